From an optimization exercise on the open Yosys and OpenROAD flow, aimed at small area; shortcuts taken in it are not production practice. RTL that was checked went through simulation tests only; none was proved equivalent to the original. The runs stand in the order in which they began. Some may have run side by side, so a run need not build on the results above it, and the first need not be the original design. The series may have gaps, and a smaller design here may also do less where the tests do not look. No functional check of the RTL was part of runs 1, 5, 6, 8 and 19. Power figures rest on the tool's default switching activity, not on a simulated workload. The flow treats the clock pin as an ideal source, which a real chip does not have.

==> flow/design.v <==
module moving_average_mc #(
  parameter int DATA_WIDTH      = 16,
  parameter int CHANNELS        = 4,
  parameter int MAX_WINDOW_LOG2 = 5,
  localparam int CW = (CHANNELS > 1) ? $clog2(CHANNELS) : 1,
  localparam int WW = $clog2(MAX_WINDOW_LOG2 + 1)
) (
  input  logic                  clk,
  input  logic                  reset,
  input  logic [DATA_WIDTH-1:0] input_data,
  input  logic [CW-1:0]         input_channel,
  input  logic                  enable,
  input  logic [WW-1:0]         window,
  output logic [DATA_WIDTH-1:0] output_data,
  output logic [CW-1:0]         output_channel,
  output logic                  output_data_valid,
  output logic                  output_primed
);
  localparam int L  = MAX_WINDOW_LOG2;
  localparam int MW = 1 << L;
  localparam int AW = DATA_WIDTH + L;
  localparam int FW = L + 1;
  logic [WW-1:0]                win_c, cur_win;
  logic                         clear;
  logic [L-1:0]                 wptr [CHANNELS];
  logic [FW-1:0]                fill [CHANNELS];
  logic signed [AW-1:0]         acc  [CHANNELS];
  logic signed [DATA_WIDTH-1:0] hist [CHANNELS*MW];
  logic [FW-1:0]                eff_fill, new_fill, w_fill;
  logic [L-1:0]                 eff_wptr, w_span;
  logic [CW+L-1:0]              rd_idx, wr_idx;
  logic signed [DATA_WIDTH-1:0] x_old;
  logic                         s1_valid, s1_primed;
  logic signed [DATA_WIDTH-1:0] s1_data, s1_old;
  logic [CW-1:0]                s1_ch;
  logic [WW-1:0]                s1_win;
  logic                         s2_valid, s2_primed;
  logic [DATA_WIDTH-1:0]        s2_data;
  logic [CW-1:0]                s2_ch;
  logic signed [AW-1:0]         ext_data, ext_old, acc_sum, rnd, rounded;
  logic [DATA_WIDTH-1:0]        avg;
  always_comb begin
    win_c    = (window > WW'(L)) ? WW'(L) : window;
    clear    = (win_c != cur_win);
    eff_fill = clear ? '0 : fill[input_channel];
    eff_wptr = clear ? '0 : wptr[input_channel];
    w_span   = L'(1) << win_c;
    w_fill   = FW'(1) << win_c;
    wr_idx   = {input_channel, eff_wptr};
    rd_idx   = {input_channel, eff_wptr - w_span};
    x_old    = (eff_fill >= w_fill) ? hist[rd_idx] : '0;
    new_fill = (eff_fill == FW'(MW)) ? eff_fill : eff_fill + FW'(1);
  end
  always_ff @(posedge clk) begin
    if (enable) hist[wr_idx] <= input_data;
  end
  always_ff @(posedge clk or posedge reset) begin
    if (reset) begin
      cur_win   <= '0;
      s1_valid  <= 1'b0;
      s1_primed <= 1'b0;
      s1_data   <= '0;
      s1_old    <= '0;
      s1_ch     <= '0;
      s1_win    <= '0;
      for (int c = 0; c < CHANNELS; c++) begin
        wptr[c] <= '0;
        fill[c] <= '0;
      end
    end else begin
      cur_win  <= win_c;
      s1_valid <= enable;
      if (clear) begin
        for (int c = 0; c < CHANNELS; c++) begin
          wptr[c] <= '0;
          fill[c] <= '0;
        end
      end
      if (enable) begin
        wptr[input_channel] <= eff_wptr + L'(1);
        fill[input_channel] <= new_fill;
        s1_data             <= input_data;
        s1_old              <= x_old;
        s1_ch               <= input_channel;
        s1_win              <= win_c;
        s1_primed           <= (new_fill >= w_fill);
      end
    end
  end
  always_comb begin
    ext_data = {{L{s1_data[DATA_WIDTH-1]}}, s1_data};
    ext_old  = {{L{s1_old[DATA_WIDTH-1]}}, s1_old};
    acc_sum  = acc[s1_ch] + ext_data - ext_old;
    rnd      = '0;
    rounded  = acc_sum + rnd;
    avg      = DATA_WIDTH'(rounded >>> s1_win);
  end
  always_ff @(posedge clk or posedge reset) begin
    if (reset) begin
      s2_valid  <= 1'b0;
      s2_primed <= 1'b0;
      s2_data   <= '0;
      s2_ch     <= '0;
      for (int c = 0; c < CHANNELS; c++) acc[c] <= '0;
    end else begin
      s2_valid <= s1_valid;
      if (clear) begin
        for (int c = 0; c < CHANNELS; c++) acc[c] <= '0;
      end else if (s1_valid) begin
        acc[s1_ch] <= acc_sum;
      end
      if (s1_valid) begin
        s2_data   <= avg;
        s2_ch     <= s1_ch;
        s2_primed <= s1_primed;
      end
    end
  end
  always_ff @(posedge clk or posedge reset) begin
    if (reset) begin
      output_data_valid <= 1'b0;
      output_data       <= '0;
      output_channel    <= '0;
      output_primed     <= 1'b0;
    end else begin
      output_data_valid <= s2_valid;
      if (s2_valid) begin
        output_data    <= s2_data;
        output_channel <= s2_ch;
        output_primed  <= s2_primed;
      end
    end
  end
endmodule
==> flow/run.sh <==
#!/bin/bash
# synth_recipe.tcl (not shown) runs the flow's synth.tcl, then flattens the netlist and writes it again
# the make line also repeats each setting of config.mk as NAME=value (left out here)
make -C /OpenROAD-flow-scripts/flow DESIGN_CONFIG=/design/flow/config.mk WORK_HOME=/design/flow/orfs CLKGATE_MAP_FILE= SYNTH_SCRIPT=/design/flow/synth_recipe.tcl finish
==> flow/config.mk <==
export PLATFORM = sky130hd
export DESIGN_NAME = moving_average_mc
export DESIGN_NICKNAME = moving_average_mc
export VERILOG_FILES = /design/flow/design.v
export SDC_FILE = /design/flow/constraint.sdc
export NUM_CORES = 4
export LEC_CHECK = 0
export CAP_MARGIN = 20
export CORE_MARGIN = 2
export CORE_UTILIZATION = 40
export SLEW_MARGIN = 20
==> flow/constraint.sdc <==
create_clock -name core_clock -period 8.0 [get_ports {clk}]
set_input_delay 1.6000 -clock core_clock [delete_from_list [all_inputs] [get_ports {clk}]]
set_output_delay 1.6000 -clock core_clock [all_outputs]
set_load 0.01 [all_outputs]
==> results of run 1 <==
kinds of logic after synthesis:
group | count (synthesis) | share of synthesized area (%)
AOI/OAI and AO/OA | 288 | 2.05
and+or+nand+nor | 571 | 2.71
adders and majority gates | 62 | 1.04
muxes | 752 | 18.3
buffers and inverters | 331 | 1.52
DFF | 2258 | 74.1
xor gates and xnor gates | 31 | 0.301
worst paths after layout:
kind	from	cells after the start	slack (ps)	end
max in group asynchronous	reset	3	5220	s1_old[6]
min reg2reg	output_data[15]	1	500	output_data[15]
min	output_data[15]	1	500	output_data[15]
min in group asynchronous	reset	2	1240	wptr[0][0]
max	window[0]	16	1670	s1_old[0]
max reg2reg	wptr[3][0]	13	2720	s1_old[0]
critical path, delay by kind of cell:
| family | cells | cell delay [ps] |
|---|---|---|
| AOI/OAI and AO/OA | 2 | 680 |
| xor gates and xnor gates | 1 | 160 |
| muxes | 3 | 1400 |
| adders and majority gates | 2 | 1230 |
| and+or+nand+nor | 2 | 350 |
| buffers and inverters | 6 | 1570 |
through the flow:
step	hold slack, ps	worst slack, ps
CTS	507	1760
global route	521	1570
detailed placement	495	819
finish	503	1670
global placement	487	817
floorplan	352	662
flip-flops by register name (all words and copies together) (netlist names), 2 cells and up:
| signal | flops |
|---|---|
| acc | 84 |
| cur_win | 3 |
| fill | 24 |
| hist | 2048 |
| output_channel | 2 |
| output_data | 16 |
| s1_ch | 2 |
| s1_data | 16 |
| s1_old | 16 |
| s1_win | 3 |
| s2_ch | 2 |
| s2_data | 16 |
| wptr | 20 |
power by group through the flow:
stage / registers, mW / logic, mW / clock network, mW
3_5_place_dp: 13.4 / 3.08 / 0
2_1_floorplan: 13.3 / 1.87 / 0
6_report: 13.1 / 3.07 / 10.3
3_3_place_gp: 13.4 / 3.05 / 0
4_1_cts: 13.1 / 3.09 / 10.5
5_1_grt: 13.1 / 3.27 / 10.9
cells in the final DEF, fill, tap and decap left out, types with 47 or more instances in the layout:
| cell | instances |
|---|---|
| a21oi_1 | 107 |
| buf_4 | 212 |
| clkbuf_1 | 47 |
| clkbuf_16 | 220 |
| clkinv_1 | 47 |
| dfrtp_1 | 210 |
| edfxtp_1 | 2048 |
| inv_1 | 81 |
| mux4_2 | 714 |
| nand2_1 | 245 |
| nor2_1 | 151 |
area by class of cell:
| class | count | area (um2) | share of cell area, % |
|---|---|---|---|
| clock buffers | 276 | 5810 | 5.65 |
| well taps | 2992 | 3740 | 3.65 |
| multi-input cells | 1704 | 22200 | 21.6 |
| inverters | 83 | 324 | 0.316 |
| flip-flops and latches | 2258 | 66800 | 65.0 |
| clock inverters | 137 | 1360 | 1.32 |
| repair buffers | 269 | 2460 | 2.39 |
| diodes | 9 | 22.5 | 0.0219 |
routing by layer:
| layer | global-route usage (%) | up-vias | wire length, um |
|---|---|---|---|
| met5 | 0 | - | 32 |
| met4 | 5.06 | 6 | 5120 |
| met3 | 3.66 | 301 | 18400 |
| met2 | 31.5 | 1884 | 110000 |
| met1 | 29.3 | 24200 | 97700 |
| li1 | - | 18200 | - |
==> metrics.md, run 1 <==
| Metric | Value |
|---|---|
| RD Place Congestion | `0.805` |
| Max Root-Sink Buffers | `3` |
| Cells after Synth | `4293` |
| Ys flop type | `edfxtp_1` |
| RSZ-0062 raised after global routing | `no` |
| Synthesized area | `0.0901 mm2` |
| Synth top cells by count | `edfxtp_1 (2048), mux4_2 (714), nand2_1 (245)` |
| Hold Violations, Final | `0` |
| Resized cells post-CTS | `0` |
| Die Span Y | `479 um` |
| DRC viols | `0` |
| Reg power frac | `49.5%` |
| Clk_skew | `69.5 ps` |
| Sw frac | `24.4%` |
| Clk slew on worst S/H paths | `60 ps` |
| Post-DP HPWL | `135 mm` |
| Clock Power Share | `38.9%` |
| Cell accounting for the most synthesized area | `edfxtp_1` |
| Data required, critical path | `8760 ps` |
| Die width | `479 um` |
| I/O Buffers | `43` |
| Fmax | `0.158 GHz` |
| Clk Latency, worst-skew pair | `890 ps` |
| Drt pass-1 iters | `5` |
| Seq/Total Area, Yosys | `74.1%` |
| DR iter-0 viols | `5304` |
| Syn nets | `4379` |
| Final core occ | `45.7%` |
| Fill cells | `18600` |
| Slowest cell on the critical path | `fa_4` |
| Ys Warns | `4` |
| Number of flops mapped to enable cells by yosys | `2048` |
| Final setup vio count | `0` |
| Synth Register Bits | `2258` |
| Cts bufs inserted | `219` |
| Pint | `20.0 mW` |
| Combinational power share | `11.6%` |
| Overall power | `26.5 mW` |
| Final ANT Viol Nets | `0` |
| First-pass GRT wire length | `332 mm` |
| Share of layout cells above drive strength 1 | `29.0%` |
| GR Overflow Total | `0` |
| Count of pins over their slew limit | `0` |
| Max_slew headroom | `25.2%` |
| Pleak | `33.0 nW` |
| Critical Path Source Type | `input port` |
| Worst Setup End Kind | `register` |
| Core Box Area | `0.224 mm2` |
| Max H-tree Level | `4` |
| Cell area power density | `258 mW/mm2` |
| FFs w/ async S/R, synth | `9.30%` |
| Kind of critical path | `input port to register` |
| Setup tns final | `0 ps` |
| Number of I/O pins | `44` |
| Tightest Hold Check Type | `register to register` |
| Netlist cell types | `69` |
| VDD IR-drop max | `0.207 mV` |
| Initial antenna violation count | `14` |
| Routed len/inst | `29.9 um` |
| Max-cap violations | `0` |
| Final period utilization | `79.1%` |
| Largest net degree at the start of global routing | `150` |
| Dpl cells | `7304` |
| Status | `finished clean` |
| Data arrival time of the worst path | `7090 ps` |
| Crit-path max FO | `58` |
| Post-Syn Area per Cell | `21.0 um2` |
| Overall Global Routing Usage | `20.1%` |
| Vias post-DR | `44600` |
| Min cycle time layout | `6330 ps` |
| Most frequent cell after synthesis | `edfxtp_1` |
| Non-Filler Instances | `7728` |
| Area delta synth->final | `13.9%` |
| Design area | `0.103 mm2` |
| CTS root buf | `clkbuf_16` |
| Vias in the first global route | `44600` |
| CTS tree | `done` |
| Synth top area share | `68.2%` |
| Cts hold-fix bufs | `0` |
| Std cell rows | `174` |
| # Post-CTS Setup Buffers | `0` |
| Slew @ Worst Pin | `1120 ps` |
| DP Area | `0.0954 mm2` |
| CP max stage delay | `1070 ps` |
| CTS sink count | `2258` |
| WL final | `231 mm` |
| Final #Nets | `4621` |
| Via-per-instance ratio | `5.77` |
| Worst path cell trace | `clkdlybuf4s50_1 > nor2_1 > xnor2_1 > o32a_2 > nor2b_1 > inv_1 > ha_4 > inv_2 > fa_4 > buf_12 > buf_12 > buf_12 > mux4_2 > mux4_2 > mux4_2 > a221o_1` |
| Initial Util | `40.1%` |
| Sw power | `6.45 mW` |
| Top post-synthesis cells by area | `edfxtp_1 (68%), mux4_2 (18%), dfrtp_1 (5.8%)` |
| Die Area | `0.229 mm2` |
==> run 2: changes to the inputs <==
==> flow/design.v (replaced) <==
module moving_average_mc #(
  parameter int DATA_WIDTH      = 16,
  parameter int CHANNELS        = 4,
  parameter int MAX_WINDOW_LOG2 = 5,
  localparam int CW = (CHANNELS > 1) ? $clog2(CHANNELS) : 1,
  localparam int WW = $clog2(MAX_WINDOW_LOG2 + 1)
) (
  input  logic                  clk,
  input  logic                  reset,
  input  logic [DATA_WIDTH-1:0] input_data,
  input  logic [CW-1:0]         input_channel,
  input  logic                  enable,
  input  logic [WW-1:0]         window,
  output logic [DATA_WIDTH-1:0] output_data,
  output logic [CW-1:0]         output_channel,
  output logic                  output_data_valid,
  output logic                  output_primed
);
  localparam int L  = MAX_WINDOW_LOG2;
  localparam int MW = 1 << L;
  localparam int AW = DATA_WIDTH + L;
  localparam int FW = L + 1;
  logic [WW-1:0]                win_c, cur_win;
  logic                         clear;
  logic [FW-1:0]                fill [CHANNELS];
  logic signed [AW-1:0]         acc  [CHANNELS];
  logic [DATA_WIDTH-1:0]        sr   [CHANNELS][MW];
  logic [FW-1:0]                eff_fill, new_fill, w_fill;
  logic [DATA_WIDTH-1:0]        tap;
  logic signed [DATA_WIDTH-1:0] x_old;
  logic signed [AW-1:0]         base, acc_new;
  logic [DATA_WIDTH-1:0]        avg;
  logic                         primed;
  logic                         v1, v2;
  logic [DATA_WIDTH-1:0]        s1_data, s2_data;
  logic [CW-1:0]                s1_ch, s2_ch;
  logic                         s1_primed, s2_primed;
  always_comb begin
    win_c    = (window > WW'(L)) ? WW'(L) : window;
    clear    = (win_c != cur_win);
    eff_fill = clear ? '0 : fill[input_channel];
    w_fill   = FW'(1) << win_c;
    tap      = sr[input_channel][0];
    for (int k = 1; k <= L; k++)
      if (win_c == WW'(k)) tap = sr[input_channel][(1 << k) - 1];
    x_old    = (eff_fill >= w_fill) ? tap : '0;
    base     = (eff_fill == '0) ? '0 : acc[input_channel];
    acc_new  = base + {{L{input_data[DATA_WIDTH-1]}}, input_data} - {{L{x_old[DATA_WIDTH-1]}}, x_old};
    new_fill = (eff_fill == FW'(MW)) ? eff_fill : eff_fill + FW'(1);
    primed   = (new_fill >= w_fill);
    avg      = DATA_WIDTH'(acc_new >>> win_c);
  end
  always_ff @(posedge clk) begin
    for (int c = 0; c < CHANNELS; c++) begin
      if (enable && input_channel == CW'(c)) begin
        sr[c][0] <= input_data;
        for (int i = 1; i < MW; i++) sr[c][i] <= sr[c][i-1];
        acc[c] <= acc_new;
      end
    end
  end
  always_ff @(posedge clk or posedge reset) begin
    if (reset) begin
      cur_win <= '0;
      for (int c = 0; c < CHANNELS; c++) fill[c] <= '0;
    end else begin
      cur_win <= win_c;
      if (clear) begin
        for (int c = 0; c < CHANNELS; c++) fill[c] <= '0;
      end
      if (enable) fill[input_channel] <= new_fill;
    end
  end
  always_ff @(posedge clk or posedge reset) begin
    if (reset) begin
      v1                <= 1'b0;
      v2                <= 1'b0;
      output_data_valid <= 1'b0;
      s1_data           <= '0;
      s1_ch             <= '0;
      s1_primed         <= 1'b0;
      s2_data           <= '0;
      s2_ch             <= '0;
      s2_primed         <= 1'b0;
      output_data       <= '0;
      output_channel    <= '0;
      output_primed     <= 1'b0;
    end else begin
      v1                <= enable;
      v2                <= v1;
      output_data_valid <= v2;
      if (enable) begin
        s1_data   <= avg;
        s1_ch     <= input_channel;
        s1_primed <= primed;
      end
      s2_data        <= s1_data;
      s2_ch          <= s1_ch;
      s2_primed      <= s1_primed;
      output_data    <= s2_data;
      output_channel <= s2_ch;
      output_primed  <= s2_primed;
    end
  end
endmodule
==> run 2 against run 1 <==
  * Cell count down 24%
  * Design area down 19%
  * Utilization about the same
  * Global-route usage down 7.6 points
  * Via count down 37%
  * Sequential share of layout area up 14 points
  * Register-to-register slack worse by 630 ps
  * Synthesized cell count down 29%
  * Non-clock buffer count down 145
  * Clock-buffer cell count down 14
  * Critical path type unchanged
  * Critical endpoint is now s1_data[8]
  * Largest cell class unchanged
==> metrics.md, run 2 <==
| Metric | Value |
|---|---|
| Status | `finished clean` |
| Vias in the first global route | `28700 (-36%)` |
| DR iter-0 viols | `2317 (-56%)` |
| Count of pins over their slew limit | `0 (unchanged)` |
| Cts bufs inserted | `207 (-5.5%)` |
| Min cycle time layout | `7070 ps (+742 ps)` |
| Multi-input logic area | `0.00671 mm2 (-70%)` |
| Initial Util | `40.2% (+0.067 points)` |
| Post-DP HPWL | `66.3 mm (-51%)` |
| Synthesized area | `0.0735 mm2 (-18%)` |
| Worst hold path cell count | `0 (-1)` |
| Max-cap violations | `0 (unchanged)` |
| Final setup vio count | `0 (unchanged)` |
| Dpl cells | `5476 (-25%)` |
| Max reg flops | `2048 (unchanged)` |
| Non-Filler Instances | `5856 (-24%)` |
| R2R cell count | `25 (+12)` |
| Slew @ Worst Pin | `1120 ps (+3.23 ps)` |
| Share of layout cells above drive strength 1 | `14.7% (-14 points)` |
| Number of I/O pins | `44 (unchanged)` |
| Clk slew on worst S/H paths | `60 ps (about the same)` |
| Cts hold-fix bufs | `0 (unchanged)` |
| Synth top cells by count | `edfxtp_1 (2132), nand2_1 (128), mux4_2 (124)` |
| Commonest non-fill, non-tap cell in the layout | `edfxtp_1` |
| CTS tree | `done` |
| Std cell rows | `157 (-9.8%)` |
| Most frequent cell after synthesis | `edfxtp_1` |
| Largest regs | `sr (2048), acc (84), fill (24)` |
| Core Box Area | `0.183 mm2 (-19%)` |
| Seq/Total Area, Yosys | `90.1% (+16 points)` |
| Data arrival time of the worst path | `7800 ps (+710 ps)` |
| # Post-CTS Setup Buffers | `0 (unchanged)` |
| Overall Global Routing Usage | `12.5% (-7.6 points)` |
| Uppermost layer routed | `met5` |
| Final ANT Viol Nets | `0 (unchanged)` |
| Top post-synthesis cells by area | `edfxtp_1 (87%), mux4_2 (3.8%), dfrtp_1 (3.0%)` |
| Largest net degree at the start of global routing | `179 (+19%)` |
| Ys flop type | `edfxtp_1` |
| Die Span Y | `433 um (-9.6%)` |
| Max H-tree Level | `4 (unchanged)` |
| Via-per-instance ratio | `4.83 (-16%)` |
| I/O Buffers | `43 (unchanged)` |
| Fmax | `0.141 GHz (-10%)` |
| Final #Nets | `3381 (-27%)` |
| Worst Setup End Kind | `register` |
| Routed len/inst | `20.0 um (-33%)` |
| Fill cells | `15000 (-19%)` |
| CP max stage delay | `630 ps (-440 ps)` |
| VDD IR-drop max | `0.181 mV (-13%)` |
| Slowest cell on the critical path | `clkdlybuf4s50_1` |
| Worst R2R Setup Slack | `2090 ps (-630 ps)` |
| Fin Hold WS | `348 ps (-156 ps)` |
| Tightest Hold Check Type | `register to register` |
| Data required, critical path | `8730 ps (-30 ps)` |
| Clk_skew | `24.1 ps (-45.4 ps)` |
| Synth Register Bits | `2219 (-1.7%)` |
| Met2 wire length | `53.8 mm (-51%)` |
| First-pass GRT wire length | `178 mm (-46%)` |
| WL final | `117 mm (-49%)` |
| Pleak | `27.0 nW (-18%)` |
| Die Area | `0.187 mm2 (-18%)` |
| Crit-path max FO | `9 (-84%)` |
| Register area | `0.0662 mm2 (-0.83%)` |
| Number of flops mapped to enable cells by yosys | `2132 (+4.1%)` |
| Ys Warns | `4 (unchanged)` |
| GR Overflow Total | `0 (unchanged)` |
| Max Root-Sink Buffers | `3 (unchanged)` |
| CTS root buf | `clkbuf_16` |
| Initial antenna violation count | `5 (-9)` |
| R2R Path End | `s1_data[8]` |
| Drt pass-1 iters | `5 (unchanged)` |
| DRC viols | `0 (unchanged)` |
| Top reg by flops | `sr` |
| Metal3 WL | `5.16 mm (-72%)` |
| Resized cells post-CTS | `0 (unchanged)` |
| Synth top area share | `87.1% (+19 points)` |
| Hold Violations, Final | `0 (unchanged)` |
| FFs w/ async S/R, synth | `3.92% (-5.4 points)` |
| Cell accounting for the most synthesized area | `edfxtp_1` |
| Max_slew headroom | `25.2% (+0.060 points)` |
| Cells after Synth | `3038 (-29%)` |
| Syn nets | `3118 (-29%)` |
| Critical Path Source Type | `input port` |
| Vias post-DR | `28300 (-37%)` |
| Worst reg2reg startpoint | `cur_win[0]` |
| Final period utilization | `88.4% (+9.3 points)` |
| Netlist cell types | `74 (+7.2%)` |
| Most frequent cells in the layout | `edfxtp_1 (2132), clkbuf_16 (209), nand2_1 (128), mux4_2 (124), dfrtp_1 (87)` |
| Die width | `433 um (-9.6%)` |
| Met1 Wirelength | `55.6 mm (-43%)` |
| Clk Latency, worst-skew pair | `810 ps (-80 ps)` |
| Kind of critical path | `input port to register` |
| Area delta synth->final | `13.8%` |
| CTS sink count | `2219 (-1.7%)` |
| RD Place Congestion | `0.855 (+6.2%)` |
| RSZ-0062 raised after global routing | `no` |
| Hold Crit Start | `s2_data[12]` |
| Post-Syn Area per Cell | `24.2 um2 (+15%)` |
| Hold path endpoint | `output_data[12]` |
| Cell area power density | `283 mW/mm2 (+9.7%)` |
==> run 2: changes by cell type in the layout (fill, tap and decap cells not counted), moves of 24 or more <==
cell      change
nand2_1     -117
buf_4       -142
nor2_1      -114
a21oi_1      -76
mux4_2      -590
dfrtp_1     -123
inv_1        -24
edfxtp_1     +84
nor2_2       -38
nor2b_1      -37
==> run 2: critical path: cells and delay by family <==
family	cells	cell delay, ps
adder cells (fa/ha/maj)	3	1030
AND/OR/NAND/NOR	7	1420
buffers and inverters	3	910
AO/OA/AOI/OAI	11	2210
multiplexers	1	340
XOR/XNOR	1	250
==> run 2: per-stage QoR <==
step,setup slack [ps],util [%],total power [mW],setup TNS [ps],cell area (um2)
2_1_floorplan,-2930,-,14.4,-6163040,73600
6_report,929,45.8,23.6,0,83600
5_1_grt,678,45.8,24.5,0,83600
3_3_place_gp,141,42.3,14.8,0,77300
3_5_place_dp,120,42.3,14.9,0,77300
4_1_cts,987,45.7,24.0,0,83600
==> run 2: worst max path at each step <==
stage | from | end | slack (ps) | depth (start not counted)
after global routing | window[0] | s1_data[8] | 680 | 27
after floorplan | input_channel[0] | acc[3][0] | -2930 | 8
final | window[1] | s1_data[8] | 930 | 26
after CTS | window[1] | s1_data[8] | 990 | 26
after detailed placement | window[1] | s1_data[8] | 120 | 26
after global placement | window[1] | s1_data[8] | 140 | 26
==> run 2: layout make-up <==
class	count	area share, %
Antenna cell	1	0.00299
Clock buffer	262	6.52
Clock inverter	116	0.983
Inverter	63	0.302
Multi-Input combinational cell	686	8.03
Sequential cell	2219	79.2
Tap cell	2385	3.57
Timing Repair Buffer	124	1.41
==> run 2: logic make-up after synthesis <==
| kind of cell | count (synthesis) | synth area share, % |
|---|---|---|
| flops | 2219 | 90.1 |
| simple gates | 256 | 1.62 |
| fa+ha+maj | 56 | 1.16 |
| compound gates | 199 | 1.84 |
| mux | 150 | 4.17 |
| xor+xnor | 25 | 0.308 |
| buf+inv | 133 | 0.792 |
==> run 2: where the power goes <==
part,internal (mW),total (mW),leakage [nW],switching [mW]
sequential,13.2,13.3,20.7,0.141
combinational,0.451,1.29,3.28,0.835
clock,5.03,9.03,3.06,4.00
total,18.7,23.6,27.0,4.98
==> run 2: routing by layer <==
layer,track usage [%],vias up
li1,-,12800
met4,3.72,2
met3,2.56,210
met2,19.1,568
met1,18.2,14700
met5,0,-
==> run 3: changes to the inputs <==
--- a/flow/config.mk
+++ b/flow/config.mk
@@ -7,5 +7,6 @@
 export LEC_CHECK = 0
 export CAP_MARGIN = 20
 export CORE_MARGIN = 2
-export CORE_UTILIZATION = 40
+export CORE_UTILIZATION = 60
+export CTS_BUF_LIST = sky130_fd_sc_hd__clkbuf_4 sky130_fd_sc_hd__clkbuf_8
 export SLEW_MARGIN = 20
==> run 3 against run 2 <==
  * Clock-buffer cell count rose by 213
  * Cell count fell by 9.7%
  * Die area fell by 33%
  * Synthesized cell count did not move
  * Utilization rose by 22 points
  * Clock skew rose by 38 ps
  * The layout now fails its checks (slew limit)
  * Worst hold slack got worse by 10 ps
  * Non-clock buffer count fell by 16
  * Largest power group unchanged
  * Largest cell class unchanged
  * Highest routed layer unchanged
  * Combinational power barely moved
==> metrics.md, run 3 <==
| Metric | Value |
|---|---|
| Status | `complete, but fails checks` |
| SO Viols | `slew limit` |
| Final ANT Viol Nets | `0 (unchanged)` |
| DRC viols | `0 (unchanged)` |
| Clk slew on worst S/H paths | `60 ps (about the same)` |
| Fin Hold WS | `337 ps (-10.3 ps)` |
| Largest net degree at the start of global routing | `174 (-2.8%)` |
| Dpl cells | `4699 (-14%)` |
| Netlist cell types | `74 (unchanged)` |
| Overall Global Routing Usage | `19.4% (+6.9 points)` |
| Data required, critical path | `8800 ps (+70 ps)` |
| Drt pass-1 iters | `7 (+2)` |
| First-pass GRT wire length | `181 mm (+1.5%)` |
| Worst Setup End Kind | `register` |
| Commonest non-fill, non-tap cell in the layout | `edfxtp_1` |
| I/O Buffers | `43 (unchanged)` |
| Max-cap violations | `0 (unchanged)` |
| Multi-input logic area | `0.00671 mm2 (unchanged)` |
| Max H-tree Level | `5 (+1)` |
| Initial antenna violation count | `6 (+1)` |
| Fin worst setup slack | `1140 ps (+216 ps)` |
| WL final | `119 mm (+1.9%)` |
| Largest regs | `sr (2048), acc (84), fill (24)` |
| Top post-synthesis cells by area | `edfxtp_1 (87%), mux4_2 (3.8%), dfrtp_1 (3.0%)` |
| Synth top area share | `87.1% (unchanged)` |
| Number of I/O pins | `44 (unchanged)` |
| Pleak | `27.2 nW (+0.88%)` |
| Ys flop type | `edfxtp_1` |
| Buf/Inv on CP | `5 (+2)` |
| Register area | `0.0662 mm2 (unchanged)` |
| Final setup vio count | `0 (unchanged)` |
| Area delta synth->final | `12.5%` |
| Die Area | `0.125 mm2 (-33%)` |
| Final period utilization | `85.7% (-2.7 points)` |
| # Post-CTS Setup Buffers | `0 (unchanged)` |
| Data arrival time of the worst path | `7660 ps (-140 ps)` |
| Non-Filler Instances | `5286 (-9.7%)` |
| Count of pins over their slew limit | `69 (+69)` |
| Met1 Wirelength | `54.9 mm (-1.1%)` |
| Tightest Hold Check Type | `register to register` |
| CTS sink count | `2219 (unchanged)` |
| Syn nets | `3118 (unchanged)` |
| Max Root-Sink Buffers | `4 (+1)` |
| Vias post-DR | `29100 (+2.8%)` |
| Most frequent cell after synthesis | `edfxtp_1` |
| Core Box Area | `0.122 mm2 (-33%)` |
| Max_slew headroom | `-6.15% (-31 points)` |
| Most frequent cells in the layout | `edfxtp_1 (2132), clkbuf_8 (355), nand2_1 (128), mux4_2 (124), clkbuf_4 (120)` |
| Min cycle time layout | `6860 ps (-216 ps)` |
| Max reg flops | `2048 (unchanged)` |
| Cts bufs inserted | `348 (+68%)` |
| RSZ-0062 raised after global routing | `no` |
| Crit-path max FO | `19 (+10)` |
| Std cell rows | `128 (-18%)` |
| Synthesized area | `0.0735 mm2 (unchanged)` |
| Post-DP HPWL | `64.7 mm (-2.4%)` |
| Hold Violations, Final | `0 (unchanged)` |
| Fmax | `0.146 GHz (+3.1%)` |
| Die width | `354 um (-18%)` |
| Cts hold-fix bufs | `0 (unchanged)` |
| Uppermost layer routed | `met5` |
| Clk Latency, worst-skew pair | `970 ps (+160 ps)` |
| Kind of critical path | `input port to register` |
| Clk_skew | `62.6 ps (+38.5 ps)` |
| Post-Syn Area per Cell | `24.2 um2 (unchanged)` |
| Synth Register Bits | `2219 (unchanged)` |
| Slew @ Worst Pin | `1590 ps (+471 ps)` |
| Final #Nets | `3506 (+3.7%)` |
| CP max stage delay | `630 ps (about the same)` |
| Number of flops mapped to enable cells by yosys | `2132 (unchanged)` |
| Cell accounting for the most synthesized area | `edfxtp_1` |
| Cell area power density | `282 mW/mm2 (-0.43%)` |
| DR iter-0 viols | `2646 (+14%)` |
| Synth top cells by count | `edfxtp_1 (2132), nand2_1 (128), mux4_2 (124)` |
| Share of layout cells above drive strength 1 | `20.0% (+5.3 points)` |
| Routed len/inst | `22.6 um (+13%)` |
| CTS tree | `done` |
| FFs w/ async S/R, synth | `3.92% (unchanged)` |
| GR Overflow Total | `0 (unchanged)` |
| Cells after Synth | `3038 (unchanged)` |
| DP Worst Slack | `233 ps (+113 ps)` |
| Slowest cell on the critical path | `a2111oi_1` |
| Ys Warns | `4 (unchanged)` |
| Die Span Y | `354 um (-18%)` |
| Top reg by flops | `sr` |
| RD Place Congestion | `0.866 (+1.2%)` |
| Metal3 WL | `6.97 mm (+35%)` |
| CP delay by family, top | `compound AO/OA/AOI/OAI gates` |
| Seq/Total Area, Yosys | `90.1% (unchanged)` |
| VDD IR-drop max | `0.175 mV (-3.5%)` |
| Fill cells | `7620 (-49%)` |
| Via-per-instance ratio | `5.50 (+14%)` |
| Initial Util | `60.4% (+20 points)` |
| Critical Path Source Type | `input port` |
| Met2 wire length | `53.4 mm (-0.65%)` |
| Vias in the first global route | `29900 (+4.2%)` |
| Resized cells post-CTS | `0 (unchanged)` |
| CTS root buf | `clkbuf_8` |
## run 3: cell counts after synthesis
Identical to the previous run, type by type.
## run 3: report_power, final
group | switching (mW) | internal [mW] | leakage (nW)
clock | 3.94 | 4.74 | 3.36
combinational | 0.825 | 0.442 | 3.22
sequential | 0.143 | 13.2 | 20.7
## run 3: path summary, 6_finish.rpt
check | slack, ps | cells after the start | from | end
setup / recovery | 1140 | 27 | window[0] | s1_data[13]
hold / removal | 340 | 0 | s2_ch[1] | output_channel[1]
setup reg to reg | 2010 | 25 | cur_win[1] | s1_data[13]
hold reg to reg | 340 | 0 | s2_ch[1] | output_channel[1]
max in group asynchronous | 5710 | 3 | reset | s2_data[2]
min in group asynchronous | 1010 | 2 | reset | s2_data[15]
## run 3: per-layer routing
metal / vias up / GRT usage, %
met5: - / 0
met3: 266 / 4.62
met2: 815 / 27.6
li1: 13100 / -
met4: 2 / 8.52
met1: 14900 / 29.1
## run 3: layout make-up
type / count / area share [%]
diodes: 3 / 0.00908
clock buffers: 475 / 7.00
clock inverters: 107 / 0.662
inverters: 63 / 0.307
multi-input cells: 686 / 8.12
flip-flops and latches: 2219 / 80.1
well taps: 1625 / 2.46
repair buffers: 108 / 1.35
## run 3: metrics by stage
| step | setup TNS (ps) | area, um2 | util, % | power [mW] |
|---|---|---|---|---|
| after global placement | 0 | 76200 | 62.6 | 14.8 |
| final | 0 | 82600 | 67.9 | 23.3 |
| after CTS | 0 | 82600 | 67.9 | 23.6 |
| after global routing | 0 | 82600 | 67.9 | 24.2 |
| after floorplan | -6163040 | 73600 | - | 14.4 |
| after detailed placement | 0 | 76300 | 62.6 | 14.8 |
## run 3: cells by family (layout without fill, tap and decap cells)
group                    Yosys count  after routing  share of synthesized area, %
flip-flops                      2219           2219                          90.1
AND/OR/NAND/NOR                  256            256                          1.62
multiplexers                     150            150                          4.17
XOR/XNOR                          25             25                         0.308
other                              0              3                             0
buffers and inverters            133            753                         0.792
AO/OA/AOI/OAI                    199            199                          1.84
adder cells (fa/ha/maj)           56             56                          1.16
==> run 4: changes to the inputs <==
--- a/flow/config.mk
+++ b/flow/config.mk
@@ -8,5 +8,6 @@
 export CAP_MARGIN = 20
 export CORE_MARGIN = 2
 export CORE_UTILIZATION = 60
-export CTS_BUF_LIST = sky130_fd_sc_hd__clkbuf_4 sky130_fd_sc_hd__clkbuf_8
+export CTS_BUF_LIST = sky130_fd_sc_hd__clkbuf_8
+export CTS_CLUSTER_SIZE = 30
 export SLEW_MARGIN = 20
==> run 4 against run 3 <==
  * Still fails the layout checks on slew limit
  * Register-to-register slack worse by 90 ps
  * Synthesized area stayed put
  * Utilization is 0.37 points lower
  * Flip-flop and latch count stayed put
  * Clock skew is 4.5 ps lower
==> metrics.md, run 4 <==
| Metric | Value |
|---|---|
| Buf/Inv on CP | `5 (unchanged)` |
| Uppermost layer routed | `met5` |
| Data required, critical path | `8810 ps (about the same)` |
| Initial antenna violation count | `6 (unchanged)` |
| Final ANT Viol Nets | `0 (unchanged)` |
| Max-cap violations | `0 (unchanged)` |
| Clk_skew | `58.1 ps (-4.53 ps)` |
| Cells after Synth | `3038 (unchanged)` |
| Post-DP HPWL | `64.7 mm (unchanged)` |
| Sw power | `4.91 mW (about the same)` |
| Core Box Area | `0.122 mm2 (unchanged)` |
| CTS sink count | `2219 (unchanged)` |
| Crit-path max FO | `19 (unchanged)` |
| Die width | `354 um (unchanged)` |
| DR iter-0 viols | `2662 (+0.60%)` |
| Synthesized area | `0.0735 mm2 (unchanged)` |
| Metal3 WL | `6.77 mm (-2.8%)` |
| FFs w/ async S/R, synth | `3.92% (unchanged)` |
| Max_slew headroom | `-3.59% (+2.6 points)` |
| Die Span Y | `354 um (unchanged)` |
| Reg power frac | `58.7% (+1.4 points)` |
| Combinational power share | `5.6% (+0.2 points)` |
| Multi-input logic area | `0.00671 mm2 (unchanged)` |
| Ys flop type | `edfxtp_1` |
| Met1 Wirelength | `55.4 mm (+0.86%)` |
| Clock Power Share | `35.7% (-1.6 points)` |
| CP max stage delay | `620 ps (about the same)` |
| Register area | `0.0662 mm2 (unchanged)` |
| SO Viols | `slew limit` |
| Clk slew on worst S/H paths | `60 ps (about the same)` |
| Slowest cell on the critical path | `a2111oi_1` |
| Overall Global Routing Usage | `19.3% (-0.026 points)` |
| Cts bufs inserted | `348 (unchanged)` |
| Cell accounting for the most synthesized area | `edfxtp_1` |
| Critical Path Source Type | `input port` |
| Cell area power density | `276 mW/mm2 (-1.9%)` |
| Drt pass-1 iters | `5 (-2)` |
| Count of pins over their slew limit | `65 (-5.8%)` |
| CTS tree | `done` |
| Post-Syn Area per Cell | `24.2 um2 (unchanged)` |
| Min cycle time layout | `6940 ps (+88.9 ps)` |
| WL final | `119 mm (about the same)` |
| Sw frac | `21.6% (+0.53 points)` |
| Worst Setup End Kind | `register` |
| Max Root-Sink Buffers | `4 (unchanged)` |
| Largest regs | `sr (2048), acc (84), fill (24)` |
| Share of layout cells above drive strength 1 | `16.7% (-3.3 points)` |
| First-pass GRT wire length | `181 mm (-0.12%)` |
| Hold Violations, Final | `0 (unchanged)` |
| Routed len/inst | `22.6 um (about the same)` |
| Data arrival time of the worst path | `7750 ps (+90 ps)` |
| Cts hold-fix bufs | `0 (unchanged)` |
| Vias post-DR | `29100 (+0.12%)` |
| Fill cells | `7689 (+0.91%)` |
| Area delta synth->final | `11.9%` |
| DRC viols | `0 (unchanged)` |
| # Post-CTS Setup Buffers | `0 (unchanged)` |
| Fin worst setup slack | `1060 ps (-88.9 ps)` |
| Via-per-instance ratio | `5.50 (+0.14%)` |
| Tightest Hold Check Type | `register to register` |
| Largest net degree at the start of global routing | `174 (unchanged)` |
| Number of I/O pins | `44 (unchanged)` |
| Die Area | `0.125 mm2 (unchanged)` |
| Final period utilization | `86.8% (+1.1 points)` |
| Final #Nets | `3506 (unchanged)` |
| Max reg flops | `2048 (unchanged)` |
| Std cell rows | `128 (unchanged)` |
| Slew @ Worst Pin | `1550 ps (-38.3 ps)` |
| Top reg by flops | `sr` |
| Status | `complete, but fails checks` |
| Synth Register Bits | `2219 (unchanged)` |
| Final setup vio count | `0 (unchanged)` |
| Top post-synthesis cells by area | `edfxtp_1 (87%), mux4_2 (3.8%), dfrtp_1 (3.0%)` |
| Met2 wire length | `53.2 mm (-0.46%)` |
| VDD IR-drop max | `0.185 mV (+6.1%)` |
| Netlist cell types | `74 (unchanged)` |
| Most frequent cell after synthesis | `edfxtp_1` |
| CP delay by family, top | `compound AO/OA/AOI/OAI gates` |
| Ys Warns | `4 (unchanged)` |
| RSZ-0062 raised after global routing | `no` |
| Initial Util | `60.4% (unchanged)` |
| Pleak | `27.3 nW (+0.32%)` |
| Synth top area share | `87.1% (unchanged)` |
| Pint | `17.8 mW (-3.1%)` |
| Number of flops mapped to enable cells by yosys | `2132 (unchanged)` |
| Max H-tree Level | `5 (unchanged)` |
| Kind of critical path | `input port to register` |
| GR Overflow Total | `0 (unchanged)` |
| Fmax | `0.144 GHz (-1.3%)` |
| Clk Latency, worst-skew pair | `970 ps (about the same)` |
| Seq/Total Area, Yosys | `90.1% (unchanged)` |
| CTS root buf | `clkbuf_8` |
| I/O Buffers | `43 (unchanged)` |
| DP Worst Slack | `233 ps (unchanged)` |
| Most frequent cells in the layout | `edfxtp_1 (2132), clkbuf_8 (355), inv_1 (177), nand2_1 (128), mux4_2 (124)` |
| Syn nets | `3118 (unchanged)` |
| Vias in the first global route | `29900 (-0.060%)` |
| Synth top cells by count | `edfxtp_1 (2132), nand2_1 (128), mux4_2 (124)` |
| Commonest non-fill, non-tap cell in the layout | `edfxtp_1` |
| Resized cells post-CTS | `0 (unchanged)` |
| Final core occ | `67.5% (-0.37 points)` |
| RD Place Congestion | `0.866 (unchanged)` |
[run 4: cell types whose count changed in the layout (fill, tap and decap cells not counted)]
cell and change:
diode_2 -1, clkbuf_4 -120, inv_1 +120
[run 4: cell type report]
| class | instances | area share [%] |
|---|---|---|
| timing repair buffer | 108 | 1.35 |
| inverter | 63 | 0.309 |
| antenna | 2 | 0.00609 |
| clock inverter | 227 | 1.21 |
| clock buffer | 355 | 5.94 |
| sequential | 2219 | 80.5 |
| multi-input combinational | 686 | 8.16 |
| tap | 1625 | 2.47 |
[run 4: worst paths after layout]
path	from	end	slack, ps	cells past startpoint
max	window[0]	s1_data[13]	1060	27
max reg2reg	cur_win[1]	s1_data[13]	1920	25
min reg2reg	s2_ch[1]	output_channel[1]	340	0
max in group asynchronous	reset	s2_data[2]	5730	3
min in group asynchronous	reset	s2_data[15]	1010	2
min	s2_ch[1]	output_channel[1]	340	0
[run 4: per-stage QoR]
| step | setup TNS [ps] | hold WS (ps) | instance area (um2) | total power [mW] | cells |
|---|---|---|---|---|---|
| after floorplan | -6163040 | 331 | 73600 | 14.4 | 3038 |
| after global placement | 0 | 339 | 76200 | 14.8 | 4699 |
| after detailed placement | 0 | 338 | 76300 | 14.8 | 4699 |
| after CTS | 0 | 333 | 82100 | 23.0 | 5281 |
| after global routing | 0 | 345 | 82200 | 23.7 | 5284 |
| final | 0 | 336 | 82200 | 22.7 | 5285 |
[run 4: cells by family (layout without fill, tap and decap cells)]
group | after synthesis | after routing | share of synthesized area [%]
DFF | 2219 | 2219 | 90.1
and+or+nand+nor | 256 | 256 | 1.62
AOI/OAI and AO/OA | 199 | 199 | 1.84
muxes | 150 | 150 | 4.17
buffers and inverters | 133 | 753 | 0.792
adders and majority gates | 56 | 56 | 1.16
xor gates and xnor gates | 25 | 25 | 0.308
other | 0 | 2 | 0
[run 4: power by group through the flow]
stage	combinational, mW	clock [mW]	sequential [mW]
5_1_grt	1.39	8.92	13.4
2_1_floorplan	0.753	0	13.6
6_report	1.27	8.11	13.3
3_3_place_gp	1.26	0	13.6
3_5_place_dp	1.27	0	13.6
4_1_cts	1.28	8.41	13.3
[run 4: layer usage]
metal / track usage, % / vias to the layer above
met4: 8.42 / 2
met2: 27.5 / 811
li1: - / 13000
met3: 4.66 / 268
met5: 0 / -
met1: 29.1 / 15000
==> run 5: changes to the inputs <==
--- a/flow/design.v
+++ b/flow/design.v
@@ -26,7 +26,6 @@
   logic signed [AW-1:0]         acc  [CHANNELS];
   logic [DATA_WIDTH-1:0]        sr   [CHANNELS][MW];
   logic [FW-1:0]                eff_fill, new_fill, w_fill;
-  logic [DATA_WIDTH-1:0]        tap;
   logic signed [DATA_WIDTH-1:0] x_old;
   logic signed [AW-1:0]         base, acc_new;
   logic [DATA_WIDTH-1:0]        avg;
@@ -40,10 +39,11 @@
     clear    = (win_c != cur_win);
     eff_fill = clear ? '0 : fill[input_channel];
     w_fill   = FW'(1) << win_c;
-    tap      = sr[input_channel][0];
-    for (int k = 1; k <= L; k++)
-      if (win_c == WW'(k)) tap = sr[input_channel][(1 << k) - 1];
-    x_old    = (eff_fill >= w_fill) ? tap : '0;
+    x_old    = '0;
+    for (int c = 0; c < CHANNELS; c++)
+      for (int k = 0; k <= L; k++)
+        if (input_channel == CW'(c) && win_c == WW'(k) && eff_fill >= w_fill)
+          x_old = x_old | sr[c][(1 << k) - 1];
     base     = (eff_fill == '0) ? '0 : acc[input_channel];
     acc_new  = base + {{L{input_data[DATA_WIDTH-1]}}, input_data} - {{L{x_old[DATA_WIDTH-1]}}, x_old};
     new_fill = (eff_fill == FW'(MW)) ? eff_fill : eff_fill + FW'(1);
--- a/flow/config.mk
+++ b/flow/config.mk
@@ -8,6 +8,7 @@
 export CAP_MARGIN = 20
 export CORE_MARGIN = 2
 export CORE_UTILIZATION = 60
-export CTS_BUF_LIST = sky130_fd_sc_hd__clkbuf_8
-export CTS_CLUSTER_SIZE = 30
-export SLEW_MARGIN = 20
+export CTS_BUF_LIST = sky130_fd_sc_hd__clkbuf_16
+export CTS_CLUSTER_DIAMETER = 60
+export CTS_CLUSTER_SIZE = 25
+export SLEW_MARGIN = 30
==> run 5 against run 4 <==
  * The run now finishes clean
  * Synthesized area fell by 0.57%
  * Clock power fell by 8.4%
  * Clock skew fell by 8.9 ps
  * Via count rose by 5.7%
  * Utilization barely moved
  * Sequential power barely moved
  * Combinational power rose by 13%
  * Largest cell class unchanged
==> metrics.md, run 5 <==
| Metric | Value |
|---|---|
| Final setup vio count | `0 (unchanged)` |
| Non-Filler Instances | `5260 (-0.47%)` |
| Count of pins over their slew limit | `0 (-100%)` |
| Die width | `353 um (-0.28%)` |
| CTS tree | `done` |
| DR iter-0 viols | `3560 (+34%)` |
| Initial antenna violation count | `14 (+8)` |
| Clk Latency, worst-skew pair | `770 ps (-200 ps)` |
| Data required, critical path | `8650 ps (-160 ps)` |
| Slowest cell on the critical path | `a2111oi_1` |
| Pint | `17.4 mW (-2.2%)` |
| Max reg flops | `2048 (unchanged)` |
| Synth Register Bits | `2219 (unchanged)` |
| Number of flops mapped to enable cells by yosys | `2132 (unchanged)` |
| GR Overflow Total | `0 (unchanged)` |
| # Post-CTS Setup Buffers | `0 (unchanged)` |
| Core Box Area | `0.121 mm2 (-0.40%)` |
| DP Area | `0.0772 mm2 (+1.2%)` |
| R2R Path End | `s1_data[15]` |
| Largest net degree at the start of global routing | `185 (+6.3%)` |
| WL final | `140 mm (+18%)` |
| Cts bufs inserted | `134 (-61%)` |
| Share of layout cells above drive strength 1 | `14.6% (-2.1 points)` |
| Die Area | `0.125 mm2 (-0.56%)` |
| Final period utilization | `94.0% (+7.2 points)` |
| Sw frac | `21.5% (-0.075 points)` |
| RSZ-0062 raised after global routing | `no` |
| CP most frequent cell | `buf_4` |
| Most frequent cells in the layout | `edfxtp_1 (2132), buf_4 (214), clkbuf_16 (141), nand2_1 (113)` |
| CTS sink count | `2219 (unchanged)` |
| Clk_skew | `49.1 ps (-8.94 ps)` |
| Ys flop type | `edfxtp_1` |
| Sw power | `4.78 mW (-2.6%)` |
| Fin worst setup slack | `479 ps (-577 ps)` |
| R2R cell count | `32 (+28%)` |
| Vias post-DR | `30800 (+5.7%)` |
| VDD IR-drop max | `0.252 mV (+36%)` |
| Design area | `0.0819 mm2 (-0.40%)` |
| Final ANT Viol Nets | `0 (unchanged)` |
| Reg power frac | `60.0% (+1.3 points)` |
| Synth top area share | `87.6% (+0.50 points)` |
| Cells after Synth | `3192 (+5.1%)` |
| Fmax | `0.133 GHz (-7.7%)` |
| Resized cells post-CTS | `0 (unchanged)` |
| CTS root buf | `clkbuf_16` |
| Drt pass-1 iters | `6 (+1)` |
| Cell accounting for the most synthesized area | `edfxtp_1` |
| Clock Power Share | `33.5% (-2.2 points)` |
| Hold Violations, Final | `0 (unchanged)` |
| Synthesized area | `0.0730 mm2 (-0.57%)` |
| Top post-synthesis cells by area | `edfxtp_1 (88%), dfrtp_1 (3.0%), a22oi_1 (0.89%)` |
| Max Root-Sink Buffers | `3 (-1)` |
| Worst R2R Setup Slack | `1060 ps (-860 ps)` |
| Hold Crit Start | `v1` |
| FFs w/ async S/R, synth | `3.92% (unchanged)` |
| Std cell rows | `128 (unchanged)` |
| Syn nets | `3272 (+4.9%)` |
| Post-Syn Area per Cell | `22.9 um2 (-5.4%)` |
| Crit-path max FO | `8 (-11)` |
| Seq/Total Area, Yosys | `90.6% (+0.51 points)` |
| Via-per-instance ratio | `5.85 (+6.2%)` |
| Cts hold-fix bufs | `0 (unchanged)` |
| Most frequent cell after synthesis | `edfxtp_1` |
| CP max stage delay | `490 ps (-130 ps)` |
| Dpl cells | `5013 (+6.7%)` |
| Clk slew on worst S/H paths | `80 ps (+20 ps)` |
| Worst reg2reg startpoint | `cur_win[0]` |
| RD Place Congestion | `0.959 (+11%)` |
| Pleak | `26.9 nW (-1.4%)` |
| Max-cap violations | `0 (unchanged)` |
| Min cycle time layout | `7520 ps (+577 ps)` |
| Commonest non-fill, non-tap cell in the layout | `edfxtp_1` |
| Top reg by flops | `sr` |
| Tightest Hold Check Type | `register to register` |
| Kind of critical path | `input port to register` |
| Number of I/O pins | `44 (unchanged)` |
| Vias in the first global route | `30200 (+1.1%)` |
| Post-DP HPWL | `88.3 mm (+36%)` |
| Buf/Inv on CP | `8 (+3)` |
| Die Span Y | `353 um (-0.28%)` |
| Combinational power share | `6.5% (+0.9 points)` |
| DRC viols | `0 (unchanged)` |
| Largest regs | `sr (2048), acc (84), fill (24)` |
| CP delay by family, top | `compound AO/OA/AOI/OAI gates` |
| Slew @ Worst Pin | `993 ps (-561 ps)` |
| Max_slew headroom | `33.8% (+37 points)` |
| Cell area power density | `271 mW/mm2 (-1.9%)` |
| Status | `finished clean` |
| Final #Nets | `3608 (+2.9%)` |
| Worst hold path cell count | `0 (unchanged)` |
| I/O Buffers | `43 (unchanged)` |
| Data arrival time of the worst path | `8170 ps (+420 ps)` |
| Netlist cell types | `72 (-2.7%)` |
| Overall Global Routing Usage | `22.7% (+3.4 points)` |
| Max H-tree Level | `4 (-1)` |
| Routed len/inst | `26.6 um (+18%)` |
| Worst Setup End Kind | `register` |
| Fill cells | `7796 (+1.4%)` |
| First-pass GRT wire length | `204 mm (+13%)` |
| Hold path endpoint | `v2` |
| Critical Path Source Type | `input port` |
| Ys Warns | `4 (unchanged)` |
| Initial Util | `60.3% (-0.10 points)` |
| DP Worst Slack | `-261 ps (-494 ps)` |
| Synth top cells by count | `edfxtp_1 (2132), nand2_1 (113), a22oi_1 (87), dfrtp_1 (87), nor2_1 (72)` |
| Area delta synth->final | `12.1%` |
==> run 5: cell types whose count changed after synthesis, moves of 18 or more <==
cell	before	now
a22oi_1	6	87
mux4_2	124	26
clkbuf_1	24	42
a21oi_1	32	62
nor2_1	37	72
a22o_1	0	22
a221oi_1	2	21
==> run 5: cell families (layout without fill, tap and decap cells) <==
logic type | Yosys count | count (layout) | synth area share, %
AND/OR/NAND/NOR | 304 | 304 | 1.94
buffers and inverters | 152 | 593 | 0.841
multiplexers | 69 | 69 | 1.46
adder cells (fa/ha/maj) | 56 | 56 | 1.16
other | 0 | 2 | 0
flip-flops | 2219 | 2219 | 90.6
AO/OA/AOI/OAI | 366 | 366 | 3.62
XOR/XNOR | 26 | 26 | 0.353
==> run 5: area by class of cell <==
| cell class | instances | area, um2 | share of cell area (%) |
|---|---|---|---|
| Tap cell | 1625 | 2030 | 2.48 |
| Sequential cell | 2219 | 66200 | 80.9 |
| Multi-Input combinational cell | 821 | 6280 | 7.67 |
| Inverter | 74 | 294 | 0.359 |
| Clock buffer | 141 | 3530 | 4.31 |
| Clock inverter | 100 | 1060 | 1.29 |
| Timing Repair Buffer | 278 | 2480 | 3.02 |
| Antenna cell | 2 | 5.00 | 0.00611 |
==> run 5: per-stage QoR <==
stage,hold WS [ps],setup TNS [ps],power (mW),utilization (%)
final,354,0,22.2,67.5
after global placement,334,-2770,15.0,63.6
after CTS,355,0,22.4,67.4
after global routing,359,0,23.0,67.5
after detailed placement,335,-1480,15.0,63.6
after floorplan,331,-6072530,14.4,-
==> run 5: power by group through the flow <==
stage	clock network, mW	logic (mW)	registers, mW
detailed placement	0	1.45	13.6
global placement	0	1.42	13.6
floorplan	0	0.709	13.6
CTS	7.64	1.45	13.3
global route	8.04	1.57	13.4
finish	7.43	1.44	13.3
==> run 5: layer usage <==
layer	global-route usage, %	routed length, um	share of wire [%]	vias up
met5	0	92	0.066	-
met4	7.21	4220	3.0	16
met3	4.05	8380	6.0	251
met2	34.6	65100	46	940
met1	34.2	62300	44	16100
li1	-	-	-	13400
==> run 5: how the worst max path moves through the flow <==
stage               slack, ps  cells after the start        startpoint           to
global placement         -330                     33         window[1]  s1_data[15]
detailed placement       -260                     33         window[1]  s1_data[15]
finish                    480                     33         window[1]  s1_data[15]
floorplan               -2890                      8  input_channel[0]    acc[3][0]
CTS                       520                     33         window[1]  s1_data[15]
global route              100                     33         window[1]  s1_data[15]
==> run 6: changes to the inputs <==
--- a/flow/config.mk
+++ b/flow/config.mk
@@ -8,7 +8,7 @@
 export CAP_MARGIN = 20
 export CORE_MARGIN = 2
 export CORE_UTILIZATION = 60
-export CTS_BUF_LIST = sky130_fd_sc_hd__clkbuf_16
-export CTS_CLUSTER_DIAMETER = 60
-export CTS_CLUSTER_SIZE = 25
+export CTS_BUF_LIST = sky130_fd_sc_hd__clkbuf_8 sky130_fd_sc_hd__clkbuf_16
+export CTS_CLUSTER_DIAMETER = 50
+export CTS_CLUSTER_SIZE = 20
 export SLEW_MARGIN = 30
==> run 6 against run 5 <==
  * Still clean
  * Clock-buffer cell count is 31 higher
  * Via count up 0.69%
  * Combinational power about the same
  * Flip-flop and latch count stayed put
  * Cell count rose by 0.82%
  * Die area unchanged
  * First-iteration DRC count is 1.1% higher
  * Critical endpoint is now s1_data[13]
==> metrics.md, run 6 <==
| Metric | Value |
|---|---|
| Max_slew headroom | `28.6% (-5.2 points)` |
| Netlist cell types | `72 (unchanged)` |
| Worst R2R Setup Slack | `940 ps (-120 ps)` |
| Most frequent cell after synthesis | `edfxtp_1` |
| Number of flops mapped to enable cells by yosys | `2132 (unchanged)` |
| Crit-path max FO | `8 (unchanged)` |
| DP Worst Slack | `-261 ps (unchanged)` |
| Final ANT Viol Nets | `0 (unchanged)` |
| Setup tns final | `0 ps (unchanged)` |
| Post-Syn Area per Cell | `22.9 um2 (unchanged)` |
| Fin worst setup slack | `378 ps (-101 ps)` |
| Largest family of logic cells by synthesized area | `compound AO/OA/AOI/OAI gates` |
| Largest regs | `sr (2048), acc (84), fill (24)` |
| CTS tree | `done` |
| Count of pins over their slew limit | `0 (unchanged)` |
| Die Span Y | `353 um (unchanged)` |
| Cells after Synth | `3192 (unchanged)` |
| Post-DP HPWL | `88.3 mm (unchanged)` |
| Routed len/inst | `26.6 um (-0.14%)` |
| Tightest Hold Check Type | `register to register` |
| Max H-tree Level | `4 (unchanged)` |
| Final #Nets | `3635 (+0.75%)` |
| Reg power frac | `57.1% (-2.9 points)` |
| Combinational power share | `6.2% (-0.3 points)` |
| Xor and xnor area share after synthesis | `0.353% (unchanged)` |
| Final core occ | `68.4% (+0.87 points)` |
| Cts bufs inserted | `162 (+21%)` |
| Syn nets | `3272 (unchanged)` |
| Ys flop type | `edfxtp_1` |
| Simple-gate share of the synthesized area | `1.94% (unchanged)` |
| CP most frequent cell | `buf_4` |
| FFs w/ async S/R, synth | `3.92% (unchanged)` |
| Initial antenna violation count | `12 (-2)` |
| Cts hold-fix bufs | `0 (unchanged)` |
| Synthesized area | `0.0730 mm2 (unchanged)` |
| Synth top cells by count | `edfxtp_1 (2132), nand2_1 (113), a22oi_1 (87), dfrtp_1 (87), nor2_1 (72)` |
| Max reg flops | `2048 (unchanged)` |
| Core Box Area | `0.121 mm2 (unchanged)` |
| VDD IR-drop max | `0.238 mV (-5.5%)` |
| Data arrival time of the worst path | `8300 ps (+130 ps)` |
| RD Place Congestion | `0.959 (unchanged)` |
| GR Overflow Total | `0 (unchanged)` |
| Min cycle time layout | `7620 ps (+101 ps)` |
| DRC viols | `0 (unchanged)` |
| Status | `finished clean` |
| Area delta synth->final | `13.5%` |
| Compound-gate portion of the synthesized area | `3.62% (unchanged)` |
| Sw frac | `21.4% (-0.12 points)` |
| Vias in the first global route | `30600 (+1.2%)` |
| CP max stage delay | `560 ps (+70 ps)` |
| Commonest non-fill, non-tap cell in the layout | `edfxtp_1` |
| Largest net degree at the start of global routing | `185 (unchanged)` |
| CTS root buf | `clkbuf_16` |
| WL final | `141 mm (+0.68%)` |
| Pint | `18.4 mW (+5.3%)` |
| Cell accounting for the most synthesized area | `edfxtp_1` |
| Synth top area share | `87.6% (unchanged)` |
| Clk_skew | `41.0 ps (-8.08 ps)` |
| Top reg by flops | `sr` |
| Top post-synthesis cells by area | `edfxtp_1 (88%), dfrtp_1 (3.0%), a22oi_1 (0.89%)` |
| Data required, critical path | `8680 ps (+30 ps)` |
| Overall Global Routing Usage | `22.9% (+0.21 points)` |
| # Post-CTS Setup Buffers | `0 (unchanged)` |
| Die Area | `0.125 mm2 (unchanged)` |
| Initial Util | `60.3% (unchanged)` |
| Number of I/O pins | `44 (unchanged)` |
| Kind of critical path | `input port to register` |
| Slew @ Worst Pin | `1070 ps (+78.4 ps)` |
| CTS sink count | `2219 (unchanged)` |
| Ys Warns | `4 (unchanged)` |
| Pleak | `27.4 nW (+1.8%)` |
| Share of layout cells above drive strength 1 | `15.7% (+1.1 points)` |
| Clock Power Share | `36.7% (+3.2 points)` |
| Buf/Inv on CP | `7 (-1)` |
| Clk Latency, worst-skew pair | `790 ps (+20 ps)` |
| First-pass GRT wire length | `205 mm (+0.72%)` |
| Cell area power density | `282 mW/mm2 (+3.8%)` |
| Final period utilization | `95.3% (+1.3 points)` |
| Overall power | `23.3 mW (+5.2%)` |
| Vias post-DR | `31000 (+0.69%)` |
| Sw power | `5.00 mW (+4.6%)` |
| Max-cap violations | `0 (unchanged)` |
| Mux contribution to synthesized area | `1.46% (unchanged)` |
| Die width | `353 um (unchanged)` |
| DR iter-0 viols | `3599 (+1.1%)` |
| Critical Path Source Type | `input port` |
| Clk slew on worst S/H paths | `70 ps (about the same)` |
| Final setup vio count | `0 (unchanged)` |
| Seq/Total Area, Yosys | `90.6% (unchanged)` |
| Adder-cell share of the synthesized area | `1.16% (unchanged)` |
| I/O Buffers | `43 (unchanged)` |
| Drt pass-1 iters | `6 (unchanged)` |
| Fmax | `0.131 GHz (-1.3%)` |
| Worst Setup End Kind | `register` |
| Resized cells post-CTS | `0 (unchanged)` |
| RSZ-0062 raised after global routing | `no` |
| Hold Violations, Final | `0 (unchanged)` |
| CP delay by family, top | `compound AO/OA/AOI/OAI gates` |
| Most frequent cells in the layout | `edfxtp_1 (2132), buf_4 (214), clkbuf_16 (171), nand2_1 (113)` |
| Via-per-instance ratio | `5.84 (-0.12%)` |
| Max Root-Sink Buffers | `3 (unchanged)` |
| Std cell rows | `128 (unchanged)` |
| Slowest cell on the critical path | `a2111oi_0` |
| Synth Register Bits | `2219 (unchanged)` |
[run 6: cells by family after synthesis]
logic type	count (synthesis)
xor+xnor	26
compound gates	366
simple gates	304
mux	69
buf+inv	152
flops	2219
fa+ha+maj	56
[run 6: final timing paths]
kind | to | cells after the start | startpoint
min | output_data[6] | 0 | s2_data[6]
min reg2reg | output_data[6] | 0 | s2_data[6]
max in group asynchronous | output_data[15] | 3 | reset
min in group asynchronous | output_data_valid | 2 | reset
max | s1_data[13] | 32 | window[1]
max reg2reg | s1_data[13] | 31 | cur_win[0]
[run 6: through the flow]
stage,area (um2),hold WS [ps],std cells
finish,82900,341,5303
global route,82900,352,5302
CTS,82800,338,5298
detailed placement,77200,335,5013
global placement,77100,334,5012
floorplan,73200,331,3192
[run 6: layout make-up]
cell class | count | area (um2)
Clock inverter | 113 | 1380
Timing Repair Buffer | 277 | 2450
Tap cell | 1625 | 2030
Multi-Input combinational cell | 821 | 6280
Sequential cell | 2219 | 66200
Fill cell | 7669 | 38300
Inverter | 74 | 294
Clock buffer | 172 | 4290
Antenna cell | 2 | 5.00
[run 6: power by group through the flow]
stage | logic [mW] | clock network [mW] | registers [mW]
2_1_floorplan | 0.709 | 0 | 13.6
3_3_place_gp | 1.42 | 0 | 13.6
3_5_place_dp | 1.45 | 0 | 13.6
4_1_cts | 1.45 | 8.80 | 13.3
5_1_grt | 1.57 | 9.21 | 13.4
6_report | 1.44 | 8.57 | 13.3
[run 6: metal layers]
| layer | GRT usage (%) | wire length [um] | up-vias | share of wire, % |
|---|---|---|---|---|
| met4 | 7.03 | 3520 | 12 | 2.5 |
| met2 | 35.0 | 66100 | 964 | 47 |
| li1 | - | - | 13500 | - |
| met1 | 34.5 | 63300 | 16200 | 45 |
| met3 | 4.19 | 8030 | 236 | 5.7 |
| met5 | 0 | 64 | - | 0.045 |
==> run 7: changes to the inputs <==
--- a/flow/design.v
+++ b/flow/design.v
@@ -25,7 +25,8 @@
   logic [FW-1:0]                fill [CHANNELS];
   logic signed [AW-1:0]         acc  [CHANNELS];
   logic [DATA_WIDTH-1:0]        sr   [CHANNELS][MW];
-  logic [FW-1:0]                eff_fill, new_fill, w_fill;
+  logic [FW-1:0]                eff_fill, new_fill;
+  logic                         full;
   logic signed [DATA_WIDTH-1:0] x_old;
   logic signed [AW-1:0]         base, acc_new;
   logic [DATA_WIDTH-1:0]        avg;
@@ -38,16 +39,16 @@
     win_c    = (window > WW'(L)) ? WW'(L) : window;
     clear    = (win_c != cur_win);
     eff_fill = clear ? '0 : fill[input_channel];
-    w_fill   = FW'(1) << win_c;
+    full     = eff_fill[win_c];
     x_old    = '0;
     for (int c = 0; c < CHANNELS; c++)
       for (int k = 0; k <= L; k++)
-        if (input_channel == CW'(c) && win_c == WW'(k) && eff_fill >= w_fill)
+        if (input_channel == CW'(c) && win_c == WW'(k) && full)
           x_old = x_old | sr[c][(1 << k) - 1];
     base     = (eff_fill == '0) ? '0 : acc[input_channel];
     acc_new  = base + {{L{input_data[DATA_WIDTH-1]}}, input_data} - {{L{x_old[DATA_WIDTH-1]}}, x_old};
-    new_fill = (eff_fill == FW'(MW)) ? eff_fill : eff_fill + FW'(1);
-    primed   = (new_fill >= w_fill);
+    new_fill = full ? eff_fill : eff_fill + FW'(1);
+    primed   = new_fill[win_c];
     avg      = DATA_WIDTH'(acc_new >>> win_c);
   end
   always_ff @(posedge clk) begin
@@ -71,17 +72,19 @@
       if (enable) fill[input_channel] <= new_fill;
     end
   end
+  always_ff @(posedge clk) begin
+    s1_data   <= avg;
+    s1_ch     <= input_channel;
+    s1_primed <= primed;
+    s2_data   <= s1_data;
+    s2_ch     <= s1_ch;
+    s2_primed <= s1_primed;
+  end
   always_ff @(posedge clk or posedge reset) begin
     if (reset) begin
       v1                <= 1'b0;
       v2                <= 1'b0;
       output_data_valid <= 1'b0;
-      s1_data           <= '0;
-      s1_ch             <= '0;
-      s1_primed         <= 1'b0;
-      s2_data           <= '0;
-      s2_ch             <= '0;
-      s2_primed         <= 1'b0;
       output_data       <= '0;
       output_channel    <= '0;
       output_primed     <= 1'b0;
@@ -89,17 +92,11 @@
       v1                <= enable;
       v2                <= v1;
       output_data_valid <= v2;
-      if (enable) begin
-        s1_data   <= avg;
-        s1_ch     <= input_channel;
-        s1_primed <= primed;
+      if (v2) begin
+        output_data    <= s2_data;
+        output_channel <= s2_ch;
+        output_primed  <= s2_primed;
       end
-      s2_data        <= s1_data;
-      s2_ch          <= s1_ch;
-      s2_primed      <= s1_primed;
-      output_data    <= s2_data;
-      output_channel <= s2_ch;
-      output_primed  <= s2_primed;
     end
   end
 endmodule
==> flow/config.mk (replaced) <==
export PLATFORM = sky130hd
export DESIGN_NAME = moving_average_mc
export DESIGN_NICKNAME = moving_average_mc
export VERILOG_FILES = /design/flow/design.v
export SDC_FILE = /design/flow/constraint.sdc
export NUM_CORES = 4
export LEC_CHECK = 0
export CAP_MARGIN = 20
export CORE_MARGIN = 2
export CORE_UTILIZATION = 50
export CTS_BUF_LIST = sky130_fd_sc_hd__clkbuf_16
export CTS_CLUSTER_DIAMETER = 70
export CTS_CLUSTER_SIZE = 30
export GPL_TIMING_DRIVEN = 0
export SLEW_MARGIN = 20
==> run 7 against run 6 <==
  * Still clean
  * Sequential power is essentially flat
  * Sequential share of layout area rose by 1.1 points
  * Setup slack got worse by 220 ps
  * Design area fell by 1.6%
==> metrics.md, run 7 <==
| Metric | Value |
|---|---|
| Fmax | `0.128 GHz (-2.8%)` |
| Fill cells | `10300 (+34%)` |
| Critical path origin | `input_channel[1]` |
| Largest regs | `sr (2048), acc (84), fill (24)` |
| Largest family of logic cells by synthesized area | `compound AO/OA/AOI/OAI gates` |
| Worst R2R Setup Slack | `1370 ps (+430 ps)` |
| Final setup vio count | `0 (unchanged)` |
| Vias post-DR | `29400 (-5.0%)` |
| Adder-cell share of the synthesized area | `0.965% (-0.20 points)` |
| R2R Path End | `s1_data[11]` |
| Pleak | `26.0 nW (-5.0%)` |
| Core Box Area | `0.144 mm2 (+19%)` |
| WL final | `132 mm (-6.4%)` |
| Synth top area share | `88.1% (+0.51 points)` |
| Final #Nets | `3366 (-7.4%)` |
| Clk_skew | `39.1 ps (-1.94 ps)` |
| CTS root buf | `clkbuf_16` |
| Multi-input logic area | `0.00628 mm2 (about the same)` |
| Xor and xnor area share after synthesis | `0.253% (-0.10 points)` |
| Largest net degree at the start of global routing | `37 (-80%)` |
| Commonest non-fill, non-tap cell in the layout | `edfxtp_1` |
| DP Worst Slack | `-1690 ps (-1420 ps)` |
| Simple-gate share of the synthesized area | `1.82% (-0.13 points)` |
| Die Span Y | `385 um (+9.1%)` |
| Data arrival time of the worst path | `8500 ps (+200 ps)` |
| Most frequent cell after synthesis | `edfxtp_1` |
| Post-Syn Area per Cell | `23.7 um2 (+3.7%)` |
| Routed len/inst | `24.9 um (-6.4%)` |
| Worst Setup End Kind | `register` |
| Max H-tree Level | `3 (-1)` |
| Critical Path End | `s1_data[11]` |
| DP Area | `0.0773 mm2 (+0.14%)` |
| Initial Util | `50.5% (-9.8 points)` |
| RD Place Congestion | `0.849 (-11%)` |
| Worst hold path cell count | `0 (unchanged)` |
| Cell accounting for the most synthesized area | `edfxtp_1` |
| Count of pins over their slew limit | `0 (unchanged)` |
| CTS tree | `done` |
| Hold Violations, Final | `0 (unchanged)` |
| Overall Global Routing Usage | `17.8% (-5.1 points)` |
| Max Root-Sink Buffers | `3 (unchanged)` |
| VDD IR-drop max | `0.206 mV (-13%)` |
| Final period utilization | `98.0% (+2.7 points)` |
| Final core occ | `56.7% (-12 points)` |
| Share of layout cells above drive strength 1 | `13.6% (-2.1 points)` |
| Area delta synth->final | `12.3%` |
| Kind of critical path | `input port to register` |
| Drt pass-1 iters | `6 (unchanged)` |
| Fin worst setup slack | `158 ps (-220 ps)` |
| Ys flop type | `edfxtp_1` |
| Die width | `385 um (+9.1%)` |
| Final ANT Viol Nets | `0 (unchanged)` |
| Status | `finished clean` |
| Cell area power density | `256 mW/mm2 (-9.0%)` |
| Syn nets | `3129 (-4.4%)` |
| Top reg by flops | `sr` |
| DR iter-0 viols | `3402 (-5.5%)` |
| CTS sink count | `2219 (unchanged)` |
| Ys Warns | `4 (unchanged)` |
| Worst reg2reg startpoint | `cur_win[0]` |
| Crit-path max FO | `10 (+2)` |
| R2R cell count | `21 (-32%)` |
| Clk slew on worst S/H paths | `100 ps (+30 ps)` |
| Mux contribution to synthesized area | `2.62% (+1.2 points)` |
| Critical Path Source Type | `input port` |
| Slew @ Worst Pin | `1190 ps (+116 ps)` |
| Register area | `0.0660 mm2 (-0.29%)` |
| Top post-synthesis cells by area | `edfxtp_1 (88%), dfrtp_1 (1.7%), mux4_2 (1.7%)` |
| Max_slew headroom | `20.9% (-7.7 points)` |
| Cts bufs inserted | `112 (-31%)` |
| FFs w/ async S/R, synth | `2.21% (-1.7 points)` |
| Number of I/O pins | `44 (unchanged)` |
| Vias in the first global route | `28900 (-5.4%)` |
| Post-DP HPWL | `86.3 mm (-2.2%)` |
| Synth Register Bits | `2219 (unchanged)` |
| First-pass GRT wire length | `193 mm (-5.9%)` |
| Design area | `0.0816 mm2 (-1.6%)` |
| Setup tns final | `0 ps (unchanged)` |
| Max reg flops | `2048 (unchanged)` |
| Max-cap violations | `0 (unchanged)` |
| Cells after Synth | `3061 (-4.1%)` |
| Min cycle time layout | `7840 ps (+220 ps)` |
| Clk Latency, worst-skew pair | `770 ps (-20 ps)` |
| Synth top cells by count | `edfxtp_1 (2132), nand2_1 (81), o21ai_0 (55)` |
| Number of flops mapped to enable cells by yosys | `2132 (unchanged)` |
| Via-per-instance ratio | `5.55 (-5.0%)` |
| Compound-gate portion of the synthesized area | `2.77% (-0.85 points)` |
| Netlist cell types | `77 (+6.9%)` |
| Initial antenna violation count | `13 (+1)` |
| Seq/Total Area, Yosys | `90.9% (+0.26 points)` |
| I/O Buffers | `42 (-2.3%)` |
| Die Area | `0.148 mm2 (+19%)` |
| Synthesized area | `0.0726 mm2 (-0.57%)` |
| Data required, critical path | `8650 ps (-30 ps)` |
| GR Overflow Total | `0 (unchanged)` |
| Most frequent cells in the layout | `edfxtp_1 (2132), clkbuf_16 (113), nand2_1 (78), buf_12 (66)` |
| DRC viols | `0 (unchanged)` |
| Std cell rows | `139 (+8.6%)` |
| Tightest Hold Check Type | `register to register` |
==> run 7: changes by cell type after synthesis, sizes merged, moves of 25 or more <==
cell	before	now
dfrtp	87	49
dfxtp	0	38
o22ai	37	6
mux4	28	55
nand2	113	81
a22oi	88	36
o21ai	30	55
nor2	72	41
==> run 7: cell type report <==
| cell class | count | area share, % |
|---|---|---|
| diodes | 4 | 0.0123 |
| clock buffers | 113 | 3.47 |
| inverters | 51 | 0.258 |
| clock inverters | 99 | 1.57 |
| plain buffers | 69 | 0.557 |
| flip-flops and latches | 2219 | 80.9 |
| repair buffers | 124 | 2.59 |
| well taps | 1903 | 2.92 |
| multi-input cells | 721 | 7.70 |
==> run 7: worst min-delay path by stage <==
stage,to,start
after floorplan,s2_ch[0],s1_ch[0]
after global placement,s2_data[10],s1_data[10]
after detailed placement,s2_data[4],s1_data[4]
after CTS,s2_data[13],s1_data[13]
after global routing,s2_data[13],s1_data[13]
final,s2_data[13],s1_data[13]
==> run 7: logic make-up (layout without fill, tap and decap cells) <==
kind of cell,count (synthesis),in the layout
AND/OR/NAND/NOR,263,263
multiplexers,116,116
adder cells (fa/ha/maj),44,44
flip-flops,2219,2219
AO/OA/AOI/OAI,277,277
buffers and inverters,121,456
XOR/XNOR,21,21
other,0,4
==> run 7: power breakdown <==
part           switching [mW]  internal (mW)  leakage (nW)  total, mW
Sequential              0.111           13.1          20.5       13.2
Clock                    3.85           3.06          2.00       6.91
Combinational           0.536          0.294          3.52      0.830
==> run 7: metrics by stage <==
stage / total power, mW / cells / hold WS (ps)
finish: 20.9 / 5303 / 335
global route: 21.6 / 5300 / 342
CTS: 21.1 / 5298 / 338
detailed placement: 14.2 / 5086 / 312
global placement: 14.3 / 5006 / 317
floorplan: 13.9 / 3061 / 310
==> run 7: worst max-delay path: stages <==
cell and delay (ps):
clkdlybuf4s50_1 640, buf_8 200, clkbuf_4 400, clkbuf_2 450, buf_16 200, buf_2 220
buf_12 210, clkbuf_4 420, nor2_1 90, a21oi_1 220, nor2_1 70, nor3_1 350
fa_1 500, ha_1 360, o21ai_0 330, a31oi_2 100, o311a_1 380, o21a_1 260
o41ai_2 350, xnor2_2 230, mux4_2 520, mux2_2 280
==> run 7: repair_timing <==
item                       CTS  global route
setup buffers                0             2
resized for setup           18            40
hold buffers                 0             0
setup endpoints to repair   46            19
gates cloned                 0             0
==> run 7: metal layers <==
metal  wire length, um  vias to the layer above  track usage, %
met2             59000                      983            26.4
met4              4720                        8            5.86
met3              8070                      239            2.94
met5                54                        -               0
met1             60100                    15400            27.2
li1                  -                    12800               -
==> run 8: changes to the inputs <==
--- a/flow/design.v
+++ b/flow/design.v
@@ -29,16 +29,17 @@
   logic                         full;
   logic signed [DATA_WIDTH-1:0] x_old;
   logic signed [AW-1:0]         base, acc_new;
-  logic [DATA_WIDTH-1:0]        avg;
   logic                         primed;
   logic                         v1, v2;
-  logic [DATA_WIDTH-1:0]        s1_data, s2_data;
+  logic signed [AW-1:0]         s1_sum;
+  logic [WW-1:0]                s1_win;
+  logic [DATA_WIDTH-1:0]        s2_data;
   logic [CW-1:0]                s1_ch, s2_ch;
   logic                         s1_primed, s2_primed;
   always_comb begin
     win_c    = (window > WW'(L)) ? WW'(L) : window;
     clear    = (win_c != cur_win);
-    eff_fill = clear ? '0 : fill[input_channel];
+    eff_fill = fill[input_channel];
     full     = eff_fill[win_c];
     x_old    = '0;
     for (int c = 0; c < CHANNELS; c++)
@@ -46,10 +47,10 @@
         if (input_channel == CW'(c) && win_c == WW'(k) && full)
           x_old = x_old | sr[c][(1 << k) - 1];
     base     = (eff_fill == '0) ? '0 : acc[input_channel];
-    acc_new  = base + {{L{input_data[DATA_WIDTH-1]}}, input_data} - {{L{x_old[DATA_WIDTH-1]}}, x_old};
-    new_fill = full ? eff_fill : eff_fill + FW'(1);
+    acc_new  = {{L{input_data[DATA_WIDTH-1]}}, input_data};
+    if (!clear) acc_new = acc_new + base - {{L{x_old[DATA_WIDTH-1]}}, x_old};
+    new_fill = clear ? FW'(1) : full ? eff_fill : eff_fill + FW'(1);
     primed   = new_fill[win_c];
-    avg      = DATA_WIDTH'(acc_new >>> win_c);
   end
   always_ff @(posedge clk) begin
     for (int c = 0; c < CHANNELS; c++) begin
@@ -73,10 +74,11 @@
     end
   end
   always_ff @(posedge clk) begin
-    s1_data   <= avg;
+    s1_sum    <= acc_new;
+    s1_win    <= win_c;
     s1_ch     <= input_channel;
     s1_primed <= primed;
-    s2_data   <= s1_data;
+    s2_data   <= DATA_WIDTH'(s1_sum >>> s1_win);
     s2_ch     <= s1_ch;
     s2_primed <= s1_primed;
   end
--- a/flow/config.mk
+++ b/flow/config.mk
@@ -7,9 +7,8 @@
 export LEC_CHECK = 0
 export CAP_MARGIN = 20
 export CORE_MARGIN = 2
-export CORE_UTILIZATION = 50
+export CORE_UTILIZATION = 40
 export CTS_BUF_LIST = sky130_fd_sc_hd__clkbuf_16
 export CTS_CLUSTER_DIAMETER = 70
 export CTS_CLUSTER_SIZE = 30
-export GPL_TIMING_DRIVEN = 0
 export SLEW_MARGIN = 20
==> run 8 against run 7 <==
  * Worst hold slack better by 4.7 ps
  * Clock power down 1%
  * Critical path type unchanged
  * Sequential share of layout area up 1.3 points
  * Largest cell class unchanged
  * Combinational power down 11%
  * Sequential power about the same
  * Routed wire length down 9.1%
  * Non-clock buffer count down 97
  * Power down 0.78%
  * Still clean
==> metrics.md, run 8 <==
| Metric | Value |
|---|---|
| Largest regs | `sr (2048), acc (84), fill (24)` |
| GR Overflow Total | `0 (unchanged)` |
| Post-Syn Area per Cell | `23.5 um2 (-0.81%)` |
| Die Area | `0.185 mm2 (+25%)` |
| Routed len/inst | `21.1 um (-15%)` |
| Max reg flops | `2048 (unchanged)` |
| Top reg by flops | `sr` |
| Critical Path Source Type | `input port` |
| Cts bufs inserted | `109 (-2.7%)` |
| Top post-synthesis cells by area | `edfxtp_1 (88%), dfrtp_1 (1.7%), mux4_2 (1.5%)` |
| Cell area power density | `258 mW/mm2 (+0.55%)` |
| CP delay by family, top | `compound AO/OA/AOI/OAI gates` |
| Die Span Y | `431 um (+12%)` |
| Initial Util | `40.3% (-10 points)` |
| Synth Register Bits | `2227 (+0.36%)` |
| Non-Filler Instances | `5692 (+7.3%)` |
| Final setup vio count | `0 (unchanged)` |
| RSZ-0062 raised after global routing | `no` |
| Slowest cell on the critical path | `clkdlybuf4s50_1` |
| Core Box Area | `0.181 mm2 (+26%)` |
| Post-DP HPWL | `71.7 mm (-17%)` |
| Resized cells post-CTS | `0 (-18)` |
| Multi-input logic area | `0.00612 mm2 (-2.6%)` |
| VDD IR-drop max | `0.204 mV (-0.72%)` |
| Max_slew headroom | `1.23% (-20 points)` |
| Count of pins over their slew limit | `0 (unchanged)` |
| Cell accounting for the most synthesized area | `edfxtp_1` |
| Final ANT Viol Nets | `0 (unchanged)` |
| Ys flop type | `edfxtp_1` |
| First-pass GRT wire length | `178 mm (-8.0%)` |
| Overall power | `20.7 mW (-0.78%)` |
| Data required, critical path | `8500 ps (-150 ps)` |
| Slew @ Worst Pin | `1480 ps (+295 ps)` |
| Syn nets | `3161 (+1.0%)` |
| Buf/Inv on CP | `2 (-6)` |
| CTS tree | `done` |
| Via-per-instance ratio | `4.99 (-10%)` |
| Most frequent cell after synthesis | `edfxtp_1` |
| Share of layout cells above drive strength 1 | `10.9% (-2.7 points)` |
| Fmax | `0.143 GHz (+12%)` |
| Vias post-DR | `28400 (-3.5%)` |
| Kind of critical path | `input port to register` |
| Seq/Total Area, Yosys | `90.9% (about the same)` |
| Vias in the first global route | `27500 (-4.9%)` |
| Tightest Hold Check Type | `register to register` |
| Ys Warns | `4 (unchanged)` |
| Number of I/O pins | `44 (unchanged)` |
| Max Root-Sink Buffers | `3 (unchanged)` |
| Most frequent cells in the layout | `edfxtp_1 (2132), clkbuf_16 (112), nand2_1 (94), a22oi_1 (82), inv_1 (65)` |
| Cells after Synth | `3093 (+1.0%)` |
| RD Place Congestion | `0.840 (-1.1%)` |
| Min cycle time layout | `6980 ps (-866 ps)` |
| FFs w/ async S/R, synth | `2.20% (-0.0079 points)` |
| Cts hold-fix bufs | `0 (unchanged)` |
| DR iter-0 viols | `3190 (-6.2%)` |
| Crit-path max FO | `12 (+2)` |
| Overall Global Routing Usage | `12.7% (-5.1 points)` |
| Register area | `0.0662 mm2 (+0.24%)` |
| Dpl cells | `5486 (+7.9%)` |
| CTS sink count | `2227 (+0.36%)` |
| Worst Setup End Kind | `register` |
| DRC viols | `0 (unchanged)` |
| WL final | `120 mm (-9.1%)` |
| Clk Latency, worst-skew pair | `780 ps (about the same)` |
| Die width | `431 um (+12%)` |
| I/O Buffers | `43 (+2.4%)` |
| Hold Violations, Final | `0 (unchanged)` |
| Final #Nets | `3295 (-2.1%)` |
| Clk slew on worst S/H paths | `100 ps (about the same)` |
| Final period utilization | `87.2% (-11 points)` |
| Initial antenna violation count | `12 (-1)` |
| Max-cap violations | `0 (unchanged)` |
| Worst path cell trace | `clkdlybuf4s50_1 > nor3b_1 > buf_4 > and3_1 > a222oi_1 > o311ai_0 > a221oi_1 > o211a_1 > nand4_1 > fa_1 > fa_1 > nand2b_1 > a21oi_1 > o2111ai_1 > a211oi_1 > nor3_1 > o21ai_0 > nor3b_1` |
| # Post-CTS Setup Buffers | `0 (unchanged)` |
| Max H-tree Level | `3 (unchanged)` |
| Clk_skew | `55.9 ps (+16.8 ps)` |
| Netlist cell types | `72 (-6.5%)` |
| Std cell rows | `156 (+12%)` |
| Drt pass-1 iters | `8 (+2)` |
| Fill cells | `15100 (+47%)` |
| CTS root buf | `clkbuf_16` |
| Pleak | `25.4 nW (-2.5%)` |
| Status | `finished clean` |
| Data arrival time of the worst path | `7480 ps (-1020 ps)` |
| CP max stage delay | `710 ps (+70 ps)` |
| Synth top area share | `87.9% (-0.20 points)` |
| Largest net degree at the start of global routing | `282 (+660%)` |
| Number of flops mapped to enable cells by yosys | `2132 (unchanged)` |
| Synthesized area | `0.0728 mm2 (+0.23%)` |
| Commonest non-fill, non-tap cell in the layout | `edfxtp_1` |
| Synth top cells by count | `edfxtp_1 (2132), nand2_1 (94), a22oi_1 (82)` |
| Area delta synth->final | `10.6%` |
run 8: changes by cell type after synthesis, sizes merged, moves of 13 or more:
cell	delta
o21ai	-14
a211oi	+19
a22oi	+46
a222oi	-17
nand2	+13
run 8: cell families (layout without fill, tap and decap cells):
group / after synthesis / after routing / synth area share (%)
DFF: 2227 / 2227 / 90.9
AOI/OAI and AO/OA: 281 / 281 / 2.83
and+or+nand+nor: 274 / 274 / 1.85
buffers and inverters: 133 / 360 / 0.725
muxes: 116 / 116 / 2.51
adders and majority gates: 44 / 44 / 0.963
xor gates and xnor gates: 18 / 18 / 0.217
other: 0 / 2 / 0
run 8: layer usage:
layer | track usage [%] | vias up | share of wire (%) | routed length [um]
met3 | 1.98 | 153 | 4.8 | 5760
met4 | 3.80 | 6 | 2.2 | 2670
met1 | 19.0 | 15000 | 47 | 56900
li1 | - | 12600 | - | -
met5 | 0 | - | 0.037 | 44
met2 | 19.2 | 624 | 46 | 54600
run 8: final timing paths:
check | from | to | slack, ps | depth (start not counted)
min | s1_ch[1] | s2_ch[1] | 340 | 0
min reg2reg | s1_ch[1] | s2_ch[1] | 340 | 0
min in group asynchronous | reset | output_data[11] | 1320 | 3
max | window[1] | acc[3][20] | 1020 | 18
max reg2reg | fill[3][1] | acc[3][20] | 2300 | 17
max in group asynchronous | reset | v2 | 6070 | 3
run 8: final cells by class:
cell class,instances,area share (%)
clock buffer,112,3.48
multi-input combinational,733,7.61
timing repair buffer,96,1.13
tap,2370,3.68
sequential,2227,82.2
inverter,60,0.398
antenna,2,0.00622
clock inverter,92,1.48
run 8: power breakdown:
group          total [mW]  internal (mW)  switching, mW
clock network        6.81           2.98           3.83
registers            13.2           13.1          0.133
logic               0.737          0.250          0.487
total                20.7           16.3           4.45
run 8: worst register-to-register path: cells and delay by family (launching register included):
family                   cells  cell delay [ps]
buffers and inverters        1               40
AND/OR/NAND/NOR              6             1650
adder cells (fa/ha/maj)      2              840
flip-flops                   1              390
multiplexers                 1              550
AO/OA/AOI/OAI                7             1940
run 8: through the flow:
stage | area, um2 | setup TNS, ps | worst slack [ps] | utilization, % | hold WS, ps
6_report | 80500 | 0 | 1020 | 44.5 | 340
5_1_grt | 80500 | 0 | 635 | 44.5 | 351
4_1_cts | 80500 | 0 | 1170 | 44.5 | 343
3_5_place_dp | 76500 | 0 | 375 | 42.3 | 315
3_3_place_gp | 76500 | 0 | 520 | 42.3 | 316
2_1_floorplan | 72800 | -559230 | -1040 | - | 310
==> run 9: changes to the inputs <==
--- a/flow/design.v
+++ b/flow/design.v
@@ -29,17 +29,16 @@
   logic                         full;
   logic signed [DATA_WIDTH-1:0] x_old;
   logic signed [AW-1:0]         base, acc_new;
+  logic [DATA_WIDTH-1:0]        avg;
   logic                         primed;
   logic                         v1, v2;
-  logic signed [AW-1:0]         s1_sum;
-  logic [WW-1:0]                s1_win;
-  logic [DATA_WIDTH-1:0]        s2_data;
+  logic [DATA_WIDTH-1:0]        s1_data, s2_data;
   logic [CW-1:0]                s1_ch, s2_ch;
   logic                         s1_primed, s2_primed;
   always_comb begin
     win_c    = (window > WW'(L)) ? WW'(L) : window;
     clear    = (win_c != cur_win);
-    eff_fill = fill[input_channel];
+    eff_fill = clear ? '0 : fill[input_channel];
     full     = eff_fill[win_c];
     x_old    = '0;
     for (int c = 0; c < CHANNELS; c++)
@@ -47,10 +46,10 @@
         if (input_channel == CW'(c) && win_c == WW'(k) && full)
           x_old = x_old | sr[c][(1 << k) - 1];
     base     = (eff_fill == '0) ? '0 : acc[input_channel];
-    acc_new  = {{L{input_data[DATA_WIDTH-1]}}, input_data};
-    if (!clear) acc_new = acc_new + base - {{L{x_old[DATA_WIDTH-1]}}, x_old};
-    new_fill = clear ? FW'(1) : full ? eff_fill : eff_fill + FW'(1);
+    acc_new  = base + {{L{input_data[DATA_WIDTH-1]}}, input_data} - {{L{x_old[DATA_WIDTH-1]}}, x_old};
+    new_fill = full ? eff_fill : eff_fill + FW'(1);
     primed   = new_fill[win_c];
+    avg      = DATA_WIDTH'(acc_new >>> win_c);
   end
   always_ff @(posedge clk) begin
     for (int c = 0; c < CHANNELS; c++) begin
@@ -74,11 +73,10 @@
     end
   end
   always_ff @(posedge clk) begin
-    s1_sum    <= acc_new;
-    s1_win    <= win_c;
+    s1_data   <= avg;
     s1_ch     <= input_channel;
     s1_primed <= primed;
-    s2_data   <= DATA_WIDTH'(s1_sum >>> s1_win);
+    s2_data   <= s1_data;
     s2_ch     <= s1_ch;
     s2_primed <= s1_primed;
   end
==> run 9 against run 8 <==
  * Sequential power barely moved
  * Combinational power is 0.9% lower
  * Synthesized area shrank 0.23%
  * Critical path depth rose by 3
  * Routed wire length rose by 0.85%
  * Global-route usage grew 0.16 points
  * Maximum frequency shrank 5.7%
  * Clock-buffer cell count is 1 higher
  * Sequential share of layout area is 0.40 points lower
  * Critical endpoint is now s1_data[11]
  * Highest routed layer unchanged
==> metrics.md, run 9 <==
| Metric | Value |
|---|---|
| Design area | `0.0807 mm2 (+0.24%)` |
| Die Area | `0.185 mm2 (-0.22%)` |
| Critical path origin | `window[0]` |
| Final setup vio count | `0 (unchanged)` |
| I/O Buffers | `43 (unchanged)` |
| WL final | `121 mm (+0.85%)` |
| Commonest non-fill, non-tap cell in the layout | `edfxtp_1` |
| CTS tree | `done` |
| Routed len/inst | `21.2 um (+0.56%)` |
| Seq/Total Area, Yosys | `90.9% (about the same)` |
| FFs w/ async S/R, synth | `2.21% (+0.0079 points)` |
| Tightest Hold Check Type | `register to register` |
| DRC viols | `0 (unchanged)` |
| Global route hottest layer | `met1` |
| Slowest cell on the critical path | `nor3_2` |
| GR Overflow Total | `0 (unchanged)` |
| Post-DP HPWL | `71.6 mm (-0.19%)` |
| Critical Path End | `s1_data[11]` |
| Die width | `430 um (-0.11%)` |
| Min cycle time layout | `7400 ps (+421 ps)` |
| Cells after Synth | `3061 (-1.0%)` |
| Std cell rows | `156 (unchanged)` |
| Largest regs | `sr (2048), acc (84), fill (24)` |
| Slew @ Worst Pin | `1160 ps (-323 ps)` |
| Initial antenna violation count | `13 (+1)` |
| Worst Setup End Kind | `register` |
| DP Area | `0.0767 mm2 (+0.23%)` |
| CTS sink count | `2219 (-0.36%)` |
| Resized cells post-CTS | `0 (unchanged)` |
| Clk_skew | `51.3 ps (-4.66 ps)` |
| Data required, critical path | `8640 ps (+140 ps)` |
| Final ANT Viol Nets | `0 (unchanged)` |
| GR Util met3 | `2.63% (+0.65 points)` |
| CP max stage delay | `800 ps (+90 ps)` |
| Cts bufs inserted | `109 (unchanged)` |
| CTS root buf | `clkbuf_16` |
| Max Root-Sink Buffers | `3 (unchanged)` |
| Max_slew headroom | `22.5% (+21 points)` |
| Worst R2R Setup Slack | `1600 ps (-700 ps)` |
| Via-per-instance ratio | `4.97 (-0.45%)` |
| Kind of critical path | `input port to register` |
| Netlist cell types | `77 (+6.9%)` |
| Clk slew on worst S/H paths | `90 ps (about the same)` |
| Met2 usage | `19.0% (-0.20 points)` |
| Max reg flops | `2048 (unchanged)` |
| Fmax | `0.135 GHz (-5.7%)` |
| Overall Global Routing Usage | `12.8% (+0.16 points)` |
| Largest net degree at the start of global routing | `156 (-45%)` |
| Setup tns final | `0 ps (unchanged)` |
| Hold Violations, Final | `0 (unchanged)` |
| Count of pins over their slew limit | `0 (unchanged)` |
| Post-Syn Area per Cell | `23.7 um2 (+0.82%)` |
| Status | `finished clean` |
| Initial Util | `40.2% (-0.048 points)` |
| Die Span Y | `430 um (-0.11%)` |
| Syn nets | `3129 (-1.0%)` |
| Buf/Inv on CP | `3 (+1)` |
| Synth Register Bits | `2219 (-0.36%)` |
| Ys Warns | `4 (unchanged)` |
| Core Box Area | `0.181 mm2 (-0.11%)` |
| Clk Latency, worst-skew pair | `760 ps (-20 ps)` |
| Max H-tree Level | `3 (unchanged)` |
| RSZ-0062 raised after global routing | `no` |
| VDD IR-drop max | `0.176 mV (-14%)` |
| Crit-path max FO | `11 (-1)` |
| DR iter-0 viols | `3290 (+3.1%)` |
| Cts hold-fix bufs | `0 (unchanged)` |
| Synth top cells by count | `edfxtp_1 (2132), nand2_1 (81), o21ai_0 (55)` |
| Pleak | `25.5 nW (+0.41%)` |
| Drt pass-1 iters | `6 (-2)` |
| Ys flop type | `edfxtp_1` |
| Cell area power density | `257 mW/mm2 (-0.27%)` |
| Final period utilization | `92.5% (+5.3 points)` |
| Worst path cell trace | `clkdlybuf4s50_1 > xor2_1 > nor4b_1 > a22oi_1 > or3_1 > nor3_2 > a222oi_1 > nand4_1 > ha_1 > inv_1 > ha_1 > inv_1 > fa_1 > nand2b_1 > a31oi_1 > o311a_1 > o21a_1 > o21a_1 > nor2_1 > mux4_2 > mux2_2` |
| Number of flops mapped to enable cells by yosys | `2132 (unchanged)` |
| Critical path depth | `21 (+3)` |
| Worst reg2reg startpoint | `fill[3][4]` |
| Synth top area share | `88.1% (+0.20 points)` |
| # Post-CTS Setup Buffers | `0 (unchanged)` |
| Share of layout cells above drive strength 1 | `12.4% (+1.5 points)` |
| First-pass GRT wire length | `179 mm (+0.67%)` |
| Data arrival time of the worst path | `8040 ps (+560 ps)` |
| Vias post-DR | `28400 (-0.17%)` |
| Critical Path Source Type | `input port` |
| RD Place Congestion | `0.858 (+2.2%)` |
| Top reg by flops | `sr` |
| CP delay by family, top | `simple AND/OR/NAND/NOR gates` |
| Cell accounting for the most synthesized area | `edfxtp_1` |
| Number of I/O pins | `44 (unchanged)` |
| R2R Path End | `s1_data[11]` |
| Max-cap violations | `0 (unchanged)` |
| Synthesized area | `0.0726 mm2 (-0.23%)` |
| Vias in the first global route | `27800 (+0.96%)` |
| Area delta synth->final | `11.1%` |
| M1 GR Usage | `19.1% (+0.022 points)` |
| R2R cell count | `22 (+5)` |
| Most frequent cells in the layout | `edfxtp_1 (2132), clkbuf_16 (113), buf_4 (80), nand2_1 (78), o21ai_0 (55)` |
| Top post-synthesis cells by area | `edfxtp_1 (88%), dfrtp_1 (1.7%), mux4_2 (1.7%)` |
| Overall power | `20.7 mW (about the same)` |
| Most frequent cell after synthesis | `edfxtp_1` |
| Final #Nets | `3309 (+0.42%)` |
==> run 9: worst min path at each step <==
| stage | from | to | slack, ps | cells past startpoint |
|---|---|---|---|---|
| after floorplan | s1_ch[0] | s2_ch[0] | 310 | 0 |
| after global placement | s1_primed | s2_primed | 320 | 0 |
| after detailed placement | s1_data[14] | s2_data[14] | 310 | 0 |
| after CTS | s1_primed | s2_primed | 340 | 0 |
| after global routing | s1_primed | s2_primed | 340 | 0 |
| final | s1_primed | s2_primed | 340 | 0 |
==> run 9: logic make-up after synthesis <==
logic type,after synthesis,share of synthesized area (%)
flops,2219,90.9
compound gates,277,2.77
simple gates,263,1.82
buf+inv,121,0.691
mux,116,2.62
fa+ha+maj,44,0.965
xor+xnor,21,0.253
==> run 9: per-stage QoR <==
step           util [%]  hold WS, ps  setup WS (ps)  instances
6_report           44.7          336            604       5708
5_1_grt            44.7          344            247       5705
4_1_cts            44.7          338            760       5705
3_5_place_dp       42.5          312          -34.2       5500
3_3_place_gp       42.4          316           22.4       5499
2_1_floorplan         -          310          -2910       3061
==> run 9: layout make-up <==
cell class | count | area [um2]
Antenna cell | 3 | 7.51
Fill cell | 14900 | 99900
Multi-Input combinational cell | 721 | 6160
Inverter | 51 | 208
Tap cell | 2370 | 2970
Timing Repair Buffer | 139 | 1340
Sequential cell | 2219 | 66000
Clock inverter | 92 | 1160
Clock buffer | 113 | 2830
==> run 9: routing by layer <==
| layer | vias to the layer above | share of wire (%) |
|---|---|---|
| met2 | 734 | 45 |
| met5 | - | 0.030 |
| li1 | 12700 | - |
| met4 | 6 | 2.7 |
| met1 | 14700 | 47 |
| met3 | 169 | 6.0 |
==> run 9: where the power goes <==
| group | switching [mW] | internal (mW) |
|---|---|---|
| Clock | 3.81 | 3.03 |
| Combinational | 0.480 | 0.250 |
| Sequential | 0.117 | 13.1 |
==> run 10: changes to the inputs <==
--- a/flow/design.v
+++ b/flow/design.v
@@ -29,27 +29,28 @@
   logic                         full;
   logic signed [DATA_WIDTH-1:0] x_old;
   logic signed [AW-1:0]         base, acc_new;
-  logic [DATA_WIDTH-1:0]        avg;
   logic                         primed;
   logic                         v1, v2;
-  logic [DATA_WIDTH-1:0]        s1_data, s2_data;
+  logic signed [AW-1:0]         s1_sum;
+  logic [WW-1:0]                s1_win;
+  logic [DATA_WIDTH-1:0]        s2_data;
   logic [CW-1:0]                s1_ch, s2_ch;
   logic                         s1_primed, s2_primed;
   always_comb begin
     win_c    = (window > WW'(L)) ? WW'(L) : window;
     clear    = (win_c != cur_win);
-    eff_fill = clear ? '0 : fill[input_channel];
+    eff_fill = fill[input_channel];
     full     = eff_fill[win_c];
     x_old    = '0;
     for (int c = 0; c < CHANNELS; c++)
-      for (int k = 0; k <= L; k++)
+      for (int k = 1; k <= L; k++)
         if (input_channel == CW'(c) && win_c == WW'(k) && full)
           x_old = x_old | sr[c][(1 << k) - 1];
     base     = (eff_fill == '0) ? '0 : acc[input_channel];
-    acc_new  = base + {{L{input_data[DATA_WIDTH-1]}}, input_data} - {{L{x_old[DATA_WIDTH-1]}}, x_old};
-    new_fill = full ? eff_fill : eff_fill + FW'(1);
+    acc_new  = {{L{input_data[DATA_WIDTH-1]}}, input_data};
+    if (!clear && win_c != '0) acc_new = acc_new + base - {{L{x_old[DATA_WIDTH-1]}}, x_old};
+    new_fill = clear ? FW'(1) : full ? eff_fill : eff_fill + FW'(1);
     primed   = new_fill[win_c];
-    avg      = DATA_WIDTH'(acc_new >>> win_c);
   end
   always_ff @(posedge clk) begin
     for (int c = 0; c < CHANNELS; c++) begin
@@ -73,10 +74,11 @@
     end
   end
   always_ff @(posedge clk) begin
-    s1_data   <= avg;
+    s1_sum    <= acc_new;
+    s1_win    <= win_c;
     s1_ch     <= input_channel;
     s1_primed <= primed;
-    s2_data   <= s1_data;
+    s2_data   <= DATA_WIDTH'(s1_sum >>> s1_win);
     s2_ch     <= s1_ch;
     s2_primed <= s1_primed;
   end
==> run 10 against run 9 <==
  * Synthesized area down 0.37%
  * Sequential share of layout area up 0.64 points
  * Die area down 0.36%
  * Combinational power down 9.0%
  * Critical path depth down 1
  * Clock skew about the same
  * Cell count about the same
  * Critical path type unchanged
==> metrics.md, run 10 <==
| Metric | Value |
|---|---|
| Status | `finished clean` |
| Synth top area share | `88.5% (+0.32 points)` |
| Max H-tree Level | `3 (unchanged)` |
| Cells after Synth | `3087 (+0.85%)` |
| Vias post-DR | `28700 (+1.2%)` |
| Die Span Y | `429 um (-0.18%)` |
| Area delta synth->final | `10.9%` |
| RSZ-0062 raised after global routing | `no` |
| GR Overflow Total | `0 (unchanged)` |
| Overall power | `20.6 mW (-0.48%)` |
| Critical Path Source Type | `input port` |
| Overall Global Routing Usage | `13.8% (+1.0 points)` |
| Tightest Hold Check Type | `register to register` |
| CTS root buf | `clkbuf_16` |
| Min cycle time layout | `6760 ps (-637 ps)` |
| Cell accounting for the most synthesized area | `edfxtp_1` |
| Routed len/inst | `22.7 um (+7.0%)` |
| Top reg by flops | `sr` |
| Initial Util | `40.2% (-0.061 points)` |
| Max reg flops | `2048 (unchanged)` |
| Ys Warns | `4 (unchanged)` |
| Max-cap violations | `0 (unchanged)` |
| FFs w/ async S/R, synth | `2.20% (-0.0079 points)` |
| Cts bufs inserted | `108 (-0.92%)` |
| Largest net degree at the start of global routing | `197 (+26%)` |
| Resized cells post-CTS | `0 (unchanged)` |
| VDD IR-drop max | `0.204 mV (+16%)` |
| CTS sink count | `2227 (+0.36%)` |
| Top post-synthesis cells by area | `edfxtp_1 (88%), dfrtp_1 (1.7%), dfxtp_1 (1.3%)` |
| Final ANT Viol Nets | `0 (unchanged)` |
| Compound-gate portion of the synthesized area | `2.82% (+0.052 points)` |
| Count of pins over their slew limit | `0 (unchanged)` |
| Synth top cells by count | `edfxtp_1 (2132), nand2_1 (113), inv_1 (66)` |
| Largest regs | `sr (2048), acc (84), fill (24)` |
| Worst R2R Setup Slack | `2310 ps (+710 ps)` |
| Max Root-Sink Buffers | `3 (unchanged)` |
| DP Worst Slack | `662 ps (+696 ps)` |
| # Post-CTS Setup Buffers | `0 (unchanged)` |
| Most frequent cell after synthesis | `edfxtp_1` |
| Final setup vio count | `0 (unchanged)` |
| Commonest non-fill, non-tap cell in the layout | `edfxtp_1` |
| Initial antenna violation count | `14 (+1)` |
| Std cell rows | `156 (unchanged)` |
| Die Area | `0.184 mm2 (-0.36%)` |
| Final #Nets | `3317 (+0.24%)` |
| Adder-cell share of the synthesized area | `0.968% (+0.0036 points)` |
| Simple-gate share of the synthesized area | `1.75% (-0.068 points)` |
| RD Place Congestion | `1.01 (+17%)` |
| Seq/Total Area, Yosys | `91.4% (+0.56 points)` |
| Uppermost layer routed | `met5` |
| Ys flop type | `edfxtp_1` |
| Vias in the first global route | `27700 (-0.18%)` |
| I/O Buffers | `43 (unchanged)` |
| Number of flops mapped to enable cells by yosys | `2132 (unchanged)` |
| Xor and xnor area share after synthesis | `0.216% (-0.037 points)` |
| Clk Latency, worst-skew pair | `790 ps (+30 ps)` |
| Cts hold-fix bufs | `0 (unchanged)` |
| Met2 wire length | `55.4 mm (+2.6%)` |
| Data arrival time of the worst path | `7270 ps (-770 ps)` |
| Most frequent cells in the layout | `edfxtp_1 (2132), nand2_1 (110), clkbuf_16 (108), inv_1 (67), buf_4 (66)` |
| WL final | `129 mm (+7.0%)` |
| CTS tree | `done` |
| Data required, critical path | `8510 ps (-130 ps)` |
| Drt pass-1 iters | `6 (unchanged)` |
| Metal3 WL | `8.14 mm (+13%)` |
| Clk slew on worst S/H paths | `100 ps (about the same)` |
| Synth Register Bits | `2227 (+0.36%)` |
| Share of layout cells above drive strength 1 | `10.8% (-1.6 points)` |
| Post-Syn Area per Cell | `23.4 um2 (-1.2%)` |
| Number of I/O pins | `44 (unchanged)` |
| DR iter-0 viols | `3173 (-3.6%)` |
| Worst Setup End Kind | `register` |
| Die width | `429 um (-0.18%)` |
| Clk_skew | `51.0 ps (-0.225 ps)` |
| Cell area power density | `257 mW/mm2 (about the same)` |
| DRC viols | `0 (unchanged)` |
| Via-per-instance ratio | `5.02 (+1.2%)` |
| Syn nets | `3155 (+0.83%)` |
| Met1 Wirelength | `60.9 mm (+7.8%)` |
| Crit-path max FO | `14 (+3)` |
| Hold Violations, Final | `0 (unchanged)` |
| Post-DP HPWL | `81.4 mm (+14%)` |
| Slew @ Worst Pin | `1090 ps (-69.7 ps)` |
| Final period utilization | `84.5% (-8.0 points)` |
| Synthesized area | `0.0724 mm2 (-0.37%)` |
| Core Box Area | `0.180 mm2 (-0.22%)` |
| Max_slew headroom | `27.4% (+4.9 points)` |
| Fin worst setup slack | `1240 ps (+637 ps)` |
| Mux contribution to synthesized area | `2.05% (-0.57 points)` |
| Fmax | `0.148 GHz (+9.4%)` |
| Largest family of logic cells by synthesized area | `compound AO/OA/AOI/OAI gates` |
| First-pass GRT wire length | `189 mm (+5.4%)` |
| Pleak | `25.4 nW (-0.32%)` |
| Netlist cell types | `69 (-10%)` |
| Kind of critical path | `input port to register` |
run 10: final timing paths:
check                      cells after the start                end        from
setup / recovery                              20         acc[2][18]   window[2]
hold / removal                                 0                 v2          v1
setup reg to reg                              19         acc[2][18]  fill[3][4]
hold reg to reg                                0                 v2          v1
max in group asynchronous                      3  output_data_valid       reset
min in group asynchronous                      3     output_data[8]       reset
run 10: kinds of logic after synthesis:
| logic type | count (synthesis) |
|---|---|
| XOR/XNOR | 17 |
| AO/OA/AOI/OAI | 283 |
| multiplexers | 108 |
| buffers and inverters | 134 |
| flip-flops | 2227 |
| AND/OR/NAND/NOR | 274 |
| adder cells (fa/ha/maj) | 44 |
run 10: through the flow:
step | setup TNS, ps | hold WS [ps] | instance area [um2] | instances | util (%)
after floorplan | -5519010 | 310 | 72500 | 3087 | -
after global placement | 0 | 339 | 76200 | 5507 | 42.3
after detailed placement | 0 | 340 | 76200 | 5507 | 42.3
after CTS | 0 | 386 | 80200 | 5708 | 44.5
after global routing | 0 | 396 | 80200 | 5711 | 44.5
final | 0 | 379 | 80200 | 5712 | 44.5
run 10: layer usage:
| layer | vias to the layer above | track usage, % |
|---|---|---|
| met5 | - | 0 |
| met4 | 2 | 5.47 |
| met3 | 252 | 2.65 |
| met2 | 877 | 19.9 |
| met1 | 15000 | 20.9 |
| li1 | 12600 | - |
run 10: critical path: stages:
cell	delay, ps
clkdlybuf4s50_1	770
nor3b_1	230
and3_1	350
a222oi_1	270
o21ai_1	120
a221o_1	270
a221oi_1	230
nand4_1	250
ha_1	340
inv_1	60
ha_1	180
inv_1	70
fa_1	450
nor2b_1	190
o31a_1	240
o2111ai_1	300
a211oi_1	490
o31ai_1	160
and3_1	200
o31ai_1	490
run 10: power by group:
group	total [mW]	internal (mW)	leakage, nW	switching, mW
Combinational	0.664	0.220	2.91	0.443
Clock	6.78	2.98	1.91	3.80
Sequential	13.2	13.1	20.6	0.136
run 10: final cells by class:
class	count	area [um2]
Fill cell	14900	99900
Sequential cell	2227	66200
Multi-Input combinational cell	726	5720
Tap cell	2370	2970
Clock buffer	108	2700
Clock inverter	93	1240
Timing Repair Buffer	120	1180
Inverter	66	263
Antenna cell	2	5.00
==> run 11: changes to the inputs <==
==> flow/flow/run.sh (new file) <==
#!/bin/bash
# The standard layout, with clock tree synthesis told not to add dummy loads for balancing.
set -euo pipefail
cd "$(dirname "$0")/.."
export CTS_ARGS="-sink_clustering_enable -repair_clock_nets -sink_clustering_size 30 -sink_clustering_max_diameter 70 -buf_list sky130_fd_sc_hd__clkbuf_16 -dont_use_dummy_load"
bash standard.sh finish > standard.log 2>&1
==> flow/standard.sh (new file) <==
#!/bin/bash
# synth_recipe.tcl (not shown) runs the flow's synth.tcl, then flattens the netlist and writes it again
# the make line also repeats each setting of config.mk as NAME=value (left out here)
make -C /OpenROAD-flow-scripts/flow DESIGN_CONFIG=/design/flow/config.mk WORK_HOME=/design/flow/orfs CLKGATE_MAP_FILE= SYNTH_SCRIPT=/design/flow/synth_recipe.tcl "${@:-finish}"
removed: flow/run.sh
==> run 11 against run 10 <==
  * Routed wire length decreased by 0.26%
  * Clock-buffer cell count unchanged
  * Power decreased by 5.7%
  * Synthesized cell count unchanged
  * Design area decreased by 1.6%
  * Sequential power about the same
  * Highest routed layer unchanged
==> metrics.md, run 11 <==
| Metric | Value |
|---|---|
| Critical Path Source Type | `input port` |
| Top post-synthesis cells by area | `edfxtp_1 (88%), dfrtp_1 (1.7%), dfxtp_1 (1.3%)` |
| GR Overflow Total | `0 (unchanged)` |
| Data required, critical path | `8480 ps (-30 ps)` |
| Largest net degree at the start of global routing | `197 (unchanged)` |
| Cts hold-fix bufs | `0 (unchanged)` |
| Post-DP HPWL | `81.4 mm (unchanged)` |
| RD Place Congestion | `1.01 (unchanged)` |
| Slew @ Worst Pin | `1190 ps (+106 ps)` |
| Ys flop type | `edfxtp_1` |
| Min cycle time layout | `6760 ps (-4.49 ps)` |
| Hold Violations, Final | `0 (unchanged)` |
| Worst Setup End Kind | `register` |
| VDD IR-drop max | `0.183 mV (-10%)` |
| Clk_skew | `94.5 ps (+43.4 ps)` |
| Overall Global Routing Usage | `13.8% (-0.014 points)` |
| Fill cells | `15000 (+0.69%)` |
| Data arrival time of the worst path | `7240 ps (-30 ps)` |
| Setup tns final | `0 ps (unchanged)` |
| Area delta synth->final | `9.17%` |
| Die Span Y | `429 um (unchanged)` |
| First-pass GRT wire length | `188 mm (-0.26%)` |
| Top reg by flops | `sr` |
| Core Box Area | `0.180 mm2 (unchanged)` |
| Largest regs | `sr (2048), acc (84), fill (24)` |
| Final #Nets | `3317 (unchanged)` |
| Max reg flops | `2048 (unchanged)` |
| DP Worst Slack | `662 ps (unchanged)` |
| Seq/Total Area, Yosys | `91.4% (unchanged)` |
| Slowest cell on the critical path | `clkdlybuf4s50_1` |
| Number of I/O pins | `44 (unchanged)` |
| Commonest non-fill, non-tap cell in the layout | `edfxtp_1` |
| Clk slew on worst S/H paths | `90 ps (about the same)` |
| Resized cells post-CTS | `0 (unchanged)` |
| Max H-tree Level | `3 (unchanged)` |
| Post-Syn Area per Cell | `23.4 um2 (unchanged)` |
| Kind of critical path | `input port to register` |
| Syn nets | `3155 (unchanged)` |
| Netlist cell types | `69 (unchanged)` |
| Std cell rows | `156 (unchanged)` |
| Vias post-DR | `28600 (-0.50%)` |
| Share of layout cells above drive strength 1 | `8.78% (-2.0 points)` |
| Final period utilization | `84.4% (about the same)` |
| # Post-CTS Setup Buffers | `0 (unchanged)` |
| Count of pins over their slew limit | `0 (unchanged)` |
| RSZ-0062 raised after global routing | `no` |
| CTS sink count | `2227 (unchanged)` |
| Final ANT Viol Nets | `0 (unchanged)` |
| Cell accounting for the most synthesized area | `edfxtp_1` |
| Synth Register Bits | `2227 (unchanged)` |
| Most frequent cells in the layout | `edfxtp_1 (2132), nand2_1 (110), clkbuf_16 (108), buf_4 (66), nor2_1 (64)` |
| Vias in the first global route | `27600 (-0.36%)` |
| FFs w/ async S/R, synth | `2.20% (unchanged)` |
| Via-per-instance ratio | `5.08 (+1.2%)` |
| DR iter-0 viols | `3128 (-1.4%)` |
| Synth top area share | `88.5% (unchanged)` |
| Fin worst setup slack | `1240 ps (+4.49 ps)` |
| Initial Util | `40.2% (unchanged)` |
| Cts bufs inserted | `108 (unchanged)` |
| Drt pass-1 iters | `5 (-1)` |
| Die Area | `0.184 mm2 (unchanged)` |
| Fmax | `0.148 GHz (about the same)` |
| Most frequent cell after synthesis | `edfxtp_1` |
| Synthesized area | `0.0724 mm2 (unchanged)` |
| Final setup vio count | `0 (unchanged)` |
| WL final | `129 mm (-0.26%)` |
| Clk Latency, worst-skew pair | `760 ps (-30 ps)` |
| Max Root-Sink Buffers | `3 (unchanged)` |
| Die width | `429 um (unchanged)` |
| CP max stage delay | `790 ps (+20 ps)` |
| CTS root buf | `clkbuf_16` |
| Number of flops mapped to enable cells by yosys | `2132 (unchanged)` |
| Final core occ | `43.9% (-0.69 points)` |
| Routed len/inst | `23.0 um (+1.4%)` |
| Cells after Synth | `3087 (unchanged)` |
| Overall power | `19.5 mW (-5.7%)` |
| I/O Buffers | `43 (unchanged)` |
| Cell area power density | `246 mW/mm2 (-4.2%)` |
| Initial antenna violation count | `12 (-2)` |
| Crit-path max FO | `14 (unchanged)` |
| Pleak | `24.8 nW (-2.3%)` |
| CTS tree | `done` |
| Max_slew headroom | `20.4% (-7.0 points)` |
| Status | `finished clean` |
| Synth top cells by count | `edfxtp_1 (2132), nand2_1 (113), inv_1 (66)` |
| Max-cap violations | `0 (unchanged)` |
| Worst path cell trace | `clkdlybuf4s50_1 > nor3b_1 > and3_1 > a222oi_1 > o21ai_1 > a221o_1 > a221oi_1 > nand4_1 > ha_1 > inv_1 > ha_1 > inv_1 > fa_1 > nor2b_1 > o31a_1 > o2111ai_1 > a211oi_1 > o31ai_1 > and3_1 > o31ai_1` |
| Tightest Hold Check Type | `register to register` |
| DRC viols | `0 (unchanged)` |
| Ys Warns | `4 (unchanged)` |
[run 11: worst paths after layout]
| check | startpoint | to | slack (ps) | cells after the start |
|---|---|---|---|---|
| worst max-delay path | window[2] | acc[2][18] | 1240 | 20 |
| worst min-delay path | sr[119][10] | sr[120][10] | 340 | 0 |
| worst max register to register | fill[3][4] | acc[2][18] | 2310 | 16 |
| max in group asynchronous | reset | output_data_valid | 5980 | 3 |
| worst min register to register | sr[119][10] | sr[120][10] | 340 | 0 |
| min in group asynchronous | reset | output_data[8] | 1340 | 3 |
[run 11: power by group]
part | internal, mW | total, mW | switching [mW]
combinational | 0.220 | 0.664 | 0.443
sequential | 13.1 | 13.2 | 0.136
clock | 2.40 | 5.60 | 3.20
total | 15.7 | 19.5 | 3.78
[run 11: kinds of logic after synthesis]
kind of cell,synth area share [%]
flops,91.4
compound gates,2.82
simple gates,1.75
buf+inv,0.750
mux,2.05
fa+ha+maj,0.968
xor+xnor,0.216
[run 11: area by class of cell]
class,count,area [um2],area share (%)
Multi-Input combinational cell,726,5720,7.24
Inverter,66,263,0.333
Tap cell,2370,2970,3.75
Timing Repair Buffer,120,1180,1.50
Clock buffer,108,2700,3.42
Antenna cell,1,2.50,0.00317
Sequential cell,2227,66200,83.8
[run 11: worst max-delay path, delay by kind of cell]
| kind | cells | cell delay (ps) |
|---|---|---|
| buffers and inverters | 3 | 920 |
| adders and majority gates | 3 | 960 |
| AOI/OAI and AO/OA | 9 | 2540 |
| and+or+nand+nor | 5 | 1210 |
[run 11: routing by layer]
metal  vias to the layer above  share of wire [%]  GRT usage [%]
li1                      12500                  -              -
met1                     14900                 47           20.8
met2                       910                 43           19.9
met3                       246                6.4           2.65
met4                         2                3.8           5.35
met5                         -             0.0085              0
[run 11: per-stage QoR]
stage          hold WS [ps]  std cells  area [um2]
4_1_cts                 339       5615       78900
3_3_place_gp            339       5507       76200
6_report                342       5618       79000
5_1_grt                 337       5618       79000
3_5_place_dp            340       5507       76200
2_1_floorplan           310       3087       72500
==> run 12: changes to the inputs <==
==> flow/config.mk (replaced) <==
export PLATFORM = sky130hd
export DESIGN_NAME = moving_average_mc
export DESIGN_NICKNAME = moving_average_mc
export VERILOG_FILES = /design/flow/design.v
export SDC_FILE = /design/flow/constraint.sdc
export NUM_CORES = 4
export LEC_CHECK = 0
export CAP_MARGIN = 10
export CORE_MARGIN = 2
export CORE_UTILIZATION = 40
export SLEW_MARGIN = 10
==> run 12 against run 11 <==
  * Synthesized cell count unchanged
  * Still clean on timing, DRC and antenna
  * Sequential share of layout area rose by 0.050 points
  * Routed wire length fell by 0.12%
  * Clock power about the same
  * Flip-flop and latch count is the same
  * Critical path type unchanged
  * Maximum frequency down 0.52%
  * Critical path depth unchanged
  * Highest routed layer unchanged
  * Largest cell class unchanged
==> metrics.md, run 12 <==
| Metric | Value |
|---|---|
| Worst R2R Setup Slack | `2330 ps (+20 ps)` |
| Final ANT Viol Nets | `0 (unchanged)` |
| Hold Crit Start | `sr[119][10]` |
| Die Area | `0.184 mm2 (unchanged)` |
| Cts hold-fix bufs | `0 (unchanged)` |
| Tightest Hold Check Type | `register to register` |
| Data arrival time of the worst path | `7270 ps (+30 ps)` |
| Cell accounting for the most synthesized area | `edfxtp_1` |
| Synth Register Bits | `2227 (unchanged)` |
| Uppermost layer routed | `met5` |
| Drt pass-1 iters | `5 (unchanged)` |
| Vias in the first global route | `27600 (unchanged)` |
| RSZ-0062 raised after global routing | `no` |
| Cts bufs inserted | `108 (unchanged)` |
| Max Root-Sink Buffers | `3 (unchanged)` |
| Initial Util | `40.2% (unchanged)` |
| Clk_skew | `97.1 ps (+2.69 ps)` |
| Min cycle time layout | `6790 ps (+35.1 ps)` |
| RD Place Congestion | `1.01 (unchanged)` |
| Worst Setup End Kind | `register` |
| Cell area power density | `246 mW/mm2 (about the same)` |
| R2R cell count | `16 (unchanged)` |
| Status | `finished clean` |
| Kind of critical path | `input port to register` |
| # Post-CTS Setup Buffers | `0 (unchanged)` |
| WL final | `129 mm (-0.12%)` |
| Crit-path max FO | `14 (unchanged)` |
| Final period utilization | `84.9% (+0.44 points)` |
| Met1 Wirelength | `60.4 mm (-0.26%)` |
| Hold Violations, Final | `0 (unchanged)` |
| Critical Path Source Type | `input port` |
| I/O Buffers | `43 (unchanged)` |
| Fmax | `0.147 GHz (-0.52%)` |
| Overall Global Routing Usage | `13.8% (unchanged)` |
| Top reg by flops | `sr` |
| Number of flops mapped to enable cells by yosys | `2132 (unchanged)` |
| Syn nets | `3155 (unchanged)` |
| Top post-synthesis cells by area | `edfxtp_1 (88%), dfrtp_1 (1.7%), dfxtp_1 (1.3%)` |
| Via-per-instance ratio | `5.09 (about the same)` |
| Setup tns final | `0 ps (unchanged)` |
| Vias post-DR | `28600 (+0.098%)` |
| Final setup vio count | `0 (unchanged)` |
| Data required, critical path | `8480 ps (about the same)` |
| Die width | `429 um (unchanged)` |
| Cells after Synth | `3087 (unchanged)` |
| Die Span Y | `429 um (unchanged)` |
| Pint | `15.7 mW (about the same)` |
| Max reg flops | `2048 (unchanged)` |
| Dpl cells | `5507 (unchanged)` |
| R2R Path End | `acc[2][18]` |
| Count of pins over their slew limit | `0 (unchanged)` |
| Final core occ | `43.8% (about the same)` |
| Synthesized area | `0.0724 mm2 (unchanged)` |
| Max_slew headroom | `18.6% (-1.8 points)` |
| First-pass GRT wire length | `188 mm (unchanged)` |
| Most frequent cell after synthesis | `edfxtp_1` |
| Clk Latency, worst-skew pair | `760 ps (about the same)` |
| Slew @ Worst Pin | `1220 ps (+26.4 ps)` |
| Synth top cells by count | `edfxtp_1 (2132), nand2_1 (113), inv_1 (66)` |
| Worst reg2reg startpoint | `fill[3][4]` |
| Area delta synth->final | `9.11% (about the same)` |
| Largest net degree at the start of global routing | `197 (unchanged)` |
| Netlist cell types | `69 (unchanged)` |
| Ys flop type | `edfxtp_1` |
| GR Overflow Total | `0 (unchanged)` |
| DRC viols | `0 (unchanged)` |
| Reg power frac | `67.9% (about the same)` |
| Final #Nets | `3315 (-0.060%)` |
| Initial antenna violation count | `12 (unchanged)` |
| Number of I/O pins | `44 (unchanged)` |
| Combinational power share | `3.4% (about the same)` |
| Max-cap violations | `0 (unchanged)` |
| Most frequent cells in the layout | `edfxtp_1 (2132), nand2_1 (110), clkbuf_16 (108), buf_4 (66), nor2_1 (64)` |
| Core Box Area | `0.180 mm2 (unchanged)` |
| FFs w/ async S/R, synth | `2.20% (unchanged)` |
| Worst hold path cell count | `0 (unchanged)` |
| Max H-tree Level | `3 (unchanged)` |
| CTS sink count | `2227 (unchanged)` |
| Pleak | `24.8 nW (about the same)` |
| Clk slew on worst S/H paths | `90 ps (about the same)` |
| Metal3 WL | `8.22 mm (-0.15%)` |
| Met2 wire length | `55.3 mm (-0.13%)` |
| Routed len/inst | `23.0 um (-0.14%)` |
| Post-Syn Area per Cell | `23.4 um2 (unchanged)` |
| Std cell rows | `156 (unchanged)` |
| Post-DP HPWL | `81.4 mm (unchanged)` |
| Ys Warns | `4 (unchanged)` |
| CTS tree | `done` |
| Sw power | `3.77 mW (-0.19%)` |
| Clock Power Share | `28.7% (about the same)` |
| Share of layout cells above drive strength 1 | `8.69% (-0.087 points)` |
| Sw frac | `19.4% (-0.029 points)` |
| CTS root buf | `clkbuf_16` |
| Seq/Total Area, Yosys | `91.4% (unchanged)` |
| Hold path endpoint | `sr[120][10]` |
| Fill cells | `15000 (+0.067%)` |
| Resized cells post-CTS | `0 (unchanged)` |
| Non-Filler Instances | `5619 (+0.018%)` |
| DR iter-0 viols | `3141 (+0.42%)` |
| Largest regs | `sr (2048), acc (84), fill (24)` |
| VDD IR-drop max | `0.183 mV (about the same)` |
| Commonest non-fill, non-tap cell in the layout | `edfxtp_1` |
| Synth top area share | `88.5% (unchanged)` |
==> run 12: cell types whose count changed in the layout (fill, tap and decap cells not counted), sizes merged <==
cell   before  now
buf        79   77
diode       1    4
==> run 12: worst max-delay path by stage <==
stage,startpoint,endpoint,cells past startpoint,slack (ps)
CTS,window[2],acc[2][18],20,1460
detailed placement,window[2],acc[2][18],20,660
floorplan,input_channel[1],acc[3][0],6,-2650
global placement,window[2],acc[2][18],20,740
finish,window[2],acc[2][18],20,1210
global route,window[2],acc[0][18],20,860
==> run 12: final cells by class <==
| cell class | count | area (um2) | area share [%] |
|---|---|---|---|
| Multi-Input combinational cell | 726 | 5720 | 7.24 |
| Antenna cell | 4 | 10.0 | 0.0127 |
| Sequential cell | 2227 | 66200 | 83.8 |
| Clock buffer | 108 | 2700 | 3.42 |
| Inverter | 66 | 263 | 0.333 |
| Tap cell | 2370 | 2970 | 3.76 |
| Timing Repair Buffer | 118 | 1130 | 1.43 |
==> run 12: power by group through the flow <==
stage / Sequential (mW) / Combinational [mW] / Clock [mW]
6_report: 13.2 / 0.661 / 5.59
5_1_grt: 13.2 / 0.737 / 6.21
4_1_cts: 13.2 / 0.677 / 5.84
3_5_place_dp: 13.5 / 0.673 / 0
3_3_place_gp: 13.5 / 0.666 / 0
2_1_floorplan: 13.5 / 0.418 / 0
==> run 12: critical path, stage by stage <==
cell and delay, ps:
clkdlybuf4s50_1 770, nor3b_1 240, and3_1 350, a222oi_1 300, o21ai_1 130, a221o_1 270
a221oi_1 230, nand4_1 230, ha_1 330, inv_1 60, ha_1 180, inv_1 70
fa_1 450, nor2b_1 200, o31a_1 240, o2111ai_1 290, a211oi_1 470, o31ai_1 160
and3_1 200, o31ai_1 490
==> run 12: routing by layer <==
| metal | up-vias | global-route usage, % |
|---|---|---|
| met5 | - | 0 |
| met4 | 2 | 5.35 |
| met3 | 238 | 2.65 |
| met2 | 870 | 19.9 |
| met1 | 15000 | 20.8 |
| li1 | 12500 | - |
==> run 12: per-stage QoR <==
step / hold WS (ps) / instance area, um2 / power (mW) / setup slack (ps)
2_1_floorplan: 310 / 72500 / 13.9 / -2650
3_3_place_gp: 339 / 76200 / 14.1 / 737
3_5_place_dp: 340 / 76200 / 14.1 / 662
4_1_cts: 339 / 78900 / 19.7 / 1460
5_1_grt: 337 / 78900 / 20.2 / 862
6_report: 343 / 79000 / 19.5 / 1210
==> run 12: logic make-up after synthesis <==
kind of cell    share of synthesized area (%)
compound gates                           2.82
xor+xnor                                0.216
fa+ha+maj                               0.968
buf+inv                                 0.750
flops                                    91.4
mux                                      2.05
simple gates                             1.75
==> run 13: changes to the inputs <==
==> flow/flow/run.sh (replaced) <==
#!/bin/bash
# The standard layout, with clock tree synthesis told not to add dummy loads for balancing.
set -euo pipefail
cd "$(dirname "$0")/.."
export CTS_ARGS="-sink_clustering_enable -repair_clock_nets -sink_clustering_size 30 -sink_clustering_max_diameter 100 -buf_list sky130_fd_sc_hd__clkbuf_16 -dont_use_dummy_load"
bash standard.sh finish > standard.log 2>&1
--- a/flow/config.mk
+++ b/flow/config.mk
@@ -5,7 +5,7 @@
 export SDC_FILE = /design/flow/constraint.sdc
 export NUM_CORES = 4
 export LEC_CHECK = 0
-export CAP_MARGIN = 10
+export CAP_MARGIN = 20
 export CORE_MARGIN = 2
 export CORE_UTILIZATION = 40
-export SLEW_MARGIN = 10
+export SLEW_MARGIN = 20
==> run 13 against run 12 <==
  * First-iteration DRC count increased by 1.8%
  * Global-route usage decreased by 0.068 points
  * Setup slack got worse by 110 ps
  * Routed wire length decreased by 0.12%
  * Sequential power about the same
==> metrics.md, run 13 <==
| Metric | Value |
|---|---|
| Reg power frac | `69.8% (+1.9 points)` |
| Max_slew headroom | `25.5% (+6.9 points)` |
| Max-cap violations | `0 (unchanged)` |
| FFs w/ async S/R, synth | `2.20% (unchanged)` |
| Final period utilization | `86.2% (+1.3 points)` |
| Synthesized area | `0.0724 mm2 (unchanged)` |
| Cells after Synth | `3087 (unchanged)` |
| Kind of critical path | `input port to register` |
| Largest regs | `sr (2048), acc (84), fill (24)` |
| Via-per-instance ratio | `5.09 (about the same)` |
| Number of I/O pins | `44 (unchanged)` |
| Worst Setup End Kind | `register` |
| Worst R2R Setup Slack | `2300 ps (-30 ps)` |
| Drt pass-1 iters | `8 (+3)` |
| Initial antenna violation count | `11 (-1)` |
| Pleak | `24.6 nW (-1.0%)` |
| Max Root-Sink Buffers | `3 (unchanged)` |
| Max H-tree Level | `3 (unchanged)` |
| CTS tree | `done` |
| Number of flops mapped to enable cells by yosys | `2132 (unchanged)` |
| Vias in the first global route | `27400 (-0.75%)` |
| Clk Latency, worst-skew pair | `740 ps (-20 ps)` |
| Top post-synthesis cells by area | `edfxtp_1 (88%), dfrtp_1 (1.7%), dfxtp_1 (1.3%)` |
| Seq/Total Area, Yosys | `91.4% (unchanged)` |
| Final setup vio count | `0 (unchanged)` |
| I/O Buffers | `43 (unchanged)` |
| Routed len/inst | `23.0 um (+0.24%)` |
| Ys flop type | `edfxtp_1` |
| Sw power | `3.69 mW (-2.3%)` |
| # Post-CTS Setup Buffers | `0 (unchanged)` |
| Netlist cell types | `69 (unchanged)` |
| Initial Util | `40.2% (unchanged)` |
| Data arrival time of the worst path | `7310 ps (+40 ps)` |
| Fin Hold WS | `364 ps (+21.4 ps)` |
| Fill cells | `15000 (+0.25%)` |
| Tightest Hold Check Type | `register to register` |
| CTS sink count | `2227 (unchanged)` |
| Pint | `15.2 mW (-2.9%)` |
| Post-Syn Area per Cell | `23.4 um2 (unchanged)` |
| Clk_skew | `66.1 ps (-31.0 ps)` |
| Die Area | `0.184 mm2 (unchanged)` |
| Slew @ Worst Pin | `1120 ps (-103 ps)` |
| Cell area power density | `241 mW/mm2 (-2.2%)` |
| Synth top area share | `88.5% (unchanged)` |
| Commonest non-fill, non-tap cell in the layout | `edfxtp_1` |
| DR iter-0 viols | `3197 (+1.8%)` |
| Largest net degree at the start of global routing | `197 (unchanged)` |
| CTS root buf | `clkbuf_16` |
| Share of layout cells above drive strength 1 | `8.16% (-0.54 points)` |
| Clock Power Share | `26.7% (-2.0 points)` |
| Min cycle time layout | `6900 ps (+107 ps)` |
| Crit-path max FO | `14 (unchanged)` |
| DRC viols | `0 (unchanged)` |
| Core Box Area | `0.180 mm2 (unchanged)` |
| Cts hold-fix bufs | `0 (unchanged)` |
| Hold Violations, Final | `0 (unchanged)` |
| Cell accounting for the most synthesized area | `edfxtp_1` |
| Post-DP HPWL | `81.4 mm (unchanged)` |
| Count of pins over their slew limit | `0 (unchanged)` |
| Top reg by flops | `sr` |
| Overall Global Routing Usage | `13.8% (-0.068 points)` |
| WL final | `129 mm (-0.12%)` |
| Critical Path Source Type | `input port` |
| Std cell rows | `156 (unchanged)` |
| Die width | `429 um (unchanged)` |
| Most frequent cell after synthesis | `edfxtp_1` |
| Ys Warns | `4 (unchanged)` |
| Synth Register Bits | `2227 (unchanged)` |
| Data required, critical path | `8420 ps (-60 ps)` |
| First-pass GRT wire length | `187 mm (-0.30%)` |
| Area delta synth->final | `8.42%` |
| RD Place Congestion | `1.01 (unchanged)` |
| Fmax | `0.145 GHz (-1.6%)` |
| GR Overflow Total | `0 (unchanged)` |
| Register area | `0.0662 mm2 (about the same)` |
| Clk slew on worst S/H paths | `110 ps (+20 ps)` |
| Overall power | `18.9 mW (-2.8%)` |
| VDD IR-drop max | `0.155 mV (-15%)` |
| RSZ-0062 raised after global routing | `no` |
| Vias post-DR | `28500 (-0.30%)` |
| Most frequent cells in the layout | `edfxtp_1 (2132), nand2_1 (110), clkbuf_16 (86), buf_4 (66), nor2_1 (64)` |
| Die Span Y | `429 um (unchanged)` |
| Final ANT Viol Nets | `0 (unchanged)` |
| Max reg flops | `2048 (unchanged)` |
| Synth top cells by count | `edfxtp_1 (2132), nand2_1 (113), inv_1 (66)` |
| Sw frac | `19.5% (+0.10 points)` |
| Syn nets | `3155 (unchanged)` |
| Resized cells post-CTS | `0 (unchanged)` |
| Combinational power share | `3.5% (about the same)` |
| Multi-input logic area | `0.00572 mm2 (unchanged)` |
| Status | `finished clean` |
| Final #Nets | `3295 (-0.60%)` |
| Cts bufs inserted | `86 (-20%)` |
## run 13: cell types whose count changed in the layout (fill, tap and decap cells not counted)
cell and change:
buf_16 +2, clkbuf_16 -22, dfxtp_1 -1, dfxtp_2 +1
## run 13: worst max-delay path, stage by stage
cell	delay (ps)
clkdlybuf4s50_1	780
nor3b_1	240
and3_1	350
a222oi_1	280
o21ai_1	130
a221o_1	270
a221oi_1	240
nand4_1	260
ha_1	350
inv_1	60
ha_1	180
inv_1	70
fa_1	450
nor2b_1	180
o31a_1	240
o2111ai_1	290
a211oi_1	470
o31ai_1	160
and3_1	200
o31ai_1	500
## run 13: kinds of logic after synthesis
family          count (synthesis)  synth area share [%]
compound gates                283                  2.82
xor+xnor                       17                 0.216
fa+ha+maj                      44                 0.968
buf+inv                       134                 0.750
flops                        2227                  91.4
mux                           108                  2.05
simple gates                  274                  1.75
## run 13: final cells by class
cell class	instances	area share, %
antenna	4	0.0128
clock buffer	86	2.74
inverter	66	0.335
multi-input combinational	726	7.29
sequential	2227	84.3
tap	2370	3.78
timing repair buffer	120	1.51
## run 13: worst paths after layout
| path | start | to | cells after the start |
|---|---|---|---|
| setup / recovery | window[2] | acc[0][18] | 20 |
| hold / removal | sr[94][13] | sr[95][13] | 0 |
| setup reg to reg | fill[3][4] | acc[0][18] | 16 |
| hold reg to reg | sr[94][13] | sr[95][13] | 0 |
| max in group asynchronous | reset | output_data_valid | 3 |
| min in group asynchronous | reset | output_data[3] | 3 |
## run 13: through the flow
stage | instance area (um2) | util, % | cells | TNS, ps | setup WS (ps)
after floorplan | 72500 | - | 3087 | -5519010 | -2650
after global placement | 76200 | 42.3 | 5507 | 0 | 737
after detailed placement | 76200 | 42.3 | 5507 | 0 | 662
after CTS | 78400 | 43.5 | 5593 | 0 | 1350
after global routing | 78500 | 43.5 | 5597 | 0 | 785
final | 78500 | 43.5 | 5599 | 0 | 1100
## run 13: power by group through the flow
| stage | combinational (mW) | clock [mW] | sequential [mW] |
|---|---|---|---|
| 4_1_cts | 0.677 | 5.28 | 13.2 |
| 3_5_place_dp | 0.673 | 0 | 13.5 |
| 2_1_floorplan | 0.418 | 0 | 13.5 |
| 5_1_grt | 0.739 | 5.63 | 13.2 |
| 6_report | 0.664 | 5.05 | 13.2 |
| 3_3_place_gp | 0.666 | 0 | 13.5 |
## run 13: layer usage
layer  up-vias  GRT usage, %  wire length (um)
met2       886          19.8             55300
li1      12400             -                 -
met5         -             0                 0
met3       228          2.28              7780
met4         0          5.49              5020
met1     14900          20.9             60700
==> run 14: changes to the inputs <==
==> flow/flow/run.sh (replaced) <==
#!/bin/bash
# The standard layout, with the smallest buffer on the ports and clock tree synthesis told not
# to add dummy loads for balancing.
set -euo pipefail
cd "$(dirname "$0")/.."
export BUFFER_PORTS_ARGS="-buffer_cell sky130_fd_sc_hd__buf_1"
export CTS_ARGS="-sink_clustering_enable -repair_clock_nets -sink_clustering_size 30 -sink_clustering_max_diameter 70 -buf_list sky130_fd_sc_hd__clkbuf_16 -dont_use_dummy_load"
bash standard.sh finish > standard.log 2>&1
==> run 14 against run 13 <==
  * Still clean on timing, DRC and antenna
  * Routed wire length shrank 2.5%
  * Synthesized cell count did not move
  * Sequential power is essentially flat
  * Die area unchanged
  * Utilization increased by 0.078 points
  * Largest power group unchanged
  * Highest routed layer is now met5
==> metrics.md, run 14 <==
| Metric | Value |
|---|---|
| Largest regs | `sr (2048), acc (84), fill (24)` |
| Synth top area share | `88.5% (unchanged)` |
| Vias post-DR | `28200 (-1.0%)` |
| Cell area power density | `246 mW/mm2 (+2.1%)` |
| Most frequent cells in the layout | `edfxtp_1 (2132), nand2_1 (110), clkbuf_16 (105), nor2_1 (64), inv_1 (61)` |
| RD Place Congestion | `0.946 (-6.1%)` |
| Max H-tree Level | `3 (unchanged)` |
| First-pass GRT wire length | `184 mm (-1.7%)` |
| Hold Violations, Final | `0 (unchanged)` |
| Drt pass-1 iters | `11 (+3)` |
| R2R Path End | `acc[3][18]` |
| Largest net degree at the start of global routing | `195 (-1.0%)` |
| FFs w/ async S/R, synth | `2.20% (unchanged)` |
| Critical Path Source Type | `input port` |
| Metal3 WL | `6.35 mm (-18%)` |
| Number of flops mapped to enable cells by yosys | `2132 (unchanged)` |
| Clk Latency, worst-skew pair | `760 ps (+20 ps)` |
| Synth top cells by count | `edfxtp_1 (2132), nand2_1 (113), inv_1 (66)` |
| GR Overflow Total | `0 (unchanged)` |
| Hold path endpoint | `s2_ch[1]` |
| Post-DP HPWL | `78.0 mm (-4.2%)` |
| Most frequent cell after synthesis | `edfxtp_1` |
| CTS root buf | `clkbuf_16` |
| Cell accounting for the most synthesized area | `edfxtp_1` |
| Dpl cells | `5497 (-0.18%)` |
| CTS tree | `done` |
| Netlist cell types | `69 (unchanged)` |
| Via-per-instance ratio | `5.03 (-1.2%)` |
| Cts hold-fix bufs | `0 (unchanged)` |
| Routed len/inst | `22.4 um (-2.6%)` |
| Max Root-Sink Buffers | `3 (unchanged)` |
| Tightest Hold Check Type | `register to register` |
| # Post-CTS Setup Buffers | `0 (unchanged)` |
| Die Span Y | `429 um (unchanged)` |
| Crit-path max FO | `13 (-1)` |
| Status | `finished clean` |
| Post-Syn Area per Cell | `23.4 um2 (unchanged)` |
| Final setup vio count | `0 (unchanged)` |
| Max reg flops | `2048 (unchanged)` |
| Cells after Synth | `3087 (unchanged)` |
| R2R cell count | `19 (+3)` |
| Ys flop type | `edfxtp_1` |
| Std cell rows | `156 (unchanged)` |
| CTS sink count | `2227 (unchanged)` |
| WL final | `126 mm (-2.5%)` |
| Ys Warns | `4 (unchanged)` |
| Clk_skew | `86.9 ps (+20.8 ps)` |
| Final period utilization | `85.5% (-0.76 points)` |
| Resized cells post-CTS | `0 (unchanged)` |
| Non-Filler Instances | `5606 (+0.13%)` |
| Max_slew headroom | `28.3% (+2.7 points)` |
| Commonest non-fill, non-tap cell in the layout | `edfxtp_1` |
| Slew @ Worst Pin | `1080 ps (-41.2 ps)` |
| Fin Hold WS | `341 ps (-23.6 ps)` |
| Worst reg2reg startpoint | `fill[3][3]` |
| Met2 wire length | `53.5 mm (-3.2%)` |
| Fmax | `0.146 GHz (+0.89%)` |
| RSZ-0062 raised after global routing | `no` |
| VDD IR-drop max | `0.161 mV (+3.7%)` |
| Data required, critical path | `8440 ps (+20 ps)` |
| Min cycle time layout | `6840 ps (-60.9 ps)` |
| Die Area | `0.184 mm2 (unchanged)` |
| Syn nets | `3155 (unchanged)` |
| Fill cells | `15100 (+0.47%)` |
| Number of I/O pins | `44 (unchanged)` |
| Final #Nets | `3303 (+0.24%)` |
| DP Area | `0.0759 mm2 (-0.40%)` |
| Overall Global Routing Usage | `13.4% (-0.33 points)` |
| Area delta synth->final | `8.62%` |
| Design area | `0.0786 mm2 (+0.18%)` |
| Core Box Area | `0.180 mm2 (unchanged)` |
| Clk slew on worst S/H paths | `100 ps (about the same)` |
| Data arrival time of the worst path | `7280 ps (-30 ps)` |
| Uppermost layer routed | `met5` |
| I/O Buffers | `43 (unchanged)` |
| Count of pins over their slew limit | `0 (unchanged)` |
| Final ANT Viol Nets | `0 (unchanged)` |
| Top post-synthesis cells by area | `edfxtp_1 (88%), dfrtp_1 (1.7%), dfxtp_1 (1.3%)` |
| Share of layout cells above drive strength 1 | `8.38% (+0.23 points)` |
| Max-cap violations | `0 (unchanged)` |
| Top reg by flops | `sr` |
| DR iter-0 viols | `3210 (+0.41%)` |
| Vias in the first global route | `27300 (-0.24%)` |
| Initial Util | `40.2% (unchanged)` |
| Seq/Total Area, Yosys | `91.4% (unchanged)` |
| Hold Crit Start | `s1_ch[1]` |
| Worst hold path cell count | `0 (unchanged)` |
| Synth Register Bits | `2227 (unchanged)` |
| Die width | `429 um (unchanged)` |
| DRC viols | `0 (unchanged)` |
| Met1 Wirelength | `61.8 mm (+1.7%)` |
| Cts bufs inserted | `105 (+22%)` |
| Synthesized area | `0.0724 mm2 (unchanged)` |
| Pleak | `24.6 nW (+0.27%)` |
| Worst R2R Setup Slack | `2070 ps (-230 ps)` |
| Worst Setup End Kind | `register` |
| Kind of critical path | `input port to register` |
| Initial antenna violation count | `12 (+1)` |
## run 14: cell count changes in the layout (fill, tap and decap cells not counted), sizes merged
| cell | previous run | this run |
|---|---|---|
| clkdlybuf4s50 | 41 | 0 |
| diode | 4 | 3 |
| clkbuf | 86 | 107 |
| buf | 79 | 107 |
## run 14: through the flow
step	setup TNS (ps)	total power, mW	setup slack, ps	util, %
3_5_place_dp	0	14.1	536	42.1
2_1_floorplan	-5519010	13.9	-2650	-
3_3_place_gp	0	14.1	623	42.1
5_1_grt	0	20.1	791	43.6
4_1_cts	0	19.6	1300	43.6
6_report	0	19.3	1160	43.6
## run 14: kinds of logic (layout without fill, tap and decap cells)
family / after synthesis / after routing / synth area share, %
flip-flops: 2227 / 2227 / 91.4
AO/OA/AOI/OAI: 283 / 283 / 2.82
AND/OR/NAND/NOR: 274 / 274 / 1.75
buffers and inverters: 134 / 280 / 0.750
multiplexers: 108 / 108 / 2.05
adder cells (fa/ha/maj): 44 / 44 / 0.968
XOR/XNOR: 17 / 17 / 0.216
other: 0 / 3 / 0
## run 14: area by class of cell
| class | instances | area, um2 | area share [%] |
|---|---|---|---|
| Antenna cell | 3 | 7.51 | 0.00955 |
| Clock buffer | 105 | 2630 | 3.34 |
| Inverter | 66 | 263 | 0.334 |
| Multi-Input combinational cell | 726 | 5730 | 7.29 |
| Sequential cell | 2227 | 66200 | 84.2 |
| Tap cell | 2370 | 2970 | 3.77 |
| Timing Repair Buffer | 109 | 835 | 1.06 |
## run 14: worst max path at each step
stage / start / to / slack, ps / cells after the start
finish: window[1] / acc[3][18] / 1160 / 18
global route: window[1] / acc[3][18] / 790 / 18
CTS: window[1] / acc[3][18] / 1300 / 18
detailed placement: input_channel[1] / acc[2][17] / 540 / 18
global placement: input_channel[1] / acc[0][17] / 620 / 18
floorplan: input_channel[1] / acc[3][0] / -2650 / 6
## run 14: critical path: stages
cell	delay, ps
buf_1	440
nor3b_1	620
nand2_1	310
nor2_1	640
a221oi_1	240
nand4_1	260
ha_1	270
inv_1	50
ha_1	180
inv_1	70
fa_1	450
nor2b_1	170
o31a_1	220
o2111ai_1	270
a211oi_1	540
o31ai_1	160
and3_1	210
o31ai_1	560
## run 14: power breakdown
part           switching [mW]  total [mW]  internal [mW]
sequential              0.129        13.2           13.1
combinational           0.442       0.630          0.188
clock                    3.19        5.53           2.34
## run 14: per-layer routing
| layer | vias up | track usage, % |
|---|---|---|
| met5 | - | 0 |
| met4 | 4 | 4.99 |
| met3 | 201 | 2.11 |
| met2 | 750 | 19.0 |
| met1 | 14800 | 20.9 |
| li1 | 12500 | - |
==> run 15: changes to the inputs <==
--- a/flow/config.mk
+++ b/flow/config.mk
@@ -8,4 +8,5 @@
 export CAP_MARGIN = 20
 export CORE_MARGIN = 2
 export CORE_UTILIZATION = 40
+export GPL_TIMING_DRIVEN = 0
 export SLEW_MARGIN = 20
==> run 15 against run 14 <==
  * Clock power rose by 0.7%
  * Critical endpoint is now acc[1][20]
  * Combinational power rose by 11%
  * Via count rose by 1.7%
  * Still clean
  * Utilization rose by 0.70 points
  * Maximum frequency fell by 12%
  * Worst hold slack got worse by 11 ps
  * First-iteration DRC count rose by 2.9%
  * Cell count rose by 1.4%
  * Power rose by 0.45%
  * Design area rose by 1.6%
==> metrics.md, run 15 <==
| Metric | Value |
|---|---|
| Status | `finished clean` |
| Critical Path Source Type | `input port` |
| R2R cell count | `20 (+1)` |
| Synth top area share | `88.5% (unchanged)` |
| Post-DP HPWL | `81.6 mm (+4.6%)` |
| Pleak | `25.1 nW (+2.0%)` |
| First-pass GRT wire length | `185 mm (+0.22%)` |
| Worst hold path cell count | `0 (unchanged)` |
| Clk slew on worst S/H paths | `60 ps (-40 ps)` |
| Worst Setup End Kind | `register` |
| Ant. Diodes | `0 (-3)` |
| Number of flops mapped to enable cells by yosys | `2132 (unchanged)` |
| Final #Nets | `3382 (+2.4%)` |
| Synth Register Bits | `2227 (unchanged)` |
| Post-Syn Area per Cell | `23.4 um2 (unchanged)` |
| Synth top cells by count | `edfxtp_1 (2132), nand2_1 (113), inv_1 (66)` |
| RSZ-0062 raised after global routing | `no` |
| Commonest non-fill, non-tap cell in the layout | `edfxtp_1` |
| Vias post-DR | `28700 (+1.7%)` |
| Tightest Hold Check Type | `register to register` |
| CTS root buf | `clkbuf_16` |
| Synthesized area | `0.0724 mm2 (unchanged)` |
| Via-per-instance ratio | `5.05 (+0.35%)` |
| Core Box Area | `0.180 mm2 (unchanged)` |
| Min cycle time layout | `7740 ps (+905 ps)` |
| Max_slew headroom | `21.5% (-6.8 points)` |
| Kind of critical path | `input port to register` |
| DRC viols | `0 (unchanged)` |
| Worst R2R Setup Slack | `1300 ps (-770 ps)` |
| Initial Util | `40.2% (unchanged)` |
| R2R Path End | `acc[1][20]` |
| Drt pass-1 iters | `6 (-5)` |
| Initial antenna violation count | `16 (+4)` |
| Design area | `0.0799 mm2 (+1.6%)` |
| Ys Warns | `4 (unchanged)` |
| Routed len/inst | `22.3 um (-0.52%)` |
| Syn nets | `3155 (unchanged)` |
| Fmax | `0.129 GHz (-12%)` |
| Most frequent cell after synthesis | `edfxtp_1` |
| RD Place Congestion | `0.842 (-11%)` |
| Overall Global Routing Usage | `13.5% (+0.056 points)` |
| Number of I/O pins | `44 (unchanged)` |
| Share of layout cells above drive strength 1 | `9.48% (+1.1 points)` |
| Most frequent cells in the layout | `edfxtp_1 (2132), nand2_1 (110), clkbuf_16 (106), buf_12 (66), nor2_1 (62)` |
| Cell area power density | `243 mW/mm2 (-1.1%)` |
| Final setup vio count | `0 (unchanged)` |
| Std cell rows | `156 (unchanged)` |
| VDD IR-drop max | `0.212 mV (+31%)` |
| Max-cap violations | `0 (unchanged)` |
| Die Span Y | `429 um (unchanged)` |
| Hold path endpoint | `s2_primed` |
| Largest regs | `sr (2048), acc (84), fill (24)` |
| Non-Filler Instances | `5682 (+1.4%)` |
| Max H-tree Level | `3 (unchanged)` |
| Dpl cells | `5576 (+1.4%)` |
| Hold Violations, Final | `0 (unchanged)` |
| Worst reg2reg startpoint | `fill[3][4]` |
| Cts bufs inserted | `106 (+0.95%)` |
| Data required, critical path | `8410 ps (-30 ps)` |
| DR iter-0 viols | `3303 (+2.9%)` |
| CTS tree | `done` |
| # Post-CTS Setup Buffers | `0 (unchanged)` |
| Largest net degree at the start of global routing | `39 (-80%)` |
| FFs w/ async S/R, synth | `2.20% (unchanged)` |
| I/O Buffers | `43 (unchanged)` |
| Top reg by flops | `sr` |
| GR Overflow Total | `0 (unchanged)` |
| Netlist cell types | `69 (unchanged)` |
| Hold Crit Start | `s1_primed` |
| Final ANT Viol Nets | `0 (unchanged)` |
| Fill cells | `14900 (-1.3%)` |
| Top post-synthesis cells by area | `edfxtp_1 (88%), dfrtp_1 (1.7%), dfxtp_1 (1.3%)` |
| Data arrival time of the worst path | `8150 ps (+870 ps)` |
| Ys flop type | `edfxtp_1` |
| Vias in the first global route | `27700 (+1.2%)` |
| Die Area | `0.184 mm2 (unchanged)` |
| WL final | `127 mm (+0.83%)` |
| Crit-path max FO | `10 (-3)` |
| Cell accounting for the most synthesized area | `edfxtp_1` |
| Slew @ Worst Pin | `1170 ps (+92.4 ps)` |
| Clk Latency, worst-skew pair | `760 ps (about the same)` |
| Die width | `429 um (unchanged)` |
| DP Area | `0.0772 mm2 (+1.7%)` |
| Seq/Total Area, Yosys | `91.4% (unchanged)` |
| CTS sink count | `2227 (unchanged)` |
| Max Root-Sink Buffers | `3 (unchanged)` |
| Clk_skew | `131 ps (+44.5 ps)` |
| Area delta synth->final | `10.4%` |
| Max reg flops | `2048 (unchanged)` |
| Count of pins over their slew limit | `0 (unchanged)` |
| Cells after Synth | `3087 (unchanged)` |
| Final period utilization | `96.8% (+11 points)` |
[run 15: cell count changes in the layout (fill, tap and decap cells not counted), sizes merged]
| cell | before | now |
|---|---|---|
| clkbuf | 107 | 155 |
| buf | 107 | 138 |
| diode | 3 | 0 |
[run 15: repair_timing]
action,4_1_cts,5_1_grt
hold buffers,0,0
setup endpoints to repair,12,18
resized for setup,2,4
[run 15: routing by layer]
layer	part of all wire, %	wire (um)	track usage [%]
met5	0.035	44	0
met4	2.3	2930	3.71
met3	5.6	7150	2.30
met2	43	54400	19.3
met1	49	62200	21.3
[run 15: worst max path at each step]
stage,cells past startpoint,slack [ps],start,endpoint
floorplan,6,-2650,input_channel[1],acc[3][0]
global placement,7,-7220,input_channel[0],sr[72][14]
detailed placement,21,-910,input_channel[1],acc[1][18]
finish,22,260,input_channel[1],acc[1][20]
global route,21,30,input_channel[0],acc[2][20]
CTS,20,10,input_channel[1],acc[1][18]
[run 15: final cells by class]
type | instances | area [um2] | area share [%]
plain buffers | 68 | 359 | 0.450
clock buffers | 106 | 2650 | 3.32
inverters | 66 | 265 | 0.332
multi-input cells | 726 | 5720 | 7.16
flip-flops and latches | 2227 | 66200 | 82.9
well taps | 2370 | 2970 | 3.71
repair buffers | 119 | 1730 | 2.16
[run 15: stage by stage]
step | util [%] | worst slack (ps) | power [mW] | TNS [ps] | hold slack, ps
CTS | 44.3 | 12.1 | 19.7 | 0 | 329
global route | 44.3 | 33.9 | 20.1 | 0 | 341
detailed placement | 42.8 | -910 | 14.1 | -33800 | 313
floorplan | - | -2650 | 13.9 | -5519010 | 310
global placement | 42.0 | -7220 | 14.2 | - | 310
finish | 44.3 | 258 | 19.4 | 0 | 330
[run 15: cell families (layout without fill, tap and decap cells)]
family / Yosys count / after routing / share of synthesized area, %
AO/OA/AOI/OAI: 283 / 283 / 2.82
multiplexers: 108 / 108 / 2.05
flip-flops: 2227 / 2227 / 91.4
XOR/XNOR: 17 / 17 / 0.216
buffers and inverters: 134 / 359 / 0.750
AND/OR/NAND/NOR: 274 / 274 / 1.75
adder cells (fa/ha/maj): 44 / 44 / 0.968
[run 15: worst max-delay path, stage by stage]
cell,delay (ps)
buf_1,320
buf_8,180
mux4_2,600
nand2_1,120
buf_2,450
nor2_1,310
clkbuf_2,430
a22o_1,310
a221oi_1,360
nand4_1,370
ha_1,390
inv_1,50
ha_1,180
inv_1,70
fa_1,470
nor2b_1,180
o31a_1,220
o2111ai_1,270
a211oi_1,450
nor3_1,140
o21ai_0,150
or3b_1,500
[run 15: power breakdown]
group / switching, mW / internal (mW) / total (mW)
logic: 0.467 / 0.234 / 0.701
clock network: 3.21 / 2.36 / 5.57
registers: 0.110 / 13.1 / 13.2
==> run 16: changes to the inputs <==
==> flow/flow/run.sh (replaced) <==
#!/bin/bash
# The standard layout, with the smallest buffer on the ports and clock tree synthesis told not
# to add dummy loads for balancing.
set -euo pipefail
cd "$(dirname "$0")/.."
export BUFFER_PORTS_ARGS="-buffer_cell sky130_fd_sc_hd__buf_1"
export CTS_ARGS="-sink_clustering_enable -repair_clock_nets -sink_clustering_size 34 -sink_clustering_max_diameter 70 -buf_list sky130_fd_sc_hd__clkbuf_16 -dont_use_dummy_load"
bash standard.sh finish > standard.log 2>&1
--- a/flow/config.mk
+++ b/flow/config.mk
@@ -8,5 +8,4 @@
 export CAP_MARGIN = 20
 export CORE_MARGIN = 2
 export CORE_UTILIZATION = 40
-export GPL_TIMING_DRIVEN = 0
 export SLEW_MARGIN = 20
==> run 16 against run 15 <==
  * Worst hold slack better by 10 ps
  * Combinational power down about 10%
  * Critical endpoint is now acc[3][18]
  * Utilization down 0.71 points
  * Sequential power about the same
  * Setup slack better by 920 ps
  * Global-route usage down 0.069 points
  * Largest cell class unchanged
  * Critical path depth down 4
  * Design area down 1.6%
  * Synthesized cell count unchanged
  * Clock-buffer cell count down 2
==> metrics.md, run 16 <==
| Metric | Value |
|---|---|
| VDD IR-drop max | `0.156 mV (-26%)` |
| Overall Global Routing Usage | `13.4% (-0.069 points)` |
| Cell area power density | `246 mW/mm2 (+0.97%)` |
| R2R Path End | `acc[3][18]` |
| Max reg flops | `2048 (unchanged)` |
| Max H-tree Level | `3 (unchanged)` |
| Design area | `0.0786 mm2 (-1.6%)` |
| GR Overflow Total | `0 (unchanged)` |
| DP Area | `0.0759 mm2 (-1.6%)` |
| Synth top area share | `88.5% (unchanged)` |
| CTS tree | `done` |
| Non-Filler Instances | `5605 (-1.4%)` |
| Max-cap violations | `0 (unchanged)` |
| Slowest cell on the critical path | `nor2_1` |
| Status | `finished clean` |
| Die width | `429 um (unchanged)` |
| Cells after Synth | `3087 (unchanged)` |
| Netlist cell types | `69 (unchanged)` |
| Critical Path Source Type | `input port` |
| Ys flop type | `edfxtp_1` |
| Slew @ Worst Pin | `1080 ps (-86.7 ps)` |
| Min cycle time layout | `6830 ps (-916 ps)` |
| Commonest non-fill, non-tap cell in the layout | `edfxtp_1` |
| I/O Buffers | `43 (unchanged)` |
| Data required, critical path | `8430 ps (+20 ps)` |
| Post-Syn Area per Cell | `23.4 um2 (unchanged)` |
| Kind of critical path | `input port to register` |
| Routed len/inst | `22.4 um (+0.40%)` |
| Synth top cells by count | `edfxtp_1 (2132), nand2_1 (113), inv_1 (66)` |
| Vias post-DR | `28200 (-1.7%)` |
| Core Box Area | `0.180 mm2 (unchanged)` |
| Buf/Inv on CP | `3 (-3)` |
| Worst R2R Setup Slack | `2090 ps (+790 ps)` |
| Number of I/O pins | `44 (unchanged)` |
| Max Root-Sink Buffers | `3 (unchanged)` |
| DRC viols | `0 (unchanged)` |
| Ys Warns | `4 (unchanged)` |
| CTS sink count | `2227 (unchanged)` |
| Std cell rows | `156 (unchanged)` |
| CP max stage delay | `640 ps (+40 ps)` |
| Syn nets | `3155 (unchanged)` |
| Number of flops mapped to enable cells by yosys | `2132 (unchanged)` |
| Max_slew headroom | `27.9% (+6.4 points)` |
| Clk Latency, worst-skew pair | `770 ps (about the same)` |
| DR iter-0 viols | `3334 (+0.94%)` |
| Largest net degree at the start of global routing | `195 (+400%)` |
| First-pass GRT wire length | `184 mm (-0.36%)` |
| Count of pins over their slew limit | `0 (unchanged)` |
| Cts hold-fix bufs | `0 (unchanged)` |
| Seq/Total Area, Yosys | `91.4% (unchanged)` |
| Final setup vio count | `0 (unchanged)` |
| Most frequent cell after synthesis | `edfxtp_1` |
| # Post-CTS Setup Buffers | `0 (unchanged)` |
| Final ANT Viol Nets | `0 (unchanged)` |
| Top post-synthesis cells by area | `edfxtp_1 (88%), dfrtp_1 (1.7%), dfxtp_1 (1.3%)` |
| Post-DP HPWL | `78.0 mm (-4.4%)` |
| RD Place Congestion | `0.946 (+12%)` |
| Drt pass-1 iters | `8 (+2)` |
| CP delay by family, top | `simple AND/OR/NAND/NOR gates` |
| DP Worst Slack | `536 ps (+1450 ps)` |
| Fin worst setup slack | `1170 ps (+916 ps)` |
| Share of layout cells above drive strength 1 | `8.35% (-1.1 points)` |
| Cell accounting for the most synthesized area | `edfxtp_1` |
| Largest regs | `sr (2048), acc (84), fill (24)` |
| Crit-path max FO | `13 (+3)` |
| Initial Util | `40.2% (unchanged)` |
| Synth Register Bits | `2227 (unchanged)` |
| Clk_skew | `86.9 ps (-44.6 ps)` |
| Worst hold path cell count | `0 (unchanged)` |
| R2R cell count | `18 (-10%)` |
| Vias in the first global route | `27300 (-1.4%)` |
| Worst Setup End Kind | `register` |
| Die Area | `0.184 mm2 (unchanged)` |
| Hold Violations, Final | `0 (unchanged)` |
| Fmax | `0.147 GHz (+13%)` |
| FFs w/ async S/R, synth | `2.20% (unchanged)` |
| Clk slew on worst S/H paths | `120 ps (+60 ps)` |
| Worst reg2reg startpoint | `fill[3][3]` |
| Top reg by flops | `sr` |
| CTS root buf | `clkbuf_16` |
| Initial antenna violation count | `13 (-3)` |
| Resized cells post-CTS | `0 (-2)` |
| Data arrival time of the worst path | `7260 ps (-890 ps)` |
| Area delta synth->final | `8.58%` |
| Cts bufs inserted | `104 (-1.9%)` |
| Fin Hold WS | `340 ps (+10.2 ps)` |
| Final #Nets | `3302 (-2.4%)` |
| Hold path endpoint | `s2_ch[1]` |
| Most frequent cells in the layout | `edfxtp_1 (2132), nand2_1 (110), clkbuf_16 (104), nor2_1 (64), inv_1 (61)` |
| Dpl cells | `5497 (-1.4%)` |
| Final period utilization | `85.3% (-11 points)` |
| Die Span Y | `429 um (unchanged)` |
| RSZ-0062 raised after global routing | `no` |
| Hold Crit Start | `s1_ch[1]` |
| Tightest Hold Check Type | `register to register` |
| Pleak | `24.6 nW (-2.0%)` |
| Synthesized area | `0.0724 mm2 (unchanged)` |
| Via-per-instance ratio | `5.03 (-0.33%)` |
| Worst path cell trace | `buf_1 > nor3b_1 > nand2_1 > nor2_1 > a221oi_1 > nand4_1 > ha_1 > inv_1 > ha_1 > inv_1 > fa_1 > nor2b_1 > o31a_1 > o2111ai_1 > a211oi_1 > o31ai_1 > and3_1 > o31ai_1` |
| WL final | `125 mm (-0.96%)` |
[run 16: cell counts after synthesis]
Identical to the previous run, type by type.
[run 16: metal layers]
layer	share of wire, %	GRT usage, %
met1	49	21.0
met2	43	19.0
met3	4.8	1.99
met4	3.3	4.97
met5	0.018	0
[run 16: kinds of logic after synthesis]
logic type	count (synthesis)	share of synthesized area, %
buffers and inverters	134	0.750
adder cells (fa/ha/maj)	44	0.968
AO/OA/AOI/OAI	283	2.82
AND/OR/NAND/NOR	274	1.75
multiplexers	108	2.05
XOR/XNOR	17	0.216
flip-flops	2227	91.4
[run 16: final cells by class]
| class | instances | area, um2 |
|---|---|---|
| Timing Repair Buffer | 109 | 835 |
| Clock buffer | 104 | 2600 |
| Sequential cell | 2227 | 66200 |
| Antenna cell | 3 | 7.51 |
| Multi-Input combinational cell | 726 | 5730 |
| Fill cell | 15100 | 102000 |
| Inverter | 66 | 263 |
| Tap cell | 2370 | 2970 |
[run 16: worst max path at each step]
stage	cells past startpoint	endpoint	start	slack [ps]
floorplan	6	acc[3][0]	input_channel[1]	-2650
global placement	18	acc[0][17]	input_channel[1]	620
detailed placement	18	acc[2][17]	input_channel[1]	540
CTS	18	acc[3][18]	window[1]	1280
global route	18	acc[3][18]	window[1]	780
finish	18	acc[3][18]	window[1]	1170
[run 16: stage by stage]
| stage | power [mW] | TNS, ps | utilization, % |
|---|---|---|---|
| 2_1_floorplan | 13.9 | -5519010 | - |
| 3_5_place_dp | 14.1 | 0 | 42.1 |
| 4_1_cts | 19.6 | 0 | 43.6 |
| 5_1_grt | 20.0 | 0 | 43.6 |
| 3_3_place_gp | 14.1 | 0 | 42.1 |
| 6_report | 19.3 | 0 | 43.6 |
[run 16: report_power, final]
| group | total, mW | leakage, nW | switching, mW | internal (mW) |
|---|---|---|---|---|
| Combinational | 0.631 | 2.74 | 0.443 | 0.187 |
| Sequential | 13.2 | 20.6 | 0.129 | 13.1 |
| Clock | 5.48 | 1.28 | 3.17 | 2.31 |
==> run 17: changes to the inputs <==
==> flow/flow/run.sh (replaced) <==
#!/bin/bash
# The standard layout, with the smallest buffer on the ports and clock tree synthesis told not
# to add dummy loads for balancing.
set -euo pipefail
cd "$(dirname "$0")/.."
export BUFFER_PORTS_ARGS="-buffer_cell sky130_fd_sc_hd__buf_1"
export CTS_ARGS="-sink_clustering_enable -repair_clock_nets -sink_clustering_size 30 -sink_clustering_max_diameter 100 -buf_list sky130_fd_sc_hd__clkbuf_16 -dont_use_dummy_load"
bash standard.sh finish > standard.log 2>&1
==> run 17 against run 16 <==
  * Synthesized cell count stayed put
  * Largest power group unchanged
  * Non-clock buffer count stayed put
  * Combinational power barely moved
  * Clock power shrank 7.8%
  * Setup slack gained 12 ps
  * Still clean on timing, DRC and antenna
  * Utilization shrank 0.25 points
  * Sequential share of layout area grew 0.49 points
==> metrics.md, run 17 <==
| Metric | Value |
|---|---|
| Initial antenna violation count | `12 (-1)` |
| Count of pins over their slew limit | `0 (unchanged)` |
| Synth top cells by count | `edfxtp_1 (2132), nand2_1 (113), inv_1 (66)` |
| I/O Buffers | `43 (unchanged)` |
| Die Span Y | `429 um (unchanged)` |
| Fin Hold WS | `337 ps (-2.63 ps)` |
| Clk slew on worst S/H paths | `100 ps (-20 ps)` |
| Max-cap violations | `0 (unchanged)` |
| Vias in the first global route | `27100 (-0.56%)` |
| Largest regs | `sr (2048), acc (84), fill (24)` |
| Clock Power Share | `26.8% (-1.6 points)` |
| Largest net degree at the start of global routing | `195 (unchanged)` |
| CTS tree | `done` |
| Status | `finished clean` |
| Cell area power density | `242 mW/mm2 (-1.7%)` |
| Syn nets | `3155 (unchanged)` |
| Seq/Total Area, Yosys | `91.4% (unchanged)` |
| Final ANT Viol Nets | `0 (unchanged)` |
| Hold Violations, Final | `0 (unchanged)` |
| Synth top area share | `88.5% (unchanged)` |
| Reg power frac | `69.9% (+1.6 points)` |
| Top reg by flops | `sr` |
| Worst Setup End Kind | `register` |
| RSZ-0062 raised after global routing | `no` |
| Min cycle time layout | `6810 ps (-11.7 ps)` |
| Die width | `429 um (unchanged)` |
| Sw power | `3.68 mW (-1.6%)` |
| Std cell rows | `156 (unchanged)` |
| Kind of critical path | `input port to register` |
| CTS root buf | `clkbuf_16` |
| Clk_skew | `81.4 ps (-5.51 ps)` |
| Commonest non-fill, non-tap cell in the layout | `edfxtp_1` |
| First-pass GRT wire length | `184 mm (-0.22%)` |
| Non-Filler Instances | `5587 (-0.32%)` |
| Most frequent cells in the layout | `edfxtp_1 (2132), nand2_1 (110), clkbuf_16 (86), nor2_1 (64), inv_1 (61)` |
| Cells after Synth | `3087 (unchanged)` |
| Ys Warns | `4 (unchanged)` |
| Crit-path max FO | `13 (unchanged)` |
| Cts hold-fix bufs | `0 (unchanged)` |
| # Post-CTS Setup Buffers | `0 (unchanged)` |
| Die Area | `0.184 mm2 (unchanged)` |
| Vias post-DR | `28200 (-0.085%)` |
| Number of flops mapped to enable cells by yosys | `2132 (unchanged)` |
| DR iter-0 viols | `3287 (-1.4%)` |
| Fmax | `0.147 GHz (+0.17%)` |
| Initial Util | `40.2% (unchanged)` |
| Dpl cells | `5497 (unchanged)` |
| Via-per-instance ratio | `5.04 (+0.24%)` |
| Max_slew headroom | `13.6% (-14 points)` |
| Data arrival time of the worst path | `7280 ps (+20 ps)` |
| WL final | `126 mm (about the same)` |
| Ys flop type | `edfxtp_1` |
| VDD IR-drop max | `0.131 mV (-16%)` |
| DRC viols | `0 (unchanged)` |
| Pint | `15.2 mW (-2.4%)` |
| Max Root-Sink Buffers | `3 (unchanged)` |
| Clk Latency, worst-skew pair | `750 ps (-20 ps)` |
| Most frequent cell after synthesis | `edfxtp_1` |
| Cell accounting for the most synthesized area | `edfxtp_1` |
| Slew @ Worst Pin | `1300 ps (+214 ps)` |
| Final core occ | `43.4% (-0.25 points)` |
| Routed len/inst | `22.5 um (+0.33%)` |
| Combinational power share | `3.3% (about the same)` |
| Synthesized area | `0.0724 mm2 (unchanged)` |
| Top post-synthesis cells by area | `edfxtp_1 (88%), dfrtp_1 (1.7%), dfxtp_1 (1.3%)` |
| Share of layout cells above drive strength 1 | `7.84% (-0.51 points)` |
| Pleak | `24.4 nW (-0.90%)` |
| Final period utilization | `85.2% (-0.15 points)` |
| Cts bufs inserted | `86 (-17%)` |
| Data required, critical path | `8460 ps (+30 ps)` |
| Number of I/O pins | `44 (unchanged)` |
| Overall power | `18.9 mW (-2.3%)` |
| FFs w/ async S/R, synth | `2.20% (unchanged)` |
| Netlist cell types | `69 (unchanged)` |
| Final setup vio count | `0 (unchanged)` |
| CTS sink count | `2227 (unchanged)` |
| Tightest Hold Check Type | `register to register` |
| Resized cells post-CTS | `0 (unchanged)` |
| Synth Register Bits | `2227 (unchanged)` |
| RD Place Congestion | `0.946 (unchanged)` |
| Post-DP HPWL | `78.0 mm (unchanged)` |
| Final #Nets | `3284 (-0.55%)` |
| Post-Syn Area per Cell | `23.4 um2 (unchanged)` |
| Area delta synth->final | `7.96%` |
| Drt pass-1 iters | `7 (-1)` |
| Max H-tree Level | `3 (unchanged)` |
| Max reg flops | `2048 (unchanged)` |
| Overall Global Routing Usage | `13.4% (-0.017 points)` |
| Core Box Area | `0.180 mm2 (unchanged)` |
| Critical Path Source Type | `input port` |
| GR Overflow Total | `0 (unchanged)` |
| Sw frac | `19.5% (+0.12 points)` |
[run 17: cell counts after synthesis]
Identical to the previous run, type by type.
[run 17: area by class of cell]
class	count	area, um2
fill	15100	102000
antenna	3	7.51
sequential	2227	66200
timing repair buffer	109	835
inverter	66	263
multi-input combinational	726	5730
tap	2370	2970
clock buffer	86	2150
[run 17: final timing paths]
check | start | to | slack [ps] | depth (start not counted)
hold / removal | s1_ch[1] | s2_ch[1] | 340 | 0
min in group asynchronous | reset | output_data[9] | 1010 | 3
setup / recovery | window[1] | acc[0][18] | 1190 | 18
setup reg to reg | fill[3][3] | acc[0][18] | 2090 | 19
max in group asynchronous | reset | output_data_valid | 6390 | 3
hold reg to reg | s1_ch[1] | s2_ch[1] | 340 | 0
[run 17: kinds of logic (layout without fill, tap and decap cells)]
family                   count (synthesis)  count (layout)  synth area share (%)
buffers and inverters                  134             261                 0.750
other                                    0               3                     0
XOR/XNOR                                17              17                 0.216
multiplexers                           108             108                  2.05
adder cells (fa/ha/maj)                 44              44                 0.968
flip-flops                            2227            2227                  91.4
AO/OA/AOI/OAI                          283             283                  2.82
AND/OR/NAND/NOR                        274             274                  1.75
[run 17: power groups by stage]
stage	clock [mW]	sequential [mW]	combinational (mW)
2_1_floorplan	0	13.5	0.418
3_3_place_gp	0	13.4	0.628
3_5_place_dp	0	13.5	0.639
4_1_cts	5.30	13.2	0.642
5_1_grt	5.65	13.2	0.704
6_report	5.05	13.2	0.628
[run 17: routing by layer]
layer / part of all wire, % / global-route usage, %
met3: 4.4 / 1.98
met2: 42 / 18.9
met4: 3.4 / 5.10
met5: 0.018 / 0
met1: 50 / 21.0
[run 17: through the flow]
step	setup TNS, ps	instance area [um2]	setup WS (ps)
5_1_grt	0	78100	823
6_report	0	78100	1190
4_1_cts	0	78100	1320
3_3_place_gp	0	75900	623
2_1_floorplan	-5519010	72500	-2650
3_5_place_dp	0	75900	536
[run 17: worst max-delay path, cell delays in order]
cell       delay [ps]
buf_1             440
nor3b_1           620
nand2_1           310
nor2_1            650
a221oi_1          240
nand4_1           270
ha_1              270
inv_1              50
ha_1              180
inv_1              70
fa_1              450
nor2b_1           170
o31a_1            220
o2111ai_1         270
a211oi_1          520
o31ai_1           160
and3_1            210
o31ai_1           560
==> run 18: changes to the inputs <==
--- a/flow/config.mk
+++ b/flow/config.mk
@@ -7,5 +7,5 @@
 export LEC_CHECK = 0
 export CAP_MARGIN = 20
 export CORE_MARGIN = 2
-export CORE_UTILIZATION = 40
+export CORE_UTILIZATION = 50
 export SLEW_MARGIN = 20
==> run 18 against run 17 <==
  * Global-route usage is 4.5 points higher
  * Non-clock buffer count is 6 lower
  * Combinational power is 3.5% higher
  * Design area is 0.79% lower
  * Utilization is 11 points higher
  * Critical path type unchanged
  * Highest routed layer unchanged
==> metrics.md, run 18 <==
| Metric | Value |
|---|---|
| Status | `finished clean` |
| Number of flops mapped to enable cells by yosys | `2132 (unchanged)` |
| Std cell rows | `139 (-11%)` |
| Max-cap violations | `0 (unchanged)` |
| DR iter-0 viols | `3359 (+2.2%)` |
| Share of layout cells above drive strength 1 | `7.70% (-0.14 points)` |
| Via-per-instance ratio | `5.55 (+10%)` |
| First-pass GRT wire length | `191 mm (+4.3%)` |
| Top post-synthesis cells by area | `edfxtp_1 (88%), dfrtp_1 (1.7%), dfxtp_1 (1.3%)` |
| Final #Nets | `3279 (-0.15%)` |
| Cell accounting for the most synthesized area | `edfxtp_1` |
| Ys flop type | `edfxtp_1` |
| Fill cells | `10800 (-28%)` |
| Data required, critical path | `8440 ps (-20 ps)` |
| Clk_skew | `66.4 ps (-14.9 ps)` |
| Slew @ Worst Pin | `1120 ps (-179 ps)` |
| Ys Warns | `4 (unchanged)` |
| Die width | `384 um (-10%)` |
| Post-DP HPWL | `85.0 mm (+9.0%)` |
| GR Overflow Total | `0 (unchanged)` |
| Crit-path max FO | `26 (+13)` |
| FFs w/ async S/R, synth | `2.20% (unchanged)` |
| CTS tree | `done` |
| DP Worst Slack | `458 ps (-78.9 ps)` |
| Die Area | `0.148 mm2 (-20%)` |
| Setup tns final | `0 ps (unchanged)` |
| Max_slew headroom | `25.5% (+12 points)` |
| Post-Syn Area per Cell | `23.4 um2 (unchanged)` |
| Cells after Synth | `3087 (unchanged)` |
| Clk slew on worst S/H paths | `100 ps (about the same)` |
| RD Place Congestion | `0.974 (+2.9%)` |
| DP Area | `0.0753 mm2 (-0.88%)` |
| Count of pins over their slew limit | `0 (unchanged)` |
| Vias in the first global route | `27800 (+2.5%)` |
| WL final | `133 mm (+6.0%)` |
| RSZ-0062 raised after global routing | `no` |
| Seq/Total Area, Yosys | `91.4% (unchanged)` |
| Most frequent cell after synthesis | `edfxtp_1` |
| Max reg flops | `2048 (unchanged)` |
| DRC viols | `0 (unchanged)` |
| Max Root-Sink Buffers | `3 (unchanged)` |
| CTS sink count | `2227 (unchanged)` |
| Compound-gate portion of the synthesized area | `2.82% (unchanged)` |
| Design area | `0.0775 mm2 (-0.79%)` |
| Slowest cell on the critical path | `a211oi_1` |
| Initial Util | `50.4% (+10 points)` |
| Synth top area share | `88.5% (unchanged)` |
| Worst R2R Setup Slack | `2110 ps (+20 ps)` |
| Die Span Y | `384 um (-10%)` |
| Hold Violations, Final | `0 (unchanged)` |
| Largest family of logic cells by synthesized area | `compound AO/OA/AOI/OAI gates` |
| Min cycle time layout | `6970 ps (+160 ps)` |
| Largest regs | `sr (2048), acc (84), fill (24)` |
| Area delta synth->final | `7.11%` |
| Drt pass-1 iters | `19 (+12)` |
| Fin worst setup slack | `1030 ps (-160 ps)` |
| Adder-cell share of the synthesized area | `0.968% (unchanged)` |
| Synth top cells by count | `edfxtp_1 (2132), nand2_1 (113), inv_1 (66)` |
| Clk Latency, worst-skew pair | `720 ps (-30 ps)` |
| Final ANT Viol Nets | `0 (unchanged)` |
| Most frequent cells in the layout | `edfxtp_1 (2132), nand2_1 (110), clkbuf_16 (87), nor2_1 (64), inv_1 (61)` |
| Commonest non-fill, non-tap cell in the layout | `edfxtp_1` |
| Tightest Hold Check Type | `register to register` |
| Final setup vio count | `0 (unchanged)` |
| Largest net degree at the start of global routing | `194 (-0.51%)` |
| Data arrival time of the worst path | `7410 ps (+130 ps)` |
| Initial antenna violation count | `18 (+6)` |
| R2R cell count | `19 (unchanged)` |
| Number of I/O pins | `44 (unchanged)` |
| Vias post-DR | `28400 (+0.81%)` |
| Mux contribution to synthesized area | `2.05% (unchanged)` |
| Top reg by flops | `sr` |
| Cts bufs inserted | `87 (+1.2%)` |
| VDD IR-drop max | `0.155 mV (+18%)` |
| I/O Buffers | `43 (unchanged)` |
| Worst Setup End Kind | `register` |
| Synthesized area | `0.0724 mm2 (unchanged)` |
| Routed len/inst | `26.0 um (+16%)` |
| Pleak | `24.4 nW (about the same)` |
| Syn nets | `3155 (unchanged)` |
| Netlist cell types | `69 (unchanged)` |
| Max H-tree Level | `3 (unchanged)` |
| Core Box Area | `0.144 mm2 (-20%)` |
| CTS root buf | `clkbuf_16` |
| Xor and xnor area share after synthesis | `0.216% (unchanged)` |
| Simple-gate share of the synthesized area | `1.75% (unchanged)` |
| Worst path cell trace | `clkbuf_4 > buf_4 > nor2_1 > and3_1 > a222oi_1 > o21ai_1 > a221o_1 > a221oi_1 > nand4_1 > ha_1 > inv_1 > ha_1 > inv_1 > fa_1 > nor2b_1 > o31a_1 > o2111ai_1 > a211oi_1 > o31ai_1 > and3_1 > o31ai_1` |
| Fmax | `0.143 GHz (-2.3%)` |
| Critical Path Source Type | `input port` |
| Overall Global Routing Usage | `17.9% (+4.5 points)` |
| Kind of critical path | `input port to register` |
| Cell area power density | `244 mW/mm2 (+0.95%)` |
| Worst hold path cell count | `0 (unchanged)` |
| Synth Register Bits | `2227 (unchanged)` |
| CP max stage delay | `530 ps (-120 ps)` |
| Final period utilization | `87.2% (+2.0 points)` |
| Cts hold-fix bufs | `0 (unchanged)` |
| Resized cells post-CTS | `0 (unchanged)` |
| # Post-CTS Setup Buffers | `0 (unchanged)` |
[run 18: cell counts after synthesis]
No cell type changed its count.
[run 18: cell families after synthesis]
group | count (synthesis)
DFF | 2227
adders and majority gates | 44
buffers and inverters | 134
xor gates and xnor gates | 17
and+or+nand+nor | 274
muxes | 108
AOI/OAI and AO/OA | 283
[run 18: path summary, 6_finish.rpt]
path / startpoint / endpoint
worst min-delay path: s1_ch[1] / s2_ch[1]
worst min register to register: s1_ch[1] / s2_ch[1]
max in group asynchronous: reset / fill[3][2]
worst max-delay path: input_channel[1] / acc[2][18]
min in group asynchronous: reset / v2
worst max register to register: fill[3][4] / acc[2][18]
[run 18: per-layer routing]
layer / vias up / share of wire [%] / track usage, %
met3: 221 / 6.3 / 4.03
met5: - / 0.028 / 0
met4: 6 / 3.5 / 6.04
li1: 12400 / - / -
met1: 15000 / 46 / 26.8
met2: 814 / 45 / 26.4
[run 18: critical path: cells and delay by family]
| kind | cells | cell delay, ps |
|---|---|---|
| compound gates | 9 | 2740 |
| fa+ha+maj | 3 | 980 |
| simple gates | 5 | 1140 |
| buf+inv | 4 | 920 |
[run 18: layout make-up]
class,count,area [um2],area share [%]
antenna,2,5.00,0.00646
inverter,66,263,0.339
sequential,2227,66200,85.4
multi-input combinational,726,5720,7.38
timing repair buffer,103,788,1.02
clock buffer,87,2180,2.81
tap,1903,2380,3.07
[run 18: power breakdown]
| group | switching, mW | internal, mW | leakage, nW |
|---|---|---|---|
| clock network | 3.08 | 1.96 | 1.07 |
| logic | 0.463 | 0.187 | 2.71 |
| registers | 0.145 | 13.1 | 20.6 |
| total | 3.69 | 15.2 | 24.4 |
[run 18: per-stage QoR]
stage	power [mW]	hold slack, ps	util [%]	cells
2_1_floorplan	13.9	310	-	3087
3_3_place_gp	14.1	318	52.4	5023
3_5_place_dp	14.1	315	52.4	5023
4_1_cts	19.1	339	53.9	5110
5_1_grt	19.6	346	53.9	5112
6_report	18.9	337	54.0	5114
==> run 19: changes to the inputs <==
--- a/flow/design.v
+++ b/flow/design.v
@@ -31,7 +31,6 @@
   logic signed [AW-1:0]         base, acc_new;
   logic                         primed;
   logic                         v1, v2;
-  logic signed [AW-1:0]         s1_sum;
   logic [WW-1:0]                s1_win;
   logic [DATA_WIDTH-1:0]        s2_data;
   logic [CW-1:0]                s1_ch, s2_ch;
@@ -44,8 +43,9 @@
     x_old    = '0;
     for (int c = 0; c < CHANNELS; c++)
       for (int k = 1; k <= L; k++)
-        if (input_channel == CW'(c) && win_c == WW'(k) && full)
+        if (input_channel == CW'(c) && win_c == WW'(k))
           x_old = x_old | sr[c][(1 << k) - 1];
+    if (!full) x_old = '0;
     base     = (eff_fill == '0) ? '0 : acc[input_channel];
     acc_new  = {{L{input_data[DATA_WIDTH-1]}}, input_data};
     if (!clear && win_c != '0) acc_new = acc_new + base - {{L{x_old[DATA_WIDTH-1]}}, x_old};
@@ -74,11 +74,10 @@
     end
   end
   always_ff @(posedge clk) begin
-    s1_sum    <= acc_new;
     s1_win    <= win_c;
     s1_ch     <= input_channel;
     s1_primed <= primed;
-    s2_data   <= DATA_WIDTH'(s1_sum >>> s1_win);
+    s2_data   <= DATA_WIDTH'(acc[s1_ch] >>> s1_win);
     s2_ch     <= s1_ch;
     s2_primed <= s1_primed;
   end
--- a/flow/config.mk
+++ b/flow/config.mk
@@ -7,5 +7,5 @@
 export LEC_CHECK = 0
 export CAP_MARGIN = 20
 export CORE_MARGIN = 2
-export CORE_UTILIZATION = 50
+export CORE_UTILIZATION = 40
 export SLEW_MARGIN = 20
==> run 19 against run 18 <==
  * Still clean on timing, DRC and antenna
  * Combinational power shrank 2%
  * Routed wire length shrank 9.2%
  * Non-clock buffer count grew 6
  * Largest power group unchanged
==> metrics.md, run 19 <==
| Metric | Value |
|---|---|
| Status | `finished clean` |
| Clk_skew | `71.3 ps (+4.90 ps)` |
| Worst R2R Setup Slack | `2660 ps (+550 ps)` |
| Largest net degree at the start of global routing | `210 (+8.2%)` |
| Data required, critical path | `8460 ps (+20 ps)` |
| Post-Syn Area per Cell | `23.8 um2 (+1.4%)` |
| Tightest Hold Check Type | `register to register` |
| Die Area | `0.184 mm2 (+24%)` |
| First-pass GRT wire length | `176 mm (-8.1%)` |
| Final period utilization | `84.9% (-2.3 points)` |
| CTS tree | `done` |
| Cell area power density | `240 mW/mm2 (-1.5%)` |
| CTS root buf | `clkbuf_16` |
| Most frequent cells in the layout | `edfxtp_1 (2132), nand2_1 (104), a22oi_1 (97), clkbuf_16 (85), inv_1 (55)` |
| Synth top area share | `88.8% (+0.29 points)` |
| Share of layout cells above drive strength 1 | `7.84% (+0.15 points)` |
| Initial Util | `40.3% (-10 points)` |
| Register area | `0.0657 mm2 (-0.64%)` |
| Crit-path max FO | `18 (-31%)` |
| Final ANT Viol Nets | `0 (unchanged)` |
| Cell accounting for the most synthesized area | `edfxtp_1` |
| Max H-tree Level | `3 (unchanged)` |
| I/O Buffers | `43 (unchanged)` |
| Commonest non-fill, non-tap cell in the layout | `edfxtp_1` |
| Die width | `429 um (+12%)` |
| Cells after Synth | `3034 (-1.7%)` |
| Multi-input logic area | `0.00588 mm2 (+2.8%)` |
| Fmax | `0.147 GHz (+2.7%)` |
| Vias in the first global route | `26500 (-4.9%)` |
| Dpl cells | `5430 (+8.1%)` |
| CP max stage delay | `980 ps (+450 ps)` |
| Largest regs | `sr (2048), acc (84), fill (24)` |
| DRC viols | `0 (unchanged)` |
| Max-cap violations | `0 (unchanged)` |
| Final setup vio count | `0 (unchanged)` |
| DR iter-0 viols | `3053 (-9.1%)` |
| Post-DP HPWL | `73.9 mm (-13%)` |
| Netlist cell types | `66 (-4.3%)` |
| Most frequent cell after synthesis | `edfxtp_1` |
| Kind of critical path | `input port to register` |
| Setup tns final | `0 ps (unchanged)` |
| Area delta synth->final | `7.85%` |
| Cts bufs inserted | `85 (-2.3%)` |
| Initial antenna violation count | `20 (+2)` |
| Syn nets | `3102 (-1.7%)` |
| Worst path cell trace | `buf_1 > o21ai_0 > nor2_2 > a22o_1 > a221oi_1 > nand3_1 > nor2_1 > a41oi_1 > fa_1 > inv_1 > ha_1 > nor2b_1 > o31a_1 > o221ai_1 > o311ai_0 > buf_4 > a211oi_1 > o21ai_0 > a211oi_1` |
| Combinational power share | `3.4% (about the same)` |
| Ys flop type | `edfxtp_1` |
| Overall Global Routing Usage | `12.8% (-5.1 points)` |
| Slowest cell on the critical path | `nor2_2` |
| Sw power | `3.63 mW (-1.5%)` |
| Fill cells | `15000 (+38%)` |
| Count of pins over their slew limit | `0 (unchanged)` |
| Routed len/inst | `21.9 um (-16%)` |
| Die Span Y | `429 um (+12%)` |
| Via-per-instance ratio | `5.08 (-8.6%)` |
| WL final | `121 mm (-9.2%)` |
| Std cell rows | `155 (+12%)` |
| Clk slew on worst S/H paths | `110 ps (about the same)` |
| Clk Latency, worst-skew pair | `720 ps (about the same)` |
| Final #Nets | `3232 (-1.4%)` |
| Core Box Area | `0.179 mm2 (+24%)` |
| Clock Power Share | `26.7% (about the same)` |
| Synthesized area | `0.0721 mm2 (-0.33%)` |
| Vias post-DR | `28000 (-1.3%)` |
| Reg power frac | `69.9% (about the same)` |
| Data arrival time of the worst path | `7250 ps (-160 ps)` |
| RSZ-0062 raised after global routing | `no` |
| Max reg flops | `2048 (unchanged)` |
| Seq/Total Area, Yosys | `91.2% (-0.28 points)` |
| Min cycle time layout | `6790 ps (-185 ps)` |
| VDD IR-drop max | `0.174 mV (+13%)` |
| Worst Setup End Kind | `register` |
| Top post-synthesis cells by area | `edfxtp_1 (89%), dfrtp_1 (1.7%), mux4_2 (1.6%)` |
| Synth top cells by count | `edfxtp_1 (2132), nand2_1 (104), a22oi_1 (97)` |
| Synth Register Bits | `2206 (-0.94%)` |
| Design area | `0.0778 mm2 (+0.36%)` |
| Cts hold-fix bufs | `0 (unchanged)` |
| Pleak | `24.2 nW (-0.89%)` |
| Top reg by flops | `sr` |
| Ys Warns | `4 (unchanged)` |
| Non-Filler Instances | `5520 (+7.9%)` |
| Pint | `15.1 mW (-1.0%)` |
| Number of I/O pins | `44 (unchanged)` |
| Critical Path Source Type | `input port` |
| FFs w/ async S/R, synth | `2.22% (+0.021 points)` |
| CTS sink count | `2206 (-0.94%)` |
| Slew @ Worst Pin | `1170 ps (+53.6 ps)` |
| Drt pass-1 iters | `6 (-13)` |
| Hold Violations, Final | `0 (unchanged)` |
| Number of flops mapped to enable cells by yosys | `2132 (unchanged)` |
| Max_slew headroom | `21.8% (-3.7 points)` |
| Resized cells post-CTS | `0 (unchanged)` |
| DP Area | `0.0756 mm2 (+0.45%)` |
| # Post-CTS Setup Buffers | `0 (unchanged)` |
| Sw frac | `19.4% (-0.072 points)` |
| RD Place Congestion | `0.852 (-13%)` |
| Max Root-Sink Buffers | `3 (unchanged)` |
| GR Overflow Total | `0 (unchanged)` |
| Overall power | `18.7 mW (-1.1%)` |
-- run 19: cell count changes in the layout (fill, tap and decap cells not counted), moves of 10 or more --
cell      before  now
a221oi_1      21   32
a211oi_1      15    5
dfxtp_1       46   25
mux4_2        28   50
nor2_1        64   49
a41oi_1        0   15
a22o_1        20   34
a21oi_1       39   18
mux2_2        44   31
a22oi_1       45   97
nor3_1        15    4
a222oi_1      23    0
-- run 19: cell families after synthesis --
family	Yosys count	share of synthesized area [%]
buffers and inverters	127	0.708
xor gates and xnor gates	20	0.243
AOI/OAI and AO/OA	305	3.11
DFF	2206	91.2
muxes	109	2.43
adders and majority gates	44	0.971
and+or+nand+nor	223	1.38
-- run 19: area by class of cell --
class	count	share of cell area, %
repair buffers	109	1.07
diodes	3	0.00965
flip-flops and latches	2206	84.5
well taps	2355	3.79
multi-input cells	701	7.56
clock buffers	85	2.73
inverters	61	0.314
-- run 19: path summary, 6_finish.rpt --
path | cells after the start | startpoint | endpoint
max in group asynchronous | 3 | reset | output_data[6]
min reg2reg | 0 | s1_primed | s2_primed
min in group asynchronous | 3 | reset | v1
min | 0 | s1_primed | s2_primed
max | 19 | window[1] | acc[0][20]
max reg2reg | 15 | fill[3][4] | acc[0][20]
-- run 19: worst max-delay path: cells and delay by family --
kind | cells | cell delay [ps]
compound gates | 10 | 2800
fa+ha+maj | 2 | 730
buf+inv | 3 | 770
simple gates | 4 | 1300
-- run 19: layer usage --
layer  part of all wire, %  vias to the layer above  track usage (%)
met1                    49                    14800             20.5
met2                    43                      743             18.1
met3                   6.6                      152             2.23
li1                      -                    12300                -
met5                 0.022                        -                0
met4                   1.9                        4             3.30
-- run 19: through the flow --
stage | utilization [%] | hold WS (ps) | setup slack [ps]
after global routing | 43.5 | 357 | 855
after global placement | 42.3 | 318 | 725
after floorplan | - | 310 | -2750
after CTS | 43.5 | 348 | 1290
after detailed placement | 42.3 | 323 | 593
final | 43.5 | 346 | 1210
-- run 19: power groups by stage --
stage               Sequential (mW)  Clock [mW]  Combinational [mW]
CTS                            13.1        5.23               0.644
floorplan                      13.4           0               0.430
global placement               13.3           0               0.627
global route                   13.1        5.57               0.705
finish                         13.1        4.99               0.638
detailed placement             13.3           0               0.641
==> run 20: changes to the inputs <==
--- a/flow/design.v
+++ b/flow/design.v
@@ -43,9 +43,8 @@
     x_old    = '0;
     for (int c = 0; c < CHANNELS; c++)
       for (int k = 1; k <= L; k++)
-        if (input_channel == CW'(c) && win_c == WW'(k))
+        if (input_channel == CW'(c) && win_c == WW'(k) && full)
           x_old = x_old | sr[c][(1 << k) - 1];
-    if (!full) x_old = '0;
     base     = (eff_fill == '0) ? '0 : acc[input_channel];
     acc_new  = {{L{input_data[DATA_WIDTH-1]}}, input_data};
     if (!clear && win_c != '0) acc_new = acc_new + base - {{L{x_old[DATA_WIDTH-1]}}, x_old};
==> run 20 against run 19 <==
  * Sequential share of layout area rose by 0.20 points
  * Worst hold slack improved by 2.5 ps
  * Global-route usage rose by 0.77 points
  * Critical path depth did not move
  * Maximum frequency fell by 4.9%
  * Cell count fell by 0.74%
  * Synthesized cell count fell by 1.1%
  * Critical endpoint is now acc[1][20]
  * Largest cell class unchanged
  * Highest routed layer unchanged
==> metrics.md, run 20 <==
| Metric | Value |
|---|---|
| I/O Buffers | `43 (unchanged)` |
| Cell accounting for the most synthesized area | `edfxtp_1` |
| Non-Filler Instances | `5479 (-0.74%)` |
| Largest family of logic cells by synthesized area | `compound AO/OA/AOI/OAI gates` |
| Overall Global Routing Usage | `13.6% (+0.77 points)` |
| Register area | `0.0658 mm2 (about the same)` |
| Adder-cell share of the synthesized area | `0.973% (+0.0017 points)` |
| Max-cap violations | `0 (unchanged)` |
| Reg power frac | `70.1% (+0.2 points)` |
| Status | `finished clean` |
| Dpl cells | `5394 (-0.66%)` |
| CTS sink count | `2206 (unchanged)` |
| # Post-CTS Setup Buffers | `0 (unchanged)` |
| Simple-gate share of the synthesized area | `1.48% (+0.11 points)` |
| First-pass GRT wire length | `183 mm (+4.1%)` |
| Ys flop type | `edfxtp_1` |
| Synthesized area | `0.0720 mm2 (-0.18%)` |
| Final period utilization | `89.2% (+4.4 points)` |
| Worst reg2reg startpoint | `fill[3][5]` |
| CTS root buf | `clkbuf_16` |
| WL final | `127 mm (+5.5%)` |
| Max H-tree Level | `3 (unchanged)` |
| Sw frac | `19.4% (about the same)` |
| Synth top area share | `88.9% (+0.16 points)` |
| VDD IR-drop max | `0.178 mV (+2.2%)` |
| Clk Latency, worst-skew pair | `720 ps (about the same)` |
| Number of flops mapped to enable cells by yosys | `2132 (unchanged)` |
| Critical path origin | `input_channel[1]` |
| Syn nets | `3070 (-1.0%)` |
| Fill cells | `14900 (-0.91%)` |
| Die Area | `0.183 mm2 (-0.18%)` |
| Max reg flops | `2048 (unchanged)` |
| DRC viols | `0 (unchanged)` |
| Final setup vio count | `0 (unchanged)` |
| Crit-path max FO | `15 (-3)` |
| Pleak | `24.1 nW (about the same)` |
| Number of I/O pins | `44 (unchanged)` |
| Area delta synth->final | `7.78% (about the same)` |
| Critical Path Source Type | `input port` |
| Top reg by flops | `sr` |
| Cell area power density | `240 mW/mm2 (about the same)` |
| Clock Power Share | `26.7% (about the same)` |
| Largest regs | `sr (2048), acc (84), fill (24)` |
| Fmax | `0.140 GHz (-4.9%)` |
| Core Box Area | `0.179 mm2 (-0.11%)` |
| Max Root-Sink Buffers | `3 (unchanged)` |
| Design area | `0.0776 mm2 (-0.24%)` |
| Netlist cell types | `62 (-6.1%)` |
| Die width | `428 um (about the same)` |
| Commonest non-fill, non-tap cell in the layout | `edfxtp_1` |
| Multi-input logic area | `0.00582 mm2 (-1.1%)` |
| Resized cells post-CTS | `0 (unchanged)` |
| GR Overflow Total | `0 (unchanged)` |
| Worst Setup End Kind | `register` |
| Final #Nets | `3193 (-1.2%)` |
| RD Place Congestion | `0.914 (+7.3%)` |
| Data required, critical path | `8480 ps (+20 ps)` |
| Xor and xnor area share after synthesis | `0.280% (+0.037 points)` |
| DR iter-0 viols | `3835 (+26%)` |
| Initial antenna violation count | `24 (+20%)` |
| Hold Violations, Final | `0 (unchanged)` |
| Compound-gate portion of the synthesized area | `2.66% (-0.45 points)` |
| Std cell rows | `155 (unchanged)` |
| CTS tree | `done` |
| Final ANT Viol Nets | `0 (unchanged)` |
| Cells after Synth | `3002 (-1.1%)` |
| Tightest Hold Check Type | `register to register` |
| Synth Register Bits | `2206 (unchanged)` |
| Initial Util | `40.3% (about the same)` |
| Routed len/inst | `23.3 um (+6.3%)` |
| Share of layout cells above drive strength 1 | `8.20% (+0.35 points)` |
| Count of pins over their slew limit | `0 (unchanged)` |
| Clk_skew | `69.0 ps (-2.32 ps)` |
| Die Span Y | `428 um (about the same)` |
| Vias post-DR | `28000 (+0.046%)` |
| Drt pass-1 iters | `6 (unchanged)` |
| Slew @ Worst Pin | `1230 ps (+61.0 ps)` |
| Largest net degree at the start of global routing | `174 (-17%)` |
| Post-Syn Area per Cell | `24.0 um2 (+0.89%)` |
| RSZ-0062 raised after global routing | `no` |
| Cts bufs inserted | `84 (-1.2%)` |
| Most frequent cells in the layout | `edfxtp_1 (2132), nand2_1 (103), clkbuf_16 (84), inv_1 (55), a22oi_1 (55)` |
| DP Area | `0.0755 mm2 (-0.15%)` |
| Cts hold-fix bufs | `0 (unchanged)` |
| Data arrival time of the worst path | `7620 ps (+370 ps)` |
| Seq/Total Area, Yosys | `91.3% (+0.16 points)` |
| FFs w/ async S/R, synth | `2.22% (unchanged)` |
| Pint | `15.0 mW (-0.21%)` |
| Fin worst setup slack | `862 ps (-349 ps)` |
| Synth top cells by count | `edfxtp_1 (2132), nand2_1 (104), inv_1 (60)` |
| Kind of critical path | `input port to register` |
| Hold Crit Start | `s1_primed` |
| Most frequent cell after synthesis | `edfxtp_1` |
| Vias in the first global route | `26500 (+0.26%)` |
| DP Worst Slack | `170 ps (-423 ps)` |
| Post-DP HPWL | `80.1 mm (+8.4%)` |
| Via-per-instance ratio | `5.12 (+0.80%)` |
| Fin Hold WS | `349 ps (+2.53 ps)` |
| Max_slew headroom | `17.4% (-4.4 points)` |
| Min cycle time layout | `7140 ps (+349 ps)` |
| Sw power | `3.62 mW (-0.33%)` |
| Ys Warns | `4 (unchanged)` |
| Mux contribution to synthesized area | `2.63% (+0.20 points)` |
| Top post-synthesis cells by area | `edfxtp_1 (89%), dfrtp_1 (1.7%), mux4_2 (1.5%)` |
| Combinational power share | `3.2% (-0.2 points)` |
| Clk slew on worst S/H paths | `110 ps (about the same)` |
==> run 20: cell count changes after synthesis, moves of 6 or more <==
cell / change
a22oi_1: -42
a222oi_1: +17
nand3_1: -6
nand4_1: +9
and3_1: +8
a41oi_1: -15
a22o_1: -7
buf_2: -7
mux2_2: +9
==> run 20: layout make-up <==
| type | count | share of cell area, % |
|---|---|---|
| Antenna cell | 1 | 0.00322 |
| Clock buffer | 84 | 2.71 |
| Inverter | 61 | 0.314 |
| Multi-Input combinational cell | 675 | 7.50 |
| Sequential cell | 2206 | 84.7 |
| Tap cell | 2355 | 3.80 |
| Timing Repair Buffer | 97 | 0.946 |
==> run 20: power by group through the flow <==
stage | combinational, mW | sequential [mW] | clock, mW
after global placement | 0.598 | 13.3 | 0
final | 0.603 | 13.1 | 4.97
after CTS | 0.614 | 13.1 | 5.19
after global routing | 0.670 | 13.1 | 5.56
after detailed placement | 0.612 | 13.3 | 0
after floorplan | 0.405 | 13.4 | 0
==> run 20: routing by layer <==
layer | GRT usage, % | vias up | share of wire [%]
met5 | 0 | - | 0.010
met4 | 3.99 | 2 | 3.0
met3 | 3.34 | 207 | 8.3
met2 | 18.8 | 927 | 42
met1 | 21.1 | 14700 | 47
li1 | - | 12200 | -
==> run 20: worst paths after layout <==
check / to / slack [ps] / cells past startpoint
setup / recovery: acc[1][20] / 860 / 19
min in group asynchronous: output_data[14] / 1020 / 3
setup reg to reg: acc[1][20] / 1680 / 18
max in group asynchronous: v2 / 6400 / 3
hold / removal: s2_primed / 350 / 0
hold reg to reg: s2_primed / 350 / 0
==> run 20: cells by family after synthesis <==
kind of cell	after synthesis
flip-flops	2206
AO/OA/AOI/OAI	255
AND/OR/NAND/NOR	233
buffers and inverters	121
multiplexers	120
adder cells (fa/ha/maj)	44
XOR/XNOR	23
==> run 20: per-stage QoR <==
step	setup TNS (ps)	util, %	power, mW
global route	0	43.4	19.3
finish	0	43.4	18.6
floorplan	-5199090	-	13.8
detailed placement	0	42.3	13.9
global placement	0	42.3	13.9
CTS	0	43.4	18.9
==> run 20: worst max-delay path: stages <==
cell and delay, ps:
buf_2 180, mux4_2 410, nand3b_1 440, buf_4 330, nor2_2 720, a221oi_1 240, and4_1 320, nand3_1 110
fa_1 410, inv_1 70, ha_1 270, nor2b_1 160, o31a_1 270, o31ai_1 370, nand2_1 150, a2111oi_0 800
o31ai_1 220, xnor2_1 170, o21ai_0 350
==> run 21: changes to the inputs <==
--- a/flow/config.mk
+++ b/flow/config.mk
@@ -7,5 +7,5 @@
 export LEC_CHECK = 0
 export CAP_MARGIN = 20
 export CORE_MARGIN = 2
-export CORE_UTILIZATION = 40
+export CORE_UTILIZATION = 50
 export SLEW_MARGIN = 20
==> run 21 against run 20 <==
  * Global-route usage grew 3.5 points
  * Via count grew 0.42%
  * Routed wire length shrank 1.2%
  * Synthesized cell count is the same
  * Register-to-register slack gained 300 ps
  * Worst hold slack lost 1.7 ps
  * Maximum frequency grew 3.6%
  * Critical path depth grew 2
  * First-iteration DRC count shrank 7.8%
  * Critical endpoint is now acc[0][20]
  * Largest cell class unchanged
  * Largest power group unchanged
==> metrics.md, run 21 <==
| Metric | Value |
|---|---|
| CTS sink count | `2206 (unchanged)` |
| Worst reg2reg startpoint | `fill[3][4]` |
| Vias post-DR | `28200 (+0.42%)` |
| Cell area power density | `242 mW/mm2 (+0.78%)` |
| R2R cell count | `19 (+1)` |
| Max_slew headroom | `15.9% (-1.5 points)` |
| Vias in the first global route | `27200 (+2.7%)` |
| Netlist cell types | `62 (unchanged)` |
| Synthesized area | `0.0720 mm2 (unchanged)` |
| VDD IR-drop max | `0.187 mV (+4.8%)` |
| Worst R2R Setup Slack | `1980 ps (+300 ps)` |
| Status | `finished clean` |
| Crit-path max FO | `15 (unchanged)` |
| Worst hold path cell count | `0 (unchanged)` |
| Die Span Y | `383 um (-10%)` |
| Resized cells post-CTS | `0 (unchanged)` |
| Setup tns final | `0 ps (unchanged)` |
| Count of pins over their slew limit | `0 (unchanged)` |
| Cts hold-fix bufs | `0 (unchanged)` |
| Share of layout cells above drive strength 1 | `8.28% (+0.080 points)` |
| Data arrival time of the worst path | `7370 ps (-250 ps)` |
| Largest net degree at the start of global routing | `183 (+5.2%)` |
| Syn nets | `3070 (unchanged)` |
| Ys flop type | `edfxtp_1` |
| Data required, critical path | `8480 ps (about the same)` |
| Ys Warns | `4 (unchanged)` |
| Final #Nets | `3199 (+0.19%)` |
| Fin Hold WS | `347 ps (-1.69 ps)` |
| Hold path endpoint | `s2_primed` |
| Synth Register Bits | `2206 (unchanged)` |
| Area delta synth->final | `7.03%` |
| Final period utilization | `86.2% (-3.1 points)` |
| Ant. Diodes | `0 (-1)` |
| Via-per-instance ratio | `5.60 (+9.3%)` |
| I/O Buffers | `43 (unchanged)` |
| Die width | `383 um (-10%)` |
| Post-DP HPWL | `77.0 mm (-4.0%)` |
| Top post-synthesis cells by area | `edfxtp_1 (89%), dfrtp_1 (1.7%), mux4_2 (1.5%)` |
| Final ANT Viol Nets | `0 (unchanged)` |
| Cell accounting for the most synthesized area | `edfxtp_1` |
| FFs w/ async S/R, synth | `2.22% (unchanged)` |
| Clk_skew | `56.4 ps (-12.6 ps)` |
| Cts bufs inserted | `84 (unchanged)` |
| Max-cap violations | `0 (unchanged)` |
| Cells after Synth | `3002 (unchanged)` |
| Number of flops mapped to enable cells by yosys | `2132 (unchanged)` |
| Worst Setup End Kind | `register` |
| Hold Violations, Final | `0 (unchanged)` |
| R2R Path End | `acc[0][20]` |
| Tightest Hold Check Type | `register to register` |
| Most frequent cells in the layout | `edfxtp_1 (2132), nand2_1 (103), clkbuf_16 (84), inv_1 (55), a22oi_1 (55)` |
| Initial Util | `50.2% (+9.9 points)` |
| Synth top cells by count | `edfxtp_1 (2132), nand2_1 (104), inv_1 (60)` |
| Design area | `0.0771 mm2 (-0.69%)` |
| Drt pass-1 iters | `7 (+1)` |
| Initial antenna violation count | `19 (-21%)` |
| Overall Global Routing Usage | `17.0% (+3.5 points)` |
| Seq/Total Area, Yosys | `91.3% (unchanged)` |
| GR Overflow Total | `0 (unchanged)` |
| Kind of critical path | `input port to register` |
| Commonest non-fill, non-tap cell in the layout | `edfxtp_1` |
| Std cell rows | `139 (-10%)` |
| DRC viols | `0 (unchanged)` |
| Top reg by flops | `sr` |
| Max reg flops | `2048 (unchanged)` |
| Clk slew on worst S/H paths | `100 ps (about the same)` |
| Slew @ Worst Pin | `1260 ps (+29.2 ps)` |
| Largest regs | `sr (2048), acc (84), fill (24)` |
| # Post-CTS Setup Buffers | `0 (unchanged)` |
| Final setup vio count | `0 (unchanged)` |
| WL final | `126 mm (-1.2%)` |
| Min cycle time layout | `6890 ps (-245 ps)` |
| RSZ-0062 raised after global routing | `no` |
| CTS tree | `done` |
| CTS root buf | `clkbuf_16` |
| Number of I/O pins | `44 (unchanged)` |
| Max H-tree Level | `3 (unchanged)` |
| DR iter-0 viols | `3536 (-7.8%)` |
| Critical Path Source Type | `input port` |
| Fill cells | `10800 (-27%)` |
| Routed len/inst | `25.0 um (+7.5%)` |
| Most frequent cell after synthesis | `edfxtp_1` |
| Die Area | `0.147 mm2 (-20%)` |
| Post-Syn Area per Cell | `24.0 um2 (unchanged)` |
| Synth top area share | `88.9% (unchanged)` |
| Fmax | `0.145 GHz (+3.6%)` |
| Core Box Area | `0.143 mm2 (-20%)` |
| RD Place Congestion | `0.844 (-7.7%)` |
| First-pass GRT wire length | `183 mm (about the same)` |
| Pleak | `24.2 nW (+0.12%)` |
| Hold Crit Start | `s1_primed` |
| Clk Latency, worst-skew pair | `730 ps (about the same)` |
| Max Root-Sink Buffers | `3 (unchanged)` |
| DP Area | `0.0750 mm2 (-0.71%)` |
==> run 21: cell counts after synthesis <==
No cell type changed its count.
==> run 21: stage by stage <==
| stage | utilization (%) | total power, mW | worst slack (ps) | cells |
|---|---|---|---|---|
| 2_1_floorplan | - | 13.8 | -2490 | 3002 |
| 3_3_place_gp | 52.3 | 13.9 | 537 | 4948 |
| 3_5_place_dp | 52.3 | 14.0 | 363 | 4948 |
| 4_1_cts | 53.8 | 18.9 | 1110 | 5032 |
| 5_1_grt | 53.8 | 19.3 | 650 | 5032 |
| 6_report | 53.8 | 18.7 | 1110 | 5032 |
==> run 21: per-layer routing <==
metal | wire length (um) | track usage, % | vias to the layer above
met3 | 7510 | 2.74 | 203
met1 | 60900 | 27.5 | 14900
met5 | 59 | 0 | -
li1 | - | - | 12200
met2 | 54000 | 24.2 | 849
met4 | 3440 | 4.92 | 10
==> run 21: logic make-up (layout without fill, tap and decap cells) <==
family          Yosys count  in the layout  share of synthesized area, %
compound gates          255            255                          2.66
xor+xnor                 23             23                         0.280
fa+ha+maj                44             44                         0.973
buf+inv                 121            248                         0.650
flops                  2206           2206                          91.3
mux                     120            120                          2.63
simple gates            233            233                          1.48
==> run 21: worst max-delay path: stages <==
cell,delay [ps]
clkbuf_4,190
buf_4,320
mux4_2,410
nand3_1,340
nor2_1,330
buf_4,260
a22o_1,240
a221oi_1,230
nand4_1,140
nor2_1,330
fa_1,490
ha_1,360
o21a_1,210
o31a_1,140
o31ai_1,330
nand2_1,130
a2111oi_0,500
buf_4,200
o31ai_1,80
xnor2_1,130
o21ai_0,380
==> run 21: layout make-up <==
cell class / instances / area (um2) / share of cell area (%)
tap: 1903 / 2380 / 3.09
multi-input combinational: 675 / 5830 / 7.57
inverter: 61 / 245 / 0.318
sequential: 2206 / 65700 / 85.3
timing repair buffer: 103 / 754 / 0.979
clock buffer: 84 / 2100 / 2.73
==> run 21: report_power, final <==
group	internal [mW]	switching, mW	leakage (nW)
combinational	0.188	0.429	2.71
clock	1.90	3.08	1.04
sequential	12.9	0.128	20.4
total	15.0	3.63	24.2
==> run 21: worst max-delay path by stage <==
stage                     startpoint    endpoint  slack [ps]  cells after the start
floorplan           input_channel[0]   acc[1][0]       -2490                      5
global placement    input_channel[0]  acc[2][20]         540                     21
detailed placement  input_channel[0]  acc[2][20]         360                     21
CTS                 input_channel[0]  acc[0][20]        1110                     21
global route        input_channel[0]  acc[3][20]         650                     21
finish              input_channel[0]  acc[0][20]        1110                     21

==> what the ideal ports hide <==
The results above use ideal ports. As a check the final layouts listed here were re-extracted and re-timed, cells and wires unchanged.
Step 1 sets driving cells, clkbuf_16 on the clock port and buf_2 on the other inputs (assumed; they add their load-dependent delay and slew).
Step 2 times the ports against the registers' clock, not the clock port: input delays grow and output delays shrink by t, the midpoint of the rising clock arrivals with the driver on.
Three values: ideal, step 1, step 2; two values: the first two.
| run | shift t [ns] | setup slack, ns | worst setup path after step 2 | latest minus earliest clock arrival (ns) |
|---|---|---|---|---|
| run 1 | 0.945 | 1.671 / 1.732 / 0.787 | input to register | 0.071 / 0.071 |
| run 2 | 0.863 | 0.929 / 0.974 / 0.111 | input to register | 0.031 / 0.031 |
| run 3 | 1.007 | 1.145 / 1.165 / 0.158 | input to register | 0.063 / 0.062 |
| run 4 | 1.008 | 1.056 / 1.078 / 0.070 | input to register | 0.058 / 0.058 |
| run 5 | 0.823 | 0.479 / 0.479 / -0.344 | input to register | 0.050 / 0.049 |
| run 6 | 0.852 | 0.378 / 0.367 / -0.485 | input to register | 0.042 / 0.042 |
| run 7 | 0.831 | 0.158 / 0.210 / -0.620 | input to register | 0.046 / 0.045 |
| run 8 | 0.828 | 1.024 / 1.017 / 0.190 | input to register | 0.056 / 0.057 |
| run 9 | 0.817 | 0.604 / 0.659 / -0.158 | input to register | 0.060 / 0.060 |
| run 10 | 0.845 | 1.240 / 1.164 / 0.318 | input to register | 0.053 / 0.053 |
| run 11 | 0.800 | 1.245 / 1.162 / 0.361 | input to register | 0.115 / 0.115 |
| run 12 | 0.802 | 1.210 / 1.145 / 0.343 | input to register | 0.116 / 0.116 |
| run 13 | 0.782 | 1.102 / 1.017 / 0.234 | input to register | 0.079 / 0.079 |
| run 14 | 0.805 | 1.163 / 1.112 / 0.307 | input to register | 0.093 / 0.092 |
| run 15 | 0.780 | 0.258 / 0.324 / -0.456 | input to register | 0.139 / 0.138 |
| run 16 | 0.803 | 1.174 / 1.118 / 0.314 | input to register | 0.102 / 0.101 |
| run 17 | 0.796 | 1.186 / 1.141 / 0.344 | input to register | 0.083 / 0.083 |
| run 18 | 0.758 | 1.026 / 1.072 / 0.314 | input to register | 0.073 / 0.073 |
| run 19 | 0.766 | 1.211 / 1.208 / 0.442 | input to register | 0.073 / 0.073 |
| run 20 | 0.772 | 0.862 / 0.910 / 0.137 | input to register | 0.087 / 0.087 |
| run 21 | 0.782 | 1.107 / 1.156 / 0.374 | input to register | 0.066 / 0.066 |
Met with ideal ports but missed after step 2: setup timing in 5 of these runs. For run 3, which loses most, drivers alone change the setup slack by +0.020 ns; drivers and shift together by -0.987 ns.
